This design comes from an exercise in tuning for small area, a short achievable clock period and few clock cycles per item on the open sky130 flow, not from production work. Where RTL was checked, it was by simulation tests only, not by an equivalence proof against the original. Runs are listed by start time; runs that overlapped did not see each other's results, and the first one shown may already differ from the original design. Not every run is shown, and edits may drop behaviour that the tests do not exercise. No functional check of the RTL was part of runs 2, 3, 5 and 8.

`design.v`:
```
package tthf_pkg;
    localparam int RUN_COUNT_MAX = 255;
    localparam int RUN_W         = $clog2(RUN_COUNT_MAX + 1);
    localparam int SWC_W         = 8;
    localparam int CMP_W         = (RUN_W > SWC_W) ? RUN_W : SWC_W;
    localparam int HISTORY_DEPTH = 3;
    localparam int POS_W  = 16;
    localparam int ID_W   = 16;
    localparam int THR_W  = 16;
    localparam int MAG_W  = POS_W;               
    localparam int SQ_W   = 2 * MAG_W;
    localparam int ACC_W  = SQ_W + 2;            
    localparam int ROOT_W = ACC_W / 2;
    localparam int REM_W  = ROOT_W + 2;
    localparam int SQRT_STEPS = ACC_W / 2;
    localparam int ITER_W = $clog2(SQRT_STEPS);
    localparam int SQ_STEPS = 8;                 
    localparam int STEP_W = $clog2(SQ_STEPS);
    localparam logic [1:0] CFG_FAST_SWITCH = 2'd0;
    localparam logic [1:0] CFG_SLOW_SWITCH = 2'd1;
    localparam logic [1:0] CFG_STABLE_THR  = 2'd2;
    localparam logic [SWC_W-1:0] FAST_SWITCH_RST = 8'd2;
    localparam logic [SWC_W-1:0] SLOW_SWITCH_RST = 8'd4;
    localparam logic [THR_W-1:0] STABLE_THR_RST  = 16'd100;
    typedef enum logic [1:0] {
        MODE_NONE   = 2'd0,
        MODE_SINGLE = 2'd1,
        MODE_MULTI  = 2'd2
    } t_mode;
    typedef enum logic [4:0] {
        ST_IDLE = 5'b00001,
        ST_END  = 5'b00010,
        ST_SQ   = 5'b00100,
        ST_ROOT = 5'b01000,
        ST_WAIT = 5'b10000
    } t_state;
    typedef struct packed {
        logic signed [POS_W-1:0] x;
        logic signed [POS_W-1:0] y;
        logic signed [POS_W-1:0] z;
    } t_pos;
    typedef struct packed {
        logic [ID_W-1:0] id;
        t_pos            pos;
    } t_box;
endpackage
import tthf_pkg::*;
module target_track_hysteresis_filter
(
    input  logic                    i_clk,
    input  logic                    i_rst_n,
    input  logic                    i_in_valid,
    output logic                    o_in_ready,
    input  logic                    i_box_present,
    input  logic [ID_W-1:0]         i_box_id,
    input  logic signed [POS_W-1:0] i_pos_x,
    input  logic signed [POS_W-1:0] i_pos_y,
    input  logic signed [POS_W-1:0] i_pos_z,
    input  logic                    i_frame_last,
    output logic                    o_out_valid,
    input  logic                    i_out_ready,
    output logic [1:0]              o_target_mode,
    output logic [ID_W-1:0]         o_target_id,
    output logic signed [POS_W-1:0] o_target_x,
    output logic signed [POS_W-1:0] o_target_y,
    output logic signed [POS_W-1:0] o_target_z,
    output logic                    o_position_stable,
    input  logic                    i_cfg_valid,
    output logic                    o_cfg_ready,
    input  logic [1:0]              i_cfg_index,
    input  logic [THR_W-1:0]        i_cfg_data
);
    tthf_pkg::t_state              r_state, n_state;
    tthf_pkg::t_mode               r_mode, n_mode;
    logic [RUN_W-1:0]    r_run_none, n_run_none;
    logic [RUN_W-1:0]    r_run_single, n_run_single;
    logic [RUN_W-1:0]    r_run_multi, n_run_multi;
    logic [1:0]          r_cnt, n_cnt;           
    logic                r_prev, n_prev;         
    logic [1:0]          r_fill, n_fill;
    logic                r_full, n_full;         
    logic [STEP_W-1:0]   r_step, n_step;
    logic [ITER_W-1:0]   r_iter, n_iter;
    logic                r_ov, n_ov;
    logic                w_load;
    logic [SWC_W-1:0]    r_fast;
    logic [SWC_W-1:0]    r_slow;
    logic [THR_W-1:0]    r_thr;
    tthf_pkg::t_box                r_trk, n_trk;
    tthf_pkg::t_box                r_cand, n_cand;
    logic [HISTORY_DEPTH-1:0][3*POS_W-1:0] r_hist;
    logic [HISTORY_DEPTH-1:0][3*POS_W-1:0] n_hist;
    logic [MAG_W-1:0]    r_mag, n_mag;
    logic [SQ_W-1:0]     r_sq;
    logic [1:0][ACC_W-1:0] r_acc;
    logic [1:0][ACC_W-1:0] n_acc;
    logic [1:0][REM_W-1:0] r_rem;
    logic [1:0][REM_W-1:0] n_rem;
    logic [1:0][ROOT_W-1:0] r_root;
    logic [1:0][ROOT_W-1:0] n_root;
    tthf_pkg::t_mode               r_out_mode;
    tthf_pkg::t_box                r_out_box;
    logic                r_out_stable;
    logic                w_in_acc;
    tthf_pkg::t_box                w_box;
    logic [CMP_W-1:0]    w_none_c, w_single_c, w_multi_c, w_fast_c, w_slow_c;
    logic signed [POS_W:0] w_a, w_b, w_diff;
    logic [1:0][REM_W+1:0] w_rem_sh;
    logic [1:0][REM_W+1:0] w_trial;
    logic [ROOT_W:0]     w_sum;
    logic [ROOT_W:0]     w_thr2;
    logic                w_stable;
    tthf_pkg::t_pos      w_h0, w_h1, w_h2;    
    assign o_in_ready  = (r_state == ST_IDLE);
    assign o_cfg_ready = 1'b1;
    assign w_in_acc    = i_in_valid && (r_state == ST_IDLE);
    assign w_box.id    = i_box_id;
    assign w_box.pos.x = i_pos_x;
    assign w_box.pos.y = i_pos_y;
    assign w_box.pos.z = i_pos_z;
    assign w_sum    = {1'b0, r_root[0]} + {1'b0, r_root[1]};
    assign w_thr2   = (ROOT_W + 1)'({r_thr, 1'b0});
    assign w_stable = r_full && (w_sum != '0) && (w_sum < w_thr2);
    assign w_load   = (r_state == ST_WAIT) && (!r_ov || i_out_ready);
    always_comb begin
        n_state      = r_state;
        n_mode       = r_mode;
        n_run_none   = r_run_none;
        n_run_single = r_run_single;
        n_run_multi  = r_run_multi;
        n_cnt        = r_cnt;
        n_prev       = r_prev;
        n_fill       = r_fill;
        n_full       = r_full;
        n_step       = r_step;
        n_iter       = r_iter;
        n_trk        = r_trk;
        n_cand       = r_cand;
        n_hist       = r_hist;
        n_mag        = '0;
        n_acc        = r_acc;
        n_rem        = r_rem;
        n_root       = r_root;
        n_ov         = r_ov && !i_out_ready;
        w_a          = '0;
        w_b          = '0;
        w_none_c     = '0;
        w_single_c   = '0;
        w_multi_c    = '0;
        w_fast_c     = CMP_W'(r_fast);
        w_slow_c     = CMP_W'(r_slow);
        for (int u = 0; u < 2; u++) begin
            w_rem_sh[u] = {r_rem[u], r_acc[u][ACC_W-1 -: 2]};
            w_trial[u]  = (REM_W + 2)'({r_root[u], 2'b01});
        end
        case (r_state)
            ST_IDLE: begin
                if (w_in_acc) begin
                    if (i_box_present) begin
                        if (!r_prev) begin
                            if (i_box_id == r_trk.id) begin
                                n_cand = w_box;
                                n_prev = 1'b1;
                            end else if (r_cnt == 2'd0 || i_box_id < r_cand.id) begin
                                n_cand = w_box;
                            end
                        end
                        if (r_cnt != 2'd2) begin
                            n_cnt = r_cnt + 2'd1;
                        end
                    end
                    if (i_frame_last) begin
                        n_state = ST_END;
                    end
                end
            end
            ST_END: begin
                n_run_none   = '0;
                n_run_single = '0;
                n_run_multi  = '0;
                case (r_cnt)
                    2'd0: n_run_none = (r_run_none >= RUN_W'(RUN_COUNT_MAX)) ?
                                       RUN_W'(RUN_COUNT_MAX) : r_run_none + 1'b1;
                    2'd1: n_run_single = (r_run_single >= RUN_W'(RUN_COUNT_MAX)) ?
                                         RUN_W'(RUN_COUNT_MAX) : r_run_single + 1'b1;
                    default: n_run_multi = (r_run_multi >= RUN_W'(RUN_COUNT_MAX)) ?
                                           RUN_W'(RUN_COUNT_MAX) : r_run_multi + 1'b1;
                endcase
                w_none_c   = CMP_W'(n_run_none);
                w_single_c = CMP_W'(n_run_single);
                w_multi_c  = CMP_W'(n_run_multi);
                case (r_mode)
                    MODE_NONE: begin
                        if (w_single_c >= w_fast_c) begin
                            n_mode = MODE_SINGLE;
                        end else if (w_multi_c >= w_fast_c) begin
                            n_mode = MODE_MULTI;
                        end
                    end
                    MODE_SINGLE: begin
                        if (w_none_c >= w_slow_c) begin
                            n_mode = MODE_NONE;
                        end else if (w_multi_c >= w_slow_c) begin
                            n_mode = MODE_MULTI;
                        end
                    end
                    default: begin
                        if (w_single_c >= w_slow_c) begin
                            n_mode = MODE_SINGLE;
                        end else if (w_none_c >= w_slow_c) begin
                            n_mode = MODE_NONE;
                        end
                    end
                endcase
                if (r_cnt != 2'd0) begin
                    n_trk = r_cand;
                end
                if (r_fill == 2'(HISTORY_DEPTH)) begin
                    for (int h = 0; h < HISTORY_DEPTH - 1; h++) begin
                        n_hist[h] = r_hist[h + 1];
                    end
                    n_hist[HISTORY_DEPTH - 1] = n_trk.pos;
                    n_full = 1'b1;
                end else begin
                    n_hist[r_fill] = n_trk.pos;
                    n_fill = r_fill + 2'd1;
                    n_full = (r_fill == 2'(HISTORY_DEPTH - 1));
                end
                n_cnt  = 2'd0;
                n_prev = 1'b0;
                n_step = '0;
                n_iter = '0;
                for (int u = 0; u < 2; u++) begin
                    n_acc[u]  = '0;
                    n_rem[u]  = '0;
                    n_root[u] = '0;
                end
                n_state = n_full ? ST_SQ : ST_WAIT;
            end
            ST_SQ: begin
                case (r_step)
                    3'd0: begin w_a = {w_h2.x[POS_W-1], w_h2.x};
                                w_b = {w_h0.x[POS_W-1], w_h0.x}; end
                    3'd1: begin w_a = {w_h2.y[POS_W-1], w_h2.y};
                                w_b = {w_h0.y[POS_W-1], w_h0.y}; end
                    3'd2: begin w_a = {w_h2.z[POS_W-1], w_h2.z};
                                w_b = {w_h0.z[POS_W-1], w_h0.z}; end
                    3'd3: begin w_a = {w_h2.x[POS_W-1], w_h2.x};
                                w_b = {w_h1.x[POS_W-1], w_h1.x}; end
                    3'd4: begin w_a = {w_h2.y[POS_W-1], w_h2.y};
                                w_b = {w_h1.y[POS_W-1], w_h1.y}; end
                    3'd5: begin w_a = {w_h2.z[POS_W-1], w_h2.z};
                                w_b = {w_h1.z[POS_W-1], w_h1.z}; end
                    default: begin w_a = '0; w_b = '0; end
                endcase
                n_mag = w_diff[POS_W] ? MAG_W'(-w_diff) : MAG_W'(w_diff);
                if (r_step >= 3'd2 && r_step <= 3'd4) begin
                    n_acc[0] = r_acc[0] + ACC_W'(r_sq);
                end else if (r_step >= 3'd5) begin
                    n_acc[1] = r_acc[1] + ACC_W'(r_sq);
                end
                n_step = r_step + 1'b1;
                if (r_step == STEP_W'(SQ_STEPS - 1)) begin
                    n_state = ST_ROOT;
                end
            end
            ST_ROOT: begin
                for (int u = 0; u < 2; u++) begin
                    n_acc[u] = {r_acc[u][ACC_W-3:0], 2'b00};
                    if (w_rem_sh[u] >= w_trial[u]) begin
                        n_rem[u]  = REM_W'(w_rem_sh[u] - w_trial[u]);
                        n_root[u] = {r_root[u][ROOT_W-2:0], 1'b1};
                    end else begin
                        n_rem[u]  = REM_W'(w_rem_sh[u]);
                        n_root[u] = {r_root[u][ROOT_W-2:0], 1'b0};
                    end
                end
                n_iter = r_iter + 1'b1;
                if (r_iter == ITER_W'(SQRT_STEPS - 1)) begin
                    n_state = ST_WAIT;
                end
            end
            ST_WAIT: begin
                if (w_load) begin
                    n_ov    = 1'b1;
                    n_state = ST_IDLE;
                end
            end
            default: begin
                n_state = ST_IDLE;
            end
        endcase
    end
    assign w_diff = w_a - w_b;
    assign w_h0   = r_hist[0];
    assign w_h1   = r_hist[1];
    assign w_h2   = r_hist[2];
    always_ff @(posedge i_clk) begin
        if (!i_rst_n) begin
            r_state      <= ST_IDLE;
            r_mode       <= MODE_NONE;
            r_run_none   <= '0;
            r_run_single <= '0;
            r_run_multi  <= '0;
            r_cnt        <= '0;
            r_prev       <= 1'b0;
            r_fill       <= '0;
            r_full       <= 1'b0;
            r_step       <= '0;
            r_iter       <= '0;
            r_ov         <= 1'b0;
            r_trk        <= '0;
            r_fast       <= FAST_SWITCH_RST;
            r_slow       <= SLOW_SWITCH_RST;
            r_thr        <= STABLE_THR_RST;
        end else begin
            r_state      <= n_state;
            r_mode       <= n_mode;
            r_run_none   <= n_run_none;
            r_run_single <= n_run_single;
            r_run_multi  <= n_run_multi;
            r_cnt        <= n_cnt;
            r_prev       <= n_prev;
            r_fill       <= n_fill;
            r_full       <= n_full;
            r_step       <= n_step;
            r_iter       <= n_iter;
            r_ov         <= n_ov;
            r_trk        <= n_trk;
            if (i_cfg_valid) begin
                case (i_cfg_index)
                    CFG_FAST_SWITCH: r_fast <= i_cfg_data[SWC_W-1:0];
                    CFG_SLOW_SWITCH: r_slow <= i_cfg_data[SWC_W-1:0];
                    CFG_STABLE_THR:  r_thr  <= i_cfg_data;
                    default: ;
                endcase
            end
        end
    end
    always_ff @(posedge i_clk) begin
        r_cand <= n_cand;
        r_hist <= n_hist;
        r_mag  <= n_mag;
        r_sq   <= r_mag * r_mag;
        r_acc  <= n_acc;
        r_rem  <= n_rem;
        r_root <= n_root;
        if (w_load) begin
            r_out_mode   <= r_mode;
            r_out_box    <= r_trk;
            r_out_stable <= w_stable;
        end
    end
    assign o_out_valid       = r_ov;
    assign o_target_mode     = r_out_mode;
    assign o_target_id       = r_out_box.id;
    assign o_target_x        = r_out_box.pos.x;
    assign o_target_y        = r_out_box.pos.y;
    assign o_target_z        = r_out_box.pos.z;
    assign o_position_stable = r_out_stable;
endmodule
```
`run.sh`:
```
#!/bin/bash
# synth_recipe.tcl (not shown) runs the flow's synth.tcl, then flattens the netlist and writes it again
# the make line also repeats each setting of config.mk as NAME=value (left out here)
make -C /OpenROAD-flow-scripts/flow DESIGN_CONFIG=/design/flow/config.mk WORK_HOME=/design/flow/orfs CLKGATE_MAP_FILE= SYNTH_SCRIPT=/design/flow/synth_recipe.tcl finish
```
`config.mk`:
```
export PLATFORM = sky130hd
export DESIGN_NAME = target_track_hysteresis_filter
export DESIGN_NICKNAME = target_track_hysteresis_filter
export VERILOG_FILES = /design/flow/design.v
export SDC_FILE = /design/flow/constraint.sdc
export NUM_CORES = 4
export LEC_CHECK = 0
export CAP_MARGIN = 20
export CORE_MARGIN = 2
export CORE_UTILIZATION = 40
export SLEW_MARGIN = 20
```
`constraint.sdc`:
```
create_clock -name core_clock -period 8.0 [get_ports {i_clk}]
set_input_delay 1.6000 -clock core_clock [delete_from_list [all_inputs] [get_ports {i_clk}]]
set_output_delay 1.6000 -clock core_clock [all_outputs]
set_load 0.01 [all_outputs]
```
==> metrics.md, run 1 <==
| Metric | Value |
|---|---|
| Hold Buf Count CTS | 0 |
| FILL cells | ~10000 |
| Crit share post-route | between 80 and 90% |
| Cell Area, Synth | between 40000 and 50000 sq um |
| Yosys reg bits | 604 |
| Die height | 329 um |
| Met1 wire length | slightly above 50000 um |
| Worst hold start | r_trk[40]$_SDFFE_PN0N_ |
| Sink Count | about 600 |
| Starting density of the core | 40.3% |
| Slew @ Worst Pin | 1.22 ns |
| Post-CTS resize count | 0 |
| Min Tclk post-route | between 6 and 7 ns |
| Startpoint Class | register |
| CP arrival | 7.53 ns |
| Longest Clk Path Bufs | 3 |
| Setup violations, final | 0 |
| HP Class | reg -> reg |
| TNS Setup | 0 ns |
| DR vias | approximately 33000 |
| CP Data Required Time | 8.54 ns |
| # nets final | ~5100 |
| Setup slack, reg-to-reg | between 1 and 1.5 ns |
| Clk pin slew, worst setup/hold paths | 0.06 ns |
| RePlAce Congestion | 0.855 |
| Mapped Cells | approximately 4400 |
| Reg2reg end | r_sq[31]$_DFF_P_ |
| CTS tree | built |
| Largest area contributor in the netlist | edfxtp_1 |
| Syn. warnings | 1 |
| Most frequent cells after synthesis | nand2_1 (547), edfxtp_1 (415), inv_1 (408) |
| Clock Tree Root | clkbuf_16 |
| Std-Cell Rows | ~120 |
| Top post-synthesis cells by area | edfxtp_1 (29%), ha_1 (9.6%), dfxtp_1 (8.9%) |
| H-tree Lvls | 3 |
| Top layer in use | met4 |
| GRT Total Usage | 20.7% |
| Crit path from | r_mag[11]$_SDFF_PN0_ |
| Clock latency on the worst-skew pair | 0.67 ns |
| Quantity of I/O buffers inserted on ports | 157 |
| Cell variety after synth | a little over 90 |
| Final Hold Vio Count | 0 |
| WS Path Type | reg -> reg |
| Syn Nets | 5013 |
| Hold EP | r_out_box[40]$_DFFE_PP_ |
| Final core occ | around 46% |
| Top_reg_cell synth | edfxtp_1 |
| Final Max Slew Viols | 0 |
| Slew HR | between 10% and 20% |
| Sequential share of the synthesized area | 38.4% |
| Synth-to-Final Area Change | 13.2% |
| Total gr overflow | 0 |
| Die area | 108000 sq um |
| Post-DP HPWL | 78800 um |
| Worst r2r path cells | 22 |
| Post-Syn Area per Cell | approximately 9.5 sq um |
| Hold path cells | 0 |
| Metal2 WL | 52800 um |
| Critical Path Sink Type | register |
| Worst R2R Start | r_mag[11]$_SDFF_PN0_ |
| Share of the synthesized area in the top cell type | 29.5% |
| IO Count | 159 |
| Most common cell in the netlist | nand2_1 |
| Core area | about 110000 sq um |
| Final clock skew | 0.0488 ns |
| Max cap viols | 0 |
| Met3 routed WL | about 6300 um |
| Postcts setup bufs | 0 |
| Final WL | 113000 um |
| Vias per cell | ~5.5 |
| Detailed Routing Iterations Pass 1 | 8 |
| Routed wire per std cell | 19.1 um |
| Async S/R FF share, synth | 0% |
| Post-synth EDFFs | 415 |
| Fraction of layout cells with a size suffix above 1 | just under 6% |
| Antenna Nets Post-Route | 0 |
| Fmax | roughly 140 MHz |
| Largest net degree at the start of global routing | 128 |
| RSZ-0062 raised after global routing | false |
| Drt initial violations | 2715 |
| Residual DRC | 0 |
| Initial antenna violation count | 2 |
| Status | timing/DRC/antenna clean |
| First-pass GRT wire length | approximately 180000 um |
| Total CTS buffers | 74 |
| Worst hold margin | roughly 0.45 ns |
| Crit-path max FO | 15 |
| Number of global-route vias before repair | 32200 |
| Die width | 329 um |
==> worst max-delay path: stages, from the launching register on <==
cell and delay, ns:
dfxtp_1 0.73, inv_1 0.22, nor2_1 0.26, inv_1 0.10, fa_1 0.47, fa_1 0.43
inv_1 0.09, fa_1 0.40, fa_1 0.48, fa_1 0.55, inv_1 0.05, fa_1 0.52
inv_1 0.04, ha_1 0.36, a21o_1 0.19, a21o_1 0.17, a21o_1 0.18, a21o_1 0.18
a221oi_2 0.30, o31ai_1 0.15, a31o_2 0.30, or4b_1 0.49, and3_1 0.18
==> cell families after synthesis <==
group                    after synthesis  synth area share [%]
buffers and inverters                624                  5.55
adder cells (fa/ha/maj)              492                  17.5
AO/OA/AOI/OAI                       1085                  17.1
other                                  1               0.00886
XOR/XNOR                             177                  3.66
multiplexers                         134                  3.31
flip-flops                           604                  38.4
AND/OR/NAND/NOR                     1315                  14.5
==> registers in the layout, summed over array words and instances (netlist names), 8 cells and up <==
| signal | count |
|---|---|
| r_rem | 38 |
| r_root | 34 |
| r_mag | 16 |
| r_run_none | 8 |
| r_sq | 31 |
| r_run_multi | 8 |
| r_cand | 64 |
| r_thr | 16 |
| r_hist | 144 |
| r_fast | 8 |
| r_slow | 8 |
| r_acc | 68 |
| r_run_single | 8 |
| r_trk | 64 |
| r_out_box | 64 |
==> per-layer routing <==
layer  global-route usage (%)  vias up
met5                        0        -
met4                     7.08        0
met3                     2.90      175
met2                     33.9      894
met1                     28.0    15800
li1                         -    15800
==> layout by cell type, fill, tap and decap left out, drive strengths merged, types with 104 or more instances in the layout <==
cell,Yosys,layout
edfxtp,415,415
fa,168,168
dfxtp,189,189
o21ai,252,252
clkdlybuf4s50,0,156
a21o,113,113
a21oi,249,249
xnor2,118,118
clkbuf,185,104
nor2,302,302
nand2,547,547
ha,324,324
nor2b,132,132
inv,409,409
==> worst max-delay path by stage <==
| stage | slack (ns) | to | cells after the start |
|---|---|---|---|
| floorplan | 1.22 | r_cand[0]$_DFFE_PP_ | 9 |
| global placement | 1.14 | r_sq[31]$_DFF_P_ | 22 |
| detailed placement | 1.06 | r_sq[31]$_DFF_P_ | 22 |
| CTS | 1.03 | r_sq[31]$_DFF_P_ | 22 |
| global route | 0.70 | r_sq[31]$_DFF_P_ | 22 |
| finish | 1.01 | r_sq[31]$_DFF_P_ | 22 |
==> layout make-up <==
class                   instances  area, sq um  share of cell area, %
clock inverters                33          412                  0.859
flip-flops and latches        604        16200                   33.9
multi-input cells            3204        23900                   49.9
inverters                     409         1540                   3.22
well taps                    1391         1740                   3.63
repair buffers                203         1920                   4.00
clock buffers                 104         2140                   4.46
diodes                          1         2.50                0.00522
==> per-stage QoR <==
step / setup WS [ns] / cell area (sq um) / std cells
6_report: 1.01 / 47900 / 5949
3_5_place_dp: 1.06 / 45300 / 5811
5_1_grt: 0.699 / 47900 / 5949
4_1_cts: 1.03 / 47900 / 5948
3_3_place_gp: 1.14 / 45300 / 5811
2_1_floorplan: 1.22 / 42300 / 4432
Testbench counts, summed over its fixed seeds: cycles 94,182, frames 3,200.
Power of run 1 is not shown: the default activity estimate is doubtful for this run.
==> run 2: changes to the inputs <==
==> design.v (replaced) <==
package tthf_pkg;
    localparam int RUN_COUNT_MAX = 255;
    localparam int RUN_W         = 8;
    localparam int SWC_W         = 8;
    localparam int POS_W  = 16;
    localparam int ID_W   = 16;
    localparam int THR_W  = 16;
    localparam int MAG_W  = POS_W;               
    localparam int ACC_W  = 2 * MAG_W + 2;       
    localparam int ROOT_W = ACC_W / 2;
    localparam int REM_W  = ROOT_W + 2;
    localparam logic [1:0] CFG_FAST_SWITCH = 2'd0;
    localparam logic [1:0] CFG_SLOW_SWITCH = 2'd1;
    localparam logic [1:0] CFG_STABLE_THR  = 2'd2;
    localparam logic [SWC_W-1:0] FAST_SWITCH_RST = 8'd2;
    localparam logic [SWC_W-1:0] SLOW_SWITCH_RST = 8'd4;
    localparam logic [THR_W-1:0] STABLE_THR_RST  = 16'd100;
    localparam logic [1:0] MODE_NONE   = 2'd0;
    localparam logic [1:0] MODE_SINGLE = 2'd1;
    localparam logic [1:0] MODE_MULTI  = 2'd2;
endpackage
import tthf_pkg::*;
module target_track_hysteresis_filter
(
    input  logic                    i_clk,
    input  logic                    i_rst_n,
    input  logic                    i_in_valid,
    output logic                    o_in_ready,
    input  logic                    i_box_present,
    input  logic [ID_W-1:0]         i_box_id,
    input  logic signed [POS_W-1:0] i_pos_x,
    input  logic signed [POS_W-1:0] i_pos_y,
    input  logic signed [POS_W-1:0] i_pos_z,
    input  logic                    i_frame_last,
    output logic                    o_out_valid,
    input  logic                    i_out_ready,
    output logic [1:0]              o_target_mode,
    output logic [ID_W-1:0]         o_target_id,
    output logic signed [POS_W-1:0] o_target_x,
    output logic signed [POS_W-1:0] o_target_y,
    output logic signed [POS_W-1:0] o_target_z,
    output logic                    o_position_stable,
    input  logic                    i_cfg_valid,
    output logic                    o_cfg_ready,
    input  logic [1:0]              i_cfg_index,
    input  logic [THR_W-1:0]        i_cfg_data
);
    localparam logic [1:0] PH_SQ   = 2'd0;
    localparam logic [1:0] PH_COR  = 2'd1;
    localparam logic [1:0] PH_ROOT = 2'd2;
    localparam logic [1:0] PH_DONE = 2'd3;
    logic [SWC_W-1:0]    r_fast;
    logic [SWC_W-1:0]    r_slow;
    logic [THR_W-1:0]    r_thr;
    logic [1:0]          r_mode, n_mode;
    logic [RUN_W-1:0]    r_run_none, n_run_none;
    logic [RUN_W-1:0]    r_run_single, n_run_single;
    logic [RUN_W-1:0]    r_run_multi, n_run_multi;
    logic [ID_W-1:0]     r_trk_id;
    logic [3*POS_W-1:0]  r_e0, r_e1;
    logic [1:0]          r_fill;               
    logic [ID_W-1:0]     r_cand_id;
    logic [3*POS_W-1:0]  r_cand_pos;
    logic [1:0]          r_cnt;                
    logic                r_prev;               
    logic                r_pend;               
    logic                r_ov;
    logic                r_stable;
    logic                r_busy;
    logic [1:0]          r_ph;
    logic [4:0]          r_idx;
    logic [3:0]          r_top;
    logic                r_half;               
    logic [2:0][MAG_W-1:0] r_ex, r_fx;         
    logic [2:0]          r_es, r_fs;
    logic [ACC_W-1:0]    r_s;
    logic [REM_W-1:0]    r_r;
    logic [ROOT_W-1:0]   r_q;
    logic [ROOT_W-1:0]   r_qa;                 
    logic w_commit_ok, w_commit, w_acc, w_take;
    assign w_take      = r_ov && i_out_ready;
    assign w_commit_ok = (!r_ov || i_out_ready) && !r_busy;
    assign w_commit    = r_pend && w_commit_ok;
    assign o_in_ready  = !r_pend || w_commit_ok;
    assign o_cfg_ready = 1'b1;
    assign w_acc       = i_in_valid && o_in_ready;
    logic [2:0][MAG_W-1:0] w_xm, w_xo;         
    logic [2:0]          w_sm, w_so;           
    always_comb begin
        for (int k = 0; k < 3; k++) begin
            logic [POS_W:0] dm, dn;
            dm = {r_cand_pos[k*POS_W + POS_W-1], r_cand_pos[k*POS_W +: POS_W]} -
                 {r_e0[k*POS_W + POS_W-1], r_e0[k*POS_W +: POS_W]};
            dn = {r_cand_pos[k*POS_W + POS_W-1], r_cand_pos[k*POS_W +: POS_W]} -
                 {r_e1[k*POS_W + POS_W-1], r_e1[k*POS_W +: POS_W]};
            w_sm[k] = dm[POS_W];
            w_xm[k] = dm[POS_W-1:0] ^ {POS_W{dm[POS_W]}};
            w_so[k] = dn[POS_W];
            w_xo[k] = dn[POS_W-1:0] ^ {POS_W{dn[POS_W]}};
        end
    end
    logic [MAG_W-1:0]    w_mxm, w_mxo;
    logic [THR_W:0]      w_c;                  
    logic                w_full, w_zero, w_sure0, w_sure1, w_amb;
    always_comb begin
        logic g01, g02, g12;
        g01 = (w_xm[0] >= w_xm[1]);
        g02 = (w_xm[0] >= w_xm[2]);
        g12 = (w_xm[1] >= w_xm[2]);
        w_mxm = (g01 && g02) ? w_xm[0] : ((!g01 && g12) ? w_xm[1] : w_xm[2]);
        g01 = (w_xo[0] >= w_xo[1]);
        g02 = (w_xo[0] >= w_xo[2]);
        g12 = (w_xo[1] >= w_xo[2]);
        w_mxo = (g01 && g02) ? w_xo[0] : ((!g01 && g12) ? w_xo[1] : w_xo[2]);
    end
    localparam int TW = 22;
    function automatic logic [2*TW-1:0] csa(input logic [TW-1:0] a, input logic [TW-1:0] b,
                                            input logic [TW-1:0] c);
        logic [TW-1:0] cy;
        cy = (a & b) | (a & c) | (b & c);
        csa = {cy[TW-2:0], 1'b0, a ^ b ^ c};
    endfunction
    logic [TW-1:0] w_p0, w_p1, w_p2, w_p3, w_p4, w_p5, w_pp, w_pq;
    logic [TW-1:0] w_sv, w_nc, w_nc2;
    logic [TW-1:0] w_u0, w_u1, w_u2, w_u3, w_u4, w_u5, w_u6, w_u7;
    logic [TW-1:0] w_l0, w_l1, w_m0, w_m1;
    logic [TW-1:0] w_sum0, w_sum1, w_sum2;
    assign w_c   = {r_thr, 1'b0};
    assign w_nc  = ~(TW'(w_c));                           
    assign w_nc2 = ~(TW'({w_c, 1'b0}));                   
    assign {w_p1, w_p0} = csa(TW'(w_xm[0]), TW'(w_xm[1]), TW'(w_xm[2]));
    assign {w_p3, w_p2} = csa(TW'(w_xo[0]), TW'(w_xo[1]), TW'(w_xo[2]));
    assign {w_p5, w_p4} = csa(w_p0, w_p1, w_p2);
    assign {w_pq, w_pp} = csa(w_p4, w_p5, w_p3);
    assign w_sv  = TW'(w_sm[0]) + TW'(w_sm[1]) + TW'(w_sm[2]) + TW'(w_so[0]) + TW'(w_so[1]) +
                   TW'(w_so[2]) + TW'(3);
    assign {w_u1, w_u0} = csa(w_pp, w_pq, TW'(w_mxm));
    assign {w_u3, w_u2} = csa(TW'(w_mxo), w_nc2, w_sv);
    assign {w_u5, w_u4} = csa(w_u0, w_u1, w_u2);
    assign {w_u7, w_u6} = csa(w_u4, w_u5, w_u3);
    assign {w_l1, w_l0} = csa(w_pp, w_pq, w_nc2 - TW'(3));
    assign {w_m1, w_m0} = csa(TW'(w_mxm), TW'(w_mxo), w_nc);
    assign w_sum0 = w_m0 + w_m1 + TW'(1);
    assign w_sum1 = w_l0 + w_l1;
    assign w_sum2 = w_u6 + w_u7;
    assign w_full  = (r_fill == 2'd2);
    assign w_zero  = !(|{w_xm, w_xo, w_sm, w_so});
    assign w_sure0 = !w_full || w_zero || !w_sum0[TW-1] || !w_sum1[TW-1];
    assign w_sure1 = w_sum2[TW-1];
    assign w_amb   = !w_sure0 && !w_sure1;
    logic [MAG_W-1:0]    w_or;
    logic [3:0]          w_msb;
    assign w_or = w_xm[0] | w_xm[1] | w_xm[2] | w_xo[0] | w_xo[1] | w_xo[2];
    always_comb begin
        w_msb = '0;
        for (int b = 0; b < MAG_W; b++) begin
            if (w_or[b]) w_msb = 4'(b);
        end
    end
    logic [ACC_W-1:0]    w_s_n;
    logic [REM_W-1:0]    w_r_n;
    logic [ROOT_W-1:0]   w_q_n;
    always_comb begin
        logic [MAG_W:0] op0, op1, op2;
        if (r_ph == PH_COR) begin
            op0 = r_es[0] ? {r_ex[0], 1'b1} : '0;
            op1 = r_es[1] ? {r_ex[1], 1'b1} : '0;
            op2 = r_es[2] ? {r_ex[2], 1'b1} : '0;
            w_s_n = r_s + ACC_W'(op0) + ACC_W'(op1) + ACC_W'(op2);
        end else begin
            op0 = r_ex[0][r_idx[3:0]] ? {1'b0, r_ex[0]} : '0;
            op1 = r_ex[1][r_idx[3:0]] ? {1'b0, r_ex[1]} : '0;
            op2 = r_ex[2][r_idx[3:0]] ? {1'b0, r_ex[2]} : '0;
            w_s_n = {r_s[ACC_W-2:0], 1'b0} + ACC_W'(op0) + ACC_W'(op1) + ACC_W'(op2);
        end
    end
    always_comb begin
        logic [1:0]       pr;
        logic [REM_W+2:0] d;
        pr = 2'(r_s >> {r_idx, 1'b0});
        d  = {1'b0, r_r, pr} - {2'b00, r_q, 2'b01};
        if (!d[REM_W+2]) begin
            w_r_n = REM_W'(d);
            w_q_n = {r_q[ROOT_W-2:0], 1'b1};
        end else begin
            w_r_n = {r_r[REM_W-3:0], pr};
            w_q_n = {r_q[ROOT_W-2:0], 1'b0};
        end
    end
    logic signed [ROOT_W+2:0] w_tq;
    assign w_tq = $signed({2'b00, r_q}) + $signed({2'b00, r_qa}) - $signed({1'b0, w_c});
    always_comb begin
        n_run_none   = '0;
        n_run_single = '0;
        n_run_multi  = '0;
        case (r_cnt)
            2'd0: n_run_none = (r_run_none == 8'(RUN_COUNT_MAX)) ? r_run_none : r_run_none + 1'b1;
            2'd1: n_run_single = (r_run_single == 8'(RUN_COUNT_MAX)) ? r_run_single : r_run_single + 1'b1;
            default: n_run_multi = (r_run_multi == 8'(RUN_COUNT_MAX)) ? r_run_multi : r_run_multi + 1'b1;
        endcase
        n_mode = r_mode;
        case (r_mode)
            MODE_NONE: begin
                if (n_run_single >= r_fast)     n_mode = MODE_SINGLE;
                else if (n_run_multi >= r_fast) n_mode = MODE_MULTI;
            end
            MODE_SINGLE: begin
                if (n_run_none >= r_slow)       n_mode = MODE_NONE;
                else if (n_run_multi >= r_slow) n_mode = MODE_MULTI;
            end
            default: begin
                if (n_run_single >= r_slow)     n_mode = MODE_SINGLE;
                else if (n_run_none >= r_slow)  n_mode = MODE_NONE;
            end
        endcase
    end
    logic [ID_W-1:0]     w_base_trk;
    logic [1:0]          w_base_cnt;
    logic                w_base_prev;
    logic                w_take_item, w_match;
    assign w_base_trk  = (r_pend && r_cnt != 2'd0) ? r_cand_id : r_trk_id;
    assign w_base_cnt  = r_pend ? 2'd0 : r_cnt;
    assign w_base_prev = r_pend ? 1'b0 : r_prev;
    assign w_match     = (i_box_id == w_base_trk);
    assign w_take_item = i_box_present && !w_base_prev &&
                         (w_match || w_base_cnt == 2'd0 || i_box_id < r_cand_id);
    always_ff @(posedge i_clk) begin
        if (!i_rst_n) begin
            r_fast       <= FAST_SWITCH_RST;
            r_slow       <= SLOW_SWITCH_RST;
            r_thr        <= STABLE_THR_RST;
            r_mode       <= MODE_NONE;
            r_run_none   <= '0;
            r_run_single <= '0;
            r_run_multi  <= '0;
            r_trk_id     <= '0;
            r_e0         <= '0;
            r_cand_pos   <= '0;
            r_fill       <= '0;
            r_cnt        <= '0;
            r_prev       <= 1'b0;
            r_pend       <= 1'b0;
            r_ov         <= 1'b0;
            r_busy       <= 1'b0;
        end else begin
            if (i_cfg_valid) begin
                case (i_cfg_index)
                    CFG_FAST_SWITCH: r_fast <= i_cfg_data[SWC_W-1:0];
                    CFG_SLOW_SWITCH: r_slow <= i_cfg_data[SWC_W-1:0];
                    CFG_STABLE_THR:  r_thr  <= i_cfg_data;
                    default: ;
                endcase
            end
            if (w_take) r_ov <= 1'b0;
            if (w_commit) begin
                r_mode       <= n_mode;
                r_run_none   <= n_run_none;
                r_run_single <= n_run_single;
                r_run_multi  <= n_run_multi;
                if (r_cnt != 2'd0) begin
                    r_trk_id <= r_cand_id;
                    r_e0     <= r_cand_pos;
                end
                r_fill <= (r_fill == 2'd2) ? 2'd2 : r_fill + 2'd1;
                r_pend <= 1'b0;
                r_cnt  <= 2'd0;
                r_prev <= 1'b0;
                if (w_amb) begin
                    r_busy <= 1'b1;
                end else begin
                    r_ov <= 1'b1;
                end
            end
            if (w_acc && w_take_item) begin
                r_cand_pos <= {i_pos_x, i_pos_y, i_pos_z};
            end
            if (w_acc) begin
                if (i_box_present) begin
                    r_cnt <= (w_base_cnt == 2'd2) ? 2'd2 : w_base_cnt + 2'd1;
                    if (w_take_item && w_match) r_prev <= 1'b1;
                end
                if (i_frame_last) r_pend <= 1'b1;
            end
            if (r_busy && r_ph == PH_DONE) begin
                r_busy <= 1'b0;
                r_ov   <= 1'b1;
            end
        end
    end
    always_ff @(posedge i_clk) begin
        if (w_commit) begin
            r_e1     <= r_e0;
            r_ex     <= w_xo;
            r_es     <= w_so;
            r_fx     <= w_xm;
            r_fs     <= w_sm;
            r_stable <= !w_sure0;
            r_ph     <= PH_SQ;
            r_half   <= 1'b0;
            r_idx    <= {1'b0, w_msb};
            r_top    <= w_msb;
            r_s      <= '0;
        end
        if (w_acc && w_take_item) begin
            r_cand_id  <= i_box_id;
        end
        if (r_busy) begin
            case (r_ph)
                PH_SQ: begin
                    r_s <= w_s_n;
                    if (r_idx == 5'd0) r_ph <= PH_COR;
                    else r_idx <= r_idx - 5'd1;
                end
                PH_COR: begin
                    r_s   <= w_s_n;
                    r_ph  <= PH_ROOT;
                    r_idx <= {1'b0, r_top} + 5'd1;
                    r_r   <= '0;
                    r_q   <= '0;
                end
                PH_ROOT: begin
                    r_r <= w_r_n;
                    r_q <= w_q_n;
                    if (r_idx == 5'd0) begin
                        if (r_half) begin
                            r_ph <= PH_DONE;
                        end else begin
                            r_ph   <= PH_SQ;
                            r_half <= 1'b1;
                            r_idx  <= {1'b0, r_top};
                            r_s    <= '0;
                            r_qa   <= w_q_n;
                            r_ex   <= r_fx;
                            r_es   <= r_fs;
                        end
                    end else begin
                        r_idx <= r_idx - 5'd1;
                    end
                end
                default: begin
                    r_stable <= (|{r_q, r_qa}) && w_tq[ROOT_W+2];
                end
            endcase
        end
    end
    assign o_out_valid       = r_ov;
    assign o_target_mode     = r_mode;
    assign o_target_id       = r_trk_id;
    assign o_target_x        = r_e0[3*POS_W-1:2*POS_W];
    assign o_target_y        = r_e0[2*POS_W-1:POS_W];
    assign o_target_z        = r_e0[POS_W-1:0];
    assign o_position_stable = r_stable;
endmodule
==> run 2 against run 1 <==
The layout now fails its checks (negative setup slack); register-to-register slack worse by 1.1 ns; flip-flop and latch count shrank 160; setup slack got worse by 1.1 ns; critical endpoint is now r_ov$_SDFF_PN0_; largest cell class unchanged.
==> metrics.md, run 2 <==
| Metric | Value |
|---|---|
| Status | complete, but fails checks |
| Layout Check Failures | negative setup slack |
| Most common cell in the netlist | inv_1 |
| Starting density of the core | 40.3% (+0.046 points) |
| Std-Cell Rows | 116 (-2.5%) |
| Inst Count DP | 6521 (+12%) |
| Total gr overflow | 0 (unchanged) |
| Clock latency on the worst-skew pair | 0.65 ns (-0.02 ns) |
| Initial antenna violation count | 1 (-1) |
| Post-DP HPWL | 105000 um (+33%) |
| Most frequent cells after synthesis | inv_1 (515), nand2_1 (489), ha_1 (481) |
| Largest net degree at the start of global routing | 110 (-14%) |
| Setup slack, reg-to-reg | -0.05 ns (-1.07 ns) |
| Clock Tree Root | clkbuf_16 |
| Share of the synthesized area in the top cell type | 14.9% (-15 points) |
| Setup violations, final | 2 (+2) |
| Residual DRC | 0 (unchanged) |
| Max cap viols | 0 (unchanged) |
| Routed wire per std cell | 19.5 um (+2.3%) |
| Synth-to-Final Area Change | 29.6% |
| Sink Count | 444 (-26%) |
| Async S/R FF share, synth | 0% (unchanged) |
| GRT Total Usage | 25.0% (+4.3 points) |
| Largest area contributor in the netlist | ha_1 |
| Final clock skew | 0.0271 ns (-0.0217 ns) |
| Worst hold margin | 0.441 ns (-0.0120 ns) |
| Die width | 321 um (-2.4%) |
| Number of antenna diodes | 0 (-1) |
| Sequential Area | 10600 sq um (-35%) |
| Post-synth EDFFs | 172 (-59%) |
| Final Max Slew Viols | 0 (unchanged) |
| CP Data Required Time | 8.52 ns (-0.02 ns) |
| CP arrival | 8.58 ns (+1.05 ns) |
| Top_reg_cell synth | dfxtp_1 |
| FILL cells | 9143 (-9.8%) |
| Cell Area, Synth | 40300 sq um (-4.8%) |
| First-pass GRT wire length | 201000 um (+13%) |
| Antenna Nets Post-Route | 0 (unchanged) |
| Final WL | 130000 um (+15%) |
| Slew HR | 27.3% (+8.7 points) |
| Number of global-route vias before repair | 34400 (+6.9%) |
| Die height | 321 um (-2.4%) |
| Yosys reg bits | 444 (-26%) |
| Quantity of I/O buffers inserted on ports | 157 (unchanged) |
| Top post-synthesis cells by area | ha_1 (15%), dfxtp_1 (14%), edfxtp_1 (13%) |
| H-tree Lvls | 2 (-1) |
| Mapped Cells | 4441 (+0.20%) |
| Min Tclk post-route | 8.05 ns (+1.07 ns) |
| Cell Count, Final, Fillers Out | 6658 (+12%) |
| Commonest non-fill, non-tap cells in the layout | buf_4 (772), inv_1 (498), nand2_1 (488), ha_1 (468), dfxtp_1 (266) |
| Cell variety after synth | 103 (+13%) |
| Maximum cell stage delay along the critical path | 0.53 ns (-0.20 ns) |
| DR vias | 34900 (+6.8%) |
| WS Path Type | reg -> reg |
| Sequential share of the synthesized area | 26.3% (-12 points) |
| Die area | 103000 sq um (-4.7%) |
| HP Class | reg -> reg |
| TNS Setup | -0.0981 ns (-0.0981 ns) |
| Detailed Routing Iterations Pass 1 | 7 (-1) |
| Total CTS buffers | 55 (-26%) |
| Final Hold Vio Count | 0 (unchanged) |
| RSZ-0062 raised after global routing | true |
| IO Count | 159 (unchanged) |
| CP max stage cell | fa_1 |
| Crit share post-route | 101% (+13 points) |
| Fmax | 124 MHz (-13%) |
| Commonest non-fill, non-tap cell in the layout | buf_4 |
| RePlAce Congestion | 0.983 (+15%) |
| Syn Nets | 5231 (+4.3%) |
| Critical Path Sink Type | register |
| Post-Syn Area per Cell | 9.07 sq um (-5.0%) |
| Slew @ Worst Pin | 1.08 ns (-0.144 ns) |
| Drt initial violations | 2368 (-13%) |
| Area of the multi-input gates | 28300 sq um (+18%) |
| # nets final | 6105 (+20%) |
| Syn. warnings | 1 (unchanged) |
| Longest Clk Path Bufs | 3 (unchanged) |
| Core area | 100000 sq um (-4.9%) |
| Post-route setup slack | -0.0549 ns (-1.07 ns) |
| Crit-path max FO | 10 (-5) |
| Clk pin slew, worst setup/hold paths | 0.06 ns (about the same) |
| Vias per cell | 5.24 (-4.6%) |
| Fraction of layout cells with a size suffix above 1 | 21.3% (+15 points) |
| CTS tree | built |
| Startpoint Class | register |
==> run 2: cell count changes after synthesis, moves of 50 or more <==
cell and change:
mux2i_1 +50, edfxtp_1 -243, fa_1 +52, inv_1 +107
a222oi_1 -55, clkbuf_1 -75, a21boi_0 +85, nor2_1 -72
nand2_1 -58, xnor2_1 +55, dfxtp_1 +83, ha_1 +157
==> run 2: cell type report <==
type / instances / area share, %
multi-input combinational: 3332 / 54.1
tap: 1298 / 3.11
inverter: 521 / 3.78
clock inverter: 36 / 0.762
timing repair buffer: 961 / 15.1
clock buffer: 66 / 2.85
sequential: 444 / 20.3
==> run 2: critical path: cells and delay by family, from the launching register on <==
family / cells / cell delay [ns]
buffers and inverters: 6 / 0.64
muxes: 1 / 0.31
xor gates and xnor gates: 1 / 0.19
AOI/OAI and AO/OA: 17 / 3.42
and+or+nand+nor: 7 / 1.61
adders and majority gates: 5 / 1.45
DFF: 1 / 0.33
==> run 2: path summary, 6_finish.rpt <==
kind | startpoint | end | depth (start not counted)
max reg2reg | r_cand_pos[16]$_SDFFE_PN0P_ | r_ov$_SDFF_PN0_ | 37
max | r_cand_pos[16]$_SDFFE_PN0P_ | r_ov$_SDFF_PN0_ | 37
min reg2reg | r_fx[9]$_DFFE_PP_ | r_ex[9]$_DFF_P_ | 2
min | r_fx[9]$_DFFE_PP_ | r_ex[9]$_DFF_P_ | 2
==> run 2: cells by family (layout without fill, tap and decap cells) <==
group	after synthesis	after routing	synth area share [%]
buf+inv	665	1584	6.35
mux	169	169	5.04
flops	444	444	26.3
compound gates	964	964	15.8
xor+xnor	254	254	5.88
fa+ha+maj	703	703	25.9
other cells	1	1	0.00930
simple gates	1241	1241	14.7
==> run 2: metal layers <==
layer / wire, um / global-route usage (%) / vias to the layer above
met2: 58500 / 40.2 / 859
li1: - / - / 17000
met5: 0 / 0 / -
met3: 6810 / 3.25 / 173
met4: 3620 / 7.02 / 0
met1: 60800 / 35.0 / 16900
==> run 2: through the flow <==
step	utilization (%)	setup WS, ns	instance area, sq um
finish	52.2	-0.0549	52200
global placement	49.0	-0.613	49000
detailed placement	49.0	-0.748	49000
floorplan	-	0.0323	40500
global route	52.2	-0.428	52200
CTS	51.6	-0.122	51600
==> run 2: what timing repair did <==
item / 4_1_cts / 5_1_grt
setup buffers: 23 / 18
cloned: 0 / 0
hold buffers: 0 / 0
endpoints found under the setup margin: 3 / 3
pin swaps: 72 / 91
gates resized for setup: 118 / 100
Power of run 2 is not shown: the default activity estimate is doubtful for this run.
==> run 3: changes to the inputs <==
--- a/design.v
+++ b/design.v
@@ -51,2 +51,3 @@
     localparam logic [1:0] PH_DONE = 2'd3;
+    localparam int TW = 22;
     logic [SWC_W-1:0]    r_fast;
@@ -63,2 +64,4 @@
     logic [3*POS_W-1:0]  r_cand_pos;
+    logic [2:0][MAG_W-1:0] r_cm, r_co;         
+    logic [2:0]          r_cms, r_cos;         
     logic [1:0]          r_cnt;                
@@ -70,7 +73,6 @@
     logic [1:0]          r_ph;
+    logic                r_half;               
     logic [4:0]          r_idx;
     logic [3:0]          r_top;
-    logic                r_half;               
-    logic [2:0][MAG_W-1:0] r_ex, r_fx;         
-    logic [2:0]          r_es, r_fs;
+    logic                r_rf;                 
     logic [ACC_W-1:0]    r_s;
@@ -81,9 +83,24 @@
     assign w_take      = r_ov && i_out_ready;
-    assign w_commit_ok = (!r_ov || i_out_ready) && !r_busy;
+    assign w_commit_ok = (!r_ov || i_out_ready) && !r_busy && !r_rf;
     assign w_commit    = r_pend && w_commit_ok;
-    assign o_in_ready  = !r_pend || w_commit_ok;
+    assign o_in_ready  = !r_busy && !r_rf && (!r_pend || !r_ov || i_out_ready);
     assign o_cfg_ready = 1'b1;
     assign w_acc       = i_in_valid && o_in_ready;
-    logic [2:0][MAG_W-1:0] w_xm, w_xo;         
-    logic [2:0]          w_sm, w_so;           
+    logic [ID_W-1:0]     w_base_trk;
+    logic [1:0]          w_base_cnt;
+    logic                w_base_prev;
+    logic                w_take_item, w_match;
+    logic [3*POS_W-1:0]  w_h0, w_h1;           
+    logic [3*POS_W-1:0]  w_in_pos;
+    logic [2:0][MAG_W-1:0] w_im, w_io;
+    logic [2:0]          w_ims, w_ios;
+    assign w_base_trk  = (r_pend && r_cnt != 2'd0) ? r_cand_id : r_trk_id;
+    assign w_base_cnt  = r_pend ? 2'd0 : r_cnt;
+    assign w_base_prev = r_pend ? 1'b0 : r_prev;
+    assign w_match     = (i_box_id == w_base_trk);
+    assign w_take_item = i_box_present && !w_base_prev &&
+                         (w_match || w_base_cnt == 2'd0 || i_box_id < r_cand_id);
+    assign w_h0        = (r_pend && !r_rf) ? r_cand_pos : r_e0;
+    assign w_h1        = (r_pend && !r_rf) ? r_e0 : r_e1;
+    assign w_in_pos    = r_rf ? r_cand_pos : {i_pos_x, i_pos_y, i_pos_z};
     always_comb begin
@@ -91,27 +108,12 @@
             logic [POS_W:0] dm, dn;
-            dm = {r_cand_pos[k*POS_W + POS_W-1], r_cand_pos[k*POS_W +: POS_W]} -
-                 {r_e0[k*POS_W + POS_W-1], r_e0[k*POS_W +: POS_W]};
-            dn = {r_cand_pos[k*POS_W + POS_W-1], r_cand_pos[k*POS_W +: POS_W]} -
-                 {r_e1[k*POS_W + POS_W-1], r_e1[k*POS_W +: POS_W]};
-            w_sm[k] = dm[POS_W];
-            w_xm[k] = dm[POS_W-1:0] ^ {POS_W{dm[POS_W]}};
-            w_so[k] = dn[POS_W];
-            w_xo[k] = dn[POS_W-1:0] ^ {POS_W{dn[POS_W]}};
+            dm = {w_in_pos[k*POS_W + POS_W-1], w_in_pos[k*POS_W +: POS_W]} -
+                 {w_h0[k*POS_W + POS_W-1], w_h0[k*POS_W +: POS_W]};
+            dn = {w_in_pos[k*POS_W + POS_W-1], w_in_pos[k*POS_W +: POS_W]} -
+                 {w_h1[k*POS_W + POS_W-1], w_h1[k*POS_W +: POS_W]};
+            w_ims[k] = dm[POS_W];
+            w_im[k]  = dm[POS_W-1:0] ^ {POS_W{dm[POS_W]}};
+            w_ios[k] = dn[POS_W];
+            w_io[k]  = dn[POS_W-1:0] ^ {POS_W{dn[POS_W]}};
         end
     end
-    logic [MAG_W-1:0]    w_mxm, w_mxo;
-    logic [THR_W:0]      w_c;                  
-    logic                w_full, w_zero, w_sure0, w_sure1, w_amb;
-    always_comb begin
-        logic g01, g02, g12;
-        g01 = (w_xm[0] >= w_xm[1]);
-        g02 = (w_xm[0] >= w_xm[2]);
-        g12 = (w_xm[1] >= w_xm[2]);
-        w_mxm = (g01 && g02) ? w_xm[0] : ((!g01 && g12) ? w_xm[1] : w_xm[2]);
-        g01 = (w_xo[0] >= w_xo[1]);
-        g02 = (w_xo[0] >= w_xo[2]);
-        g12 = (w_xo[1] >= w_xo[2]);
-        w_mxo = (g01 && g02) ? w_xo[0] : ((!g01 && g12) ? w_xo[1] : w_xo[2]);
-    end
-    localparam int TW = 22;
     function automatic logic [2*TW-1:0] csa(input logic [TW-1:0] a, input logic [TW-1:0] b,
@@ -119,5 +121,19 @@
         logic [TW-1:0] cy;
-        cy = (a & b) | (a & c) | (b & c);
+        cy  = (a & b) | (a & c) | (b & c);
         csa = {cy[TW-2:0], 1'b0, a ^ b ^ c};
     endfunction
+    logic [MAG_W-1:0]    w_mxm, w_mxo;         
+    logic [THR_W:0]      w_c;                  
+    logic                w_full, w_zero, w_sure0, w_sure1, w_amb;
+    always_comb begin
+        logic g01, g02, g12;
+        g01 = (r_cm[0] >= r_cm[1]);
+        g02 = (r_cm[0] >= r_cm[2]);
+        g12 = (r_cm[1] >= r_cm[2]);
+        w_mxm = (g01 && g02) ? r_cm[0] : ((!g01 && g12) ? r_cm[1] : r_cm[2]);
+        g01 = (r_co[0] >= r_co[1]);
+        g02 = (r_co[0] >= r_co[2]);
+        g12 = (r_co[1] >= r_co[2]);
+        w_mxo = (g01 && g02) ? r_co[0] : ((!g01 && g12) ? r_co[1] : r_co[2]);
+    end
     logic [TW-1:0] w_p0, w_p1, w_p2, w_p3, w_p4, w_p5, w_pp, w_pq;
@@ -130,8 +146,8 @@
     assign w_nc2 = ~(TW'({w_c, 1'b0}));                   
-    assign {w_p1, w_p0} = csa(TW'(w_xm[0]), TW'(w_xm[1]), TW'(w_xm[2]));
-    assign {w_p3, w_p2} = csa(TW'(w_xo[0]), TW'(w_xo[1]), TW'(w_xo[2]));
+    assign {w_p1, w_p0} = csa(TW'(r_cm[0]), TW'(r_cm[1]), TW'(r_cm[2]));
+    assign {w_p3, w_p2} = csa(TW'(r_co[0]), TW'(r_co[1]), TW'(r_co[2]));
     assign {w_p5, w_p4} = csa(w_p0, w_p1, w_p2);
     assign {w_pq, w_pp} = csa(w_p4, w_p5, w_p3);
-    assign w_sv  = TW'(w_sm[0]) + TW'(w_sm[1]) + TW'(w_sm[2]) + TW'(w_so[0]) + TW'(w_so[1]) +
-                   TW'(w_so[2]) + TW'(3);
+    assign w_sv  = TW'(r_cms[0]) + TW'(r_cms[1]) + TW'(r_cms[2]) + TW'(r_cos[0]) +
+                   TW'(r_cos[1]) + TW'(r_cos[2]) + TW'(3);
     assign {w_u1, w_u0} = csa(w_pp, w_pq, TW'(w_mxm));
@@ -146,3 +162,3 @@
     assign w_full  = (r_fill == 2'd2);
-    assign w_zero  = !(|{w_xm, w_xo, w_sm, w_so});
+    assign w_zero  = !(|{r_cm, r_co, r_cms, r_cos});
     assign w_sure0 = !w_full || w_zero || !w_sum0[TW-1] || !w_sum1[TW-1];
@@ -152,3 +168,3 @@
     logic [3:0]          w_msb;
-    assign w_or = w_xm[0] | w_xm[1] | w_xm[2] | w_xo[0] | w_xo[1] | w_xo[2];
+    assign w_or = r_cm[0] | r_cm[1] | r_cm[2] | r_co[0] | r_co[1] | r_co[2];
     always_comb begin
@@ -163,14 +179,16 @@
     always_comb begin
-        logic [MAG_W:0] op0, op1, op2;
+        logic [MAG_W:0]   op0, op1, op2;
+        logic [ACC_W-1:0] base;
         if (r_ph == PH_COR) begin
-            op0 = r_es[0] ? {r_ex[0], 1'b1} : '0;
-            op1 = r_es[1] ? {r_ex[1], 1'b1} : '0;
-            op2 = r_es[2] ? {r_ex[2], 1'b1} : '0;
-            w_s_n = r_s + ACC_W'(op0) + ACC_W'(op1) + ACC_W'(op2);
+            op0  = r_cos[0] ? {r_co[0], 1'b1} : '0;
+            op1  = r_cos[1] ? {r_co[1], 1'b1} : '0;
+            op2  = r_cos[2] ? {r_co[2], 1'b1} : '0;
+            base = r_s;
         end else begin
-            op0 = r_ex[0][r_idx[3:0]] ? {1'b0, r_ex[0]} : '0;
-            op1 = r_ex[1][r_idx[3:0]] ? {1'b0, r_ex[1]} : '0;
-            op2 = r_ex[2][r_idx[3:0]] ? {1'b0, r_ex[2]} : '0;
-            w_s_n = {r_s[ACC_W-2:0], 1'b0} + ACC_W'(op0) + ACC_W'(op1) + ACC_W'(op2);
+            op0  = r_co[0][r_idx[3:0]] ? {1'b0, r_co[0]} : '0;
+            op1  = r_co[1][r_idx[3:0]] ? {1'b0, r_co[1]} : '0;
+            op2  = r_co[2][r_idx[3:0]] ? {1'b0, r_co[2]} : '0;
+            base = {r_s[ACC_W-2:0], 1'b0};
         end
+        w_s_n = base + ACC_W'(op0) + ACC_W'(op1) + ACC_W'(op2);
     end
@@ -216,12 +234,2 @@
     end
-    logic [ID_W-1:0]     w_base_trk;
-    logic [1:0]          w_base_cnt;
-    logic                w_base_prev;
-    logic                w_take_item, w_match;
-    assign w_base_trk  = (r_pend && r_cnt != 2'd0) ? r_cand_id : r_trk_id;
-    assign w_base_cnt  = r_pend ? 2'd0 : r_cnt;
-    assign w_base_prev = r_pend ? 1'b0 : r_prev;
-    assign w_match     = (i_box_id == w_base_trk);
-    assign w_take_item = i_box_present && !w_base_prev &&
-                         (w_match || w_base_cnt == 2'd0 || i_box_id < r_cand_id);
     always_ff @(posedge i_clk) begin
@@ -244,2 +252,3 @@
             r_busy       <= 1'b0;
+            r_rf         <= 1'b0;
         end else begin
@@ -267,2 +276,6 @@
                 r_prev <= 1'b0;
+                if (!w_amb) begin
+                    r_cm  <= '0;
+                    r_cms <= '0;
+                end
                 if (w_amb) begin
@@ -274,4 +287,13 @@
             if (w_acc && w_take_item) begin
-                r_cand_pos <= {i_pos_x, i_pos_y, i_pos_z};
+                r_cand_pos <= w_in_pos;
+                if (!(w_commit && w_amb)) begin
+                    r_cm  <= w_im;
+                    r_cms <= w_ims;
+                end
+            end
+            if (r_rf) begin
+                r_cm  <= w_im;
+                r_cms <= w_ims;
             end
+            r_rf <= r_busy && r_ph == PH_DONE;
             if (w_acc) begin
@@ -292,6 +314,6 @@
             r_e1     <= r_e0;
-            r_ex     <= w_xo;
-            r_es     <= w_so;
-            r_fx     <= w_xm;
-            r_fs     <= w_sm;
+            if (!w_amb) begin
+                r_co  <= r_cm;
+                r_cos <= r_cms;
+            end
             r_stable <= !w_sure0;
@@ -304,3 +326,11 @@
         if (w_acc && w_take_item) begin
-            r_cand_id  <= i_box_id;
+            r_cand_id <= i_box_id;
+            if (!(w_commit && w_amb)) begin
+                r_co  <= w_io;
+                r_cos <= w_ios;
+            end
+        end
+        if (r_rf) begin
+            r_co  <= w_io;
+            r_cos <= w_ios;
         end
@@ -332,4 +362,4 @@
                             r_qa   <= w_q_n;
-                            r_ex   <= r_fx;
-                            r_es   <= r_fs;
+                            r_co   <= r_cm;
+                            r_cos  <= r_cms;
                         end
==> run 3 against run 2 <==
Now clean on timing, DRC and antenna; register-to-register slack improved by 0.48 ns; core utilization decreased by 6.1 points; setup slack improved by 0.48 ns; via count decreased by 10%; count of clock-buffer cells in the layout increased by 17; non-clock buffer count decreased by 651; synthesized area decreased by 3.5%; critical path type unchanged; critical endpoint is now r_cm[47]$_DFFE_PP_; largest cell class unchanged; highest routed layer is now met5.
==> metrics.md, run 3 <==
| Metric | Value |
|---|---|
| Post-synth EDFFs | 172 (unchanged) |
| Final WL | 118000 um (-9.3%) |
| Yosys reg bits | 445 (+0.23%) |
| Cell Count, Final, Fillers Out | 5674 (-15%) |
| Mapped Cells | 4164 (-6.2%) |
| Longest Clk Path Bufs | 3 (unchanged) |
| Sequential share of the synthesized area | 27.3% (+1.0 points) |
| Antenna Nets Post-Route | 0 (unchanged) |
| Largest net degree at the start of global routing | 151 (+37%) |
| GRT Total Usage | 23.4% (-1.6 points) |
| Largest area contributor in the netlist | dfxtp_1 |
| Most frequent cells after synthesis | inv_1 (451), ha_1 (398), nand2_1 (375) |
| Total gr overflow | 0 (unchanged) |
| Synth-to-Final Area Change | 14.5% |
| IO Count | 159 (unchanged) |
| Slew @ Worst Pin | 1.11 ns (+0.0302 ns) |
| Share of the synthesized area in the top cell type | 14.0% (-0.89 points) |
| Crit share post-route | 94.7% (-6.0 points) |
| CTS tree | built |
| Commonest non-fill, non-tap cells in the layout | inv_1 (451), ha_1 (396), nand2_1 (374), dfxtp_1 (272), fa_1 (200) |
| Core area | 96600 sq um (-3.4%) |
| Max cap viols | 0 (unchanged) |
| Initial antenna violation count | 3 (+2) |
| H-tree Lvls | 2 (unchanged) |
| Fraction of layout cells with a size suffix above 1 | 9.05% (-12 points) |
| Cell variety after synth | 92 (-11%) |
| Status | timing/DRC/antenna clean |
| First-pass GRT wire length | 181000 um (-10%) |
| Top post-synthesis cells by area | dfxtp_1 (14%), edfxtp_1 (13%), ha_1 (13%) |
| Clock Tree Root | clkbuf_16 |
| # nets final | 5040 (-17%) |
| Setup violations, final | 0 (-2) |
| HP Class | reg -> reg |
| FILL cells | 9290 (+1.6%) |
| Hold path cells | 2 (unchanged) |
| CP max stage cell | fa_1 |
| Syn Nets | 4851 (-7.3%) |
| Reg2reg end | r_cm[47]$_DFFE_PP_ |
| Setup slack, reg-to-reg | 0.42 ns (+0.48 ns) |
| Critical Path Sink Type | register |
| CP Data Required Time | 8.40 ns (-0.12 ns) |
| DR vias | 31300 (-10%) |
| Min Tclk post-route | 7.58 ns (-0.477 ns) |
| Worst R2R Start | r_cm[0]$_DFFE_PP_ |
| Most common cell in the netlist | inv_1 |
| Async S/R FF share, synth | 0% (unchanged) |
| Clock latency on the worst-skew pair | 0.65 ns (about the same) |
| Maximum cell stage delay along the critical path | 0.54 ns (about the same) |
| Worst hold start | r_fill[0]$_SDFFE_PN0P_ |
| Die area | 99800 sq um (-3.4%) |
| Die height | 316 um (-1.7%) |
| Top_reg_cell synth | dfxtp_1 |
| Number of global-route vias before repair | 30300 (-12%) |
| Number of antenna diodes | 0 (unchanged) |
| Routed wire per std cell | 20.7 um (+6.4%) |
| Commonest non-fill, non-tap cell in the layout | inv_1 |
| Inst Count DP | 5569 (-15%) |
| Total CTS buffers | 54 (-1.8%) |
| Hold EP | r_fill[0]$_SDFFE_PN0P_ |
| WS Path Type | reg -> reg |
| Slew HR | 26.2% (-1.1 points) |
| Residual DRC | 0 (unchanged) |
| Final Hold Vio Count | 0 (unchanged) |
| Die width | 316 um (-1.7%) |
| CP arrival | 7.98 ns (-0.60 ns) |
| Fmax | 132 MHz (+6.3%) |
| RSZ-0062 raised after global routing | false |
| Post-DP HPWL | 92400 um (-12%) |
| Cell Area, Synth | 38900 sq um (-3.5%) |
| Post-Syn Area per Cell | 9.34 sq um (+3.0%) |
| Std-Cell Rows | 114 (-1.7%) |
| Drt initial violations | 2508 (+5.9%) |
| Sink Count | 445 (+0.23%) |
| Detailed Routing Iterations Pass 1 | 8 (+1) |
| Quantity of I/O buffers inserted on ports | 157 (unchanged) |
| Vias per cell | 5.52 (+5.4%) |
| TNS Setup | 0 ns (+0.0981 ns) |
| Starting density of the core | 40.3% (about the same) |
| Worst r2r path cells | 32 (-14%) |
| Final Max Slew Viols | 0 (unchanged) |
| Startpoint Class | register |
| Clk pin slew, worst setup/hold paths | 0.06 ns (about the same) |
| Final clock skew | 0.0293 ns (+0.00216 ns) |
| Syn. warnings | 1 (unchanged) |
| Crit-path max FO | 18 (+8) |
| RePlAce Congestion | 1.00 (+2.0%) |
run 3: cell families after synthesis:
group                    synth area share (%)
XOR/XNOR                                 5.29
AND/OR/NAND/NOR                          12.8
multiplexers                             8.03
flip-flops                               27.3
adder cells (fa/ha/maj)                  23.1
buffers and inverters                    6.25
other                                 0.00964
AO/OA/AOI/OAI                            17.2
run 3: worst max path at each step:
stage,end,depth (start not counted),slack (ns),from
2_1_floorplan,r_co[23]$_DFF_P_,30,1.12,r_cm[0]$_DFFE_PP_
3_3_place_gp,r_cm[47]$_DFFE_PP_,32,0.28,r_cm[0]$_DFFE_PP_
3_5_place_dp,r_cm[47]$_DFFE_PP_,32,0.24,r_cm[0]$_DFFE_PP_
4_1_cts,r_cm[47]$_DFFE_PP_,32,0.17,r_cm[0]$_DFFE_PP_
5_1_grt,r_cm[47]$_DFFE_PP_,32,0.02,r_cm[0]$_DFFE_PP_
6_report,r_cm[47]$_DFFE_PP_,32,0.42,r_cm[0]$_DFFE_PP_
run 3: layout make-up:
cell class	count	area, sq um	share of cell area (%)
clock buffers	83	1640	3.67
repair buffers	310	2870	6.45
well taps	1276	1600	3.59
flip-flops and latches	445	10600	23.9
inverters	452	1700	3.81
multi-input cells	3090	25900	58.2
clock inverters	18	161	0.362
run 3: layer usage:
metal / wire (um) / part of all wire [%] / global-route usage, % / up-vias
met2: 52300 / 44 / 36.6 / 847
met3: 7430 / 6.3 / 3.90 / 194
met1: 54200 / 46 / 32.8 / 15200
met4: 3750 / 3.2 / 7.25 / 2
li1: - / - / - / 15100
met5: 34 / 0.029 / 0 / -
run 3: through the flow:
stage                     cell area [sq um]  utilization (%)  hold slack [ns]  setup slack [ns]
after floorplan                       38900                -            0.443              1.12
after global placement                42700             44.2            0.454             0.281
after detailed placement              42700             44.2            0.468             0.236
after CTS                             44500             46.0            0.477             0.168
after global routing                  44500             46.1            0.500            0.0212
final                                 44500             46.1            0.475             0.422
run 3: what timing repair did:
action                                  in CTS  in global routing
hold buffers                                 0                  0
resized for setup                            0                  6
setup buffers                                0                  4
endpoints found under the setup margin       0                101
run 3: worst max-delay path: cells and delay by family (launching register included):
kind,cells,cell delay [ns]
flops,1,0.38
fa+ha+maj,5,2.08
buf+inv,7,1.14
simple gates,6,0.78
compound gates,14,2.96
Power of run 3 is not shown: the default activity estimate is doubtful for this run.
==> run 4: changes to the inputs <==
--- a/design.v
+++ b/design.v
@@ -207,4 +207,4 @@
     end
-    logic signed [ROOT_W+2:0] w_tq;
-    assign w_tq = $signed({2'b00, r_q}) + $signed({2'b00, r_qa}) - $signed({1'b0, w_c});
+    logic [ROOT_W+2:0]   w_tq;                 
+    assign w_tq = {2'b00, r_q} + {2'b00, r_qa} - {1'b0, w_c};
     always_comb begin
==> run 4 against run 3 <==
Still clean on timing, DRC and antenna; count of clock-buffer cells in the layout unchanged; sequential share of layout area unchanged; synthesized cell count unchanged; routed wire length is the same; cell area unchanged; setup slack unchanged; maximum frequency did not move; global-route usage unchanged; clock skew stayed put; core utilization did not move; die area unchanged; final cell count stayed put.
==> metrics.md, run 4 <==
| Metric | Value |
|---|---|
| Clock Tree Root | clkbuf_16 |
| Clk pin slew, worst setup/hold paths | 0.06 ns (about the same) |
| Largest area contributor in the netlist | dfxtp_1 |
| Final Max Slew Viols | 0 (unchanged) |
| Fraction of layout cells with a size suffix above 1 | 9.05% (unchanged) |
| Hold path cells | 2 (unchanged) |
| Top post-synthesis cells by area | dfxtp_1 (14%), edfxtp_1 (13%), ha_1 (13%) |
| FILL cells | 9290 (unchanged) |
| WS Path Type | reg -> reg |
| Starting density of the core | 40.3% (unchanged) |
| Vias per cell | 5.52 (unchanged) |
| Commonest non-fill, non-tap cells in the layout | inv_1 (451), ha_1 (396), nand2_1 (374), dfxtp_1 (272), fa_1 (200) |
| Final WL | 118000 um (unchanged) |
| RSZ-0062 raised after global routing | false |
| Final Hold Vio Count | 0 (unchanged) |
| Startpoint Class | register |
| Detailed Routing Iterations Pass 1 | 8 (unchanged) |
| Worst hold margin | 0.475 ns (unchanged) |
| Syn. warnings | 1 (unchanged) |
| Most common cell in the netlist | inv_1 |
| Share of the synthesized area in the top cell type | 14.0% (unchanged) |
| H-tree Lvls | 2 (unchanged) |
| First-pass GRT wire length | 181000 um (unchanged) |
| HP Class | reg -> reg |
| Number of global-route vias before repair | 30300 (unchanged) |
| Crit-path max FO | 18 (unchanged) |
| Yosys reg bits | 445 (unchanged) |
| Core area | 96600 sq um (unchanged) |
| Worst r2r path cells | 32 (unchanged) |
| Top_reg_cell synth | dfxtp_1 |
| Setup WS pre-CTS | 0.236 ns (unchanged) |
| Synth-to-Final Area Change | 14.5% (unchanged) |
| Crit share post-route | 94.7% (unchanged) |
| Critical Path Sink Type | register |
| Residual DRC | 0 (unchanged) |
| Number of antenna diodes | 0 (unchanged) |
| CP Data Required Time | 8.40 ns (about the same) |
| Total gr overflow | 0 (unchanged) |
| # nets final | 5040 (unchanged) |
| Worst hold start | r_fill[0]$_SDFFE_PN0P_ |
| Fmax | 132 MHz (unchanged) |
| Post-Syn Area per Cell | 9.34 sq um (unchanged) |
| Clock latency on the worst-skew pair | 0.65 ns (about the same) |
| Max cap viols | 0 (unchanged) |
| Cell variety after synth | 92 (unchanged) |
| RePlAce Congestion | 1.00 (unchanged) |
| Slew HR | 26.2% (unchanged) |
| Mapped Cells | 4164 (unchanged) |
| Antenna Nets Post-Route | 0 (unchanged) |
| Die width | 316 um (unchanged) |
| Total CTS buffers | 54 (unchanged) |
| Die height | 316 um (unchanged) |
| Most frequent cells after synthesis | inv_1 (451), ha_1 (398), nand2_1 (375) |
| DR vias | 31300 (unchanged) |
| IO Count | 159 (unchanged) |
| Setup slack, reg-to-reg | 0.42 ns (about the same) |
| Cell Area, Synth | 38900 sq um (unchanged) |
| Setup violations, final | 0 (unchanged) |
| Std-Cell Rows | 114 (unchanged) |
| Reg2reg end | r_cm[47]$_DFFE_PP_ |
| Post-route setup slack | 0.422 ns (unchanged) |
| Final clock skew | 0.0293 ns (unchanged) |
| Routed wire per std cell | 20.7 um (unchanged) |
| Commonest non-fill, non-tap cell in the layout | inv_1 |
| Quantity of I/O buffers inserted on ports | 157 (unchanged) |
| Longest Clk Path Bufs | 3 (unchanged) |
| Min Tclk post-route | 7.58 ns (unchanged) |
| TNS Setup | 0 ns (unchanged) |
| Sink Count | 445 (unchanged) |
| Die area | 99800 sq um (unchanged) |
| Initial antenna violation count | 3 (unchanged) |
| Worst R2R Start | r_cm[0]$_DFFE_PP_ |
| Final core occ | 46.1% (unchanged) |
| Slew @ Worst Pin | 1.11 ns (unchanged) |
| Largest net degree at the start of global routing | 151 (unchanged) |
| GRT Total Usage | 23.4% (unchanged) |
| CTS tree | built |
| Post-DP HPWL | 92400 um (unchanged) |
| Status | timing/DRC/antenna clean |
| Sequential share of the synthesized area | 27.3% (unchanged) |
| CP max stage cell | fa_1 |
| Drt initial violations | 2508 (unchanged) |
| Async S/R FF share, synth | 0% (unchanged) |
| CP arrival | 7.98 ns (about the same) |
| Maximum cell stage delay along the critical path | 0.54 ns (about the same) |
| Syn Nets | 4851 (unchanged) |
| Post-synth EDFFs | 172 (unchanged) |
| Hold EP | r_fill[0]$_SDFFE_PN0P_ |
-- run 4: worst max path at each step --
stage | from | to | slack [ns] | depth (start not counted)
detailed placement | r_cm[0]$_DFFE_PP_ | r_cm[47]$_DFFE_PP_ | 0.24 | 32
CTS | r_cm[0]$_DFFE_PP_ | r_cm[47]$_DFFE_PP_ | 0.17 | 32
global placement | r_cm[0]$_DFFE_PP_ | r_cm[47]$_DFFE_PP_ | 0.28 | 32
global route | r_cm[0]$_DFFE_PP_ | r_cm[47]$_DFFE_PP_ | 0.02 | 32
finish | r_cm[0]$_DFFE_PP_ | r_cm[47]$_DFFE_PP_ | 0.42 | 32
floorplan | r_cm[0]$_DFFE_PP_ | r_co[23]$_DFF_P_ | 1.12 | 30
-- run 4: critical path, delay by kind of cell, from the launching register on --
kind	cells	cell delay, ns
flops	1	0.38
fa+ha+maj	5	2.08
simple gates	6	0.78
compound gates	14	2.96
buf+inv	7	1.14
-- run 4: area by class of cell --
class | count | area (sq um) | share of cell area (%)
Clock inverter | 18 | 161 | 0.362
Sequential cell | 445 | 10600 | 23.9
Timing Repair Buffer | 310 | 2870 | 6.45
Tap cell | 1276 | 1600 | 3.59
Inverter | 452 | 1700 | 3.81
Clock buffer | 83 | 1640 | 3.67
Multi-Input combinational cell | 3090 | 25900 | 58.2
-- run 4: routing by layer --
metal,vias to the layer above,GRT usage (%),wire length (um)
li1,15100,-,-
met1,15200,32.8,54200
met2,847,36.6,52300
met3,194,3.90,7430
met4,2,7.25,3750
met5,-,0,34
-- run 4: metrics by stage --
| stage | instance area (sq um) | instances |
|---|---|---|
| after floorplan | 38900 | 4164 |
| after global placement | 42700 | 5569 |
| after detailed placement | 42700 | 5569 |
| after CTS | 44500 | 5670 |
| after global routing | 44500 | 5674 |
| final | 44500 | 5674 |
-- run 4: kinds of logic (layout without fill, tap and decap cells) --
logic type / Yosys count / count (layout) / synth area share [%]
compound gates: 966 / 966 / 17.2
other cells: 1 / 1 / 0.00964
xor+xnor: 235 / 235 / 5.29
flops: 445 / 445 / 27.3
simple gates: 1013 / 1013 / 12.8
buf+inv: 629 / 863 / 6.25
fa+ha+maj: 598 / 598 / 23.1
mux: 277 / 277 / 8.03
-- run 4: repair_timing --
item,in CTS,in global routing
resized for setup,0,6
setup endpoints to repair,0,101
hold buffers,0,0
setup buffers,0,4
Testbench counts for the RTL of run 4, summed over its fixed seeds: cycles 8,894, frames 3,200.
Power of run 4 is not shown: the default activity estimate is doubtful for this run.
==> run 5: changes to the inputs <==
--- a/design.v
+++ b/design.v
@@ -62,2 +62,6 @@
     logic [1:0]          r_fill;               
+    logic                r_iv;                 
+    logic                r_ip, r_il;           
+    logic [ID_W-1:0]     r_iid;
+    logic [3*POS_W-1:0]  r_ipos;
     logic [ID_W-1:0]     r_cand_id;
@@ -66,2 +70,3 @@
     logic [2:0]          r_cms, r_cos;         
+    logic [2:0]          r_gm, r_go;           
     logic [1:0]          r_cnt;                
@@ -85,5 +90,5 @@
     assign w_commit    = r_pend && w_commit_ok;
-    assign o_in_ready  = !r_busy && !r_rf && (!r_pend || !r_ov || i_out_ready);
+    assign w_acc       = r_iv && !r_busy && !r_rf && (!r_pend || !r_ov || i_out_ready);
+    assign o_in_ready  = !r_iv || w_acc;
     assign o_cfg_ready = 1'b1;
-    assign w_acc       = i_in_valid && o_in_ready;
     logic [ID_W-1:0]     w_base_trk;
@@ -99,8 +104,8 @@
     assign w_base_prev = r_pend ? 1'b0 : r_prev;
-    assign w_match     = (i_box_id == w_base_trk);
-    assign w_take_item = i_box_present && !w_base_prev &&
-                         (w_match || w_base_cnt == 2'd0 || i_box_id < r_cand_id);
+    assign w_match     = (r_iid == w_base_trk);
+    assign w_take_item = r_ip && !w_base_prev &&
+                         (w_match || w_base_cnt == 2'd0 || r_iid < r_cand_id);
     assign w_h0        = (r_pend && !r_rf) ? r_cand_pos : r_e0;
     assign w_h1        = (r_pend && !r_rf) ? r_e0 : r_e1;
-    assign w_in_pos    = r_rf ? r_cand_pos : {i_pos_x, i_pos_y, i_pos_z};
+    assign w_in_pos    = r_rf ? r_cand_pos : r_ipos;
     always_comb begin
@@ -118,2 +123,5 @@
     end
+    logic [2:0]          w_igm, w_igo;         
+    assign w_igm = {w_im[1] >= w_im[2], w_im[0] >= w_im[2], w_im[0] >= w_im[1]};
+    assign w_igo = {w_io[1] >= w_io[2], w_io[0] >= w_io[2], w_io[0] >= w_io[1]};
     function automatic logic [2*TW-1:0] csa(input logic [TW-1:0] a, input logic [TW-1:0] b,
@@ -128,11 +136,4 @@
     always_comb begin
-        logic g01, g02, g12;
-        g01 = (r_cm[0] >= r_cm[1]);
-        g02 = (r_cm[0] >= r_cm[2]);
-        g12 = (r_cm[1] >= r_cm[2]);
-        w_mxm = (g01 && g02) ? r_cm[0] : ((!g01 && g12) ? r_cm[1] : r_cm[2]);
-        g01 = (r_co[0] >= r_co[1]);
-        g02 = (r_co[0] >= r_co[2]);
-        g12 = (r_co[1] >= r_co[2]);
-        w_mxo = (g01 && g02) ? r_co[0] : ((!g01 && g12) ? r_co[1] : r_co[2]);
+        w_mxm = (r_gm[0] && r_gm[1]) ? r_cm[0] : ((!r_gm[0] && r_gm[2]) ? r_cm[1] : r_cm[2]);
+        w_mxo = (r_go[0] && r_go[1]) ? r_co[0] : ((!r_go[0] && r_go[2]) ? r_co[1] : r_co[2]);
     end
@@ -253,3 +254,9 @@
             r_rf         <= 1'b0;
+            r_iv         <= 1'b0;
         end else begin
+            if (i_in_valid && o_in_ready) begin
+                r_iv <= 1'b1;
+            end else if (w_acc) begin
+                r_iv <= 1'b0;
+            end
             if (i_cfg_valid) begin
@@ -279,2 +286,3 @@
                     r_cms <= '0;
+                    r_gm  <= 3'b111;
                 end
@@ -291,2 +299,3 @@
                     r_cms <= w_ims;
+                    r_gm  <= w_igm;
                 end
@@ -296,2 +305,3 @@
                 r_cms <= w_ims;
+                r_gm  <= w_igm;
             end
@@ -299,3 +309,3 @@
             if (w_acc) begin
-                if (i_box_present) begin
+                if (r_ip) begin
                     r_cnt <= (w_base_cnt == 2'd2) ? 2'd2 : w_base_cnt + 2'd1;
@@ -303,3 +313,3 @@
                 end
-                if (i_frame_last) r_pend <= 1'b1;
+                if (r_il) r_pend <= 1'b1;
             end
@@ -312,2 +322,8 @@
     always_ff @(posedge i_clk) begin
+        if (i_in_valid && o_in_ready) begin
+            r_ip   <= i_box_present;
+            r_il   <= i_frame_last;
+            r_iid  <= i_box_id;
+            r_ipos <= {i_pos_x, i_pos_y, i_pos_z};
+        end
         if (w_commit) begin
@@ -317,2 +333,3 @@
                 r_cos <= r_cms;
+                r_go  <= r_gm;
             end
@@ -326,3 +343,3 @@
         if (w_acc && w_take_item) begin
-            r_cand_id <= i_box_id;
+            r_cand_id <= r_iid;
             if (!(w_commit && w_amb)) begin
@@ -330,2 +347,3 @@
                 r_cos <= w_ios;
+                r_go  <= w_igo;
             end
@@ -335,2 +353,3 @@
             r_cos <= w_ios;
+            r_go  <= w_igo;
         end
--- a/config.mk
+++ b/config.mk
@@ -9,3 +9,4 @@
 export CORE_MARGIN = 2
-export CORE_UTILIZATION = 40
+export CORE_UTILIZATION = 55
+export SETUP_SLACK_MARGIN = 2.0
 export SLEW_MARGIN = 20
==> run 5 against run 4 <==
Still clean on timing, DRC and antenna; final cell count is 3.3% lower; routed wire length increased by 7.9%; first-iteration DRC count up 43%; critical path type unchanged; largest cell class unchanged.
==> metrics.md, run 5 <==
| Metric | Value |
|---|---|
| Initial antenna violation count | 2 (-1) |
| First-pass GRT wire length | 189000 um (+4.4%) |
| Final WL | 127000 um (+7.9%) |
| Number of antenna diodes | 0 (unchanged) |
| Vias per cell | 6.05 (+9.6%) |
| Residual DRC | 0 (unchanged) |
| Min Tclk post-route | 6.26 ns (-1.31 ns) |
| Syn. warnings | 1 (unchanged) |
| Status | timing/DRC/antenna clean |
| Top_reg_cell synth | dfxtp_1 |
| Final Max Slew Viols | 0 (unchanged) |
| IO Count | 159 (unchanged) |
| Yosys reg bits | 518 (+16%) |
| Syn Nets | 4943 (+1.9%) |
| Cell variety after synth | 94 (+2.2%) |
| Routed wire per std cell | 23.1 um (+12%) |
| Post-synth EDFFs | 241 (+40%) |
| Fmax | 160 MHz (+21%) |
| Crit share post-route | 78.3% (-16 points) |
| Starting density of the core | 55.6% (+15 points) |
| Hold path cells | 2 (unchanged) |
| Worst R2R Start | r_cm[33]$_DFFE_PP_ |
| RSZ-0062 raised after global routing | true |
| Clock Tree Root | clkbuf_16 |
| Longest Clk Path Bufs | 3 (unchanged) |
| GRT Total Usage | 32.7% (+9.3 points) |
| Std-Cell Rows | 99 (-13%) |
| Final Hold Vio Count | 0 (unchanged) |
| Sequential share of the synthesized area | 31.5% (+4.1 points) |
| Die area | 76100 sq um (-24%) |
| Detailed Routing Iterations Pass 1 | 7 (-1) |
| Fraction of layout cells with a size suffix above 1 | 11.4% (+2.4 points) |
| Total gr overflow | 0 (unchanged) |
| Most frequent cells after synthesis | inv_1 (432), ha_1 (398), nand2_1 (354) |
| Post-route setup slack | 1.74 ns (+1.31 ns) |
| Clock latency on the worst-skew pair | 0.67 ns (+0.02 ns) |
| Number of global-route vias before repair | 31000 (+2.3%) |
| # nets final | 5168 (+2.5%) |
| H-tree Lvls | 2 (unchanged) |
| Setup WS pre-CTS | 1.28 ns (+1.04 ns) |
| Worst r2r path cells | 22 (-31%) |
| Final clock skew | 0.0496 ns (+0.0203 ns) |
| Async S/R FF share, synth | 0% (unchanged) |
| Die height | 276 um (-13%) |
| Sink Count | 518 (+16%) |
| Setup slack, reg-to-reg | 1.74 ns (+1.31 ns) |
| Commonest non-fill, non-tap cell in the layout | inv_1 |
| Reg2reg end | r_cm[13]$_DFFE_PP_ |
| Slew HR | 9.59% (-17 points) |
| Most common cell in the netlist | inv_1 |
| Quantity of I/O buffers inserted on ports | 157 (unchanged) |
| Crit-path max FO | 7 (-11) |
| Clk pin slew, worst setup/hold paths | 0.06 ns (about the same) |
| Post-Syn Area per Cell | 9.55 sq um (+2.2%) |
| Hold EP | r_fill[0]$_SDFFE_PN0P_ |
| Cell Area, Synth | 40600 sq um (+4.4%) |
| Drt initial violations | 3584 (+43%) |
| TNS Setup | 0 ns (unchanged) |
| Total CTS buffers | 58 (+7.4%) |
| Hold Buf Count CTS | 0 (unchanged) |
| CP arrival | 6.65 ns (-1.33 ns) |
| Core area | 73100 sq um (-24%) |
| Post-DP HPWL | 92300 um (-0.15%) |
| Setup violations, final | 0 (unchanged) |
| Share of the synthesized area in the top cell type | 17.8% (+3.8 points) |
| CP Data Required Time | 8.38 ns (-0.02 ns) |
| DR vias | 33200 (+6.0%) |
| Max cap viols | 0 (unchanged) |
| Slew @ Worst Pin | 1.35 ns (+0.246 ns) |
| Largest net degree at the start of global routing | 90 (-40%) |
| Critical Path Sink Type | register |
| WS Path Type | reg -> reg |
| Antenna Nets Post-Route | 0 (unchanged) |
| RePlAce Congestion | 0.986 (-1.7%) |
| Top post-synthesis cells by area | edfxtp_1 (18%), dfxtp_1 (14%), ha_1 (12%) |
| Startpoint Class | register |
| Commonest non-fill, non-tap cells in the layout | inv_1 (429), ha_1 (396), nand2_1 (353), a21oi_1 (273), dfxtp_1 (268) |
| HP Class | reg -> reg |
| Largest area contributor in the netlist | edfxtp_1 |
| Die width | 276 um (-13%) |
| Worst hold start | r_fill[0]$_SDFFE_PN0P_ |
| Synth-to-Final Area Change | 16.0% |
| CTS tree | built |
| Mapped Cells | 4256 (+2.2%) |
## run 5: changes by cell type in the layout (fill, tap and decap cells not counted), sizes merged, moves of 19 or more
| cell | before | now |
|---|---|---|
| a21boi | 108 | 6 |
| a21oi | 169 | 287 |
| a222oi | 26 | 0 |
| a22o | 10 | 34 |
| and2 | 46 | 15 |
| and3 | 20 | 43 |
| edfxtp | 172 | 241 |
| nand2 | 375 | 356 |
| nor2 | 128 | 253 |
| nor2b | 96 | 46 |
| o21ai | 200 | 222 |
| xnor2 | 151 | 130 |
## run 5: cell type report
type	instances	area [sq um]
clock buffers	75	1610
clock inverters	34	328
fillers	6196	26000
inverters	435	1640
multi-input cells	3135	26100
flip-flops and latches	518	12800
well taps	959	1200
repair buffers	333	3480
## run 5: through the flow
stage / hold WS (ns) / instance area (sq um) / instances / utilization, %
6_report: 0.461 / 47100 / 5489 / 64.5
5_1_grt: 0.470 / 47100 / 5489 / 64.5
4_1_cts: 0.459 / 46500 / 5455 / 63.6
3_5_place_dp: 0.450 / 43400 / 5291 / 59.4
3_3_place_gp: 0.444 / 43400 / 5291 / 59.4
2_1_floorplan: 0.436 / 40600 / 4256 / -
## run 5: worst max-delay path: stages, from the launching register on
cell       delay (ns)
edfxtp_1         0.58
fa_1             0.43
inv_1            0.09
fa_1             0.47
fa_2             0.57
inv_2            0.05
fa_1             0.49
inv_1            0.05
fa_1             0.53
inv_1            0.06
fa_2             0.38
ha_1             0.28
nand2_1          0.04
o211ai_1         0.33
o2111ai_1        0.19
a32oi_2          0.26
buf_4            0.16
nand3_4          0.12
a21o_4           0.33
buf_12           0.15
buf_16           0.15
nand2_1          0.17
nand2_1          0.07
## run 5: layer usage
metal  global-route usage (%)  routed length, um  up-vias
met3                     7.30              12100      279
met4                     11.3               5230        2
met2                     48.0              53300     1386
met5                        0                 13        -
li1                         -                  -    15600
met1                     47.3              56400    16000
## run 5: worst max-delay path by stage
stage | startpoint | to | cells past startpoint
6_report | r_cm[33]$_DFFE_PP_ | r_cm[13]$_DFFE_PP_ | 22
3_5_place_dp | r_idx[1]$_DFF_P_ | r_s[33]$_DFF_P_ | 20
3_3_place_gp | r_idx[1]$_DFF_P_ | r_s[33]$_DFF_P_ | 20
4_1_cts | r_cm[38]$_DFFE_PP_ | r_co[14]$_DFF_P_ | 21
5_1_grt | r_cm[18]$_DFFE_PP_ | r_co[17]$_DFF_P_ | 24
2_1_floorplan | r_rf$_SDFF_PN0_ | r_gm[2]$_DFFE_PP_ | 28
## run 5: cells by family after synthesis
family / count (synthesis) / share of synthesized area (%)
AND/OR/NAND/NOR: 1026 / 11.9
AO/OA/AOI/OAI: 989 / 15.7
buffers and inverters: 607 / 5.87
adder cells (fa/ha/maj): 599 / 22.1
flip-flops: 518 / 31.5
multiplexers: 289 / 8.03
XOR/XNOR: 227 / 4.89
other: 1 / 0.00923
## run 5: what timing repair did
action                                  4_1_cts  5_1_grt
endpoints found under the setup margin      122      123
pin swaps                                    52        9
resized for setup                           131       70
cloned                                       14       10
setup buffers                                41       24
Power of run 5 is not shown: the default activity estimate is doubtful for this run.
==> run 6: changes to the inputs <==
--- a/design.v
+++ b/design.v
@@ -56,5 +56,4 @@
     logic [1:0]          r_mode, n_mode;
-    logic [RUN_W-1:0]    r_run_none, n_run_none;
-    logic [RUN_W-1:0]    r_run_single, n_run_single;
-    logic [RUN_W-1:0]    r_run_multi, n_run_multi;
+    logic [RUN_W-1:0]    r_run, n_run;
+    logic [1:0]          r_rkind;
     logic [ID_W-1:0]     r_trk_id;
@@ -62,6 +61,2 @@
     logic [1:0]          r_fill;               
-    logic                r_iv;                 
-    logic                r_ip, r_il;           
-    logic [ID_W-1:0]     r_iid;
-    logic [3*POS_W-1:0]  r_ipos;
     logic [ID_W-1:0]     r_cand_id;
@@ -90,4 +85,4 @@
     assign w_commit    = r_pend && w_commit_ok;
-    assign w_acc       = r_iv && !r_busy && !r_rf && (!r_pend || !r_ov || i_out_ready);
-    assign o_in_ready  = !r_iv || w_acc;
+    assign o_in_ready  = !r_busy && !r_rf && (!r_pend || !r_ov || i_out_ready);
+    assign w_acc       = i_in_valid && o_in_ready;
     assign o_cfg_ready = 1'b1;
@@ -104,8 +99,8 @@
     assign w_base_prev = r_pend ? 1'b0 : r_prev;
-    assign w_match     = (r_iid == w_base_trk);
-    assign w_take_item = r_ip && !w_base_prev &&
-                         (w_match || w_base_cnt == 2'd0 || r_iid < r_cand_id);
+    assign w_match     = (i_box_id == w_base_trk);
+    assign w_take_item = i_box_present && !w_base_prev &&
+                         (w_match || w_base_cnt == 2'd0 || i_box_id < r_cand_id);
     assign w_h0        = (r_pend && !r_rf) ? r_cand_pos : r_e0;
     assign w_h1        = (r_pend && !r_rf) ? r_e0 : r_e1;
-    assign w_in_pos    = r_rf ? r_cand_pos : r_ipos;
+    assign w_in_pos    = r_rf ? r_cand_pos : {i_pos_x, i_pos_y, i_pos_z};
     always_comb begin
@@ -211,10 +206,18 @@
     always_comb begin
-        n_run_none   = '0;
-        n_run_single = '0;
-        n_run_multi  = '0;
-        case (r_cnt)
-            2'd0: n_run_none = (r_run_none == 8'(RUN_COUNT_MAX)) ? r_run_none : r_run_none + 1'b1;
-            2'd1: n_run_single = (r_run_single == 8'(RUN_COUNT_MAX)) ? r_run_single : r_run_single + 1'b1;
-            default: n_run_multi = (r_run_multi == 8'(RUN_COUNT_MAX)) ? r_run_multi : r_run_multi + 1'b1;
-        endcase
+        logic ge_fast, ge_slow, z_fast, z_slow;
+        logic none_s, single_f, single_s, multi_f, multi_s;
+        if (r_rkind != r_cnt) begin
+            n_run = 8'd1;
+        end else begin
+            n_run = (r_run == 8'(RUN_COUNT_MAX)) ? r_run : r_run + 1'b1;
+        end
+        ge_fast  = (n_run >= r_fast);
+        ge_slow  = (n_run >= r_slow);
+        z_fast   = (r_fast == '0);
+        z_slow   = (r_slow == '0);
+        none_s   = (r_cnt == 2'd0) ? ge_slow : z_slow;
+        single_f = (r_cnt == 2'd1) ? ge_fast : z_fast;
+        single_s = (r_cnt == 2'd1) ? ge_slow : z_slow;
+        multi_f  = (r_cnt == 2'd2) ? ge_fast : z_fast;
+        multi_s  = (r_cnt == 2'd2) ? ge_slow : z_slow;
         n_mode = r_mode;
@@ -222,12 +225,12 @@
             MODE_NONE: begin
-                if (n_run_single >= r_fast)     n_mode = MODE_SINGLE;
-                else if (n_run_multi >= r_fast) n_mode = MODE_MULTI;
+                if (single_f)     n_mode = MODE_SINGLE;
+                else if (multi_f) n_mode = MODE_MULTI;
             end
             MODE_SINGLE: begin
-                if (n_run_none >= r_slow)       n_mode = MODE_NONE;
-                else if (n_run_multi >= r_slow) n_mode = MODE_MULTI;
+                if (none_s)       n_mode = MODE_NONE;
+                else if (multi_s) n_mode = MODE_MULTI;
             end
             default: begin
-                if (n_run_single >= r_slow)     n_mode = MODE_SINGLE;
-                else if (n_run_none >= r_slow)  n_mode = MODE_NONE;
+                if (single_s)     n_mode = MODE_SINGLE;
+                else if (none_s)  n_mode = MODE_NONE;
             end
@@ -241,5 +244,3 @@
             r_mode       <= MODE_NONE;
-            r_run_none   <= '0;
-            r_run_single <= '0;
-            r_run_multi  <= '0;
+            r_run        <= '0;
             r_trk_id     <= '0;
@@ -254,9 +255,3 @@
             r_rf         <= 1'b0;
-            r_iv         <= 1'b0;
         end else begin
-            if (i_in_valid && o_in_ready) begin
-                r_iv <= 1'b1;
-            end else if (w_acc) begin
-                r_iv <= 1'b0;
-            end
             if (i_cfg_valid) begin
@@ -272,5 +267,4 @@
                 r_mode       <= n_mode;
-                r_run_none   <= n_run_none;
-                r_run_single <= n_run_single;
-                r_run_multi  <= n_run_multi;
+                r_run        <= n_run;
+                r_rkind      <= r_cnt;
                 if (r_cnt != 2'd0) begin
@@ -309,3 +303,3 @@
             if (w_acc) begin
-                if (r_ip) begin
+                if (i_box_present) begin
                     r_cnt <= (w_base_cnt == 2'd2) ? 2'd2 : w_base_cnt + 2'd1;
@@ -313,3 +307,3 @@
                 end
-                if (r_il) r_pend <= 1'b1;
+                if (i_frame_last) r_pend <= 1'b1;
             end
@@ -322,8 +316,2 @@
     always_ff @(posedge i_clk) begin
-        if (i_in_valid && o_in_ready) begin
-            r_ip   <= i_box_present;
-            r_il   <= i_frame_last;
-            r_iid  <= i_box_id;
-            r_ipos <= {i_pos_x, i_pos_y, i_pos_z};
-        end
         if (w_commit) begin
@@ -343,3 +331,3 @@
         if (w_acc && w_take_item) begin
-            r_cand_id <= r_iid;
+            r_cand_id <= i_box_id;
             if (!(w_commit && w_amb)) begin
--- a/config.mk
+++ b/config.mk
@@ -10,3 +10,3 @@
 export CORE_UTILIZATION = 55
-export SETUP_SLACK_MARGIN = 2.0
+export SETUP_SLACK_MARGIN = 2.5
 export SLEW_MARGIN = 20
==> run 6 against run 5 <==
Synthesized area shrank 7.8%; die area shrank 7.7%; critical path depth is 4 higher; count of clock-buffer cells in the layout fell by 10; cell area is 1.9% lower; register-to-register slack worse by 0.15 ns; global-route usage grew 4.3 points.
==> metrics.md, run 6 <==
| Metric | Value |
|---|---|
| Status | timing/DRC/antenna clean |
| Total gr overflow | 0 (unchanged) |
| CP Data Required Time | 8.44 ns (+0.06 ns) |
| Startpoint Class | register |
| First-pass GRT wire length | 199000 um (+5.1%) |
| Final Max Slew Viols | 0 (unchanged) |
| Die width | 265 um (-3.9%) |
| Crit-path max FO | 8 (+1) |
| Final Hold Vio Count | 0 (unchanged) |
| Slew @ Worst Pin | 1.13 ns (-0.227 ns) |
| Top post-synthesis cells by area | edfxtp_1 (14%), dfxtp_1 (14%), ha_1 (12%) |
| Post-DP HPWL | 96200 um (+4.2%) |
| Detailed Routing Iterations Pass 1 | 9 (+2) |
| Worst hold start | r_fill[1]$_SDFFE_PN0P_ |
| Die area | 70200 sq um (-7.7%) |
| DR vias | 33200 (+0.072%) |
| CP arrival | 6.86 ns (+0.21 ns) |
| Quantity of I/O buffers inserted on ports | 157 (unchanged) |
| Commonest non-fill, non-tap cell in the layout | inv_1 |
| Syn Nets | 4693 (-5.1%) |
| Share of the synthesized area in the top cell type | 14.2% (-3.6 points) |
| Drt initial violations | 3303 (-7.8%) |
| Sequential share of the synthesized area | 28.1% (-3.4 points) |
| Initial antenna violation count | 4 (+2) |
| RePlAce Congestion | 1.07 (+8.7%) |
| Syn. warnings | 1 (unchanged) |
| Top_reg_cell synth | dfxtp_1 |
| CTS tree | built |
| GRT Total Usage | 36.9% (+4.3 points) |
| Cell Area, Synth | 37500 sq um (-7.8%) |
| Core area | 67300 sq um (-7.9%) |
| Slew HR | 24.7% (+15 points) |
| Clk pin slew, worst setup/hold paths | 0.07 ns (about the same) |
| Setup violations, final | 0 (unchanged) |
| Synth-to-Final Area Change | 23.4% |
| # nets final | 5000 (-3.3%) |
| Most frequent cells after synthesis | inv_1 (497), ha_1 (372), nand2_1 (339) |
| Critical Path Sink Type | register |
| Hold EP | r_fill[1]$_SDFFE_PN0P_ |
| IO Count | 159 (unchanged) |
| Number of antenna diodes | 0 (unchanged) |
| Max cap viols | 0 (unchanged) |
| Post-Syn Area per Cell | 9.29 sq um (-2.7%) |
| Residual DRC | 0 (unchanged) |
| Setup slack, reg-to-reg | 1.58 ns (-0.15 ns) |
| Hold path cells | 2 (unchanged) |
| Die height | 265 um (-3.9%) |
| TNS Setup | 0 ns (unchanged) |
| Async S/R FF share, synth | 0% (unchanged) |
| Mapped Cells | 4032 (-5.3%) |
| Final WL | 134000 um (+5.6%) |
| Sink Count | 437 (-16%) |
| Worst R2R Start | r_cm[18]$_DFFE_PP_ |
| Hold Buf Count CTS | 0 (unchanged) |
| Most common cell in the netlist | inv_1 |
| HP Class | reg -> reg |
| Yosys reg bits | 437 (-16%) |
| Number of global-route vias before repair | 32600 (+5.0%) |
| FILL cells | 5163 (-17%) |
| Longest Clk Path Bufs | 3 (unchanged) |
| WS Path Type | reg -> reg |
| Cell variety after synth | 94 (unchanged) |
| H-tree Lvls | 2 (unchanged) |
| Clock Tree Root | clkbuf_16 |
| Routed wire per std cell | 25.5 um (+10%) |
| Fraction of layout cells with a size suffix above 1 | 17.4% (+5.9 points) |
| Fmax | 156 MHz (-2.4%) |
| Largest area contributor in the netlist | edfxtp_1 |
| RSZ-0062 raised after global routing | true |
| Total CTS buffers | 52 (-10%) |
| Largest net degree at the start of global routing | 77 (-14%) |
| Std-Cell Rows | 95 (-4.0%) |
| Starting density of the core | 55.7% (+0.084 points) |
| Reg2reg end | r_gm[1]$_DFFE_PP_ |
| Post-synth EDFFs | 177 (-27%) |
| Final clock skew | 0.0293 ns (-0.0204 ns) |
| Commonest non-fill, non-tap cells in the layout | inv_1 (485), ha_1 (357), nand2_1 (325), dfxtp_1 (250), a21oi_1 (211) |
| Clock latency on the worst-skew pair | 0.65 ns (-0.02 ns) |
| Crit share post-route | 80.2% (+1.9 points) |
| Worst r2r path cells | 26 (+18%) |
| Antenna Nets Post-Route | 0 (unchanged) |
| Vias per cell | 6.32 (+4.5%) |
| Min Tclk post-route | 6.42 ns (+0.152 ns) |
[run 6: final cells by class]
type                    instances  area [sq um]  share of cell area (%)
inverters                     504          1900                    4.10
repair buffers                413          4500                    9.74
well taps                     873          1090                    2.36
multi-input cells            2931         26300                    56.8
clock inverters                33           460                   0.996
flip-flops and latches        437         10500                    22.8
clock buffers                  65          1470                    3.19
[run 6: worst max-delay path by stage]
stage          cells after the start                 to               start  slack (ns)
2_1_floorplan                     29  r_gm[0]$_DFFE_PP_          i_pos_y[0]        1.53
3_3_place_gp                      26  r_gm[1]$_DFFE_PP_          i_pos_z[0]        0.62
3_5_place_dp                      26  r_gm[1]$_DFFE_PP_          i_pos_z[0]        0.57
4_1_cts                           25   r_co[26]$_DFF_P_  r_cm[18]$_DFFE_PP_        1.78
5_1_grt                           25  r_gm[1]$_DFFE_PP_  r_cm[19]$_DFFE_PP_        1.52
6_report                          26  r_gm[1]$_DFFE_PP_  r_cm[18]$_DFFE_PP_        1.58
[run 6: routing by layer]
layer	global-route usage [%]	vias up	routed length, um
met4	14.9	8	6560
met1	51.1	16300	55300
li1	-	14900	-
met5	0	-	54
met3	8.24	372	14000
met2	56.1	1716	58200
[run 6: per-stage QoR]
| stage | std cells | worst slack, ns | area (sq um) | hold WS, ns | util [%] |
|---|---|---|---|---|---|
| after floorplan | 4032 | 1.53 | 37900 | 0.403 | - |
| after global routing | 5256 | 1.52 | 46200 | 0.499 | 68.7 |
| after CTS | 5204 | 1.78 | 44900 | 0.478 | 66.7 |
| final | 5256 | 1.58 | 46200 | 0.478 | 68.7 |
| after detailed placement | 4984 | 0.569 | 40500 | 0.469 | 60.2 |
| after global placement | 4984 | 0.621 | 40500 | 0.441 | 60.2 |
[run 6: cell families after synthesis]
group | Yosys count | share of synthesized area [%]
other | 1 | 0.0100
buffers and inverters | 669 | 6.90
AOI/OAI and AO/OA | 948 | 16.9
muxes | 278 | 8.37
xor gates and xnor gates | 225 | 5.42
DFF | 437 | 28.1
adders and majority gates | 573 | 23.1
and+or+nand+nor | 901 | 11.1
[run 6: critical path: stages, from the launching register on]
cell and delay (ns):
edfxtp_1 0.40, buf_6 0.16, fa_1 0.54, inv_1 0.06, fa_1 0.47, fa_2 0.56, inv_2 0.05, fa_2 0.53
inv_2 0.04, fa_2 0.52, inv_2 0.04, fa_2 0.35, ha_4 0.28, a31o_4 0.13, a21o_1 0.12, a21oi_2 0.06
o21ai_2 0.21, a22oi_2 0.10, buf_12 0.16, or3_4 0.39, a21oi_4 0.15, buf_12 0.18, buf_12 0.14, buf_12 0.11
buf_16 0.13, nor2_1 0.06, a32oi_1 0.26
[run 6: repair_timing]
| item | 4_1_cts | 5_1_grt |
|---|---|---|
| gates resized for setup | 263 | 168 |
| setup endpoints to repair | 156 | 160 |
| setup buffers | 95 | 45 |
| cloned | 27 | 7 |
| pin swaps | 129 | 114 |
Testbench counts for the RTL of run 6, summed over its fixed seeds: cycles 8,894, frames 3,200.
Power of run 6 is not shown: the default activity estimate is doubtful for this run.
==> run 7: changes to the inputs <==
--- a/design.v
+++ b/design.v
@@ -72,2 +72,3 @@
     logic                r_busy;
+    logic                r_rf;                 
     logic [1:0]          r_ph;
@@ -75,8 +76,6 @@
     logic [4:0]          r_idx;
-    logic [3:0]          r_top;
-    logic                r_rf;                 
-    logic [ACC_W-1:0]    r_s;
+    logic [ACC_W:0]      r_s;                  
     logic [REM_W-1:0]    r_r;
     logic [ROOT_W-1:0]   r_q;
-    logic [ROOT_W-1:0]   r_qa;                 
+    logic [ROOT_W-1:0]   r_k;                  
     logic w_commit_ok, w_commit, w_acc, w_take;
@@ -162,12 +161,10 @@
     assign w_amb   = !w_sure0 && !w_sure1;
-    logic [MAG_W-1:0]    w_or;
-    logic [3:0]          w_msb;
-    assign w_or = r_cm[0] | r_cm[1] | r_cm[2] | r_co[0] | r_co[1] | r_co[2];
+    logic [4:0]          w_cmsb;
     always_comb begin
-        w_msb = '0;
-        for (int b = 0; b < MAG_W; b++) begin
-            if (w_or[b]) w_msb = 4'(b);
+        w_cmsb = '0;
+        for (int b = 0; b <= THR_W; b++) begin
+            if (w_c[b]) w_cmsb = 5'(b);
         end
     end
-    logic [ACC_W-1:0]    w_s_n;
+    logic [ACC_W:0]      w_s_n;
     logic [REM_W-1:0]    w_r_n;
@@ -175,4 +172,8 @@
     always_comb begin
-        logic [MAG_W:0]   op0, op1, op2;
-        logic [ACC_W-1:0] base;
+        logic [MAG_W:0]   op0, op1, op2, opk;
+        logic [MAG_W:0]   x0, x1, x2;
+        logic [ACC_W:0]   base;
+        x0 = {1'b0, r_co[0]};
+        x1 = {1'b0, r_co[1]};
+        x2 = {1'b0, r_co[2]};
         if (r_ph == PH_COR) begin
@@ -181,10 +182,12 @@
             op2  = r_cos[2] ? {r_co[2], 1'b1} : '0;
+            opk  = '0;
             base = r_s;
         end else begin
-            op0  = r_co[0][r_idx[3:0]] ? {1'b0, r_co[0]} : '0;
-            op1  = r_co[1][r_idx[3:0]] ? {1'b0, r_co[1]} : '0;
-            op2  = r_co[2][r_idx[3:0]] ? {1'b0, r_co[2]} : '0;
-            base = {r_s[ACC_W-2:0], 1'b0};
+            op0  = x0[r_idx] ? x0 : '0;
+            op1  = x1[r_idx] ? x1 : '0;
+            op2  = x2[r_idx] ? x2 : '0;
+            opk  = (r_half && r_k[r_idx]) ? r_k : '0;
+            base = {r_s[ACC_W-1:0], 1'b0};
         end
-        w_s_n = base + ACC_W'(op0) + ACC_W'(op1) + ACC_W'(op2);
+        w_s_n = base + (ACC_W+1)'(op0) + (ACC_W+1)'(op1) + (ACC_W+1)'(op2) - (ACC_W+1)'(opk);
     end
@@ -203,4 +206,7 @@
     end
-    logic [ROOT_W+2:0]   w_tq;                 
-    assign w_tq = {2'b00, r_q} + {2'b00, r_qa} - {1'b0, w_c};
+    logic [ROOT_W+1:0]   w_k;                  
+    logic                w_kle0, w_fin;
+    assign w_k    = {1'b0, w_c} - {2'b00, r_q};
+    assign w_kle0 = w_k[ROOT_W+1] || (w_k == '0);
+    assign w_fin  = r_busy && (r_ph == PH_DONE) && (r_half || w_kle0);
     always_comb begin
@@ -301,3 +307,3 @@
             end
-            r_rf <= r_busy && r_ph == PH_DONE;
+            r_rf <= w_fin;
             if (w_acc) begin
@@ -309,3 +315,3 @@
             end
-            if (r_busy && r_ph == PH_DONE) begin
+            if (w_fin) begin
                 r_busy <= 1'b0;
@@ -326,4 +332,3 @@
             r_half   <= 1'b0;
-            r_idx    <= {1'b0, w_msb};
-            r_top    <= w_msb;
+            r_idx    <= w_cmsb;
             r_s      <= '0;
@@ -352,4 +357,4 @@
                     r_s   <= w_s_n;
-                    r_ph  <= PH_ROOT;
-                    r_idx <= {1'b0, r_top} + 5'd1;
+                    r_ph  <= r_half ? PH_DONE : PH_ROOT;
+                    r_idx <= w_cmsb + 5'd1;       
                     r_r   <= '0;
@@ -361,13 +366,3 @@
                     if (r_idx == 5'd0) begin
-                        if (r_half) begin
-                            r_ph <= PH_DONE;
-                        end else begin
-                            r_ph   <= PH_SQ;
-                            r_half <= 1'b1;
-                            r_idx  <= {1'b0, r_top};
-                            r_s    <= '0;
-                            r_qa   <= w_q_n;
-                            r_co   <= r_cm;
-                            r_cos  <= r_cms;
-                        end
+                        r_ph <= PH_DONE;
                     end else begin
@@ -377,3 +372,15 @@
                 default: begin
-                    r_stable <= (|{r_q, r_qa}) && w_tq[ROOT_W+2];
+                    if (r_half) begin
+                        r_stable <= r_s[ACC_W];
+                    end else if (w_kle0) begin
+                        r_stable <= 1'b0;
+                    end else begin
+                        r_ph   <= PH_SQ;
+                        r_half <= 1'b1;
+                        r_idx  <= w_cmsb;
+                        r_s    <= '0;
+                        r_k    <= w_k[ROOT_W-1:0];
+                        r_co   <= r_cm;
+                        r_cos  <= r_cms;
+                    end
                 end
--- a/config.mk
+++ b/config.mk
@@ -10,3 +10,3 @@
 export CORE_UTILIZATION = 55
-export SETUP_SLACK_MARGIN = 2.5
+export SETUP_SLACK_MARGIN = 3.5
 export SLEW_MARGIN = 20
==> run 7 against run 6 <==
Still clean; global-route usage shrank 2.7 points; register-to-register slack lost 0.03 ns; via count is essentially flat; sequential share of layout area shrank 0.90 points; clock skew grew 0.012 ns; synthesized area grew 4.4%; worst hold slack lost 0.0050 ns; cell area grew 3.4%; routed wire length shrank 2.6%; setup slack lost 0.028 ns; critical path type unchanged; critical endpoint is now r_co[9]$_DFF_P_; largest cell class unchanged.
==> metrics.md, run 7 <==
| Metric | Value |
|---|---|
| Status | timing/DRC/antenna clean |
| Largest area contributor in the netlist | dfxtp_1 |
| Yosys reg bits | 434 (-0.69%) |
| Most frequent cell on the critical path | fa_1 |
| Post-DP HPWL | 91900 um (-4.5%) |
| Die height | 271 um (+2.1%) |
| FILL cells | 5610 (+8.7%) |
| CP arrival | 6.97 ns (+0.11 ns) |
| Sequential share of the synthesized area | 26.7% (-1.4 points) |
| Number of global-route vias before repair | 32700 (+0.32%) |
| Commonest non-fill, non-tap cells in the layout | ha_1 (384), nand2_1 (367), inv_1 (344), dfxtp_1 (232), fa_1 (184) |
| Cell variety after synth | 110 (+17%) |
| GRT Total Usage | 34.3% (-2.7 points) |
| Final Max Slew Viols | 0 (unchanged) |
| CP Data Required Time | 8.52 ns (+0.08 ns) |
| Min Tclk post-route | 6.44 ns (+0.0276 ns) |
| Antenna Nets Post-Route | 0 (unchanged) |
| Syn Nets | 4811 (+2.5%) |
| Residual DRC | 0 (unchanged) |
| Startpoint Class | register |
| Top_reg_cell synth | dfxtp_1 |
| Critical Path Sink Type | register |
| HP Class | reg -> reg |
| Sink Count | 434 (-0.69%) |
| Hold path cells | 2 (unchanged) |
| RePlAce Congestion | 0.965 (-10%) |
| Crit share post-route | 80.6% (+0.34 points) |
| Longest Clk Path Bufs | 3 (unchanged) |
| Quantity of I/O buffers inserted on ports | 157 (unchanged) |
| Starting density of the core | 55.7% (+0.064 points) |
| RSZ-0062 raised after global routing | true |
| Top post-synthesis cells by area | dfxtp_1 (13%), edfxtp_1 (13%), ha_1 (13%) |
| Critical path's top delay family | adder cells |
| CP Cell Sequence | fa_1 > inv_1 > fa_1 > fa_1 > fa_1 > fa_1 > fa_1 > inv_1 > ha_1 > nand4_1 > o21ai_2 > a311o_1 > a21oi_2 > o21ai_2 > nand3_4 > o22a_4 > or2_4 > buf_6 > or4_4 > o221a_4 |
| First-pass GRT wire length | 195000 um (-1.8%) |
| Worst hold margin | 0.473 ns (-0.00503 ns) |
| Hold Buf Count CTS | 0 (unchanged) |
| Detailed Routing Iterations Pass 1 | 10 (+1) |
| Total CTS buffers | 53 (+1.9%) |
| Setup slack, reg-to-reg | 1.56 ns (-0.03 ns) |
| Clk pin slew, worst setup/hold paths | 0.06 ns (about the same) |
| Clock latency on the worst-skew pair | 0.66 ns (about the same) |
| Most frequent cells after synthesis | ha_1 (408), nand2_1 (382), inv_1 (355) |
| Worst hold start | r_fill[0]$_SDFFE_PN0P_ |
| Vias per cell | 6.17 (-2.4%) |
| TNS Setup | 0 ns (unchanged) |
| Sequential Area | 10500 sq um (-0.70%) |
| Area of the multi-input gates | 28500 sq um (+8.7%) |
| Async S/R FF share, synth | 0% (unchanged) |
| CTS tree | built |
| Adder-cell share of the synthesized area | 23.4% (+0.23 points) |
| Largest family of logic cells by synthesized area | adder cells |
| Slew HR | 21.6% (-3.1 points) |
| Clock Tree Root | clkbuf_16 |
| Routed wire per std cell | 24.2 um (-5.0%) |
| Final core occ | 68.1% (-0.59 points) |
| Syn. warnings | 1 (unchanged) |
| Cell Area, Synth | 39100 sq um (+4.4%) |
| Post-Syn Area per Cell | 9.51 sq um (+2.3%) |
| Fraction of layout cells with a size suffix above 1 | 18.8% (+1.4 points) |
| Mapped Cells | 4113 (+2.0%) |
| Final Hold Vio Count | 0 (unchanged) |
| Max cap viols | 0 (unchanged) |
| Post-synthesis compound-gate area fraction | 17.1% (+0.18 points) |
| Share of the synthesized area in the top cell type | 13.4% (-0.83 points) |
| Die area | 73200 sq um (+4.3%) |
| Maximum cell stage delay along the critical path | 0.57 ns (about the same) |
| Core area | 70100 sq um (+4.3%) |
| Std-Cell Rows | 97 (+2.1%) |
| Post-synthesis mux area share | 8.74% (+0.37 points) |
| CP max stage cell | fa_1 |
| Drt initial violations | 2724 (-18%) |
| Most common cell in the netlist | ha_1 |
| Inst Count DP | 5102 (+2.4%) |
| Setup violations, final | 0 (unchanged) |
| Simple-gate share of the synthesized area | 13.2% (+2.0 points) |
| Die width | 271 um (+2.1%) |
| # nets final | 5100 (+2.0%) |
| Synth-to-Final Area Change | 22.2% |
| Worst R2R Start | r_cm[5]$_DFFE_PP_ |
| Post-synth EDFFs | 173 (-2.3%) |
| Initial antenna violation count | 1 (-3) |
| Hold EP | r_fill[0]$_SDFFE_PN0P_ |
| Fmax | 155 MHz (-0.43%) |
| IO Count | 159 (unchanged) |
| Worst r2r path cells | 20 (-23%) |
| Final WL | 131000 um (-2.6%) |
| Total gr overflow | 0 (unchanged) |
| Crit-path max FO | 5 (-3) |
| Xor and xnor area share after synthesis | 5.47% (+0.044 points) |
| H-tree Lvls | 2 (unchanged) |
| Largest net degree at the start of global routing | 134 (+74%) |
| Slew @ Worst Pin | 1.17 ns (+0.0417 ns) |
| DR vias | 33300 (+0.027%) |
| Cell Count, Final, Fillers Out | 5388 (+2.5%) |
| Reg2reg end | r_co[9]$_DFF_P_ |
| Commonest non-fill, non-tap cell in the layout | ha_1 |
| WP buf/inv | 3 (-7) |
| WS Path Type | reg -> reg |
| Final clock skew | 0.0413 ns (+0.0121 ns) |
run 7: worst register-to-register path, cell delays in order, from the launching register on:
cell,delay (ns)
edfxtp_1,0.52
fa_1,0.58
inv_1,0.05
fa_1,0.45
fa_1,0.51
fa_1,0.55
fa_1,0.46
fa_1,0.51
inv_1,0.05
ha_1,0.31
nand4_1,0.11
o21ai_2,0.21
a311o_1,0.29
a21oi_2,0.09
o21ai_2,0.16
nand3_4,0.14
o22a_4,0.27
or2_4,0.33
buf_6,0.17
or4_4,0.42
o221a_4,0.13
run 7: repair_timing:
action                                  CTS  global route
endpoints found under the setup margin  198           185
setup buffers                            81            76
pin swaps                                76            85
endpoints found under the hold margin     0             0
cloned                                   15            13
gates resized for setup                 177           187
run 7: final cells by class:
cell class                      instances  area share (%)
Multi-Input combinational cell       3150            59.7
Sequential cell                       434            21.9
Timing Repair Buffer                  406            9.14
Clock buffer                           71            3.19
Inverter                              357            2.82
Tap cell                              940            2.46
Clock inverter                         29           0.746
Antenna cell                            1         0.00524
run 7: metrics by stage:
step / setup WS, ns / area, sq um
global route: 1.42 / 47800
floorplan: 1.82 / 40100
detailed placement: 0.875 / 42400
CTS: 1.57 / 46100
global placement: 0.867 / 42400
finish: 1.56 / 47800
run 7: how the worst max path moves through the flow:
stage,from,to,slack [ns],depth (start not counted)
after CTS,r_cm[19]$_DFFE_PP_,r_co[7]$_DFF_P_,1.57,26
after floorplan,r_idx[1]$_DFF_P_,r_s[32]$_DFF_P_,1.82,22
after global routing,r_cm[20]$_DFFE_PP_,r_co[41]$_DFF_P_,1.42,24
after detailed placement,i_pos_y[0],r_gm[0]$_DFFE_PP_,0.88,26
final,r_cm[5]$_DFFE_PP_,r_co[9]$_DFF_P_,1.56,20
after global placement,i_pos_x[2],r_go[1]$_DFF_P_,0.87,23
run 7: kinds of logic after synthesis:
kind of cell	after synthesis
compound gates	947
xor+xnor	244
fa+ha+maj	610
buf+inv	537
flops	434
mux	298
other cells	1
simple gates	1042
run 7: layer usage:
layer	share of wire [%]	wire length, um	track usage, %	vias up
li1	-	-	-	15300
met1	39	51600	43.2	15900
met2	45	59000	55.2	1453
met3	8.4	11000	6.78	530
met4	6.9	9030	19.0	0
met5	0	0	0	-
Testbench counts for the RTL of run 7, summed over its fixed seeds: cycles 8,621, frames 3,200.
Power of run 7 is not shown: the default activity estimate is doubtful for this run.
==> run 8: changes to the inputs <==
--- a/design.v
+++ b/design.v
@@ -135,3 +135,3 @@
     logic [TW-1:0] w_sv, w_nc, w_nc2;
-    logic [TW-1:0] w_u0, w_u1, w_u2, w_u3, w_u4, w_u5, w_u6, w_u7;
+    logic [TW-1:0] w_u0, w_u1, w_u2, w_u3, w_u4, w_u5, w_u6, w_u7, w_u8, w_u9;
     logic [TW-1:0] w_l0, w_l1, w_m0, w_m1;
@@ -147,6 +147,7 @@
                    TW'(r_cos[1]) + TW'(r_cos[2]) + TW'(3);
-    assign {w_u1, w_u0} = csa(w_pp, w_pq, TW'(w_mxm));
-    assign {w_u3, w_u2} = csa(TW'(w_mxo), w_nc2, w_sv);
-    assign {w_u5, w_u4} = csa(w_u0, w_u1, w_u2);
-    assign {w_u7, w_u6} = csa(w_u4, w_u5, w_u3);
+    assign {w_u1, w_u0} = csa(w_p3, w_nc2, w_sv);
+    assign {w_u3, w_u2} = csa(w_p4, w_p5, w_u0);
+    assign {w_u5, w_u4} = csa(w_u1, TW'(w_mxm), TW'(w_mxo));
+    assign {w_u9, w_u8} = csa(w_u2, w_u3, w_u4);
+    assign {w_u7, w_u6} = csa(w_u8, w_u9, w_u5);
     assign {w_l1, w_l0} = csa(w_pp, w_pq, w_nc2 - TW'(3));
==> run 8 against run 7 <==
Critical endpoint is now r_co[43]$_DFF_P_; via count fell by 1.6%; cell area rose by 0.65%; final cell count rose by 1.0%; flip-flop and latch count did not move.
==> metrics.md, run 8 <==
| Metric | Value |
|---|---|
| Maximum cell stage delay along the critical path | 0.54 ns (-0.03 ns) |
| Die height | 271 um (+0.26%) |
| Max cap viols | 0 (unchanged) |
| Setup violations, final | 0 (unchanged) |
| Sequential share of the synthesized area | 26.5% (-0.14 points) |
| CP arrival | 7.29 ns (+0.32 ns) |
| H-tree Lvls | 2 (unchanged) |
| Worst R2R Start | r_cms[0]$_DFFE_PP_ |
| Clock latency on the worst-skew pair | 0.65 ns (about the same) |
| Most common cell in the netlist | ha_1 |
| Syn Nets | 4862 (+1.1%) |
| Critical Path Sink Type | register |
| Largest net degree at the start of global routing | 168 (+25%) |
| Core area | 71100 sq um (+1.4%) |
| Slew @ Worst Pin | 1.01 ns (-0.159 ns) |
| RePlAce Congestion | 0.972 (+0.68%) |
| CTS tree | built |
| Post-Syn Area per Cell | 9.47 sq um (-0.35%) |
| Mapped Cells | 4149 (+0.88%) |
| Total CTS buffers | 54 (+1.9%) |
| Die area | 73600 sq um (+0.51%) |
| Worst hold margin | 0.471 ns (-0.00167 ns) |
| Vias per cell | 6.01 (-2.6%) |
| DR vias | 32700 (-1.6%) |
| Most frequent cells after synthesis | ha_1 (407), inv_1 (381), nand2_1 (376) |
| Commonest non-fill, non-tap cells in the layout | ha_1 (387), inv_1 (367), nand2_1 (350), dfxtp_1 (250), mux2i_1 (224) |
| Setup slack, reg-to-reg | 1.30 ns (-0.25 ns) |
| Slew HR | 32.1% (+11 points) |
| FILL cells | 5729 (+2.1%) |
| WP buf/inv | 7 (+4) |
| Worst setup endpoint | r_co[43]$_DFF_P_ |
| CP Data Required Time | 8.59 ns (+0.07 ns) |
| First-pass GRT wire length | 190000 um (-2.6%) |
| Number of global-route vias before repair | 32000 (-2.0%) |
| Crit path from | r_cms[0]$_DFFE_PP_ |
| CP Depth | 27 (+35%) |
| Cell Area, Synth | 39300 sq um (+0.52%) |
| TNS Setup | 0 ns (unchanged) |
| Final Hold Vio Count | 0 (unchanged) |
| WS Path Type | reg -> reg |
| Total gr overflow | 0 (unchanged) |
| Longest Clk Path Bufs | 3 (unchanged) |
| Commonest non-fill, non-tap cell in the layout | ha_1 |
| Detailed Routing Iterations Pass 1 | 6 (-4) |
| Quantity of I/O buffers inserted on ports | 157 (unchanged) |
| Die width | 271 um (+0.26%) |
| Fmax | 149 MHz (-3.8%) |
| Min Tclk post-route | 6.70 ns (+0.254 ns) |
| Drt initial violations | 2719 (-0.18%) |
| CP max stage cell | fa_2 |
| Syn. warnings | 1 (unchanged) |
| # nets final | 5160 (+1.2%) |
| Critical path's top delay family | adder cells |
| Top post-synthesis cells by area | dfxtp_1 (13%), edfxtp_1 (13%), ha_1 (13%) |
| Top_reg_cell synth | dfxtp_1 |
| Startpoint Class | register |
| Yosys reg bits | 434 (unchanged) |
| RSZ-0062 raised after global routing | true |
| Starting density of the core | 55.3% (-0.47 points) |
| Final WL | 125000 um (-3.9%) |
| Share of the synthesized area in the top cell type | 13.3% (-0.069 points) |
| Routed wire per std cell | 23.1 um (-4.9%) |
| Std-Cell Rows | 98 (+1.0%) |
| Largest area contributor in the netlist | dfxtp_1 |
| Final Max Slew Viols | 0 (unchanged) |
| Cell variety after synth | 88 (-20%) |
| Worst r2r path cells | 27 (+35%) |
| Most frequent cell on the critical path | fa_2 |
| Post-synth EDFFs | 173 (unchanged) |
| Status | timing/DRC/antenna clean |
| Crit share post-route | 83.7% (+3.2 points) |
| Clock Tree Root | clkbuf_16 |
| Fraction of layout cells with a size suffix above 1 | 17.7% (-1.1 points) |
| HP Class | reg -> reg |
| Residual DRC | 0 (unchanged) |
| Reg2reg end | r_co[43]$_DFF_P_ |
| Clk pin slew, worst setup/hold paths | 0.07 ns (about the same) |
| Synth-to-Final Area Change | 22.3% |
| Initial antenna violation count | 2 (+1) |
| Post-DP HPWL | 89100 um (-3.1%) |
| Sink Count | 434 (unchanged) |
| Async S/R FF share, synth | 0% (unchanged) |
| Crit-path max FO | 4 (-1) |
| IO Count | 159 (unchanged) |
| GRT Total Usage | 33.2% (-1.1 points) |
| Final clock skew | 0.0247 ns (-0.0166 ns) |
| Antenna Nets Post-Route | 0 (unchanged) |
==> run 8: cell count changes after synthesis, sizes merged, moves of 17 or more <==
cell / before / now
buf: 70 / 51
inv: 357 / 382
mux2i: 186 / 231
nand3: 80 / 97
nor2: 153 / 181
o2bb2ai: 1 / 21
==> run 8: how the worst min path moves through the flow <==
stage / start / to / slack [ns] / cells past startpoint
floorplan: r_cnt[0]$_SDFF_PN0_ / r_rkind[0]$_DFFE_PP_ / 0.41 / 0
global placement: r_prev$_SDFF_PN0_ / r_prev$_SDFF_PN0_ / 0.45 / 2
detailed placement: r_prev$_SDFF_PN0_ / r_prev$_SDFF_PN0_ / 0.46 / 2
CTS: r_prev$_SDFF_PN0_ / r_prev$_SDFF_PN0_ / 0.47 / 2
global route: r_fill[0]$_SDFFE_PN0P_ / r_fill[0]$_SDFFE_PN0P_ / 0.51 / 2
finish: r_fill[0]$_SDFFE_PN0P_ / r_fill[0]$_SDFFE_PN0P_ / 0.47 / 2
==> run 8: tightest hold or removal path, delay by kind of cell, from the launching register on <==
kind	cells	cell delay, ns
AND/OR/NAND/NOR	1	0.05
flip-flops	1	0.31
AO/OA/AOI/OAI	1	0.06
==> run 8: layout make-up <==
cell class	count	area (sq um)	area share, %
antenna	1	2.50	0.00520
clock buffer	72	1550	3.23
clock inverter	29	263	0.546
inverter	385	1450	3.02
multi-input combinational	3162	28500	59.3
sequential	434	10400	21.7
tap	950	1190	2.47
timing repair buffer	410	4690	9.75
==> run 8: per-layer routing <==
layer | track usage [%] | up-vias | share of wire, %
met4 | 17.5 | 2 | 6.5
met2 | 54.0 | 1238 | 46
met3 | 5.00 | 397 | 6.8
met1 | 42.9 | 15800 | 41
met5 | 0 | - | 0.0072
li1 | - | 15300 | -
==> run 8: cells by family after synthesis <==
group | after synthesis | synth area share [%]
AOI/OAI and AO/OA | 911 | 15.8
muxes | 356 | 10.3
buffers and inverters | 559 | 5.50
and+or+nand+nor | 1020 | 12.4
adders and majority gates | 625 | 24.0
xor gates and xnor gates | 243 | 5.45
DFF | 434 | 26.5
other | 1 | 0.00954
==> run 8: metrics by stage <==
step	util [%]	setup slack (ns)	area, sq um	instances
finish	67.6	1.30	48100	5443
global route	67.6	1.11	48100	5443
CTS	65.8	1.40	46800	5379
detailed placement	60.0	0.620	42600	5152
global placement	60.0	0.686	42600	5152
floorplan	-	1.67	40400	4149
==> run 8: timing repair <==
item,in CTS,in global routing
endpoints found under the setup margin,222,201
hold buffers,0,0
pin swaps,89,123
cloned,31,8
gates resized for setup,177,157
setup buffers,95,55
Power of run 8 is not shown: the default activity estimate is doubtful for this run.
==> run 9: changes to the inputs <==
--- a/design.v
+++ b/design.v
@@ -135,3 +135,3 @@
     logic [TW-1:0] w_sv, w_nc, w_nc2;
-    logic [TW-1:0] w_u0, w_u1, w_u2, w_u3, w_u4, w_u5, w_u6, w_u7, w_u8, w_u9;
+    logic [TW-1:0] w_u0, w_u1, w_u2, w_u3, w_u4, w_u5, w_u6, w_u7;
     logic [TW-1:0] w_l0, w_l1, w_m0, w_m1;
@@ -147,7 +147,6 @@
                    TW'(r_cos[1]) + TW'(r_cos[2]) + TW'(3);
-    assign {w_u1, w_u0} = csa(w_p3, w_nc2, w_sv);
-    assign {w_u3, w_u2} = csa(w_p4, w_p5, w_u0);
-    assign {w_u5, w_u4} = csa(w_u1, TW'(w_mxm), TW'(w_mxo));
-    assign {w_u9, w_u8} = csa(w_u2, w_u3, w_u4);
-    assign {w_u7, w_u6} = csa(w_u8, w_u9, w_u5);
+    assign {w_u1, w_u0} = csa(w_pp, w_pq, TW'(w_mxm));
+    assign {w_u3, w_u2} = csa(TW'(w_mxo), w_nc2, w_sv);
+    assign {w_u5, w_u4} = csa(w_u0, w_u1, w_u2);
+    assign {w_u7, w_u6} = csa(w_u4, w_u5, w_u3);
     assign {w_l1, w_l0} = csa(w_pp, w_pq, w_nc2 - TW'(3));
--- a/config.mk
+++ b/config.mk
@@ -9,4 +9,4 @@
 export CORE_MARGIN = 2
-export CORE_UTILIZATION = 55
-export SETUP_SLACK_MARGIN = 3.5
+export CORE_UTILIZATION = 50
+export SETUP_SLACK_MARGIN = 1.5
 export SLEW_MARGIN = 20
==> run 9 against run 8 <==
Still clean; cell area shrank 5.3%; core utilization down 8.8 points; first-iteration DRC count is 3.6% higher; critical path type unchanged; largest cell class unchanged; highest routed layer is now met4.
==> metrics.md, run 9 <==
| Metric | Value |
|---|---|
| Post-DP HPWL | 92200 um (+3.5%) |
| Largest net degree at the start of global routing | 134 (-20%) |
| Post-Syn Area per Cell | 9.51 sq um (+0.35%) |
| IO Count | 159 (unchanged) |
| Final WL | 127000 um (+0.87%) |
| Yosys reg bits | 434 (unchanged) |
| CP arrival | 7.19 ns (-0.10 ns) |
| Initial antenna violation count | 2 (unchanged) |
| Starting density of the core | 50.5% (-4.8 points) |
| Syn Nets | 4811 (-1.0%) |
| Max cap viols | 0 (unchanged) |
| Crit-path max FO | 8 (+4) |
| Clk pin slew, worst setup/hold paths | 0.07 ns (about the same) |
| Critical path's top delay family | adder cells |
| Sequential Area | 10400 sq um (about the same) |
| Crit path from | r_cm[19]$_DFFE_PP_ |
| Die width | 284 um (+4.5%) |
| Drt initial violations | 2818 (+3.6%) |
| TNS Setup | 0 ns (unchanged) |
| Maximum cell stage delay along the critical path | 0.56 ns (+0.02 ns) |
| Commonest non-fill, non-tap cells in the layout | ha_1 (404), nand2_1 (379), inv_1 (352), dfxtp_1 (248), fa_1 (191) |
| # nets final | 5010 (-2.9%) |
| Slew @ Worst Pin | 1.27 ns (+0.257 ns) |
| Startpoint Class | register |
| Critical Path Sink Type | register |
| RePlAce Congestion | 0.958 (-1.4%) |
| Final Hold Vio Count | 0 (unchanged) |
| Total CTS buffers | 54 (unchanged) |
| Std-Cell Rows | 102 (+4.1%) |
| RSZ-0062 raised after global routing | true |
| Fmax | 151 MHz (+1.4%) |
| Share of the synthesized area in the top cell type | 13.4% (+0.069 points) |
| CTS tree | built |
| Final Max Slew Viols | 0 (unchanged) |
| Worst R2R Start | r_cm[19]$_DFFE_PP_ |
| Largest area contributor in the netlist | dfxtp_1 |
| Residual DRC | 0 (unchanged) |
| Hold Buf Count CTS | 0 (unchanged) |
| Most common cell in the netlist | ha_1 |
| Core area | 77500 sq um (+8.9%) |
| CP max stage cell | fa_1 |
| Status | timing/DRC/antenna clean |
| Longest Clk Path Bufs | 3 (unchanged) |
| Die area | 80500 sq um (+9.3%) |
| Vias per cell | 6.01 (about the same) |
| Min Tclk post-route | 6.61 ns (-0.0921 ns) |
| DR vias | 32500 (-0.81%) |
| Cell Area, Synth | 39100 sq um (-0.52%) |
| Setup slack, reg-to-reg | 1.39 ns (+0.09 ns) |
| Clock Tree Root | clkbuf_16 |
| Final clock skew | 0.0283 ns (+0.00358 ns) |
| Fraction of layout cells with a size suffix above 1 | 12.7% (-5.0 points) |
| FILL cells | 6788 (+18%) |
| GRT Total Usage | 30.2% (-3.0 points) |
| Crit share post-route | 82.6% (-1.2 points) |
| Sink Count | 434 (unchanged) |
| Antenna Nets Post-Route | 0 (unchanged) |
| Clock latency on the worst-skew pair | 0.65 ns (about the same) |
| Mapped Cells | 4113 (-0.87%) |
| Worst hold start | r_fill[0]$_SDFFE_PN0P_ |
| Most frequent cell on the critical path | fa_1 |
| Async S/R FF share, synth | 0% (unchanged) |
| Top_reg_cell synth | dfxtp_1 |
| Most frequent cells after synthesis | ha_1 (408), nand2_1 (382), inv_1 (355) |
| Detailed Routing Iterations Pass 1 | 9 (+3) |
| Quantity of I/O buffers inserted on ports | 157 (unchanged) |
| First-pass GRT wire length | 189000 um (-0.39%) |
| CP Data Required Time | 8.58 ns (about the same) |
| Syn. warnings | 1 (unchanged) |
| Post-synth EDFFs | 173 (unchanged) |
| Area of the multi-input gates | 27300 sq um (-4.1%) |
| Commonest non-fill, non-tap cell in the layout | ha_1 |
| WP buf/inv | 8 (+1) |
| Routed wire per std cell | 23.4 um (+1.7%) |
| Synth-to-Final Area Change | 16.5% |
| Total gr overflow | 0 (unchanged) |
| HP Class | reg -> reg |
| WS Path Type | reg -> reg |
| H-tree Lvls | 2 (unchanged) |
| Die height | 284 um (+4.5%) |
| Sequential share of the synthesized area | 26.7% (+0.14 points) |
| Cell variety after synth | 110 (+25%) |
| Slew HR | 15.0% (-17 points) |
| Setup violations, final | 0 (unchanged) |
| Number of global-route vias before repair | 31500 (-1.8%) |
| Top post-synthesis cells by area | dfxtp_1 (13%), edfxtp_1 (13%), ha_1 (13%) |
==> run 9: final timing paths <==
path	cells past startpoint	to
worst min register to register	2	r_fill[0]$_SDFFE_PN0P_
worst min-delay path	2	r_fill[0]$_SDFFE_PN0P_
worst max register to register	25	r_co[42]$_DFF_P_
worst max-delay path	25	r_co[42]$_DFF_P_
==> run 9: per-layer routing <==
layer | track usage [%] | up-vias | part of all wire (%)
li1 | - | 15100 | -
met1 | 40.0 | 15500 | 41
met2 | 48.2 | 1388 | 45
met3 | 4.50 | 394 | 8.0
met4 | 14.9 | 0 | 6.1
met5 | 0 | - | 0
==> run 9: cell families after synthesis <==
group	Yosys count	synth area share (%)
other	1	0.00959
and+or+nand+nor	1042	13.2
DFF	434	26.7
buffers and inverters	537	5.49
AOI/OAI and AO/OA	947	17.1
xor gates and xnor gates	244	5.47
muxes	298	8.74
adders and majority gates	610	23.4
==> run 9: area by class of cell <==
cell class                 count  area share, %
antenna                        4         0.0220
clock inverter                23          0.558
multi-input combinational   3144           60.0
tap                         1040           2.86
timing repair buffer         321           7.42
sequential                   434           22.9
clock buffer                  76           3.31
inverter                     357           2.95
==> run 9: worst reg2reg max path: stages (launching register included) <==
cell and delay, ns:
edfxtp_1 0.55, fa_1 0.56, inv_1 0.05, fa_1 0.50, fa_2 0.46, fa_1 0.53, inv_2 0.04, fa_1 0.51
inv_1 0.06, fa_1 0.48, inv_1 0.04, ha_1 0.27, nand4_1 0.09, o21ai_1 0.15, buf_4 0.16, a311o_1 0.20
a21oi_2 0.09, o21ai_2 0.18, nand3_2 0.16, o22a_4 0.28, buf_12 0.16, nor2_4 0.29, buf_6 0.18, buf_6 0.12
mux2i_1 0.25, a22o_1 0.17
==> run 9: through the flow <==
stage               hold slack, ns  util, %  cell area [sq um]  instances  setup WS [ns]
floorplan                    0.403        -              39200       4113           1.49
global placement             0.455     54.0              41900       5205          0.425
detailed placement           0.465     54.0              41900       5205          0.307
CTS                          0.475     57.2              44300       5343           1.48
global route                 0.505     58.8              45500       5395           1.24
finish                       0.473     58.8              45600       5399           1.39
==> run 9: what timing repair did <==
item | in CTS | in global routing
resized for setup | 69 | 151
gates cloned | 5 | 16
setup endpoints to repair | 122 | 117
pin swaps | 18 | 44
setup buffers | 34 | 36
Testbench counts for the RTL of run 9, summed over its fixed seeds: cycles 8,621, frames 3,200.
Power of run 9 is not shown: the default activity estimate is doubtful for this run.
==> run 10: changes to the inputs <==
==> design.v: back to that of run 6 <==
--- a/config.mk
+++ b/config.mk
@@ -9,4 +9,4 @@
 export CORE_MARGIN = 2
-export CORE_UTILIZATION = 50
-export SETUP_SLACK_MARGIN = 1.5
+export CORE_UTILIZATION = 55
+export SETUP_SLACK_MARGIN = 3.5
 export SLEW_MARGIN = 20
==> run 10 against run 9 <==
Synthesized area down 4.2%; via count fell by 1.8%; flip-flop and latch count grew 3; final cell count decreased by 3.3%; worst hold slack got worse by 0.0074 ns; clock skew increased by 0.0079 ns.
==> metrics.md, run 10 <==
| Metric | Value |
|---|---|
| Std-Cell Rows | 95 (-6.9%) |
| Syn Nets | 4693 (-2.5%) |
| Mapped Cells | 4032 (-2.0%) |
| Fmax | 158 MHz (+4.3%) |
| Hold EP | r_fill[0]$_SDFFE_PN0P_ |
| Number of global-route vias before repair | 30100 (-4.2%) |
| Routed wire per std cell | 23.6 um (+0.69%) |
| Async S/R FF share, synth | 0% (unchanged) |
| Post-route setup slack | 1.67 ns (+0.273 ns) |
| Hold path cells | 2 (unchanged) |
| DP Area | 40600 sq um (-3.0%) |
| Post-synth EDFFs | 177 (+2.3%) |
| Worst R2R Start | r_cms[2]$_DFFE_PP_ |
| Detailed Routing Iterations Pass 1 | 7 (-2) |
| Number of antenna diodes | 0 (-4) |
| Cell variety after synth | 94 (-15%) |
| RePlAce Congestion | 1.03 (+7.9%) |
| Starting density of the core | 55.7% (+5.2 points) |
| Die area | 70200 sq um (-13%) |
| Total gr overflow | 0 (unchanged) |
| Commonest non-fill, non-tap cells in the layout | inv_1 (485), ha_1 (359), nand2_1 (321), dfxtp_1 (256), a21oi_1 (211) |
| Most frequent cells after synthesis | inv_1 (497), ha_1 (372), nand2_1 (339) |
| Most common cell in the netlist | inv_1 |
| Crit share post-route | 79.2% (-3.4 points) |
| Share of the synthesized area in the top cell type | 14.2% (+0.83 points) |
| Fraction of layout cells with a size suffix above 1 | 14.7% (+2.0 points) |
| Sink Count | 437 (+0.69%) |
| Post-DP HPWL | 91800 um (-0.46%) |
| Top post-synthesis cells by area | edfxtp_1 (14%), dfxtp_1 (14%), ha_1 (12%) |
| # nets final | 4965 (-0.90%) |
| Setup slack, reg-to-reg | 1.69 ns (+0.30 ns) |
| H-tree Lvls | 2 (unchanged) |
| Die width | 265 um (-6.6%) |
| Core area | 67300 sq um (-13%) |
| Largest area contributor in the netlist | edfxtp_1 |
| Reg2reg end | r_co[38]$_DFF_P_ |
| Clk pin slew, worst setup/hold paths | 0.06 ns (about the same) |
| Slew @ Worst Pin | 1.23 ns (-0.0332 ns) |
| Largest net degree at the start of global routing | 92 (-31%) |
| Yosys reg bits | 437 (+0.69%) |
| CP arrival | 6.68 ns (-0.51 ns) |
| Commonest non-fill, non-tap cell in the layout | inv_1 |
| Total CTS buffers | 53 (-1.9%) |
| Worst r2r path cells | 23 (-8.0%) |
| Inst Count DP | 4980 (-4.3%) |
| Final Max Slew Viols | 0 (unchanged) |
| Sequential share of the synthesized area | 28.1% (+1.4 points) |
| Critical Path Sink Type | register |
| Max cap viols | 0 (unchanged) |
| Quantity of I/O buffers inserted on ports | 157 (unchanged) |
| Setup violations, final | 0 (unchanged) |
| CP Data Required Time | 8.35 ns (-0.23 ns) |
| Post-Syn Area per Cell | 9.29 sq um (-2.3%) |
| DR vias | 31900 (-1.8%) |
| Initial antenna violation count | 0 (-2) |
| TNS Setup | 0 ns (unchanged) |
| Worst hold start | r_fill[0]$_SDFFE_PN0P_ |
| First-pass GRT wire length | 183000 um (-3.1%) |
| Slew HR | 17.3% (+2.3 points) |
| Final design instance area without fill | 44700 sq um (-2.0%) |
| Top_reg_cell synth | dfxtp_1 |
| WS Path Type | in -> reg |
| Final clock skew | 0.0362 ns (+0.00792 ns) |
| CTS tree | built |
| Startpoint Class | input port |
| HP Class | reg -> reg |
| Residual DRC | 0 (unchanged) |
| IO Count | 159 (unchanged) |
| Cell Count, Final, Fillers Out | 5222 (-3.3%) |
| Clock latency on the worst-skew pair | 0.63 ns (-0.02 ns) |
| Drt initial violations | 3291 (+17%) |
| Hold Buf Count CTS | 0 (unchanged) |
| Synth-to-Final Area Change | 19.2% |
| Min Tclk post-route | 6.33 ns (-0.273 ns) |
| Longest Clk Path Bufs | 3 (unchanged) |
| Final Hold Vio Count | 0 (unchanged) |
| Cell Area, Synth | 37500 sq um (-4.2%) |
| Antenna Nets Post-Route | 0 (unchanged) |
| Vias per cell | 6.11 (+1.6%) |
| Clock Tree Root | clkbuf_16 |
| Syn. warnings | 1 (unchanged) |
| Crit-path max FO | 5 (-3) |
| GRT Total Usage | 34.0% (+3.8 points) |
| Final WL | 123000 um (-2.6%) |
| Die height | 265 um (-6.6%) |
| RSZ-0062 raised after global routing | true |
| Status | timing/DRC/antenna clean |
| Setup WS pre-CTS | 0.651 ns (+0.343 ns) |
## run 10: repair_timing
item | 4_1_cts | 5_1_grt
gates resized for setup | 103 | 138
gates cloned | 4 | 16
setup endpoints to repair | 179 | 178
setup buffers | 81 | 41
pin swaps | 63 | 82
## run 10: worst max-delay path, stage by stage
cell and delay [ns]:
clkdlybuf4s50_1 0.40, mux2_2 0.34, ha_4 0.27, a21o_1 0.16
a21o_1 0.21, a2111oi_4 0.36, o31ai_2 0.13, o221a_2 0.25
or3_4 0.36, nand2_4 0.09, a31oi_4 0.14, xnor2_1 0.42
ha_1 0.32, a21o_1 0.16, a21o_1 0.17, a21o_1 0.17
a21o_1 0.18, a21oi_2 0.12, o21ai_1 0.08, a31oi_1 0.13
o21ai_1 0.08, o41ai_1 0.39, a32oi_1 0.13
## run 10: how the worst max path moves through the flow
stage	start	to	slack (ns)	cells past startpoint
2_1_floorplan	i_pos_y[0]	r_gm[0]$_DFFE_PP_	1.53	29
3_3_place_gp	i_pos_z[0]	r_gm[1]$_DFFE_PP_	0.73	26
3_5_place_dp	i_pos_z[0]	r_gm[1]$_DFFE_PP_	0.65	26
4_1_cts	i_pos_y[2]	r_gm[0]$_DFFE_PP_	1.72	26
5_1_grt	i_pos_z[2]	r_gm[1]$_DFFE_PP_	1.46	23
6_report	i_pos_z[2]	r_gm[1]$_DFFE_PP_	1.67	23
## run 10: logic make-up (layout without fill, tap and decap cells)
family,after synthesis,after routing,share of synthesized area (%)
DFF,437,437,28.1
adders and majority gates,573,573,23.1
other,1,1,0.0100
xor gates and xnor gates,225,225,5.42
muxes,278,278,8.37
AOI/OAI and AO/OA,948,948,16.9
buffers and inverters,669,985,6.90
and+or+nand+nor,901,902,11.1
## run 10: through the flow
step / utilization, % / hold WS [ns]
after floorplan: - / 0.403
after global placement: 60.4 / 0.445
after detailed placement: 60.4 / 0.465
after CTS: 64.5 / 0.473
after global routing: 66.4 / 0.495
final: 66.4 / 0.466
## run 10: routing by layer
metal / wire [um] / GRT usage (%) / up-vias / part of all wire, %
li1: - / - / 14800 / -
met5: 0 / 0 / - / 0
met3: 11800 / 6.52 / 225 / 9.6
met4: 4410 / 10.7 / 0 / 3.6
met2: 53700 / 52.1 / 1384 / 44
met1: 53300 / 48.6 / 15500 / 43
## run 10: cell type report
class	instances	area [sq um]
clock buffer	76	1520
clock inverter	24	198
fill	5614	22600
inverter	504	1910
multi-input combinational	2927	25600
sequential	437	10500
tap	873	1090
timing repair buffer	381	3820
Testbench counts for the RTL of run 10, summed over its fixed seeds: cycles 8,894, frames 3,200.
Power of run 10 is not shown: the default activity estimate is doubtful for this run.
==> run 11: changes to the inputs <==
==> design.v: back to that of run 7 <==
--- a/config.mk
+++ b/config.mk
@@ -7,6 +7,6 @@
 export LEC_CHECK = 0
-export CAP_MARGIN = 20
+export CAP_MARGIN = 10
 export CORE_MARGIN = 2
-export CORE_UTILIZATION = 55
-export SETUP_SLACK_MARGIN = 3.5
-export SLEW_MARGIN = 20
+export CORE_UTILIZATION = 50
+export SETUP_SLACK_MARGIN = 2.5
+export SLEW_MARGIN = 10
==> run 11 against run 10 <==
Still clean on timing, DRC and antenna; cell area up 7.8%; maximum frequency shrank 0.44%; register-to-register slack got worse by 0.05 ns; routed wire length increased by 3.0%; final cell count is 5.3% higher; count of clock-buffer cells in the layout down 5; sequential share of layout area decreased by 1.9 points; synthesized cell count grew 2.0%; via count is 2.3% higher; die area increased by 15%; worst hold slack improved by 0.0047 ns; critical path type is now reg -> reg; critical endpoint is now r_co[14]$_DFF_P_.
==> metrics.md, run 11 <==
| Metric | Value |
|---|---|
| Total CTS buffers | 54 (+1.9%) |
| IO Count | 159 (unchanged) |
| Core area | 77500 sq um (+15%) |
| CTS tree | built |
| Post-synth EDFFs | 173 (-2.3%) |
| Longest Clk Path Bufs | 3 (unchanged) |
| Area of the multi-input gates | 28600 sq um (+12%) |
| Setup WS pre-CTS | 0.880 ns (+0.230 ns) |
| Die width | 284 um (+7.1%) |
| Top post-synthesis cells by area | dfxtp_1 (13%), edfxtp_1 (13%), ha_1 (13%) |
| DR vias | 32600 (+2.3%) |
| Die height | 284 um (+7.1%) |
| Std-Cell Rows | 102 (+7.4%) |
| Cell variety after synth | 110 (+17%) |
| Final clock skew | 0.0526 ns (+0.0164 ns) |
| Crit path from | r_cm[10]$_DFFE_PP_ |
| Clock latency on the worst-skew pair | 0.66 ns (+0.03 ns) |
| Max cap viols | 0 (unchanged) |
| Crit share post-route | 79.5% (+0.35 points) |
| Total gr overflow | 0 (unchanged) |
| Starting density of the core | 50.5% (-5.2 points) |
| Number of global-route vias before repair | 32400 (+7.6%) |
| Drt initial violations | 2511 (-24%) |
| Final Hold Vio Count | 0 (unchanged) |
| Hold EP | r_fill[0]$_SDFFE_PN0P_ |
| Critical Path Sink Type | register |
| Top_reg_cell synth | dfxtp_1 |
| Routed wire per std cell | 23.1 um (-2.2%) |
| Detailed Routing Iterations Pass 1 | 5 (-2) |
| Final WL | 127000 um (+3.0%) |
| Largest area contributor in the netlist | dfxtp_1 |
| # nets final | 5113 (+3.0%) |
| RSZ-0062 raised after global routing | true |
| Cell Count, Final, Fillers Out | 5501 (+5.3%) |
| Inst Count DP | 5220 (+4.8%) |
| Clock Tree Root | clkbuf_16 |
| CP Data Required Time | 8.56 ns (+0.21 ns) |
| Fraction of layout cells with a size suffix above 1 | 18.6% (+3.9 points) |
| Sequential Area | 10400 sq um (-0.84%) |
| Share of the synthesized area in the top cell type | 13.4% (-0.83 points) |
| Mapped Cells | 4113 (+2.0%) |
| Sink Count | 434 (-0.69%) |
| Slew HR | 20.6% (+3.4 points) |
| Number of antenna diodes | 0 (unchanged) |
| Post-Syn Area per Cell | 9.51 sq um (+2.3%) |
| Crit-path max FO | 8 (+3) |
| Antenna Nets Post-Route | 0 (unchanged) |
| Worst R2R Start | r_cm[10]$_DFFE_PP_ |
| Yosys reg bits | 434 (-0.69%) |
| Vias per cell | 5.93 (-2.9%) |
| Largest net degree at the start of global routing | 81 (-12%) |
| Worst hold start | r_fill[0]$_SDFFE_PN0P_ |
| Fmax | 157 MHz (-0.44%) |
| Async S/R FF share, synth | 0% (unchanged) |
| Status | timing/DRC/antenna clean |
| Setup violations, final | 0 (unchanged) |
| Die area | 80500 sq um (+15%) |
| Syn Nets | 4811 (+2.5%) |
| Most frequent cells after synthesis | ha_1 (408), nand2_1 (382), inv_1 (355) |
| CP arrival | 6.92 ns (+0.24 ns) |
| GRT Total Usage | 31.1% (-2.9 points) |
| First-pass GRT wire length | 195000 um (+6.5%) |
| Clk pin slew, worst setup/hold paths | 0.07 ns (about the same) |
| Syn. warnings | 1 (unchanged) |
| Initial antenna violation count | 1 (+1) |
| Hold Buf Count CTS | 0 (unchanged) |
| Min Tclk post-route | 6.36 ns (+0.0281 ns) |
| Startpoint Class | register |
| Commonest non-fill, non-tap cells in the layout | ha_1 (381), nand2_1 (363), inv_1 (344), dfxtp_1 (250) |
| Worst r2r path cells | 23 (unchanged) |
| TNS Setup | 0 ns (unchanged) |
| Most common cell in the netlist | ha_1 |
| Reg2reg end | r_co[14]$_DFF_P_ |
| FILL cells | 6570 (+17%) |
| Post-DP HPWL | 91600 um (-0.17%) |
| WS Path Type | reg -> reg |
| Post-route setup slack | 1.64 ns (-0.0281 ns) |
| HP Class | reg -> reg |
| RePlAce Congestion | 0.954 (-7.7%) |
| Setup slack, reg-to-reg | 1.64 ns (-0.05 ns) |
| Quantity of I/O buffers inserted on ports | 157 (unchanged) |
| Residual DRC | 0 (unchanged) |
| Hold path cells | 2 (unchanged) |
| Final Max Slew Viols | 0 (unchanged) |
| Synth-to-Final Area Change | 23.1% |
| H-tree Lvls | 2 (unchanged) |
| Cell Area, Synth | 39100 sq um (+4.4%) |
| Slew @ Worst Pin | 1.18 ns (-0.0506 ns) |
| Commonest non-fill, non-tap cell in the layout | ha_1 |
| Sequential share of the synthesized area | 26.7% (-1.4 points) |
==> run 11: area by class of cell <==
type	count	area share, %
clock inverter	31	0.759
sequential	434	21.7
inverter	357	2.79
clock buffer	71	3.11
tap	1040	2.70
timing repair buffer	423	9.60
multi-input combinational	3145	59.4
==> run 11: what timing repair did <==
item / CTS / global route
setup buffers: 119 / 33
gates resized for setup: 246 / 113
setup endpoints to repair: 138 / 135
pin swaps: 119 / 69
gates cloned: 24 / 3
==> run 11: metrics by stage <==
| step | hold slack, ns | instance area, sq um | util [%] |
|---|---|---|---|
| 2_1_floorplan | 0.403 | 40100 | - |
| 4_1_cts | 0.477 | 47200 | 61.0 |
| 3_3_place_gp | 0.458 | 42700 | 55.1 |
| 5_1_grt | 0.502 | 48100 | 62.2 |
| 3_5_place_dp | 0.468 | 42700 | 55.1 |
| 6_report | 0.471 | 48100 | 62.2 |
==> run 11: critical path, stage by stage (launching register included) <==
cell and delay (ns):
edfxtp_1 0.52, fa_1 0.57, inv_1 0.05, fa_1 0.46
fa_1 0.54, fa_1 0.54, fa_1 0.50, inv_1 0.05
fa_1 0.54, ha_4 0.22, a21oi_2 0.16, nand2_1 0.08
a311o_1 0.37, a21oi_2 0.17, o21ai_1 0.08, nand3_2 0.14
o22a_4 0.20, nor2_4 0.04, buf_12 0.15, buf_6 0.11
buf_6 0.12, buf_16 0.15, or3_1 0.35, o221a_4 0.12
==> run 11: how the worst max path moves through the flow <==
| stage | end | slack (ns) |
|---|---|---|
| 3_5_place_dp | r_go[1]$_DFF_P_ | 0.88 |
| 6_report | r_co[14]$_DFF_P_ | 1.64 |
| 4_1_cts | r_s[34]$_DFF_P_ | 1.62 |
| 3_3_place_gp | r_go[1]$_DFF_P_ | 0.91 |
| 2_1_floorplan | r_s[32]$_DFF_P_ | 1.82 |
| 5_1_grt | r_co[14]$_DFF_P_ | 1.52 |
==> run 11: per-layer routing <==
| layer | global-route usage, % | up-vias | part of all wire, % |
|---|---|---|---|
| met5 | 0 | - | 0 |
| met4 | 15.8 | 0 | 6.1 |
| met3 | 4.64 | 377 | 6.5 |
| met2 | 50.7 | 1148 | 46 |
| met1 | 40.1 | 15700 | 42 |
| li1 | - | 15300 | - |
==> run 11: cell families (layout without fill, tap and decap cells) <==
logic type | after synthesis | in the layout | share of synthesized area (%)
AOI/OAI and AO/OA | 947 | 947 | 17.1
xor gates and xnor gates | 244 | 244 | 5.47
other | 1 | 1 | 0.00959
muxes | 298 | 298 | 8.74
adders and majority gates | 610 | 610 | 23.4
buffers and inverters | 537 | 882 | 5.49
DFF | 434 | 434 | 26.7
and+or+nand+nor | 1042 | 1045 | 13.2
Testbench counts for the RTL of run 11, summed over its fixed seeds: cycles 8,621, frames 3,200.
Power of run 11 is not shown: the default activity estimate is doubtful for this run.
==> run 12: changes to the inputs <==
==> design.v: back to that of run 6 <==
--- a/config.mk
+++ b/config.mk
@@ -7,6 +7,6 @@
 export LEC_CHECK = 0
-export CAP_MARGIN = 10
+export CAP_MARGIN = 20
 export CORE_MARGIN = 2
 export CORE_UTILIZATION = 50
-export SETUP_SLACK_MARGIN = 2.5
-export SLEW_MARGIN = 10
+export SETUP_SLACK_MARGIN = 1.5
+export SLEW_MARGIN = 20
==> run 12 against run 11 <==
Still clean on timing, DRC and antenna; worst hold slack worse by 0.014 ns; via count decreased by 5.5%; global-route usage down 1.2 points; cell area down 11%; maximum frequency barely moved; clock skew fell by 0.025 ns; core utilization decreased by 4.4 points; synthesized area fell by 4.2%; sequential share of layout area rose by 2.8 points; largest cell class unchanged; highest routed layer unchanged.
==> metrics.md, run 12 <==
| Metric | Value |
|---|---|
| Status | timing/DRC/antenna clean |
| Number of global-route vias before repair | 29500 (-9.0%) |
| FILL cells | 6760 (+2.9%) |
| Detailed Routing Iterations Pass 1 | 7 (+2) |
| Yosys reg bits | 437 (+0.69%) |
| Commonest non-fill, non-tap cells in the layout | inv_1 (493), ha_1 (366), nand2_1 (337), dfxtp_1 (257), a21oi_1 (229) |
| Clock latency on the worst-skew pair | 0.62 ns (-0.04 ns) |
| Starting density of the core | 50.4% (-0.076 points) |
| Largest area contributor in the netlist | edfxtp_1 |
| HP Class | reg -> reg |
| Startpoint Class | register |
| DR vias | 30800 (-5.5%) |
| Cell variety after synth | 94 (-15%) |
| IO Count | 159 (unchanged) |
| Die width | 278 um (-2.1%) |
| Initial antenna violation count | 0 (-1) |
| Maximum cell stage delay along the critical path | 0.61 ns (+0.04 ns) |
| Max cap viols | 0 (unchanged) |
| Setup violations, final | 0 (unchanged) |
| Fraction of layout cells with a size suffix above 1 | 9.64% (-8.9 points) |
| Total CTS buffers | 53 (-1.9%) |
| Slew HR | 27.0% (+6.3 points) |
| Core area | 74300 sq um (-4.1%) |
| Quantity of I/O buffers inserted on ports | 157 (unchanged) |
| Drt initial violations | 2930 (+17%) |
| RSZ-0062 raised after global routing | true |
| Most common cell in the netlist | inv_1 |
| Crit share post-route | 79.5% (about the same) |
| WP buf/inv | 4 (-2) |
| Final Hold Vio Count | 0 (unchanged) |
| Final clock skew | 0.0271 ns (-0.0255 ns) |
| Slew @ Worst Pin | 1.10 ns (-0.0867 ns) |
| Longest Clk Path Bufs | 3 (unchanged) |
| Die height | 278 um (-2.1%) |
| Critical Path Sink Type | register |
| Top post-synthesis cells by area | edfxtp_1 (14%), dfxtp_1 (14%), ha_1 (12%) |
| # nets final | 4860 (-4.9%) |
| Fmax | 157 MHz (about the same) |
| DP Area | 40400 sq um (-5.3%) |
| Final design instance area without fill | 42900 sq um (-11%) |
| Total gr overflow | 0 (unchanged) |
| CTS tree | built |
| CP Data Required Time | 8.48 ns (-0.08 ns) |
| CP Cell Sequence | fa_1 > inv_1 > fa_1 > fa_2 > fa_1 > fa_1 > inv_1 > fa_1 > ha_1 > a21o_1 > a21o_1 > a21oi_1 > o2111ai_1 > a22oi_2 > buf_6 > or3_4 > a21oi_4 > clkbuf_16 > nor3_1 > a221o_1 |
| Commonest non-fill, non-tap cell in the layout | inv_1 |
| Syn Nets | 4693 (-2.5%) |
| WS Path Type | reg -> reg |
| RePlAce Congestion | 1.03 (+8.1%) |
| Cell Area, Synth | 37500 sq um (-4.2%) |
| Met1 GRT Util | 43.5% (+3.3 points) |
| TNS Setup | 0 ns (unchanged) |
| Antenna Nets Post-Route | 0 (unchanged) |
| Most frequent cell on the critical path | fa_1 |
| Syn. warnings | 1 (unchanged) |
| GRT Total Usage | 29.9% (-1.2 points) |
| Async S/R FF share, synth | 0% (unchanged) |
| Met2 usage | 46.0% (-4.7 points) |
| Share of the synthesized area in the top cell type | 14.2% (+0.83 points) |
| Setup slack, reg-to-reg | 1.64 ns (about the same) |
| Most frequent cells after synthesis | inv_1 (497), ha_1 (372), nand2_1 (339) |
| Residual DRC | 0 (unchanged) |
| Clock Tree Root | clkbuf_16 |
| Sequential share of the synthesized area | 28.1% (+1.4 points) |
| Min Tclk post-route | 6.36 ns (+0.00281 ns) |
| Std-Cell Rows | 100 (-2.0%) |
| Critical path's top delay family | adder cells |
| Sink Count | 437 (+0.69%) |
| Final WL | 118000 um (-7.2%) |
| Synth-to-Final Area Change | 14.6% |
| CP max stage cell | fa_1 |
| H-tree Lvls | 2 (unchanged) |
| Top_reg_cell synth | dfxtp_1 |
| GR Util met3 | 4.99% (+0.36 points) |
| Post-synth EDFFs | 177 (+2.3%) |
| Post-DP HPWL | 90900 um (-0.80%) |
| Final Max Slew Viols | 0 (unchanged) |
| Post-Syn Area per Cell | 9.29 sq um (-2.3%) |
| Die area | 77100 sq um (-4.1%) |
| Mapped Cells | 4032 (-2.0%) |
| Grt peak-use layer | met2 |
| Crit-path max FO | 45 (+37) |
| CP arrival | 6.85 ns (-0.07 ns) |
| Vias per cell | 5.91 (-0.35%) |
| Clk pin slew, worst setup/hold paths | 0.06 ns (about the same) |
| First-pass GRT wire length | 180000 um (-8.1%) |
| Largest net degree at the start of global routing | 137 (+69%) |
| Routed wire per std cell | 22.6 um (-2.1%) |
-- run 12: cell count changes after synthesis, moves of 33 or more --
cell	previous run	this run
xnor2_1	189	156
nor2_1	151	218
a22o_1	90	15
inv_1	355	497
ha_1	408	372
nand2_1	382	339
a21oi_1	191	243
nor2b_1	101	25
a22oi_1	3	73
a21boi_0	92	10
-- run 12: final timing paths --
| check | endpoint | depth (start not counted) | start |
|---|---|---|---|
| setup reg to reg | r_co[34]$_DFF_P_ | 20 | r_cm[26]$_DFFE_PP_ |
| hold / removal | r_fill[0]$_SDFFE_PN0P_ | 2 | r_fill[0]$_SDFFE_PN0P_ |
| hold reg to reg | r_fill[0]$_SDFFE_PN0P_ | 2 | r_fill[0]$_SDFFE_PN0P_ |
| setup / recovery | r_co[34]$_DFF_P_ | 20 | r_cm[26]$_DFFE_PP_ |
-- run 12: layout make-up --
cell class              instances  area, sq um  area share (%)
multi-input cells            2926        24900            57.9
well taps                     969         1210            2.82
clock inverters                23          251           0.586
clock buffers                  77         1530            3.56
diodes                          1         2.50         0.00583
repair buffers                277         2640            6.15
flip-flops and latches        437        10500            24.5
inverters                     504         1890            4.41
-- run 12: worst min-delay path, cell delays in order (launching register included) --
cell and delay (ns):
dfxtp_1 0.31, nand2_1 0.05, a21oi_1 0.05
-- run 12: logic make-up (layout without fill, tap and decap cells) --
family	Yosys count	after routing	synth area share [%]
compound gates	948	948	16.9
simple gates	901	901	11.1
buf+inv	669	881	6.90
fa+ha+maj	573	573	23.1
flops	437	437	28.1
mux	278	278	8.37
xor+xnor	225	225	5.42
other cells	1	2	0.0100
-- run 12: per-stage QoR --
stage | hold WS, ns | setup slack (ns) | util, % | cells
detailed placement | 0.451 | 0.497 | 54.3 | 5072
finish | 0.457 | 1.64 | 57.8 | 5214
CTS | 0.459 | 1.43 | 57.1 | 5185
global placement | 0.444 | 0.560 | 54.3 | 5072
global route | 0.490 | 1.47 | 57.8 | 5213
floorplan | 0.403 | 1.50 | - | 4032
-- run 12: routing by layer --
metal  wire length [um]  part of all wire [%]
met1              53900                    46
met2              51700                    44
met3               9200                   7.8
met4               3070                   2.6
met5                  0                     0
-- run 12: repair_timing --
item / 4_1_cts / 5_1_grt
resized for setup: 31 / 63
endpoints found under the setup margin: 114 / 119
hold buffers: 0 / 0
pin swaps: 16 / 56
gates cloned: 0 / 4
setup buffers: 13 / 24
Testbench counts for the RTL of run 12, summed over its fixed seeds: cycles 8,894, frames 3,200.
Power of run 12 is not shown: the default activity estimate is doubtful for this run.
==> run 13: changes to the inputs <==
--- a/config.mk
+++ b/config.mk
@@ -10,3 +10,3 @@
 export CORE_UTILIZATION = 50
-export SETUP_SLACK_MARGIN = 1.5
+export SETUP_SLACK_MARGIN = 1.0
 export SLEW_MARGIN = 20
==> run 13 against run 12 <==
Still clean; clock skew rose by 0.013 ns; first-iteration DRC count fell by 1.9%; synthesized cell count did not move; register-to-register slack got worse by 0.30 ns; worst hold slack improved by 0.017 ns; sequential share of layout area rose by 0.37 points; largest cell class unchanged.
==> metrics.md, run 13 <==
| Metric | Value |
|---|---|
| Startpoint Class | input port |
| RePlAce Congestion | 1.02 (-1.5%) |
| Clk pin slew, worst setup/hold paths | 0.06 ns (about the same) |
| Cell variety after synth | 94 (unchanged) |
| IO Count | 159 (unchanged) |
| Commonest non-fill, non-tap cells in the layout | inv_1 (495), ha_1 (370), nand2_1 (338), dfxtp_1 (257), a21oi_1 (237) |
| Slew HR | 28.0% (+0.99 points) |
| Initial antenna violation count | 3 (+3) |
| Final WL | 116000 um (-1.8%) |
| Largest net degree at the start of global routing | 85 (-38%) |
| CTS tree | built |
| Worst R2R Start | r_cms[2]$_DFFE_PP_ |
| H-tree Lvls | 2 (unchanged) |
| Cell Area, Synth | 37500 sq um (unchanged) |
| Post-DP HPWL | 90500 um (-0.46%) |
| Mapped Cells | 4032 (unchanged) |
| Most common cell in the netlist | inv_1 |
| # nets final | 4812 (-0.99%) |
| Longest Clk Path Bufs | 3 (unchanged) |
| HP Class | reg -> reg |
| Vias per cell | 5.89 (-0.30%) |
| Largest area contributor in the netlist | edfxtp_1 |
| Quantity of I/O buffers inserted on ports | 157 (unchanged) |
| Syn. warnings | 1 (unchanged) |
| CP Data Required Time | 8.35 ns (-0.13 ns) |
| Final clock skew | 0.0399 ns (+0.0128 ns) |
| Reg2reg end | r_gm[0]$_DFFE_PP_ |
| Post-synth EDFFs | 177 (unchanged) |
| FILL cells | 6844 (+1.2%) |
| Yosys reg bits | 437 (unchanged) |
| Drt initial violations | 2873 (-1.9%) |
| Number of global-route vias before repair | 29400 (-0.47%) |
| Crit-path max FO | 9 (-80%) |
| Top_reg_cell synth | dfxtp_1 |
| Starting density of the core | 50.4% (unchanged) |
| Top post-synthesis cells by area | edfxtp_1 (14%), dfxtp_1 (14%), ha_1 (12%) |
| Commonest non-fill, non-tap cell in the layout | inv_1 |
| Clock Tree Root | clkbuf_16 |
| Crit share post-route | 83.6% (+4.1 points) |
| Die height | 278 um (unchanged) |
| Detailed Routing Iterations Pass 1 | 7 (unchanged) |
| Hold Buf Count CTS | 0 (unchanged) |
| Setup violations, final | 0 (unchanged) |
| Total CTS buffers | 53 (unchanged) |
| Antenna Nets Post-Route | 0 (unchanged) |
| CP arrival | 7.04 ns (+0.19 ns) |
| Most frequent cells after synthesis | inv_1 (497), ha_1 (372), nand2_1 (339) |
| Status | timing/DRC/antenna clean |
| Syn Nets | 4693 (unchanged) |
| Final Hold Vio Count | 0 (unchanged) |
| First-pass GRT wire length | 178000 um (-0.92%) |
| RSZ-0062 raised after global routing | true |
| Async S/R FF share, synth | 0% (unchanged) |
| Final Max Slew Viols | 0 (unchanged) |
| Max cap viols | 0 (unchanged) |
| Post-Syn Area per Cell | 9.29 sq um (unchanged) |
| DR vias | 30400 (-1.2%) |
| Worst hold start | r_cand_pos[37]$_SDFFE_PN0P_ |
| Total gr overflow | 0 (unchanged) |
| Setup slack, reg-to-reg | 1.34 ns (-0.30 ns) |
| Sink Count | 437 (unchanged) |
| Synth-to-Final Area Change | 12.8% |
| Slew @ Worst Pin | 1.08 ns (-0.0188 ns) |
| Fmax | 150 MHz (-4.9%) |
| Die width | 278 um (unchanged) |
| Worst setup endpoint | r_gm[2]$_DFFE_PP_ |
| Clock latency on the worst-skew pair | 0.63 ns (about the same) |
| Critical Path Sink Type | register |
| GRT Total Usage | 29.7% (-0.20 points) |
| TNS Setup | 0 ns (unchanged) |
| Die area | 77100 sq um (unchanged) |
| Share of the synthesized area in the top cell type | 14.2% (unchanged) |
| Crit path from | i_pos_y[0] |
| Routed wire per std cell | 22.4 um (-0.89%) |
| Worst r2r path cells | 23 (+15%) |
| Core area | 74300 sq um (unchanged) |
| Sequential share of the synthesized area | 28.1% (unchanged) |
| Min Tclk post-route | 6.69 ns (+0.326 ns) |
| Residual DRC | 0 (unchanged) |
| Fraction of layout cells with a size suffix above 1 | 7.63% (-2.0 points) |
| Std-Cell Rows | 100 (unchanged) |
| WS Path Type | in -> reg |
run 13: cell count changes in the layout (fill, tap and decap cells not counted), sizes merged:
| cell | before | now |
|---|---|---|
| clkinv | 20 | 23 |
| buf | 118 | 73 |
| dlymetal6s2s | 1 | 0 |
| clkdlybuf4s50 | 154 | 156 |
| dlygate4sd2 | 1 | 0 |
| clkbuf | 80 | 72 |
| inv | 501 | 503 |
| clkinvlp | 2 | 1 |
run 13: worst min path at each step:
stage	slack, ns	to	cells after the start
floorplan	0.40	r_rkind[0]$_DFFE_PP_	0
global placement	0.45	r_fill[0]$_SDFFE_PN0P_	2
detailed placement	0.46	r_fill[0]$_SDFFE_PN0P_	2
CTS	0.47	r_fill[0]$_SDFFE_PN0P_	2
global route	0.49	r_run[5]$_SDFFE_PN0P_	2
finish	0.47	r_e0[37]$_SDFFE_PN0P_	2
run 13: cells by family after synthesis:
group | after synthesis | share of synthesized area [%]
simple gates | 901 | 11.1
fa+ha+maj | 573 | 23.1
mux | 278 | 8.37
compound gates | 948 | 16.9
other cells | 1 | 0.0100
xor+xnor | 225 | 5.42
buf+inv | 669 | 6.90
flops | 437 | 28.1
run 13: final cells by class:
type / instances / area, sq um / area share (%)
diodes: 1 / 2.50 / 0.00592
well taps: 969 / 1210 / 2.87
clock buffers: 72 / 1610 / 3.80
repair buffers: 229 / 2160 / 5.10
flip-flops and latches: 437 / 10500 / 24.9
clock inverters: 27 / 285 / 0.675
inverters: 504 / 1890 / 4.48
multi-input cells: 2926 / 24600 / 58.2
run 13: stage by stage:
stage | util [%] | cell area [sq um] | setup WS (ns) | hold WS [ns] | std cells
5_1_grt | 56.9 | 42300 | 0.926 | 0.493 | 5164
4_1_cts | 56.6 | 42100 | 1.03 | 0.472 | 5163
6_report | 56.9 | 42300 | 1.31 | 0.474 | 5165
2_1_floorplan | - | 37500 | 1.20 | 0.403 | 4032
3_5_place_dp | 54.1 | 40200 | 0.219 | 0.463 | 5064
3_3_place_gp | 54.1 | 40200 | 0.314 | 0.452 | 5064
run 13: what timing repair did:
item,CTS,global route
pin swaps,0,4
resized for setup,2,28
setup buffers,0,1
endpoints found under the hold margin,0,0
setup endpoints to repair,2,34
run 13: routing by layer:
layer | routed length (um) | up-vias | track usage (%)
met5 | 8 | - | 0
met4 | 3860 | 2 | 9.30
met3 | 8110 | 172 | 3.89
met2 | 50900 | 1041 | 45.6
met1 | 52900 | 14700 | 43.3
li1 | - | 14500 | -
run 13: worst max-delay path, cell delays in order:
cell	delay, ns
clkdlybuf4s50_1	0.44
mux2i_4	0.19
ha_1	0.19
inv_1	0.05
fa_1	0.40
a21o_1	0.21
a21oi_2	0.17
o21bai_1	0.10
a21oi_2	0.21
o31ai_1	0.15
a2111o_1	0.40
a31oi_2	0.23
nor2b_1	0.09
o41a_4	0.46
buf_4	0.24
xnor2_2	0.24
inv_1	0.07
ha_1	0.27
a21o_1	0.15
a21o_1	0.17
a21o_1	0.16
a21o_1	0.17
a21o_1	0.17
a21oi_1	0.20
o31ai_1	0.12
nand3_1	0.09
a32oi_1	0.08
Power of run 13 is not shown: the default activity estimate is doubtful for this run.
==> run 14: changes to the inputs <==
--- a/config.mk
+++ b/config.mk
@@ -10,3 +10,3 @@
 export CORE_UTILIZATION = 50
-export SETUP_SLACK_MARGIN = 1.0
+export SETUP_SLACK_MARGIN = 2.0
 export SLEW_MARGIN = 20
==> run 14 against run 13 <==
Still clean on timing, DRC and antenna; synthesized cell count did not move; first-iteration DRC count rose by 15%; non-clock buffer count rose by 169; critical path type is now reg -> reg; largest cell class unchanged.
==> metrics.md, run 14 <==
| Metric | Value |
|---|---|
| Std-Cell Rows | 100 (unchanged) |
| Die area | 77100 sq um (unchanged) |
| Initial antenna violation count | 2 (-1) |
| Startpoint Class | register |
| Synth-to-Final Area Change | 21.4% |
| HP Class | reg -> reg |
| Status | timing/DRC/antenna clean |
| Slew HR | 22.9% (-5.1 points) |
| Hold Buf Count CTS | 0 (unchanged) |
| Post-Syn Area per Cell | 9.29 sq um (unchanged) |
| Largest area contributor in the netlist | edfxtp_1 |
| WS Path Type | reg -> reg |
| Cell Area, Synth | 37500 sq um (unchanged) |
| Vias per cell | 5.98 (+1.6%) |
| Crit share post-route | 79.9% (-3.7 points) |
| Die height | 278 um (unchanged) |
| Crit-path max FO | 7 (-2) |
| Max cap viols | 0 (unchanged) |
| First-pass GRT wire length | 191000 um (+7.2%) |
| Total CTS buffers | 54 (+1.9%) |
| Syn. warnings | 1 (unchanged) |
| Share of the synthesized area in the top cell type | 14.2% (unchanged) |
| CP Data Required Time | 8.51 ns (+0.16 ns) |
| Final Max Slew Viols | 0 (unchanged) |
| Yosys reg bits | 437 (unchanged) |
| Final WL | 125000 um (+8.2%) |
| Top_reg_cell synth | dfxtp_1 |
| Critical Path Sink Type | register |
| Cell variety after synth | 94 (unchanged) |
| Sink Count | 437 (unchanged) |
| Number of global-route vias before repair | 31100 (+5.9%) |
| Residual DRC | 0 (unchanged) |
| Most common cell in the netlist | inv_1 |
| Maximum cell stage delay along the critical path | 0.56 ns (+0.10 ns) |
| Drt initial violations | 3304 (+15%) |
| Longest Clk Path Bufs | 3 (unchanged) |
| Core area | 74300 sq um (unchanged) |
| CP max stage cell | fa_2 |
| Post-DP HPWL | 91000 um (+0.57%) |
| Async S/R FF share, synth | 0% (unchanged) |
| WP buf/inv | 8 (+4) |
| TNS Setup | 0 ns (unchanged) |
| Setup violations, final | 0 (unchanged) |
| CTS tree | built |
| Final core occ | 61.2% (+4.3 points) |
| Top post-synthesis cells by area | edfxtp_1 (14%), dfxtp_1 (14%), ha_1 (12%) |
| Syn Nets | 4693 (unchanged) |
| Fmax | 156 MHz (+4.7%) |
| Slew @ Worst Pin | 1.16 ns (+0.0801 ns) |
| Routed wire per std cell | 23.4 um (+4.6%) |
| Fraction of layout cells with a size suffix above 1 | 15.5% (+7.9 points) |
| CP arrival | 6.90 ns (-0.14 ns) |
| Die width | 278 um (unchanged) |
| Min Tclk post-route | 6.39 ns (-0.298 ns) |
| Detailed Routing Iterations Pass 1 | 7 (unchanged) |
| H-tree Lvls | 2 (unchanged) |
| Cell Count, Final, Fillers Out | 5341 (+3.4%) |
| Post-synth EDFFs | 177 (unchanged) |
| Antenna Nets Post-Route | 0 (unchanged) |
| Final Hold Vio Count | 0 (unchanged) |
| Starting density of the core | 50.4% (unchanged) |
| Total gr overflow | 0 (unchanged) |
| Commonest non-fill, non-tap cell in the layout | inv_1 |
| Largest net degree at the start of global routing | 65 (-24%) |
| Mapped Cells | 4032 (unchanged) |
| Worst hold margin | 0.461 ns (-0.0132 ns) |
| RSZ-0062 raised after global routing | true |
| Commonest non-fill, non-tap cells in the layout | inv_1 (483), ha_1 (364), nand2_1 (329), dfxtp_1 (250), a21oi_1 (220) |
| Clock Tree Root | clkbuf_16 |
| Inst Count DP | 5076 (+0.24%) |
| Most frequent cell on the critical path | fa_2 |
| Clock latency on the worst-skew pair | 0.64 ns (about the same) |
| Critical path's top delay family | adder cells |
| DR vias | 32000 (+5.0%) |
| GRT Total Usage | 31.9% (+2.2 points) |
| Quantity of I/O buffers inserted on ports | 157 (unchanged) |
| # nets final | 4986 (+3.6%) |
| Sequential share of the synthesized area | 28.1% (unchanged) |
| Clk pin slew, worst setup/hold paths | 0.07 ns (about the same) |
| IO Count | 159 (unchanged) |
| Final clock skew | 0.0407 ns (+0.000770 ns) |
| Most frequent cells after synthesis | inv_1 (497), ha_1 (372), nand2_1 (339) |
| RePlAce Congestion | 1.01 (-0.63%) |
## run 14: layer usage
layer	track usage [%]	up-vias	wire length, um
met2	49.0	1350	55100
li1	-	14900	-
met4	12.9	0	5540
met3	6.10	287	10700
met1	44.3	15400	53900
met5	0	-	0
## run 14: final timing paths
check	from	end	slack (ns)	depth (start not counted)
hold / removal	r_cand_pos[35]$_SDFFE_PN0P_	r_e0[35]$_SDFFE_PN0P_	0.46	2
setup / recovery	r_cms[2]$_DFFE_PP_	r_co[33]$_DFF_P_	1.61	26
setup reg to reg	r_cms[2]$_DFFE_PP_	r_co[33]$_DFF_P_	1.61	26
hold reg to reg	r_cand_pos[35]$_SDFFE_PN0P_	r_e0[35]$_SDFFE_PN0P_	0.46	2
## run 14: stage by stage
step	cell area, sq um	worst slack [ns]
2_1_floorplan	37700	1.52
3_3_place_gp	40400	0.730
3_5_place_dp	40400	0.667
4_1_cts	44700	1.59
5_1_grt	45500	1.47
6_report	45500	1.61
## run 14: kinds of logic (layout without fill, tap and decap cells)
group,Yosys count,count (layout),synth area share [%]
simple gates,901,904,11.1
other cells,1,3,0.0100
compound gates,948,949,16.9
flops,437,437,28.1
mux,278,278,8.37
xor+xnor,225,225,5.42
fa+ha+maj,573,573,23.1
buf+inv,669,1003,6.90
## run 14: worst min-delay path, delay by kind of cell (launching register included)
family             cells  cell delay, ns
AOI/OAI and AO/OA      1            0.05
and+or+nand+nor        1            0.06
DFF                    1            0.33
## run 14: what timing repair did
action                                  CTS  global route
setup buffers                            91            41
endpoints found under the setup margin  127           120
gates resized for setup                 245           132
cloned                                   28             1
pin swaps                                92            49
## run 14: area by class of cell
class | instances | area (sq um)
fill | 6394 | 28800
antenna | 2 | 5.00
tap | 969 | 1210
clock buffer | 67 | 1460
sequential | 437 | 10500
inverter | 504 | 1900
multi-input combinational | 2930 | 25600
clock inverter | 34 | 429
timing repair buffer | 398 | 4330
Power of run 14 is not shown: the default activity estimate is doubtful for this run.

-- static timing again, ports no longer ideal --
No port has a modelled driver above. Below, the same layouts with a new extraction and two added sets of constraints. Step 1 sets driving cells, clkbuf_16 on the clock port and buf_2 on the other inputs (assumed; they add their load-dependent delay and slew). Step 2 times the ports against the registers' clock, not the clock port: input delays grow and output delays shrink by t, the midpoint of the rising clock arrivals with the driver on. Three values: ideal ports, drivers, drivers and shift; two values: the first two.
| run | shift t [ns] | slack for setup (ns) | hold WS [ns] | clock arrival spread, ns | worst slew at a driven data input, ns |
|---|---|---|---|---|---|
| run 1 | 0.710 | 1.011 / 1.011 / 1.011 | 0.453 / 0.453 / 0.453 | 0.051 / 0.052 | 0.09 |
| run 2 | 0.703 | -0.055 / -0.055 / -0.055 | 0.441 / 0.441 / 0.441 | 0.031 / 0.032 | 0.07 |
| run 3 | 0.714 | 0.422 / 0.422 / 0.422 | 0.475 / 0.475 / 0.475 | 0.029 / 0.030 | 0.07 |
| run 4 | 0.714 | 0.422 / 0.422 / 0.422 | 0.475 / 0.475 / 0.475 | 0.029 / 0.030 | 0.07 |
| run 5 | 0.716 | 1.735 / 1.735 / 1.735 | 0.461 / 0.461 / 0.461 | 0.050 / 0.050 | 0.11 |
| run 6 | 0.704 | 1.583 / 1.583 / 1.063 | 0.478 / 0.478 / 0.478 | 0.029 / 0.029 | 0.11 |
| run 7 | 0.714 | 1.556 / 1.556 / 0.903 | 0.473 / 0.473 / 0.473 | 0.043 / 0.043 | 0.05 |
| run 8 | 0.709 | 1.302 / 1.302 / 0.725 | 0.471 / 0.471 / 0.471 | 0.025 / 0.026 | 0.07 |
| run 9 | 0.710 | 1.394 / 1.394 / 0.962 | 0.473 / 0.473 / 0.473 | 0.031 / 0.032 | 0.06 |
| run 10 | 0.680 | 1.668 / 1.686 / 1.031 | 0.466 / 0.466 / 0.466 | 0.036 / 0.036 | 0.08 |
| run 11 | 0.701 | 1.640 / 1.640 / 1.098 | 0.471 / 0.471 / 0.471 | 0.054 / 0.053 | 0.06 |
| run 12 | 0.671 | 1.637 / 1.637 / 1.074 | 0.457 / 0.457 / 0.457 | 0.029 / 0.028 | 0.07 |
| run 13 | 0.676 | 1.311 / 1.336 / 0.680 | 0.474 / 0.474 / 0.474 | 0.040 / 0.040 | 0.08 |
| run 14 | 0.693 | 1.609 / 1.609 / 1.045 | 0.461 / 0.461 / 0.461 | 0.040 / 0.041 | 0.09 |
For run 7, which loses most, drivers alone change the setup slack by 0.000 ns; drivers and shift together by -0.653 ns.
